What follows belongs to an exercise in optimizing a design on an open flow for small area, a short achievable clock period and few clock cycles per item; a production flow would make more cautious choices.
At most, simulation tests tie the RTL to the original design; equivalence was not proved.
The runs stand in the order in which they began. Some may have run side by side, so a run need not build on the results above it, and the first need not be the original design.
Some runs may be left out. An edit can pass the tests and still lose a function that they never use.
No functional check of the RTL was part of runs 2 to 9, 14, 17 and 18.

$ cat flow/run.sh
#!/bin/bash
# synth_recipe.tcl (not shown) runs the flow's synth.tcl, then flattens the netlist and writes it again
# the make line also repeats each setting of config.mk as NAME=value (left out here)
make -C /OpenROAD-flow-scripts/flow DESIGN_CONFIG=/design/flow/config.mk WORK_HOME=/design/flow/orfs CLKGATE_MAP_FILE= SYNTH_SCRIPT=/design/flow/synth_recipe.tcl finish
$ cat flow/config.mk
export PLATFORM = sky130hd
export DESIGN_NAME = muldiv_seq
export DESIGN_NICKNAME = muldiv_seq
export VERILOG_FILES = /design/flow/design.v
export SDC_FILE = /design/flow/constraint.sdc
export NUM_CORES = 4
export LEC_CHECK = 0
export CAP_MARGIN = 20
export CORE_MARGIN = 2
export CORE_UTILIZATION = 35
export SLEW_MARGIN = 20
$ cat flow/constraint.sdc
create_clock -name core_clock -period 10.5 [get_ports {clk}]
set_input_delay 2.1000 -clock core_clock [delete_from_list [all_inputs] [get_ports {clk}]]
set_output_delay 2.1000 -clock core_clock [all_outputs]
set_load 0.01 [all_outputs]
$ cat flow/design.v
package muldiv_pkg;
    localparam int unsigned XLEN_DEF = 32;
    localparam int unsigned CNT_W    = 5;
    localparam logic [6:0] F7_MULDIV = 7'b0000001;
    localparam logic [2:0] F3_MUL    = 3'b000;
    localparam logic [2:0] F3_MULH   = 3'b001;
    localparam logic [2:0] F3_MULHSU = 3'b010;
    localparam logic [2:0] F3_MULHU  = 3'b011;
    localparam logic [2:0] F3_DIV    = 3'b100;
    localparam logic [2:0] F3_DIVU   = 3'b101;
    localparam logic [2:0] F3_REM    = 3'b110;
    localparam logic [2:0] F3_REMU   = 3'b111;
    localparam logic [31:0] DIV0_Q     = 32'hFFFF_FFFF;
    localparam logic [31:0] SIGNED_MIN = 32'h8000_0000;
    typedef enum logic [2:0] {
        ST_IDLE,
        ST_MUL,
        ST_DIV,
        ST_FIXUP,
        ST_DONE
    } state_e;
    function automatic logic f3_is_mul(input logic [2:0] f3);
        f3_is_mul = ~f3[2];
    endfunction
    function automatic logic f3_is_signed_div(input logic [2:0] f3);
        f3_is_signed_div = f3[2] & ~f3[0];
    endfunction
endpackage
module div_step
#(
    parameter int unsigned XLEN = 32
) (
    input  logic [XLEN-1:0] rem_i,
    input  logic            dvd_bit_i,
    input  logic [XLEN-1:0] dvs_i,
    output logic [XLEN-1:0] rem_nxt_c,
    output logic            q_bit_c
);
    logic [XLEN:0] shifted;
    logic [XLEN:0] diff;
    always_comb begin
        shifted   = {rem_i, dvd_bit_i};
        diff      = shifted - {1'b0, dvs_i};
        q_bit_c   = ~diff[XLEN];
        rem_nxt_c = q_bit_c ? diff[XLEN-1:0] : shifted[XLEN-1:0];
    end
endmodule
module muldiv_seq
#(
    parameter int unsigned XLEN       = 32,
    parameter int unsigned MUL_STAGES = 2
) (
    input  logic            clk,
    input  logic            rst_n,
    input  logic            req_valid,
    output logic            req_ready,
    input  logic [XLEN-1:0] a,
    input  logic [XLEN-1:0] b,
    input  logic [2:0]      funct3,
    input  logic            flush,
    output logic            resp_valid,
    input  logic            resp_ready,
    output logic [XLEN-1:0] res,
    output logic            busy
);
    muldiv_pkg::state_e state_q;
    muldiv_pkg::state_e state_d;
    logic [muldiv_pkg::CNT_W-1:0] cnt_q, cnt_d;
    logic [XLEN-1:0]   opa_q, opa_d;
    logic [XLEN-1:0]   opb_q, opb_d;
    logic [XLEN-1:0]   rem_q, rem_d;
    logic [XLEN-1:0]   res_q, res_d;
    logic [2:0]        f3_q, f3_d;
    logic              negq_q, negq_d;
    logic              negr_q, negr_d;
    logic              resp_valid_q, resp_valid_d;
    logic              busy_q, busy_d;
    logic              accept;
    logic              sdiv;
    logic              a_neg, b_neg;
    logic [XLEN-1:0]   mag_a, mag_b;
    logic              mul_a_sgn, mul_b_sgn;
    logic [2*XLEN-1:0] ext_a, ext_b, prod;
    logic [XLEN-1:0]   step_rem;
    logic              step_q;
    assign req_ready  = (state_q == muldiv_pkg::ST_IDLE) && !flush;
    assign resp_valid = resp_valid_q;
    assign res        = res_q;
    assign busy       = busy_q;
    always_comb begin
        accept = req_valid && (state_q == muldiv_pkg::ST_IDLE) && !flush;
        sdiv   = muldiv_pkg::f3_is_signed_div(funct3);
        a_neg  = a[XLEN-1];
        b_neg  = b[XLEN-1];
        mag_a  = (sdiv && a_neg) ? -a : a;
        mag_b  = (sdiv && b_neg) ? -b : b;
    end
    always_comb begin
        mul_a_sgn = (f3_q == muldiv_pkg::F3_MULH) || (f3_q == muldiv_pkg::F3_MULHSU);
        mul_b_sgn = (f3_q == muldiv_pkg::F3_MULH);
        ext_a     = {{XLEN{opa_q[XLEN-1] & mul_a_sgn}}, opa_q};
        ext_b     = {{XLEN{opb_q[XLEN-1] & mul_b_sgn}}, opb_q};
        prod      = ext_a * ext_b;
    end
    div_step #(.XLEN(XLEN)) u_div_step (
        .rem_i     (rem_q),
        .dvd_bit_i (opa_q[XLEN-1]),
        .dvs_i     (opb_q),
        .rem_nxt_c (step_rem),
        .q_bit_c   (step_q)
    );
    always_comb begin
        state_d      = state_q;
        cnt_d        = cnt_q;
        opa_d        = opa_q;
        opb_d        = opb_q;
        rem_d        = rem_q;
        res_d        = res_q;
        f3_d         = f3_q;
        negq_d       = negq_q;
        negr_d       = negr_q;
        resp_valid_d = resp_valid_q;
        busy_d       = busy_q;
        case (state_q)
            muldiv_pkg::ST_IDLE: begin
                if (accept) begin
                    f3_d   = funct3;
                    cnt_d  = '0;
                    busy_d = 1'b1;
                    if (muldiv_pkg::f3_is_mul(funct3)) begin
                        opa_d   = a;
                        opb_d   = b;
                        cnt_d   = muldiv_pkg::CNT_W'(MUL_STAGES - 1);
                        state_d = muldiv_pkg::ST_MUL;
                    end else if (b == '0) begin
                        res_d        = funct3[1] ? a : muldiv_pkg::DIV0_Q;
                        resp_valid_d = 1'b1;
                        state_d      = muldiv_pkg::ST_DONE;
                    end else if (sdiv && (a == muldiv_pkg::SIGNED_MIN) && (b == '1)) begin
                        res_d        = funct3[1] ? '0 : muldiv_pkg::SIGNED_MIN;
                        resp_valid_d = 1'b1;
                        state_d      = muldiv_pkg::ST_DONE;
                    end else begin
                        opa_d   = mag_a;
                        opb_d   = mag_b;
                        rem_d   = '0;
                        cnt_d   = muldiv_pkg::CNT_W'(XLEN - 1);
                        negq_d  = sdiv && (a_neg != b_neg);
                        negr_d  = sdiv && a_neg;
                        state_d = muldiv_pkg::ST_DIV;
                    end
                end
            end
            muldiv_pkg::ST_MUL: begin
                if (cnt_q == '0) begin
                    res_d        = (f3_q == muldiv_pkg::F3_MUL) ? prod[XLEN-1:0] : prod[2*XLEN-1:XLEN];
                    resp_valid_d = 1'b1;
                    state_d      = muldiv_pkg::ST_DONE;
                end else begin
                    cnt_d = cnt_q - muldiv_pkg::CNT_W'(1);
                end
            end
            muldiv_pkg::ST_DIV: begin
                rem_d = step_rem;
                opa_d = {opa_q[XLEN-2:0], step_q};
                if (cnt_q == '0) begin
                    state_d = muldiv_pkg::ST_FIXUP;
                end else begin
                    cnt_d = cnt_q - muldiv_pkg::CNT_W'(1);
                end
            end
            muldiv_pkg::ST_FIXUP: begin
                if (f3_q[1]) begin
                    res_d = negr_q ? -rem_q : rem_q;
                end else begin
                    res_d = negq_q ? -opa_q : opa_q;
                end
                resp_valid_d = 1'b1;
                state_d      = muldiv_pkg::ST_DONE;
            end
            muldiv_pkg::ST_DONE: begin
                if (resp_ready) begin
                    resp_valid_d = 1'b0;
                    busy_d       = 1'b0;
                    state_d      = muldiv_pkg::ST_IDLE;
                end
            end
            default: begin
                state_d      = muldiv_pkg::ST_IDLE;
                resp_valid_d = 1'b0;
                busy_d       = 1'b0;
            end
        endcase
        if (flush) begin
            state_d      = muldiv_pkg::ST_IDLE;
            resp_valid_d = 1'b0;
            busy_d       = 1'b0;
            cnt_d        = '0;
            res_d        = res_q;
        end
    end
    always_ff @(posedge clk or negedge rst_n) begin
        if (!rst_n) begin
            state_q      <= muldiv_pkg::ST_IDLE;
            cnt_q        <= '0;
            opa_q        <= '0;
            opb_q        <= '0;
            rem_q        <= '0;
            res_q        <= '0;
            f3_q         <= '0;
            negq_q       <= 1'b0;
            negr_q       <= 1'b0;
            resp_valid_q <= 1'b0;
            busy_q       <= 1'b0;
        end else begin
            state_q      <= state_d;
            cnt_q        <= cnt_d;
            opa_q        <= opa_d;
            opb_q        <= opb_d;
            rem_q        <= rem_d;
            res_q        <= res_d;
            f3_q         <= f3_d;
            negq_q       <= negq_d;
            negr_q       <= negr_d;
            resp_valid_q <= resp_valid_d;
            busy_q       <= busy_d;
        end
    end
endmodule
==> results of run 1 <==
-- layout make-up --
class | instances | area, um2
Inverter | 1242 | 4660
Sequential cell | 143 | 3580
Clock buffer | 20 | 437
Tap cell | 1890 | 2360
Antenna cell | 3 | 7.51
Clock inverter | 11 | 134
Fill cell | 14700 | 87900
Timing Repair Buffer | 225 | 1980
Multi-Input combinational cell | 4068 | 40200
-- synthesized netlist by cell type, drive strengths merged, types with 16 or more instances --
| cell type | instances | area share |
|---|---|---|
| a211oi | 26 | 0.0042 |
| a21o | 39 | 0.0059 |
| a21oi | 217 | 0.022 |
| a31oi | 16 | 0.0023 |
| and2 | 266 | 0.034 |
| and3 | 17 | 0.0021 |
| buf | 73 | 0.0069 |
| clkbuf | 278 | 0.021 |
| dfrtp | 143 | 0.072 |
| fa | 1126 | 0.45 |
| ha | 252 | 0.063 |
| inv | 1241 | 0.094 |
| mux2i | 37 | 0.0074 |
| nand2 | 949 | 0.072 |
| nand2b | 19 | 0.0024 |
| nand3 | 40 | 0.0041 |
| nand4 | 35 | 0.0044 |
| nor2 | 275 | 0.021 |
| nor3 | 38 | 0.0043 |
| nor4 | 27 | 0.0035 |
| o211ai | 26 | 0.0039 |
| o21a | 18 | 0.0027 |
| o21ai | 212 | 0.021 |
| o31ai | 34 | 0.0054 |
| or3 | 28 | 0.0035 |
| xnor2 | 100 | 0.018 |
| xor2 | 98 | 0.017 |
-- through the flow --
step           setup WS, ns  hold slack (ns)  utilization  instances
2_1_floorplan          2.00            0.479            -       5804
3_3_place_gp           1.09            0.499        0.374       7568
3_5_place_dp           1.00            0.505        0.374       7568
4_1_cts               0.975            0.525        0.378       7599
5_1_grt               0.529            0.550        0.378       7599
6_report              0.996            0.530        0.378       7602
-- flip-flops by register name (all words and copies together), names as in the netlist --
signal	cells
opa_q	32
opb_q	32
rem_q	32
res_q	32
cnt_q	5
f3_q	3
state_q	3
busy_q	1
negq_q	1
negr_q	1
resp_valid_q	1
-- kinds of logic after synthesis --
group,Yosys count,synth area share
mux,39,0.00790
buf+inv,1593,0.122
flops,143,0.0719
compound gates,700,0.0880
xor+xnor,198,0.0349
simple gates,1753,0.159
fa+ha+maj,1378,0.517
-- critical path, cell delays in order (launching register included) --
cell	delay, ns
dfrtp_1	1.01
inv_1	0.32
nor4_1	0.43
fa_1	0.47
inv_1	0.26
fa_1	0.46
inv_1	0.12
fa_1	0.62
inv_1	0.32
fa_1	0.60
inv_1	0.53
fa_1	0.55
fa_1	0.51
fa_1	0.51
inv_1	0.05
fa_1	0.47
inv_1	0.04
ha_1	0.48
and3_1	0.23
nand2_1	0.07
or2_2	0.31
o31ai_4	0.35
a21oi_2	0.10
or4b_1	0.51
nand3_1	0.09
-- metal layers --
layer  up-vias  global-route usage
li1      17300                   -
met2      1554               0.384
met5         -                   0
met4         0              0.0947
met1     20900               0.311
met3       324              0.0370
-- path summary, 6_finish.rpt --
path	startpoint	to	cells past startpoint
max in group asynchronous	rst_n	opb_q[28]$_DFFE_PN0P_	3
setup reg to reg	opb_q[2]$_DFFE_PN0P_	res_q[24]$_DFFE_PN0P_	24
hold reg to reg	res_q[12]$_DFFE_PN0P_	res_q[12]$_DFFE_PN0P_	2
hold / removal	res_q[12]$_DFFE_PN0P_	res_q[12]$_DFFE_PN0P_	2
min in group asynchronous	rst_n	resp_valid_q$_DFFE_PN0P_	1
setup / recovery	opb_q[2]$_DFFE_PN0P_	res_q[24]$_DFFE_PN0P_	24
==> flow_summary.yaml, run 1 <==
status:
  outcome: "timing/DRC/antenna clean"
clock_network:
  htreeDepth: 4
  clk_path_buf_depth: 2
  cts_resized: 0
  clock-sinks: 143
  cts_root_buffer: "clkbuf_16"
  cts_made_buffers: 17
  hold_buffers: 0
  clk_pin_slew_ns: 0.07
  cts_setup_buffers: 0
  worstSkewPairLatency_ns: 0.46
  cts_tree: "built"
worst_setup_path:
  cp_data_arrival_time_ns: 9.89
  end_kind: "register"
  cp.required_ns: 10.89
  crit_path_max_fanout: 32
  crit_type: "register to register"
  start_kind: "register"
  regToRegSetupSlack_ns: 1.0
final_layout:
  syn_to_final_growth_pct: 7.25
  drive_above_1_share: 0.0359
  layout_commonest_cell: "inv_1"
  nNetsFinal: 7147
  finalInstanceArea_um2: 53400
  final_cell_mix: "inv_1 (1241), fa_1 (1126), nand2_1 (949)"
grt:
  grt_max_degree: 80
  grt_pass1_wl_um: 259000
  antenna_found_initial: 7
  overflow: 0
  grt_usage: 0.235
  grt_pass1_vias: 41600
placed_design:
  dp_hpwl_um: 138000
  gp_congestion: 0.983
  dpl_cell_area_um2: 52800
  portBuffers: 106
detailed_routing:
  wl_met2_um: 79200
  viasPerCell: 5.27
  wl_met3_um: 12700
  wirelength_um: 168000
  met1_length_um: 68000
  drt_iter0_markers: 3658
  wire_per_inst_um: 22.1
  ant_nets: 0
  vias: 40000
  dr.pass1.iters: 6
  drc_errors: 0
  top_layer: "met4"
synthesis:
  netlist_instances: 5804
  synth_edf_count: 0
  yosysWarnings: 2
  yosysSeqAreaShare: 0.0719
  syn_nets: 7254
  async_reset_ff_frac: 1.00
  synth_flop_cell: "dfrtp_1"
  yosys.cell_types.count: 89
  ys_ff_latch: 143
  syn_area_per_cell_um2: 8.57
  synth_area_um2: 49700
sta:
  slew_headroom: 0.151
  fin_worst_skew_ns: 0.0188
  rsz0062_at_grt: "no"
  min_period_ns: 9.50
  fin_tns_setup_ns: 0
  setup_viol: 0
  hold_viol_final: 0
  worst_pin_slew_ns: 1.26
  max_freq_mhz: 105
  final_max_slew_viol_count: 0
  fin_crit_sh: 0.905
floorplanning:
  die_area_um2: 145000
  die_w_um: 381
  rows: 138
  pin_count: 107
  core-area_um2: 141000
  die_h_um: 381
  start_util: 0.352
job:
  maxCapViolations: 0
worst_hold_path:
  hp-class: "register to register"
Testbench counts, summed over its fixed seeds: cycles 43,463, ops 2,400.
Power of run 1 is left out: the tool's default activity adds up to more than one toggle a clock period on the data nets, which glitch-free logic cannot reach.
==> run 2, diff against run 1 <==
==> flow/design.v (replaced) <==
package muldiv_pkg;
    localparam logic [2:0] F3_MUL    = 3'b000;
    localparam logic [2:0] F3_MULH   = 3'b001;
    localparam logic [2:0] F3_MULHSU = 3'b010;
    localparam logic [2:0] F3_MULHU  = 3'b011;
    localparam logic [2:0] F3_DIV    = 3'b100;
    localparam logic [2:0] F3_DIVU   = 3'b101;
    localparam logic [2:0] F3_REM    = 3'b110;
    localparam logic [2:0] F3_REMU   = 3'b111;
    localparam logic [2:0] PH_MUL  = 3'd0;   
    localparam logic [2:0] PH_MUL9 = 3'd1;   
    localparam logic [2:0] PH_CMP0 = 3'd2;   
    localparam logic [2:0] PH_CMP  = 3'd3;   
    localparam logic [2:0] PH_DIV  = 3'd4;   
    localparam logic [2:0] PH_DONE = 3'd5;   
endpackage
module muldiv_seq
#(
    parameter int unsigned XLEN       = 32,
    parameter int unsigned MUL_STAGES = 2
) (
    input  logic            clk,
    input  logic            rst_n,
    input  logic            req_valid,
    output logic            req_ready,
    input  logic [XLEN-1:0] a,
    input  logic [XLEN-1:0] b,
    input  logic [2:0]      funct3,
    input  logic            flush,
    output logic            resp_valid,
    input  logic            resp_ready,
    output logic [XLEN-1:0] res,
    output logic            busy
);
    logic        busy_q, rv_q;
    logic [2:0]  ph_q, ph_d;
    logic [4:0]  cnt_q, cnt_d;
    logic        selhi_q, selhi_d;    
    logic        neg_q, neg_d;        
    logic        x9_q, x9_d;          
    logic        bp_q, bp_d;          
    logic [32:0] A_q, A_d;            
    logic [32:0] HI_q, HI_d;
    logic [31:0] LO_q, LO_d;
    logic        accept;
    logic        is_div, sdiv, a_neg, b_neg, bnz, swap;
    logic [31:0] a_mag;
    assign accept    = req_valid && !busy_q && !flush;
    assign req_ready = !busy_q && !flush;
    assign busy      = busy_q;
    assign resp_valid = rv_q;
    logic [31:0] rsel;
    assign rsel = selhi_q ? HI_q[31:0] : LO_q;
    assign res  = neg_q ? (32'd0 - rsel) : rsel;
    logic        mode_mul, mode_m9;
    logic [2:0]  bb0, bb1;
    logic        one0, two0, neg0, one1, two1, neg1;
    logic [36:0] X, PP0, PP1, A37, A37x2, sum;
    always_comb begin
        mode_mul = (ph_q == muldiv_pkg::PH_MUL);
        mode_m9  = (ph_q == muldiv_pkg::PH_MUL9);
        bb0 = mode_m9 ? {2'b00, bp_q} : {LO_q[1:0], bp_q};
        bb1 = mode_m9 ? 3'b000 : LO_q[3:1];
        if (mode_mul || mode_m9) begin
            neg0 = bb0[2] & ~(bb0[1] & bb0[0]);
            one0 = bb0[1] ^ bb0[0];
            two0 = (bb0[2] & ~bb0[1] & ~bb0[0]) | (~bb0[2] & bb0[1] & bb0[0]);
            neg1 = bb1[2] & ~(bb1[1] & bb1[0]);
            one1 = bb1[1] ^ bb1[0];
            two1 = (bb1[2] & ~bb1[1] & ~bb1[0]) | (~bb1[2] & bb1[1] & bb1[0]);
        end else begin
            neg0 = ~A_q[32];
            one0 = 1'b1;
            two0 = 1'b0;
            neg1 = 1'b0;
            one1 = 1'b0;
            two1 = 1'b0;
        end
        A37   = {{4{A_q[32]}}, A_q};
        A37x2 = {A37[35:0], 1'b0};
        PP0 = ((one0 ? A37 : 37'd0) | (two0 ? A37x2 : 37'd0)) ^ {37{neg0}};
        PP1 = ((one1 ? A37 : 37'd0) | (two1 ? A37x2 : 37'd0)) ^ {37{neg1}};
        if (ph_q == muldiv_pkg::PH_DIV)
            X = {4'd0, HI_q[31:0], LO_q[31]};
        else
            X = {{4{HI_q[32]}}, HI_q};
        sum = X + PP0 + {PP1[34:0], 2'b00} + {34'd0, neg1, 1'b0, neg0};
    end
    always_comb begin
        is_div = funct3[2];
        sdiv   = funct3[2] & ~funct3[0];
        a_neg  = a[31];
        b_neg  = b[31];
        bnz    = |b;
        a_mag  = (sdiv && a_neg) ? (32'd0 - a) : a;
        swap   = (funct3 == muldiv_pkg::F3_MULHSU) ||
                 ((funct3 == muldiv_pkg::F3_MULHU) && b_neg && !a_neg);
    end
    logic qbit;
    assign qbit = ~sum[36];
    always_comb begin
        ph_d    = ph_q;
        cnt_d   = cnt_q;
        selhi_d = selhi_q;
        neg_d   = neg_q;
        x9_d    = x9_q;
        bp_d    = bp_q;
        A_d     = A_q;
        HI_d    = HI_q;
        LO_d    = LO_q;
        if (!busy_q) begin
            selhi_d = funct3[1] | (~funct3[2] & funct3[0]);
            neg_d   = sdiv & (funct3[1] ? a_neg : ((a_neg ^ b_neg) & bnz));
            x9_d    = (funct3 == muldiv_pkg::F3_MULHU) && a_neg && b_neg;
            bp_d    = 1'b0;
            cnt_d   = is_div ? 5'd31 : 5'd7;
            ph_d    = is_div ? muldiv_pkg::PH_CMP0 : muldiv_pkg::PH_MUL;
            if (is_div) begin
                A_d  = {sdiv & b_neg, b};
                HI_d = {1'b0, a_mag};
                LO_d = '0;
            end else begin
                A_d  = swap ? {1'b0, b} : {~funct3[1] & a_neg, a};
                HI_d = '0;
                LO_d = swap ? a : b;
            end
        end else begin
            case (ph_q)
                muldiv_pkg::PH_MUL: begin
                    HI_d  = sum[36:4];
                    LO_d  = {sum[3:0], LO_q[31:4]};
                    bp_d  = LO_q[3];
                    cnt_d = cnt_q - 5'd1;
                    if (cnt_q == 5'd0)
                        ph_d = x9_q ? muldiv_pkg::PH_MUL9 : muldiv_pkg::PH_DONE;
                end
                muldiv_pkg::PH_MUL9: begin
                    HI_d = sum[32:0];
                    ph_d = muldiv_pkg::PH_DONE;
                end
                muldiv_pkg::PH_CMP0, muldiv_pkg::PH_CMP: begin
                    if (qbit && !(ph_q == muldiv_pkg::PH_CMP && cnt_q == 5'd31)) begin
                        HI_d  = {4'd0, HI_q[32:4]};
                        LO_d  = {HI_q[3:0], LO_q[31:4]};
                        cnt_d = cnt_q + 5'd4;
                        ph_d  = muldiv_pkg::PH_CMP;
                    end else if (ph_q == muldiv_pkg::PH_CMP0) begin
                        ph_d = muldiv_pkg::PH_DONE;   
                    end else begin
                        ph_d = muldiv_pkg::PH_DIV;
                    end
                end
                muldiv_pkg::PH_DIV: begin
                    HI_d  = qbit ? sum[32:0] : {HI_q[31:0], LO_q[31]};
                    LO_d  = {LO_q[30:0], qbit};
                    cnt_d = cnt_q - 5'd1;
                    if (cnt_q == 5'd0)
                        ph_d = muldiv_pkg::PH_DONE;
                end
                default: ;
            endcase
        end
    end
    logic fin;
    always_comb begin
        fin = 1'b0;
        case (ph_q)
            muldiv_pkg::PH_MUL:  fin = (cnt_q == 5'd0) && !x9_q;
            muldiv_pkg::PH_MUL9: fin = 1'b1;
            muldiv_pkg::PH_CMP0: fin = !qbit;
            muldiv_pkg::PH_DIV:  fin = (cnt_q == 5'd0);
            default: fin = 1'b0;
        endcase
    end
    always_ff @(posedge clk or negedge rst_n) begin
        if (!rst_n) begin
            busy_q <= 1'b0;
            rv_q   <= 1'b0;
        end else begin
            if (flush) begin
                busy_q <= 1'b0;
                rv_q   <= 1'b0;
            end else if (!busy_q) begin
                busy_q <= req_valid;
                rv_q   <= 1'b0;
            end else if (rv_q) begin
                if (resp_ready) begin
                    busy_q <= 1'b0;
                    rv_q   <= 1'b0;
                end
            end else begin
                rv_q <= fin;
            end
        end
    end
    always_ff @(posedge clk) begin
        ph_q    <= ph_d;
        cnt_q   <= cnt_d;
        selhi_q <= selhi_d;
        neg_q   <= neg_d;
        x9_q    <= x9_d;
        bp_q    <= bp_d;
        A_q     <= A_d;
        HI_q    <= HI_d;
        LO_q    <= LO_d;
    end
endmodule
==> flow_summary.yaml, run 2 <==
placed_design:
  portBuffers: 106
  dp_hpwl_um: 36600
  gp_congestion: 0.921
sta:
  fin_worst_skew_ns: 0.0121
  fin_tns_setup_ns: 0
  final_max_slew_viol_count: 0
  rsz0062_at_grt: "no"
  hold_viol_final: 0
  slew_headroom: 0.287
  setup_viol: 0
  min_period_ns: 8.06
  fin_crit_sh: 0.768
  max_freq_mhz: 124
  worst_pin_slew_ns: 1.07
worst_setup_path:
  rr_worst_depth: 23
  start_kind: "register"
  cp.required_ns: 10.51
  end_kind: "register"
  crit_type: "register to register"
  r2r_end: "LO_q[19]$_DFFE_PP_"
  regToRegSetupSlack_ns: 2.44
  crit_path_max_fanout: 37
  cp_data_arrival_time_ns: 8.07
  r2r-start: "ph_q[2]$_SDFFCE_PN0P_"
grt:
  antenna_found_initial: 0
  grt_busiest_layer: "met2"
  grtUsageMet3: 0.0477
  grt_max_degree: 61
  grt.met2_usage: 0.371
  grt_usage: 0.238
  met1_usage: 0.328
  grt_pass1_vias: 11900
  overflow: 0
  grt_pass1_wl_um: 72000
clock_network:
  clk_pin_slew_ns: 0.08
  cts_made_buffers: 9
  cts_setup_buffers: 0
  cts_tree: "built"
  cts_root_buffer: "clkbuf_16"
  clock-sinks: 112
  cts_resized: 0
  hold_buffers: 0
  clk_path_buf_depth: 2
  htreeDepth: 3
  worstSkewPairLatency_ns: 0.38
floorplanning:
  pin_count: 107
  start_util: 0.356
  die_h_um: 200
  die_w_um: 200
  die_area_um2: 40000
  rows: 71
  core-area_um2: 37800
final_layout:
  antenna-diode-count: 0
  layout_commonest_cell: "mux2i_1"
  fillCellCount: 3743
  reg_top3: "A_q: 33 flops, HI_q: 33 flops, LO_q: 32 flops"
  syn_to_final_growth_pct: 14.0
  final_cell_mix: "mux2i_1 (112), edfxtp_1 (109), nand2_1 (108)"
  drive_above_1_share: 0.0744
  nNetsFinal: 1741
synthesis:
  netlist_instances: 1513
  synth_flop_cell: "edfxtp_1"
  synth.most_common_cell: "mux2i_1"
  synth_area_um2: 13500
  netlist.area_leader.share: 0.243
  ys_ff_latch: 112
  async_reset_ff_frac: 0.0179
  syn_nets: 1700
  syn_area_per_cell_um2: 8.89
  synthTopCellsByArea: "edfxtp_1 (24%), mux2i_1 (8.3%), ha_1 (7.3%), fa_1 (5.4%), xor2_1 (5.3%)"
  yosysSeqAreaShare: 0.248
  yosysWarnings: 1
  yosys.cell_types.count: 84
  synth_edf_count: 109
  ys_top_cells_by_count: "mux2i_1 (112), nand2_1 (110), edfxtp_1 (109), o21ai_0 (90), inv_1 (85)"
  synth_top_cell_by_area: "edfxtp_1"
job:
  maxCapViolations: 0
detailed_routing:
  drc_errors: 0
  vias: 12400
  ant_nets: 0
  drt_iter0_markers: 1222
  wirelength_um: 47200
  viasPerCell: 5.97
  wire_per_inst_um: 22.8
  dr.pass1.iters: 5
status:
  outcome: "timing/DRC/antenna clean"
worst_hold_path:
  holdPathStages: 2
  hp-class: "register to register"
  worstHoldStart: "bp_q$_SDFFE_PN0P_"
  min_to: "bp_q$_SDFFE_PN0P_"
[run 2: how the worst max path moves through the flow]
| stage | from | to | slack (ns) | depth (start not counted) |
|---|---|---|---|---|
| finish | ph_q[2]$_SDFFCE_PN0P_ | LO_q[19]$_DFFE_PP_ | 2.44 | 23 |
| global route | ph_q[2]$_SDFFCE_PN0P_ | LO_q[21]$_DFFE_PP_ | 1.84 | 23 |
| CTS | ph_q[2]$_SDFFCE_PN0P_ | LO_q[19]$_DFFE_PP_ | 2.52 | 23 |
| detailed placement | ph_q[2]$_SDFFCE_PN0P_ | LO_q[19]$_DFFE_PP_ | 2.56 | 23 |
| global placement | ph_q[2]$_SDFFCE_PN0P_ | LO_q[17]$_DFFE_PP_ | 2.76 | 23 |
| floorplan | ph_q[2]$_SDFFCE_PN0P_ | HI_q[0]$_DFFE_PP_ | 3.50 | 25 |
[run 2: final cells by class]
class,count,area (um2),area share
Multi-Input combinational cell,1220,9440,0.616
Sequential cell,112,3340,0.218
Timing Repair Buffer,126,1230,0.0805
Tap cell,511,639,0.0417
Inverter,85,319,0.0208
Clock buffer,12,256,0.0167
Clock inverter,4,98.8,0.00645
[run 2: routing by layer]
metal | vias up | wire length, um
met5 | - | 0
li1 | 5726 | -
met3 | 72 | 3730
met1 | 6033 | 20700
met4 | 0 | 1350
met2 | 527 | 21400
[run 2: critical path, cell delays in order (launching register included)]
cell	delay, ns
edfxtp_1	0.65
inv_1	0.40
nand2_1	0.16
nor2_1	0.41
nor2b_1	0.10
ha_1	0.30
or3_1	0.35
buf_4	0.27
a22oi_1	0.26
xor2_1	0.22
fa_1	0.47
fa_1	0.55
inv_1	0.04
ha_1	0.24
fa_1	0.42
a21oi_1	0.20
o22ai_1	0.20
a211oi_2	0.28
o221ai_1	0.26
nor3_2	0.49
nor2_2	0.05
buf_4	0.22
nor3_1	0.34
or2_2	0.76
[run 2: logic make-up (layout without fill, tap and decap cells)]
family | after synthesis | in the layout | synth area share
mux | 152 | 152 | 0.117
fa+ha+maj | 115 | 115 | 0.127
xor+xnor | 155 | 155 | 0.101
flops | 112 | 112 | 0.248
buf+inv | 181 | 227 | 0.0529
simple gates | 348 | 348 | 0.130
compound gates | 450 | 450 | 0.224
[run 2: through the flow]
stage / worst slack [ns] / std cells / cell area [um2] / hold WS [ns] / util
2_1_floorplan: 3.50 / 1513 / 13500 / 0.462 / -
3_3_place_gp: 2.76 / 2052 / 14900 / 0.511 / 0.396
3_5_place_dp: 2.56 / 2052 / 14900 / 0.519 / 0.396
4_1_cts: 2.52 / 2068 / 15300 / 0.528 / 0.405
5_1_grt: 1.84 / 2070 / 15300 / 0.547 / 0.406
6_report: 2.44 / 2070 / 15300 / 0.529 / 0.406
Power of run 2 is left out for the same reason.
==> run 3, diff against run 2 <==
==> flow/design.v (replaced) <==
package muldiv_pkg;
    localparam logic [2:0] F3_MUL    = 3'b000;
    localparam logic [2:0] F3_MULH   = 3'b001;
    localparam logic [2:0] F3_MULHSU = 3'b010;
    localparam logic [2:0] F3_MULHU  = 3'b011;
    localparam logic [2:0] F3_DIV    = 3'b100;
    localparam logic [2:0] F3_DIVU   = 3'b101;
    localparam logic [2:0] F3_REM    = 3'b110;
    localparam logic [2:0] F3_REMU   = 3'b111;
endpackage
module muldiv_seq
#(
    parameter int unsigned XLEN       = 32,
    parameter int unsigned MUL_STAGES = 2
) (
    input  logic            clk,
    input  logic            rst_n,
    input  logic            req_valid,
    output logic            req_ready,
    input  logic [XLEN-1:0] a,
    input  logic [XLEN-1:0] b,
    input  logic [2:0]      funct3,
    input  logic            flush,
    output logic            resp_valid,
    input  logic            resp_ready,
    output logic [XLEN-1:0] res,
    output logic            busy
);
    logic        busy_q, rv_q;
    logic        p_mul_q, p_m9_q, p_nega_q, p_cmp0_q, p_cmp_q, p_div_q, p_fix_q, p_done_q;
    logic        p_mul_d, p_m9_d, p_nega_d, p_cmp0_d, p_cmp_d, p_div_d, p_fix_d, p_done_d;
    logic        one0_q, two0_q, inv0_q, one1_q, two1_q, inv1_q, xinv_q;
    logic        one0_d, two0_d, inv0_d, one1_d, two1_d, inv1_d, xinv_d;
    logic        xhi_q, xhi4_q, xdiv_q, xlo_q;
    logic        xhi_d, xhi4_d, xdiv_d, xlo_d;
    logic [4:0]  cnt_q, cnt_d;
    logic        selhi_q, selhi_d;    
    logic        isrem_q, isrem_d;    
    logic        negq_q, negq_d;      
    logic        negr_q, negr_d;      
    logic        x9_q, x9_d;          
    logic [32:0] A_q, A_d;            
    logic [33:0] HI_q, HI_d;          
    logic [31:0] LO_q, LO_d;
    assign req_ready  = !busy_q && !flush;
    assign busy       = busy_q;
    assign resp_valid = rv_q;
    assign res        = selhi_q ? HI_q[31:0] : LO_q;
    logic [36:0] X, A37, A37x2, PP0, PP1, PP1s, S, C, Cs, sum;
    logic        sgn;
    logic        s0, s1, s2, s3;
    always_comb begin
        X = ({37{xhi_q}}  & {{3{HI_q[33]}}, HI_q})
          | ({37{xhi4_q}} & {7'd0, HI_q[33:4]})
          | ({37{xdiv_q}} & {{2{HI_q[33]}}, HI_q, LO_q[31]})
          | ({37{xlo_q}}  & {5'd0, LO_q});
        X = X ^ {37{xinv_q}};
        A37   = {{4{A_q[32]}}, A_q};
        A37x2 = {A37[35:0], 1'b0};
        PP0 = (({37{one0_q}} & A37) | ({37{two0_q}} & A37x2)) ^ {37{inv0_q}};
        PP1 = (({37{one1_q}} & A37) | ({37{two1_q}} & A37x2)) ^ {37{inv1_q}};
        s0 = inv0_q;
        s1 = inv1_q;
        s2 = inv1_q | xinv_q;
        s3 = inv1_q;
        PP1s = {PP1[34:0], s1, s0};
        S  = X ^ PP0 ^ PP1s;
        C  = (X & PP0) | (X & PP1s) | (PP0 & PP1s);
        Cs = {C[35:0], s2};
        sum = S + Cs + {36'd0, s3};
        sgn = sum[36];
    end
    logic is_div, sdiv, a_neg, b_neg, bnz, swap;
    logic [31:0] mpl;
    always_comb begin
        is_div = funct3[2];
        sdiv   = funct3[2] & ~funct3[0];
        a_neg  = a[31];
        b_neg  = b[31];
        bnz    = |b;
        swap   = (funct3 == muldiv_pkg::F3_MULHSU) ||
                 ((funct3 == muldiv_pkg::F3_MULHU) && b_neg && !a_neg);
        mpl    = swap ? a : b;
    end
    function automatic logic [2:0] booth(input logic [2:0] bb);
        booth[2] = bb[1] ^ bb[0];
        booth[1] = (bb[2] & ~bb[1] & ~bb[0]) | (~bb[2] & bb[1] & bb[0]);
        booth[0] = bb[2] & ~(bb[1] & bb[0]);
    endfunction
    logic last;
    assign last = (cnt_q == 5'd0);
    always_comb begin
        {p_mul_d, p_m9_d, p_nega_d, p_cmp0_d, p_cmp_d, p_div_d, p_fix_d, p_done_d} = '0;
        {one0_d, two0_d, inv0_d, one1_d, two1_d, inv1_d, xinv_d} = '0;
        {xhi_d, xhi4_d, xdiv_d, xlo_d} = '0;
        cnt_d   = cnt_q;
        selhi_d = selhi_q;
        isrem_d = isrem_q;
        negq_d  = negq_q;
        negr_d  = negr_q;
        x9_d    = x9_q;
        A_d     = A_q;
        HI_d    = HI_q;
        LO_d    = LO_q;
        if (!busy_q) begin
            selhi_d = funct3[1] | (~funct3[2] & funct3[0]);
            isrem_d = funct3[2] & funct3[1];
            negq_d  = sdiv & (a_neg ^ b_neg) & bnz;
            negr_d  = sdiv & a_neg;
            x9_d    = (funct3 == muldiv_pkg::F3_MULHU) && a_neg && b_neg;
            if (is_div) begin
                A_d   = {sdiv & b_neg, b};
                HI_d  = {{2{sdiv & a_neg}}, a};
                LO_d  = '0;
                cnt_d = 5'd31;
                if (sdiv && a_neg) begin
                    p_nega_d = 1'b1;
                    xhi_d    = 1'b1;
                    xinv_d   = 1'b1;
                end else begin
                    p_cmp0_d = 1'b1;
                    xhi_d    = 1'b1;
                    one0_d   = 1'b1;
                    inv0_d   = ~(sdiv & b_neg);
                end
            end else begin
                A_d   = swap ? {1'b0, b} : {~funct3[1] & a_neg, a};
                HI_d  = '0;
                LO_d  = mpl;
                cnt_d = 5'd7;
                p_mul_d = 1'b1;
                xhi_d   = 1'b1;
                {one0_d, two0_d, inv0_d} = booth({mpl[1:0], 1'b0});
                {one1_d, two1_d, inv1_d} = booth(mpl[3:1]);
            end
        end else begin
            if (p_mul_q) begin
                HI_d  = {sum[36], sum[36:4]};
                LO_d  = {sum[3:0], LO_q[31:4]};
                cnt_d = cnt_q - 5'd1;
                xhi_d = 1'b1;
                if (!last) begin
                    p_mul_d = 1'b1;
                    {one0_d, two0_d, inv0_d} = booth(LO_q[5:3]);
                    {one1_d, two1_d, inv1_d} = booth(LO_q[7:5]);
                end else if (x9_q) begin
                    p_m9_d = 1'b1;
                    one0_d = 1'b1;    
                end else begin
                    p_done_d = 1'b1;
                end
            end
            if (p_m9_q) begin
                HI_d = sum[33:0];
                p_done_d = 1'b1;
            end
            if (p_nega_q) begin
                HI_d     = sum[33:0];
                p_cmp0_d = 1'b1;
                xhi_d    = 1'b1;
                one0_d   = 1'b1;
                inv0_d   = ~A_q[32];
            end
            if (p_cmp0_q || p_cmp_q) begin
                if (p_cmp_q) begin
                    HI_d  = {4'd0, HI_q[33:4]};
                    LO_d  = {HI_q[3:0], LO_q[31:4]};
                    cnt_d = cnt_q + 5'd4;
                end
                one0_d = 1'b1;
                inv0_d = ~A_q[32];
                if (!sgn && !(p_cmp_q && cnt_q == 5'd27)) begin
                    p_cmp_d = 1'b1;
                    xhi4_d  = 1'b1;
                end else if (p_cmp_q) begin
                    p_div_d = 1'b1;
                    xdiv_d  = 1'b1;
                end else if (isrem_q && negr_q) begin
                    p_fix_d = 1'b1;
                    xhi_d   = 1'b1;
                    xinv_d  = 1'b1;
                    one0_d  = 1'b0;
                    inv0_d  = 1'b0;
                end else begin
                    p_done_d = 1'b1;
                end
            end
            if (p_div_q) begin
                HI_d  = sum[33:0];
                LO_d  = {LO_q[30:0], ~sgn};
                cnt_d = cnt_q - 5'd1;
                one0_d = 1'b1;
                if (!last) begin
                    p_div_d = 1'b1;
                    xdiv_d  = 1'b1;
                    inv0_d  = ~sgn ^ A_q[32];           
                end else if (isrem_q) begin
                    if (negr_q) begin
                        p_fix_d = 1'b1;
                        xhi_d   = 1'b1;
                        xinv_d  = 1'b1;
                        one0_d  = sgn;
                        inv0_d  = sgn & ~A_q[32];
                    end else if (sgn) begin
                        p_fix_d = 1'b1;
                        xhi_d   = 1'b1;
                        inv0_d  = A_q[32];
                    end else begin
                        p_done_d = 1'b1;
                    end
                end else if (negq_q) begin
                    p_fix_d = 1'b1;
                    xlo_d   = 1'b1;
                    xinv_d  = 1'b1;
                    one0_d  = 1'b0;
                    selhi_d = 1'b1;
                end else begin
                    p_done_d = 1'b1;
                end
            end
            if (p_fix_q) begin
                HI_d = sum[33:0];
                p_done_d = 1'b1;
            end
            if (p_done_q) begin
                p_done_d = 1'b1;
            end
        end
    end
    always_ff @(posedge clk or negedge rst_n) begin
        if (!rst_n) begin
            busy_q <= 1'b0;
            rv_q   <= 1'b0;
        end else begin
            if (flush) begin
                busy_q <= 1'b0;
                rv_q   <= 1'b0;
            end else if (!busy_q) begin
                busy_q <= req_valid;
                rv_q   <= 1'b0;
            end else if (rv_q) begin
                if (resp_ready) begin
                    busy_q <= 1'b0;
                    rv_q   <= 1'b0;
                end
            end else begin
                rv_q <= p_done_d;
            end
        end
    end
    always_ff @(posedge clk) begin
        {p_mul_q, p_m9_q, p_nega_q, p_cmp0_q, p_cmp_q, p_div_q, p_fix_q, p_done_q} <=
            {p_mul_d, p_m9_d, p_nega_d, p_cmp0_d, p_cmp_d, p_div_d, p_fix_d, p_done_d};
        {one0_q, two0_q, inv0_q, one1_q, two1_q, inv1_q, xinv_q} <=
            {one0_d, two0_d, inv0_d, one1_d, two1_d, inv1_d, xinv_d};
        {xhi_q, xhi4_q, xdiv_q, xlo_q} <= {xhi_d, xhi4_d, xdiv_d, xlo_d};
        cnt_q   <= cnt_d;
        selhi_q <= selhi_d;
        isrem_q <= isrem_d;
        negq_q  <= negq_d;
        negr_q  <= negr_d;
        x9_q    <= x9_d;
        A_q     <= A_d;
        HI_q    <= HI_d;
        LO_q    <= LO_d;
    end
endmodule
==> flow_summary.yaml, run 3 <==
sta:
  worst_pin_slew_ns: 1.06
  final_max_slew_viol_count: 0
  setup_viol: 0
  max_freq_mhz: 156
  hold_viol_final: 0
  fin_crit_sh: 0.612
  slew_headroom: 0.290
  rsz0062_at_grt: "no"
  fin_tns_setup_ns: 0
  min_period_ns: 6.43
  fin_worst_skew_ns: 0.0213
floorplanning:
  die_w_um: 192
  die_h_um: 192
  core-area_um2: 34600
  pin_count: 107
  start_util: 0.356
  rows: 68
  die_area_um2: 36800
final_layout:
  antenna-diode-count: 0
  nNetsFinal: 1636
  reg_top3: "HI_q: 34 flops, A_q: 33 flops, LO_q: 32 flops"
  regMostFlops: "HI_q"
  syn_to_final_growth_pct: 15.9
  drive_above_1_share: 0.104
  largest_reg_flops: 34
  fillCellCount: 3424
  layout_commonest_cell: "a21oi_1"
  final_cell_mix: "a21oi_1 (119), nand2_1 (110), clkdlybuf4s50_1 (106)"
synthesis:
  synthTopCellsByArea: "dfxtp_1 (14%), edfxtp_1 (9.7%), mux2_2 (6.2%), fa_1 (6.0%), xnor2_1 (6.0%)"
  synth_flop_cell: "dfxtp_1"
  netlist.area_leader.share: 0.140
  synth_area_um2: 12300
  synth_top_cell_by_area: "dfxtp_1"
  async_reset_ff_frac: 0.0156
  netlist_instances: 1453
  syn_area_per_cell_um2: 8.49
  synth_edf_count: 40
  yosysWarnings: 1
  syn_nets: 1608
  ys_top_cells_by_count: "a21oi_1 (119), nand2_1 (110), clkbuf_1 (92), dfxtp_1 (86), xnor2_1 (84)"
  synth.most_common_cell: "a21oi_1"
  ys_ff_latch: 128
  yosys.cell_types.count: 80
  yosysSeqAreaShare: 0.241
grt:
  grt_max_degree: 87
  grt_pass1_vias: 11700
  grt_usage: 0.249
  grt_pass1_wl_um: 70600
  overflow: 0
  antenna_found_initial: 1
placed_design:
  portBuffers: 106
  dp_hpwl_um: 31700
  gp_congestion: 0.923
clock_network:
  worstSkewPairLatency_ns: 0.45
  cts_resized: 0
  clock-sinks: 128
  cts_root_buffer: "clkbuf_16"
  clk_pin_slew_ns: 0.07
  htreeDepth: 4
  cts_setup_buffers: 0
  hold_buffers: 0
  cts_tree: "built"
  clk_path_buf_depth: 2
  cts_made_buffers: 17
status:
  outcome: "timing/DRC/antenna clean"
worst_hold_path:
  hp-class: "register to register"
worst_setup_path:
  crit_path_max_fanout: 57
  crit_slowest_cell: "dfxtp_2"
  r2r_end: "inv0_q$_DFF_P_"
  regToRegSetupSlack_ns: 4.07
  setup.worst_path.start: "p_cmp_q$_SDFF_PN0_"
  start_kind: "register"
  r2r-start: "p_cmp_q$_SDFF_PN0_"
  crit_end: "inv0_q$_DFF_P_"
  crit_family: "compound AO/OA/AOI/OAI gates"
  cp.depth: 19
  cp.required_ns: 10.88
  cpPeakStageDelay_ns: 0.78
  crit_chain: "buf_4, clkinv_1, o21ai_0, a221oi_1, xnor2_1, fa_1, ha_1, nand2_1, or3_4, o21ai_4, a21oi_4, xnor2_2, inv_1, ha_1, o21ai_0, a221o_1, a21oi_1, o31ai_1, nand3_1"
  end_kind: "register"
  rr_worst_depth: 19
  cp_num_buf_inv: 3
  crit_type: "register to register"
  cp_data_arrival_time_ns: 6.81
detailed_routing:
  viasPerCell: 6.22
  wirelength_um: 45900
  vias: 12100
  dr.pass1.iters: 5
  ant_nets: 0
  drc_errors: 0
  drt_iter0_markers: 1353
  wire_per_inst_um: 23.6
job:
  maxCapViolations: 0
==> run 3: cell count changes in the layout (fill, tap and decap cells not counted), moves of 29 or more <==
cell and delta:
ha_1 -33, edfxtp_1 -69, mux2i_1 -69, mux2_2 +29, a21oi_1 +40, inv_1 -30
dfxtp_1 +79
==> run 3: area by class of cell <==
cell class | instances | area, um2 | share of cell area
clock buffers | 22 | 508 | 0.0355
clock inverters | 10 | 82.6 | 0.00578
inverters | 56 | 210 | 0.0147
multi-input cells | 1148 | 8690 | 0.608
flip-flops and latches | 128 | 2980 | 0.209
well taps | 455 | 569 | 0.0398
repair buffers | 130 | 1240 | 0.0869
==> run 3: worst register-to-register path, cell delays in order, from the launching register on <==
cell and delay, ns:
dfxtp_2 0.78, buf_4 0.64, clkinv_1 0.62, o21ai_0 0.33, a221oi_1 0.09, xnor2_1 0.27, fa_1 0.48, ha_1 0.44
nand2_1 0.14, or3_4 0.39, o21ai_4 0.31, a21oi_4 0.11, xnor2_2 0.55, inv_1 0.14, ha_1 0.32, o21ai_0 0.08
a221o_1 0.30, a21oi_1 0.16, o31ai_1 0.10, nand3_1 0.11
==> run 3: cell families (layout without fill, tap and decap cells) <==
logic type,after synthesis,count (layout),synth area share
AO/OA/AOI/OAI,532,532,0.297
AND/OR/NAND/NOR,283,283,0.103
buffers and inverters,177,218,0.0560
XOR/XNOR,139,139,0.0993
flip-flops,128,128,0.241
multiplexers,111,111,0.0970
adder cells (fa/ha/maj),83,83,0.107
==> run 3: metal layers <==
metal | vias to the layer above | global-route usage | share of wire
met2 | 622 | 0.391 | 0.45
met4 | 0 | 0.0769 | 0.024
li1 | 5492 | - | -
met1 | 5926 | 0.347 | 0.45
met5 | - | 0 | 0
met3 | 88 | 0.0433 | 0.078
==> run 3: through the flow <==
stage	setup WS, ns	std cells	utilization	hold WS, ns	instance area, um2
final	4.07	1949	0.413	0.518	14300
after global routing	3.74	1949	0.413	0.550	14300
after CTS	4.17	1949	0.413	0.523	14300
after detailed placement	4.22	1917	0.396	0.511	13700
after global placement	4.34	1917	0.396	0.506	13700
after floorplan	5.80	1453	-	0.477	12300
==> run 3: worst min-delay path by stage <==
stage	to	cells after the start	start
floorplan	p_cmp0_q$_DFF_P_	2	p_nega_q$_SDFF_PP0_
global placement	busy_q$_DFF_PN0_	1	busy_q$_DFF_PN0_
detailed placement	busy_q$_DFF_PN0_	1	busy_q$_DFF_PN0_
CTS	busy_q$_DFF_PN0_	1	busy_q$_DFF_PN0_
global route	busy_q$_DFF_PN0_	1	busy_q$_DFF_PN0_
finish	busy_q$_DFF_PN0_	1	busy_q$_DFF_PN0_
Power of run 3 is not shown: the default activity estimate is doubtful for this run.
==> run 4, diff against run 3 <==
--- a/flow/config.mk
+++ b/flow/config.mk
@@ -8,4 +8,5 @@
 export CAP_MARGIN = 20
 export CORE_MARGIN = 2
 export CORE_UTILIZATION = 35
+export SETUP_SLACK_MARGIN = 5
 export SLEW_MARGIN = 20
==> flow_summary.yaml, run 4 <==
floorplanning:
  die_area_um2: 36800
  rows: 68
  start_util: 0.356
  pin_count: 107
  core-area_um2: 34600
  die_h_um: 192
  die_w_um: 192
clock_network:
  cts_tree: "built"
  htreeDepth: 4
  worstSkewPairLatency_ns: 0.45
  cts_root_buffer: "clkbuf_16"
  hold_buffers: 0
  cts_made_buffers: 17
  clk_path_buf_depth: 2
  clock-sinks: 128
  clk_pin_slew_ns: 0.06
grt:
  grt_pass1_wl_um: 70600
  overflow: 0
  grt_pass1_vias: 11700
  antenna_found_initial: 1
  grt_max_degree: 87
  grt_usage: 0.249
worst_setup_path:
  cp_num_buf_inv: 2
  crit_chain: "clkdlybuf4s50_1, nor2_1, clkdlybuf4s50_1"
  crit_type: "primary input to output pin"
  start_kind: "primary input"
  r2r-start: "p_cmp_q$_SDFF_PN0_"
  cp.required_ns: 8.40
  cp_common_cell: "clkdlybuf4s50_1"
  crit_path_max_fanout: 3
  cpPeakStageDelay_ns: 0.54
  end_kind: "output pin"
  regToRegSetupSlack_ns: 5.25
  rr_worst_depth: 19
  cp_data_arrival_time_ns: 3.20
  crit_slowest_cell: "clkdlybuf4s50_1"
  r2r_end: "inv0_q$_DFF_P_"
  crit_family: "buffers and inverters"
detailed_routing:
  wl_met3_um: 3830
  wire_per_inst_um: 23.7
  met1_length_um: 20700
  wl_met2_um: 20500
  top_layer: "met4"
  drt_iter0_markers: 1399
  dr.pass1.iters: 6
  wirelength_um: 46200
  drc_errors: 0
  vias: 12200
  ant_nets: 0
  viasPerCell: 6.24
sta:
  rsz0062_at_grt: "no"
  fin_crit_sh: 0.505
  whs_ns: 0.517
  setup_viol: 0
  fin_worst_skew_ns: 0.0201
  min_period_ns: 5.30
  worst_pin_slew_ns: 1.06
  fin_tns_setup_ns: 0
  max_freq_mhz: 189
  slew_headroom: 0.287
  hold_viol_final: 0
  final_max_slew_viol_count: 0
final_layout:
  syn_to_final_growth_pct: 16.5
  regMostFlops: "HI_q"
  antenna-diode-count: 0
  drive_above_1_share: 0.106
  largest_reg_flops: 34
  reg_top3: "HI_q: 34 flops, A_q: 33 flops, LO_q: 32 flops"
  final_cell_mix: "a21oi_1 (119), nand2_1 (110), clkdlybuf4s50_1 (106)"
  nNetsFinal: 1638
  layout_commonest_cell: "a21oi_1"
worst_hold_path:
  worstHoldStart: "busy_q$_DFF_PN0_"
  hp-class: "register to register"
  min_to: "busy_q$_DFF_PN0_"
  holdPathStages: 1
synthesis:
  syn_area_per_cell_um2: 8.49
  async_reset_ff_frac: 0.0156
  synthTopCellsByArea: "dfxtp_1 (14%), edfxtp_1 (9.7%), mux2_2 (6.2%), fa_1 (6.0%), xnor2_1 (6.0%)"
  synth.most_common_cell: "a21oi_1"
  yosysWarnings: 1
  synth_flop_cell: "dfxtp_1"
  synth_area_um2: 12300
  netlist_instances: 1453
  synth_top_cell_by_area: "dfxtp_1"
  yosys.cell_types.count: 80
  yosysSeqAreaShare: 0.241
  synth_edf_count: 40
  ys_top_cells_by_count: "a21oi_1 (119), nand2_1 (110), clkbuf_1 (92), dfxtp_1 (86), xnor2_1 (84)"
  syn_nets: 1608
  ys_ff_latch: 128
  netlist.area_leader.share: 0.140
placed_design:
  portBuffers: 106
  gp_congestion: 0.923
  dp_hpwl_um: 31700
job:
  maxCapViolations: 0
status:
  outcome: "timing/DRC/antenna clean"
-- run 4: cell types whose count changed in the layout (fill, tap and decap cells not counted), sizes merged --
cell  change
buf       +2
-- run 4: cell type report --
class / instances / area, um2
Fill cell: 3415 / 20300
Multi-Input combinational cell: 1148 / 8710
Sequential cell: 128 / 2990
Timing Repair Buffer: 132 / 1310
Tap cell: 455 / 569
Clock buffer: 22 / 508
Inverter: 56 / 211
Clock inverter: 10 / 82.6
-- run 4: per-layer routing --
| layer | vias up | global-route usage |
|---|---|---|
| li1 | 5504 | - |
| met1 | 5963 | 0.347 |
| met2 | 620 | 0.391 |
| met3 | 79 | 0.0439 |
| met4 | 0 | 0.0769 |
| met5 | - | 0 |
-- run 4: metrics by stage --
stage	cell area [um2]	worst slack [ns]	util	instances
2_1_floorplan	12300	5.80	-	1453
3_5_place_dp	13700	4.22	0.396	1917
5_1_grt	14400	5.01	0.415	1951
4_1_cts	14300	5.04	0.413	1949
3_3_place_gp	13700	4.34	0.396	1917
6_report	14400	5.20	0.415	1951
-- run 4: what timing repair did --
item	in CTS	in global routing
resized for setup	5	7
setup buffers	0	2
setup endpoints to repair	19	2
-- run 4: worst register-to-register path: stages, from the launching register on --
cell,delay [ns]
dfxtp_4,0.52
buf_12,0.30
clkinv_2,0.30
o21ai_0,0.26
a221oi_1,0.10
xnor2_1,0.26
fa_1,0.47
ha_1,0.44
nand2_1,0.14
or3_4,0.39
o21ai_4,0.30
a21oi_4,0.13
xnor2_4,0.40
inv_1,0.12
ha_1,0.31
o21ai_0,0.08
a221o_1,0.31
a21oi_1,0.16
o31ai_1,0.10
nand3_1,0.10
-- run 4: cell families (layout without fill, tap and decap cells) --
family,Yosys count,in the layout,synth area share
AO/OA/AOI/OAI,532,532,0.297
AND/OR/NAND/NOR,283,283,0.103
buffers and inverters,177,220,0.0560
XOR/XNOR,139,139,0.0993
flip-flops,128,128,0.241
multiplexers,111,111,0.0970
adder cells (fa/ha/maj),83,83,0.107
-- run 4: worst max-delay path by stage --
stage,startpoint,to,cells after the start
floorplan,p_cmp_q$_SDFF_PN0_,inv0_q$_DFF_P_,24
global placement,p_cmp_q$_SDFF_PN0_,inv0_q$_DFF_P_,19
detailed placement,p_cmp_q$_SDFF_PN0_,inv0_q$_DFF_P_,19
CTS,p_div_q$_SDFF_PN0_,inv0_q$_DFF_P_,21
global route,p_cmp_q$_SDFF_PN0_,inv0_q$_DFF_P_,19
finish,flush,req_ready,3
Power of run 4 is not shown: the default activity estimate is doubtful for this run.
==> run 5, diff against run 4 <==
--- a/flow/design.v
+++ b/flow/design.v
@@ -8,6 +8,49 @@
     localparam logic [2:0] F3_REM    = 3'b110;
     localparam logic [2:0] F3_REMU   = 3'b111;
 endpackage
+module md_adder
+#(
+    parameter int unsigned N = 37
+) (
+    input  logic [N-1:0] x,
+    input  logic [N-1:0] y,
+    input  logic         ci,
+    output logic [N-1:0] s
+);
+    localparam int unsigned L = $clog2(N);
+    logic [N-1:0] g0, p0, c;
+    logic [N-1:0] G [0:2*L-1];
+    logic [N-1:0] P [0:2*L-1];
+    always_comb begin
+        g0    = x & y;
+        p0    = x ^ y;
+        g0[0] = (x[0] & y[0]) | (ci & p0[0]);
+        G[0]  = g0;
+        P[0]  = p0;
+        for (int l = 0; l < L; l++) begin
+            G[l+1] = G[l];
+            P[l+1] = P[l];
+            for (int i = 0; i < N; i++) begin
+                if (((i + 1) % (2 ** (l + 1))) == 0 && i >= 2 ** l) begin
+                    G[l+1][i] = G[l][i] | (P[l][i] & G[l][i-2**l]);
+                    P[l+1][i] = P[l][i] & P[l][i-2**l];
+                end
+            end
+        end
+        for (int l = L - 1; l >= 1; l--) begin
+            G[2*L-l] = G[2*L-l-1];
+            P[2*L-l] = P[2*L-l-1];
+            for (int i = 0; i < N; i++) begin
+                if (((i + 1) % (2 ** l)) == (2 ** (l - 1)) && i >= 2 ** l) begin
+                    G[2*L-l][i] = G[2*L-l-1][i] | (P[2*L-l-1][i] & G[2*L-l-1][i-2**(l-1)]);
+                    P[2*L-l][i] = P[2*L-l-1][i] & P[2*L-l-1][i-2**(l-1)];
+                end
+            end
+        end
+        c = G[2*L-1];
+        s = p0 ^ {c[N-2:0], ci};
+    end
+endmodule
 module muldiv_seq
 #(
     parameter int unsigned XLEN       = 32,
@@ -67,9 +110,11 @@
         S  = X ^ PP0 ^ PP1s;
         C  = (X & PP0) | (X & PP1s) | (PP0 & PP1s);
         Cs = {C[35:0], s2};
-        sum = S + Cs + {36'd0, s3};
+        sum = add_s;
         sgn = sum[36];
     end
+    logic [36:0] add_s;
+    md_adder #(.N(37)) u_add (.x(S), .y(Cs), .ci(s3), .s(add_s));
     logic is_div, sdiv, a_neg, b_neg, bnz, swap;
     logic [31:0] mpl;
     always_comb begin
==> flow_summary.yaml, run 5 <==
detailed_routing:
  ant_nets: 0
  dr.pass1.iters: 6
  vias: 11800
  drc_errors: 0
  drt_iter0_markers: 1470
  wirelength_um: 43300
  wire_per_inst_um: 22.5
  viasPerCell: 6.14
synthesis:
  netlist.area_leader.share: 0.141
  synth_edf_count: 40
  syn_area_per_cell_um2: 8.53
  yosysSeqAreaShare: 0.244
  yosys.cell_types.count: 63
  synth_area_um2: 12200
  synthTopCellsByArea: "dfxtp_1 (14%), edfxtp_1 (9.9%), fa_1 (8.9%), xnor2_1 (6.8%), mux2_2 (6.4%)"
  synth.most_common_cell: "a21oi_1"
  ys_ff_latch: 128
  synth_flop_cell: "dfxtp_1"
  yosysWarnings: 4
  netlist_instances: 1429
  syn_nets: 1600
  synth_top_cell_by_area: "dfxtp_1"
  async_reset_ff_frac: 0.0156
  ys_top_cells_by_count: "a21oi_1 (144), nand2_1 (143), o21ai_0 (110), clkbuf_1 (96), xnor2_1 (95)"
grt:
  antenna_found_initial: 0
  grt_pass1_vias: 11300
  grt_usage: 0.237
  overflow: 0
  grt_max_degree: 79
  grt_pass1_wl_um: 66700
floorplanning:
  die_w_um: 191
  pin_count: 107
  die_h_um: 191
  start_util: 0.355
  rows: 68
  die_area_um2: 36300
  core-area_um2: 34400
sta:
  slew_headroom: 0.310
  worst_pin_slew_ns: 1.03
  min_period_ns: 5.30
  setup_viol: 0
  hold_viol_final: 0
  fin_crit_sh: 0.505
  final_max_slew_viol_count: 0
  fin_tns_setup_ns: 0
  rsz0062_at_grt: "no"
  fin_worst_skew_ns: 0.00903
  max_freq_mhz: 189
worst_setup_path:
  start_kind: "primary input"
  crit_path_max_fanout: 3
  end_kind: "output pin"
  cp_data_arrival_time_ns: 3.20
  regToRegSetupSlack_ns: 5.32
  crit_type: "primary input to output pin"
  cp.required_ns: 8.40
final_layout:
  reg_top3: "HI_q: 34 flops, A_q: 33 flops, LO_q: 32 flops"
  drive_above_1_share: 0.103
  nNetsFinal: 1626
  final_cell_mix: "nand2_1 (143), a21oi_1 (143), o21ai_0 (109)"
  largest_reg_flops: 34
  fillCellCount: 3454
  regArea_um2: 2990
  regMostFlops: "HI_q"
  syn_to_final_growth_pct: 17.4
  multi_input_area_um2: 8600
  antenna-diode-count: 0
clock_network:
  cts_root_buffer: "clkbuf_16"
  worstSkewPairLatency_ns: 0.44
  hold_buffers: 0
  htreeDepth: 4
  cts_tree: "built"
  clk_path_buf_depth: 2
  clock-sinks: 128
  cts_made_buffers: 17
  clk_pin_slew_ns: 0.06
job:
  maxCapViolations: 0
placed_design:
  gp_congestion: 0.896
  dp_hpwl_um: 30100
  portBuffers: 106
status:
  outcome: "timing/DRC/antenna clean"
worst_hold_path:
  hp-class: "register to register"
run 5: cell count changes after synthesis, sizes merged, moves of 19 or more:
cell   before  now
nand2     110  143
nor2       84   49
a21oi     121  144
a21o       33   13
o21ai      89  111
xor2       54   30
a22oi      72   91
run 5: worst paths after layout:
| check | startpoint | to | cells past startpoint |
|---|---|---|---|
| max | flush | req_ready | 3 |
| min | p_nega_q$_SDFF_PP0_ | p_cmp0_q$_DFF_P_ | 2 |
| max reg2reg | xhi_q$_SDFF_PN1_ | HI_q[23]$_DFF_P_ | 20 |
| min reg2reg | p_nega_q$_SDFF_PP0_ | p_cmp0_q$_DFF_P_ | 2 |
| max in group asynchronous | rst_n | busy_q$_DFF_PN0_ | 1 |
| min in group asynchronous | rst_n | rv_q$_DFF_PN0_ | 1 |
run 5: cells by family after synthesis:
group / share of synthesized area
AO/OA/AOI/OAI: 0.284
AND/OR/NAND/NOR: 0.0957
buffers and inverters: 0.0549
flip-flops: 0.244
XOR/XNOR: 0.0898
multiplexers: 0.0966
adder cells (fa/ha/maj): 0.135
run 5: layout make-up:
type / instances / share of cell area
Tap cell: 455 / 0.0398
Timing Repair Buffer: 129 / 0.0907
Sequential cell: 128 / 0.209
Inverter: 54 / 0.0143
Multi-Input combinational cell: 1125 / 0.601
Clock inverter: 12 / 0.0126
Clock buffer: 20 / 0.0327
run 5: through the flow:
step / std cells / hold slack (ns) / util / worst slack [ns] / area, um2
after floorplan: 1429 / 0.472 / - / 5.38 / 12200
after global placement: 1889 / 0.505 / 0.394 / 5.11 / 13600
after detailed placement: 1890 / 0.510 / 0.395 / 5.05 / 13600
after CTS: 1922 / 0.525 / 0.414 / 5.02 / 14200
after global routing: 1923 / 0.554 / 0.416 / 5.00 / 14300
final: 1923 / 0.528 / 0.416 / 5.20 / 14300
run 5: critical path, cell delays in order:
cell and delay, ns:
clkdlybuf4s50_1 0.44, nor2_1 0.11, clkdlybuf4s50_1 0.55
run 5: per-layer routing:
metal / wire, um / GRT usage
met5: 0 / 0
met4: 1350 / 0.0897
met3: 3110 / 0.0318
met2: 20200 / 0.380
met1: 18600 / 0.325
run 5: what timing repair did:
action                                 in CTS  in global routing
setup endpoints to repair                   0                 17
endpoints found under the hold margin       0                  0
setup buffers                               0                  1
gates resized for setup                     0                 14
Power of run 5 is not shown: the default activity estimate is doubtful for this run.
==> run 6, diff against run 5 <==
==> flow/flow/run.sh (new file) <==
#!/bin/bash
# Standard ORFS layout, with timing repair aimed 6 ns below the clock period
# (the design's 10.5 ns clock and constraints are unchanged).
set -euo pipefail
sed 's/SETUP_SLACK_MARGIN=[0-9.]*/SETUP_SLACK_MARGIN=6/' standard.sh > standard_tight.sh
bash standard_tight.sh > flow_make.log 2>&1
==> flow/standard.sh (new file) <==
#!/bin/bash
# synth_recipe.tcl (not shown) runs the flow's synth.tcl, then flattens the netlist and writes it again
# the make line also repeats each setting of config.mk as NAME=value (left out here)
make -C /OpenROAD-flow-scripts/flow DESIGN_CONFIG=/design/flow/config.mk WORK_HOME=/design/flow/orfs CLKGATE_MAP_FILE= SYNTH_SCRIPT=/design/flow/synth_recipe.tcl "${@:-finish}"
removed: flow/run.sh
==> flow_summary.yaml, run 6 <==
clock_network:
  hold_buffers: 0
  worstSkewPairLatency_ns: 0.44
  cts_root_buffer: "clkbuf_16"
  clk_path_buf_depth: 2
  htreeDepth: 4
  clock-sinks: 128
  clk_pin_slew_ns: 0.06
  cts_made_buffers: 17
  cts_tree: "built"
sta:
  fin_worst_skew_ns: 0.00749
  hold_viol_final: 0
  fin_tns_setup_ns: 0
  slew_headroom: 0.345
  rsz0062_at_grt: "yes"
  setup_viol: 0
  worst_pin_slew_ns: 0.983
  min_period_ns: 4.72
  fin_crit_sh: 0.449
  final_max_slew_viol_count: 0
  max_freq_mhz: 212
synthesis:
  synth_edf_count: 40
  ys_top_cells_by_count: "a21oi_1 (144), nand2_1 (143), o21ai_0 (110), clkbuf_1 (96), xnor2_1 (95)"
  synth.most_common_cell: "a21oi_1"
  netlist_instances: 1429
  syn_area_per_cell_um2: 8.53
  yosysSeqAreaShare: 0.244
  yosysWarnings: 4
  yosys.cell_types.count: 63
  syn_nets: 1600
  synth_flop_cell: "dfxtp_1"
  synth_top_cell_by_area: "dfxtp_1"
  synth_area_um2: 12200
  ys_ff_latch: 128
  async_reset_ff_frac: 0.0156
  synthTopCellsByArea: "dfxtp_1 (14%), edfxtp_1 (9.9%), fa_1 (8.9%), xnor2_1 (6.8%), mux2_2 (6.4%)"
  netlist.area_leader.share: 0.141
final_layout:
  layout_commonest_cell: "nand2_1"
  finalInstanceArea_um2: 15400
  reg_top3: "HI_q: 34 flops, A_q: 33 flops, LO_q: 32 flops"
  final_cell_mix: "nand2_1 (142), a21oi_1 (139), clkdlybuf4s50_1 (103)"
  largest_reg_flops: 34
  antenna-diode-count: 0
  regMostFlops: "HI_q"
  utilization: 0.448
  nNetsFinal: 1675
  syn_to_final_growth_pct: 26.5
  drive_above_1_share: 0.195
  stdcell_count: 1972
detailed_routing:
  wirelength_um: 46500
  drt_iter0_markers: 1194
  vias: 12200
  wire_per_inst_um: 23.6
  dr.pass1.iters: 8
  drc_errors: 0
  viasPerCell: 6.18
  ant_nets: 0
worst_hold_path:
  holdPathStages: 2
  hp-class: "register to register"
placed_design:
  dpl_cell_area_um2: 13600
  gp_congestion: 0.897
  place_inst: 1891
  portBuffers: 106
  dp_hpwl_um: 30300
grt:
  grt_max_degree: 80
  overflow: 0
  grt_pass1_vias: 11900
  grt_pass1_wl_um: 70300
  grt_usage: 0.252
  antenna_found_initial: 1
worst_setup_path:
  rr_worst_depth: 21
  crit_type: "register to register"
  cp_data_arrival_time_ns: 5.04
  end_kind: "register"
  crit_path_max_fanout: 8
  start_kind: "register"
  cp.required_ns: 10.83
floorplanning:
  die_area_um2: 36300
  pin_count: 107
  die_h_um: 191
  start_util: 0.355
  rows: 68
  die_w_um: 191
  core-area_um2: 34400
status:
  outcome: "timing/DRC/antenna clean"
job:
  maxCapViolations: 0
-- run 6: changes by cell type in the layout (fill, tap and decap cells not counted), moves of 14 or more --
| cell | previous run | this run |
|---|---|---|
| a221oi_2 | 0 | 27 |
| ha_1 | 45 | 30 |
| ha_4 | 0 | 14 |
| a221oi_1 | 30 | 3 |
| buf_4 | 18 | 51 |
-- run 6: cell type report --
cell class / instances / area, um2
Tap cell: 455 / 569
Sequential cell: 128 / 3000
Fill cell: 3363 / 19000
Clock buffer: 21 / 460
Multi-Input combinational cell: 1125 / 9240
Inverter: 54 / 204
Timing Repair Buffer: 178 / 1860
Clock inverter: 11 / 90.1
-- run 6: worst max-delay path: stages (launching register included) --
cell and delay [ns]:
dfxtp_4 0.37, buf_12 0.15, buf_6 0.16, a221oi_2 0.27
xnor2_1 0.17, fa_1 0.48, ha_4 0.30, o211ai_1 0.11
o21a_2 0.26, a211o_4 0.36, a21o_4 0.25, o21bai_4 0.12
a21o_1 0.17, a21o_1 0.15, a21oi_2 0.07, fa_2 0.38
xor2_2 0.20, nand2_1 0.07, o21ai_1 0.13, a22oi_1 0.11
o221ai_1 0.26, nand2_1 0.07
-- run 6: worst paths after layout --
kind / startpoint / slack (ns) / end
max in group asynchronous: rst_n / 8.56 / rv_q$_DFF_PN0_
hold reg to reg: p_nega_q$_SDFF_PP0_ / 0.52 / p_cmp0_q$_DFF_P_
setup / recovery: xhi_q$_SDFF_PN1_ / 5.78 / HI_q[19]$_DFF_P_
hold / removal: p_nega_q$_SDFF_PP0_ / 0.52 / p_cmp0_q$_DFF_P_
min in group asynchronous: rst_n / 1.82 / busy_q$_DFF_PN0_
setup reg to reg: xhi_q$_SDFF_PN1_ / 5.78 / HI_q[19]$_DFF_P_
-- run 6: kinds of logic after synthesis --
logic type	count (synthesis)	share of synthesized area
AO/OA/AOI/OAI	529	0.284
AND/OR/NAND/NOR	263	0.0957
buffers and inverters	176	0.0549
flip-flops	128	0.244
XOR/XNOR	125	0.0898
multiplexers	109	0.0966
adder cells (fa/ha/maj)	99	0.135
-- run 6: what timing repair did --
| item | CTS | global route |
|---|---|---|
| setup buffers | 27 | 17 |
| endpoints found under the setup margin | 40 | 32 |
| gates cloned | 5 | 0 |
| gates resized for setup | 84 | 64 |
| pin swaps | 43 | 71 |
-- run 6: layer usage --
metal  up-vias  global-route usage  routed length [um]
li1       5415                   -                   -
met1      5982               0.325               19100
met2       668               0.408               21700
met3       114              0.0438                3800
met4         0               0.122                1940
met5         -                   0                   0
-- run 6: through the flow --
step | setup WS (ns) | hold WS, ns
2_1_floorplan | 6.01 | 0.472
3_3_place_gp | 5.08 | 0.509
3_5_place_dp | 5.11 | 0.517
4_1_cts | 5.84 | 0.530
5_1_grt | 5.63 | 0.564
6_report | 5.78 | 0.523
Power of run 6 is not shown: the default activity estimate is doubtful for this run.
==> run 7, diff against run 6 <==
==> flow/flow/run.sh (replaced) <==
#!/bin/bash
# Standard ORFS layout; port buffers use the small sky130 buffer.
set -euo pipefail
sed 's/"\${@:-finish}"/BUFFER_PORTS_ARGS="-buffer_cell sky130_fd_sc_hd__buf_1" "${@:-finish}"/' standard.sh > standard_mod.sh
bash standard_mod.sh > flow_make.log 2>&1
--- a/flow/config.mk
+++ b/flow/config.mk
@@ -8,5 +8,6 @@
 export CAP_MARGIN = 20
 export CORE_MARGIN = 2
 export CORE_UTILIZATION = 35
+export CTS_BUF_LIST = sky130_fd_sc_hd__clkbuf_4 sky130_fd_sc_hd__clkbuf_8
 export SETUP_SLACK_MARGIN = 5
 export SLEW_MARGIN = 20
==> flow_summary.yaml, run 7 <==
detailed_routing:
  ant_nets: 0
  drc_errors: 0
  top_layer: "met4"
  vias: 11800
  wirelength_um: 42800
  dr.pass1.iters: 6
  wl_met2_um: 20300
  wire_per_inst_um: 22.2
  met1_length_um: 17700
  viasPerCell: 6.09
  wl_met3_um: 3420
  drt_iter0_markers: 1256
floorplanning:
  die_w_um: 191
  start_util: 0.355
  core-area_um2: 34400
  pin_count: 107
  rows: 68
  die_h_um: 191
  die_area_um2: 36300
synthesis:
  netlist.area_leader.share: 0.141
  ys_top_cells_by_count: "a21oi_1 (144), nand2_1 (143), o21ai_0 (110), clkbuf_1 (96), xnor2_1 (95)"
  syn_nets: 1600
  synth_flop_cell: "dfxtp_1"
  synthTopCellsByArea: "dfxtp_1 (14%), edfxtp_1 (9.9%), fa_1 (8.9%), xnor2_1 (6.8%), mux2_2 (6.4%)"
  synth.most_common_cell: "a21oi_1"
  synth_compound_area_frac: 0.284
  synth_top_cell_by_area: "dfxtp_1"
  synth_comb_area_leader: "compound AO/OA/AOI/OAI gates"
  synth_area_um2: 12200
  synth_simple_gate_area_frac: 0.0957
  syn_area_per_cell_um2: 8.53
  synth_xor_area_frac: 0.0898
  synth_edf_count: 40
  yosys.cell_types.count: 63
  synth_mux_area_frac: 0.0966
  synthAdderAreaFrac: 0.135
  ys_ff_latch: 128
  async_reset_ff_frac: 0.0156
  netlist_instances: 1429
  yosysWarnings: 4
  yosysSeqAreaShare: 0.244
final_layout:
  layout_commonest_cell: "a21oi_1"
  nNetsFinal: 1632
  regMostFlops: "HI_q"
  fillCellCount: 3532
  largest_reg_flops: 34
  drive_above_1_share: 0.107
  reg_top3: "HI_q: 34 flops, A_q: 33 flops, LO_q: 32 flops"
  final_cell_mix: "a21oi_1 (144), nand2_1 (143), o21ai_0 (108)"
  antenna-diode-count: 0
  syn_to_final_growth_pct: 10.2
clock_network:
  cts_root_buffer: "clkbuf_8"
  clk_pin_slew_ns: 0.08
  cts_tree: "built"
  clk_path_buf_depth: 2
  clock-sinks: 128
  cts_made_buffers: 17
  htreeDepth: 4
  worstSkewPairLatency_ns: 0.49
placed_design:
  portBuffers: 106
  dp_hpwl_um: 29000
  gp_congestion: 0.891
sta:
  setup_viol: 0
  rsz0062_at_grt: "no"
  worst_pin_slew_ns: 1.04
  fin_tns_setup_ns: 0
  fin_worst_skew_ns: 0.0182
  final_max_slew_viol_count: 0
  min_period_ns: 5.19
  max_freq_mhz: 193
  slew_headroom: 0.307
  hold_viol_final: 0
  fin_crit_sh: 0.495
worst_setup_path:
  cp_data_arrival_time_ns: 5.56
  r2r-start: "xdiv_q$_SDFF_PN0_"
  rr_worst_depth: 22
  start_kind: "register"
  cp.required_ns: 10.86
  setup.worst_path.start: "xdiv_q$_SDFF_PN0_"
  r2r_end: "HI_q[27]$_DFF_P_"
  crit_type: "register to register"
  end_kind: "register"
  crit_end: "HI_q[27]$_DFF_P_"
  crit_path_max_fanout: 62
  regToRegSetupSlack_ns: 5.31
job:
  maxCapViolations: 0
grt:
  grt_pass1_wl_um: 65700
  overflow: 0
  grt_usage: 0.233
  grt_pass1_vias: 11300
  antenna_found_initial: 0
  grt_max_degree: 92
worst_hold_path:
  holdPathStages: 2
  hp-class: "register to register"
status:
  outcome: "timing/DRC/antenna clean"
-- run 7: cell counts after synthesis --
No cell type changed its count.
-- run 7: final cells by class --
cell class / count / area [um2] / share of cell area
repair buffers: 135 / 668 / 0.0498
flip-flops and latches: 128 / 2990 / 0.223
clock buffers: 25 / 307 / 0.0228
well taps: 455 / 569 / 0.0424
inverters: 54 / 204 / 0.0152
clock inverters: 7 / 87.6 / 0.00652
multi-input cells: 1125 / 8600 / 0.641
-- run 7: worst max-delay path, cell delays in order (launching register included) --
cell	delay, ns
dfxtp_4	0.44
buf_12	0.24
a22o_1	0.23
a221oi_1	0.28
xnor2_1	0.15
xnor2_1	0.19
fa_1	0.42
fa_1	0.42
a211oi_1	0.25
o21a_2	0.24
a211o_4	0.18
a21o_1	0.18
o21ai_2	0.11
a21oi_1	0.21
o21bai_1	0.09
a21o_1	0.20
fa_1	0.46
xnor2_2	0.19
nand2_1	0.07
o21ai_0	0.11
a22oi_1	0.10
o221ai_1	0.24
nand2_1	0.07
-- run 7: through the flow --
stage / hold slack (ns) / util / area [um2] / cells / setup WS, ns
after global routing: 0.586 / 0.391 / 13400 / 1929 / 5.00
after floorplan: 0.472 / - / 12200 / 1429 / 5.38
after detailed placement: 0.525 / 0.375 / 12900 / 1890 / 4.47
final: 0.555 / 0.391 / 13400 / 1929 / 5.31
after CTS: 0.546 / 0.388 / 13300 / 1924 / 5.03
after global placement: 0.521 / 0.375 / 12900 / 1890 / 4.55
-- run 7: how the worst min path moves through the flow --
stage	start	to	slack (ns)
6_report	p_cmp0_q$_DFF_P_	xhi4_q$_SDFF_PN0_	0.56
5_1_grt	p_cmp0_q$_DFF_P_	xhi4_q$_SDFF_PN0_	0.59
4_1_cts	p_cmp0_q$_DFF_P_	xhi4_q$_SDFF_PN0_	0.55
3_5_place_dp	p_cmp0_q$_DFF_P_	xhi4_q$_SDFF_PN0_	0.53
3_3_place_gp	p_nega_q$_SDFF_PP0_	xhi_q$_SDFF_PN1_	0.52
2_1_floorplan	p_nega_q$_SDFF_PP0_	xhi_q$_SDFF_PN1_	0.47
-- run 7: kinds of logic (layout without fill, tap and decap cells) --
| logic type | Yosys count | count (layout) |
|---|---|---|
| simple gates | 263 | 263 |
| flops | 128 | 128 |
| buf+inv | 176 | 221 |
| xor+xnor | 125 | 125 |
| mux | 109 | 109 |
| compound gates | 529 | 529 |
| fa+ha+maj | 99 | 99 |
-- run 7: repair_timing --
action                                  4_1_cts  5_1_grt
gates resized for setup                       4        7
endpoints found under the setup margin       13       16
hold buffers                                  0        0
endpoints found under the hold margin         0        0
setup buffers                                 2        4
pin swaps                                     1        1
-- run 7: metal layers --
| metal | vias up | track usage |
|---|---|---|
| li1 | 5344 | - |
| met1 | 5747 | 0.305 |
| met2 | 569 | 0.378 |
| met3 | 90 | 0.0431 |
| met4 | 0 | 0.0921 |
| met5 | - | 0 |
Power of run 7 is not shown: the default activity estimate is doubtful for this run.
==> run 8, diff against run 7 <==
==> flow/design.v (replaced) <==
package muldiv_pkg;
    localparam logic [2:0] F3_MUL    = 3'b000;
    localparam logic [2:0] F3_MULH   = 3'b001;
    localparam logic [2:0] F3_MULHSU = 3'b010;
    localparam logic [2:0] F3_MULHU  = 3'b011;
    localparam logic [2:0] F3_DIV    = 3'b100;
    localparam logic [2:0] F3_DIVU   = 3'b101;
    localparam logic [2:0] F3_REM    = 3'b110;
    localparam logic [2:0] F3_REMU   = 3'b111;
endpackage
module md_adder
#(
    parameter int unsigned N = 37
) (
    input  logic [N-1:0] x,
    input  logic [N-1:0] y,
    input  logic         ci,
    output logic [N-1:0] s
);
    localparam int unsigned L = $clog2(N);
    logic [N-1:0] g0, p0, c;
    logic [N-1:0] G [0:2*L-1];
    logic [N-1:0] P [0:2*L-1];
    always_comb begin
        g0    = x & y;
        p0    = x ^ y;
        g0[0] = (x[0] & y[0]) | (ci & p0[0]);
        G[0]  = g0;
        P[0]  = p0;
        for (int l = 0; l < L; l++) begin
            G[l+1] = G[l];
            P[l+1] = P[l];
            for (int i = 0; i < N; i++) begin
                if (((i + 1) % (2 ** (l + 1))) == 0 && i >= 2 ** l) begin
                    G[l+1][i] = G[l][i] | (P[l][i] & G[l][i-2**l]);
                    P[l+1][i] = P[l][i] & P[l][i-2**l];
                end
            end
        end
        for (int l = L - 1; l >= 1; l--) begin
            G[2*L-l] = G[2*L-l-1];
            P[2*L-l] = P[2*L-l-1];
            for (int i = 0; i < N; i++) begin
                if (((i + 1) % (2 ** l)) == (2 ** (l - 1)) && i >= 2 ** l) begin
                    G[2*L-l][i] = G[2*L-l-1][i] | (P[2*L-l-1][i] & G[2*L-l-1][i-2**(l-1)]);
                    P[2*L-l][i] = P[2*L-l-1][i] & P[2*L-l-1][i-2**(l-1)];
                end
            end
        end
        c = G[2*L-1];
        s = p0 ^ {c[N-2:0], ci};
    end
endmodule
module muldiv_seq
#(
    parameter int unsigned XLEN       = 32,
    parameter int unsigned MUL_STAGES = 2
) (
    input  logic            clk,
    input  logic            rst_n,
    input  logic            req_valid,
    output logic            req_ready,
    input  logic [XLEN-1:0] a,
    input  logic [XLEN-1:0] b,
    input  logic [2:0]      funct3,
    input  logic            flush,
    output logic            resp_valid,
    input  logic            resp_ready,
    output logic [XLEN-1:0] res,
    output logic            busy
);
    logic        busy_q, rv_q;
    logic        p_mul_q, p_m9_q, p_nega_q, p_cmp0_q, p_cmp_q, p_div_q, p_fix_q, p_done_q;
    logic        p_mul_d, p_m9_d, p_nega_d, p_cmp0_d, p_cmp_d, p_div_d, p_fix_d, p_done_d;
    logic        one0_q, two0_q, inv0_q, one1_q, two1_q, inv1_q, xinv_q;
    logic        one0_d, two0_d, inv0_d, one1_d, two1_d, inv1_d, xinv_d;
    logic        xhi_q, xhi4_q, xdiv_q, xlo_q;
    logic        xhi_d, xhi4_d, xdiv_d, xlo_d;
    logic [4:0]  cnt_q, cnt_d;
    logic        selhi_q, selhi_d;    
    logic        isrem_q, isrem_d;    
    logic        negq_q, negq_d;      
    logic        negr_q, negr_d;      
    logic        x9_q, x9_d;          
    logic [32:0] A_q, A_d;            
    logic [33:0] HI_q, HI_d;          
    logic [31:0] LO_q, LO_d;
    assign req_ready  = !busy_q && !flush;
    assign busy       = busy_q;
    assign resp_valid = rv_q;
    assign res        = selhi_q ? HI_q[31:0] : LO_q;
    logic [36:0] X, A37, A37x2, PP0, PP1, PP1s, S, C, Cs, sum;
    logic        sgn;
    logic        s0, s1, s2, s3;
    always_comb begin
        X = ({37{xhi_q}}  & {{3{HI_q[33]}}, HI_q})
          | ({37{xhi4_q}} & {7'd0, HI_q[33:4]})
          | ({37{xdiv_q}} & {{2{HI_q[33]}}, HI_q, LO_q[31]})
          | ({37{xlo_q}}  & {5'd0, LO_q});
        X = X ^ {37{xinv_q}};
        A37   = {{4{A_q[32]}}, A_q};
        A37x2 = {A37[35:0], 1'b0};
        PP0 = (({37{one0_q}} & A37) | ({37{two0_q}} & A37x2)) ^ {37{inv0_q}};
        PP1 = (({37{one1_q}} & A37) | ({37{two1_q}} & A37x2)) ^ {37{inv1_q}};
        s0 = inv0_q;
        s1 = inv1_q;
        s2 = inv1_q | xinv_q;
        s3 = inv1_q;
        PP1s = {PP1[34:0], s1, s0};
        S  = X ^ PP0 ^ PP1s;
        C  = (X & PP0) | (X & PP1s) | (PP0 & PP1s);
        Cs = {C[35:0], s2};
        sum = add_s;
        sgn = sum[36];
    end
    logic [36:0] add_s;
    md_adder #(.N(37)) u_add (.x(S), .y(Cs), .ci(s3), .s(add_s));
    logic is_div, sdiv, a_neg, b_neg, bnz;
    always_comb begin
        is_div = funct3[2];
        sdiv   = funct3[2] & ~funct3[0];
        a_neg  = a[31];
        b_neg  = b[31];
        bnz    = |b;
    end
    function automatic logic [2:0] booth(input logic [2:0] bb);
        booth[2] = bb[1] ^ bb[0];
        booth[1] = (bb[2] & ~bb[1] & ~bb[0]) | (~bb[2] & bb[1] & bb[0]);
        booth[0] = bb[2] & ~(bb[1] & bb[0]);
    endfunction
    logic last;
    assign last = (cnt_q == 5'd0);
    logic       cmp_any, cmp_lim, f_cmp0, f_rneg, f_rcor, f_quo, dlast, mstep;
    logic [2:0] bo0, bo1, bi0, bi1;
    always_comb begin
        cmp_any = p_cmp0_q | p_cmp_q;
        cmp_lim = p_cmp_q & (cnt_q == 5'd27);        
        mstep   = p_mul_q & ~last;
        dlast   = p_div_q & last;
        f_cmp0  = p_cmp0_q & isrem_q & negr_q;        
        f_rneg  = dlast & isrem_q & negr_q;           
        f_rcor  = dlast & isrem_q & ~negr_q;          
        f_quo   = dlast & ~isrem_q & negq_q;          
        bo0     = booth(LO_q[5:3]);
        bo1     = booth(LO_q[7:5]);
        bi0     = booth({a[1:0], 1'b0});
        bi1     = booth(a[3:1]);
        if (!busy_q) begin
            selhi_d  = funct3[1] | (~funct3[2] & funct3[0]);
            isrem_d  = funct3[2] & funct3[1];
            negq_d   = sdiv & (a_neg ^ b_neg) & bnz;
            negr_d   = sdiv & a_neg;
            x9_d     = (funct3 == muldiv_pkg::F3_MULHU) && a_neg;
            cnt_d    = is_div ? 5'd31 : 5'd7;
            p_mul_d  = ~is_div;
            p_m9_d   = 1'b0;
            p_nega_d = is_div & sdiv & a_neg;
            p_cmp0_d = is_div & ~(sdiv & a_neg);
            p_cmp_d  = 1'b0;
            p_div_d  = 1'b0;
            p_fix_d  = 1'b0;
            p_done_d = 1'b0;
            xhi_d    = 1'b1;
            xhi4_d   = 1'b0;
            xdiv_d   = 1'b0;
            xlo_d    = 1'b0;
            xinv_d   = is_div & sdiv & a_neg;
            one0_d   = is_div ? ~(sdiv & a_neg) : bi0[2];
            two0_d   = ~is_div & bi0[1];
            inv0_d   = is_div ? ~(sdiv & (a_neg | b_neg)) : bi0[0];
            one1_d   = ~is_div & bi1[2];
            two1_d   = ~is_div & bi1[1];
            inv1_d   = ~is_div & bi1[0];
        end else begin
            selhi_d  = selhi_q | f_quo;
            isrem_d  = isrem_q;
            negq_d   = negq_q;
            negr_d   = negr_q;
            x9_d     = x9_q;
            cnt_d    = p_cmp_q ? cnt_q + 5'd4 :
                       (p_mul_q | p_div_q) ? cnt_q - 5'd1 : cnt_q;
            p_mul_d  = mstep;
            p_m9_d   = p_mul_q & last & x9_q;
            p_nega_d = 1'b0;
            p_cmp0_d = p_nega_q;
            p_cmp_d  = cmp_any & ~cmp_lim & ~sgn;
            p_div_d  = (p_div_q & ~last) | (p_cmp_q & (cmp_lim | sgn));
            p_fix_d  = f_rneg | f_quo | (sgn ? (f_cmp0 | f_rcor) : 1'b0);
            p_done_d = p_done_q | p_fix_q | p_m9_q | (p_mul_q & last & ~x9_q)
                     | (dlast & ~isrem_q & ~negq_q)
                     | (sgn ? (p_cmp0_q & ~f_cmp0) : (f_rcor));
            xhi_d    = p_mul_q | p_nega_q | f_rneg | (sgn ? (f_cmp0 | f_rcor) : 1'b0);
            xhi4_d   = cmp_any & ~cmp_lim & ~sgn;
            xdiv_d   = (p_div_q & ~last) | (p_cmp_q & (cmp_lim | sgn));
            xlo_d    = f_quo;
            xinv_d   = f_quo | f_rneg | (sgn & f_cmp0);
            one0_d   = (mstep & bo0[2]) | (p_mul_q & last & x9_q) | p_nega_q | (p_div_q & ~f_rneg & ~f_quo)
                     | (sgn ? (p_cmp_q | (p_cmp0_q & ~f_cmp0) | f_rneg) : cmp_any);
            two0_d   = mstep & bo0[1];
            inv0_d   = (mstep & bo0[0]) | ((p_nega_q | p_cmp_q) & ~A_q[32])
                     | (sgn ? ((p_cmp0_q & ~f_cmp0 & ~A_q[32]) | (p_div_q & ~last & A_q[32])
                               | (f_rcor & A_q[32]) | (f_rneg & ~A_q[32]))
                            : ((p_cmp0_q & ~A_q[32]) | (p_div_q & ~last & ~A_q[32])));
            one1_d   = mstep & bo1[2];
            two1_d   = mstep & bo1[1];
            inv1_d   = mstep & bo1[0];
        end
    end
    logic        hs_load, hs_mul, hs_sum, hs_cmp, hs_hold, ls_div, ls_hold;
    logic [33:0] hi_load;
    logic [31:0] lo_load;
    always_comb begin
        hs_load = !busy_q;
        hs_mul  = busy_q & p_mul_q;
        hs_sum  = busy_q & (p_m9_q | p_nega_q | p_div_q | p_fix_q);
        hs_cmp  = busy_q & p_cmp_q;
        hs_hold = busy_q & ~(p_mul_q | p_m9_q | p_nega_q | p_div_q | p_fix_q | p_cmp_q);
        ls_div  = busy_q & p_div_q;
        ls_hold = busy_q & ~(p_mul_q | p_cmp_q | p_div_q);
        hi_load = is_div ? {{2{sdiv & a_neg}}, a} : 34'd0;
        lo_load = is_div ? 32'd0 : a;
        A_d  = busy_q ? A_q : {((funct3 == muldiv_pkg::F3_MULH) || sdiv) && b_neg, b};
        HI_d = ({34{hs_mul}}  & {sum[36], sum[36:4]})
             | ({34{hs_sum}}  & sum[33:0])
             | ({34{hs_cmp}}  & {4'd0, HI_q[33:4]})
             | ({34{hs_hold}} & HI_q)
             | ({34{hs_load}} & hi_load);
        LO_d = ({32{hs_mul}}  & {sum[3:0], LO_q[31:4]})
             | ({32{hs_cmp}}  & {HI_q[3:0], LO_q[31:4]})
             | ({32{ls_div}}  & {LO_q[30:0], ~sgn})
             | ({32{ls_hold}} & LO_q)
             | ({32{hs_load}} & lo_load);
    end
    always_ff @(posedge clk or negedge rst_n) begin
        if (!rst_n) begin
            busy_q <= 1'b0;
            rv_q   <= 1'b0;
        end else begin
            if (flush) begin
                busy_q <= 1'b0;
                rv_q   <= 1'b0;
            end else if (!busy_q) begin
                busy_q <= req_valid;
                rv_q   <= 1'b0;
            end else if (rv_q) begin
                if (resp_ready) begin
                    busy_q <= 1'b0;
                    rv_q   <= 1'b0;
                end
            end else begin
                rv_q <= p_done_d;
            end
        end
    end
    always_ff @(posedge clk) begin
        {p_mul_q, p_m9_q, p_nega_q, p_cmp0_q, p_cmp_q, p_div_q, p_fix_q, p_done_q} <=
            {p_mul_d, p_m9_d, p_nega_d, p_cmp0_d, p_cmp_d, p_div_d, p_fix_d, p_done_d};
        {one0_q, two0_q, inv0_q, one1_q, two1_q, inv1_q, xinv_q} <=
            {one0_d, two0_d, inv0_d, one1_d, two1_d, inv1_d, xinv_d};
        {xhi_q, xhi4_q, xdiv_q, xlo_q} <= {xhi_d, xhi4_d, xdiv_d, xlo_d};
        cnt_q   <= cnt_d;
        selhi_q <= selhi_d;
        isrem_q <= isrem_d;
        negq_q  <= negq_d;
        negr_q  <= negr_d;
        x9_q    <= x9_d;
        A_q     <= A_d;
        HI_q    <= HI_d;
        LO_q    <= LO_d;
    end
endmodule
==> flow/flow/run.sh (replaced) <==
#!/bin/bash
# The standard ORFS layout (standard.sh) with two changes in how the
# layout is made: ports are buffered with sky130_fd_sc_hd__buf_1, and timing repair aims
# 6 ns below the clock period. The 10.5 ns clock, I/O delays and loads in
# constraint.sdc are unchanged.
set -euo pipefail
sed -e 's/SETUP_SLACK_MARGIN=[0-9.]*/SETUP_SLACK_MARGIN=6/' \
    -e 's/"\${@:-finish}"/BUFFER_PORTS_ARGS="-buffer_cell sky130_fd_sc_hd__buf_1" "\${@:-finish}"/' \
    standard.sh > standard_mod.sh
bash standard_mod.sh > flow_make.log 2>&1
--- a/flow/config.mk
+++ b/flow/config.mk
@@ -7,7 +7,7 @@
 export LEC_CHECK = 0
 export CAP_MARGIN = 20
 export CORE_MARGIN = 2
-export CORE_UTILIZATION = 35
-export CTS_BUF_LIST = sky130_fd_sc_hd__clkbuf_4 sky130_fd_sc_hd__clkbuf_8
+export CORE_UTILIZATION = 50
+export CTS_BUF_LIST = sky130_fd_sc_hd__clkbuf_8
 export SETUP_SLACK_MARGIN = 5
 export SLEW_MARGIN = 20
==> flow_summary.yaml, run 8 <==
worst_setup_path:
  crit_path_max_fanout: 2
  cp_data_arrival_time_ns: 2.39
  end_kind: "output pin"
  setup.worst_path.start: "flush"
  crit_family: "buffers and inverters"
  r2r-start: "xlo_q$_SDFF_PN0_"
  regToRegSetupSlack_ns: 6.11
  rr_worst_depth: 16
  crit_slowest_cell: "buf_2"
  start_kind: "primary input"
  cp.required_ns: 8.40
  crit_type: "primary input to output pin"
  cp_num_buf_inv: 2
  r2r_end: "HI_q[31]$_DFF_P_"
  cpPeakStageDelay_ns: 0.14
  crit_chain: "buf_6, nor2_2, buf_2"
placed_design:
  dp_hpwl_um: 24100
  gp_congestion: 0.900
  pre_cts_slack_ns: 5.10
  portBuffers: 106
final_layout:
  largest_reg_flops: 34
  nNetsFinal: 1367
  syn_to_final_growth_pct: 16.6
  antenna-diode-count: 0
  final_cell_mix: "buf_1 (104), nand2_1 (101), a22oi_1 (99)"
  layout_commonest_cell: "buf_1"
  reg_top3: "HI_q: 34 flops, A_q: 33 flops, LO_q: 32 flops"
  regMostFlops: "HI_q"
  drive_above_1_share: 0.169
sta:
  hold_viol_final: 0
  fin_ws_ns: 6.01
  fin_worst_skew_ns: 0.0202
  setup_viol: 0
  fin_tns_setup_ns: 0
  fin_crit_sh: 0.427
  rsz0062_at_grt: "yes"
  slew_headroom: 0.315
  final_max_slew_viol_count: 0
  worst_pin_slew_ns: 1.02
  min_period_ns: 4.49
  max_freq_mhz: 223
clock_network:
  clock-sinks: 128
  htreeDepth: 4
  cts_made_buffers: 17
  clk_pin_slew_ns: 0.09
  clk_path_buf_depth: 2
  worstSkewPairLatency_ns: 0.47
  cts_tree: "built"
  cts_root_buffer: "clkbuf_8"
  hold_buffers: 0
synthesis:
  netlist_instances: 1122
  netlist.area_leader.share: 0.161
  syn_area_per_cell_um2: 9.29
  synth_edf_count: 42
  async_reset_ff_frac: 0.0156
  synth_flop_cell: "dfxtp_1"
  yosysWarnings: 4
  ys_ff_latch: 128
  yosysSeqAreaShare: 0.287
  synth_area_um2: 10400
  ys_top_cells_by_count: "nand2_1 (102), a22oi_1 (99), dfxtp_1 (84)"
  yosys.cell_types.count: 70
  synth.most_common_cell: "nand2_1"
  synth_top_cell_by_area: "dfxtp_1"
  synthTopCellsByArea: "dfxtp_1 (16%), edfxtp_1 (12%), fa_1 (10%), a22oi_1 (7.1%), xnor2_1 (6.5%)"
  syn_nets: 1293
job:
  maxCapViolations: 0
worst_hold_path:
  min_to: "LO_q[1]$_DFF_P_"
  hp-class: "register to register"
  worstHoldStart: "LO_q[1]$_DFF_P_"
  holdPathStages: 2
grt:
  overflow: 0
  grt_max_degree: 51
  grt_pass1_wl_um: 51800
  antenna_found_initial: 1
  grt_pass1_vias: 8886
  grt_usage: 0.308
floorplanning:
  start_util: 0.512
  die_w_um: 148
  pin_count: 107
  rows: 52
  die_h_um: 148
  core-area_um2: 20400
  die_area_um2: 22000
detailed_routing:
  drc_errors: 0
  viasPerCell: 6.35
  vias: 9393
  ant_nets: 0
  dr.pass1.iters: 8
  drt_iter0_markers: 1151
  wire_per_inst_um: 23.0
  wirelength_um: 34100
status:
  outcome: "timing/DRC/antenna clean"
-- run 8: what timing repair did --
| item | 4_1_cts | 5_1_grt |
|---|---|---|
| pin swaps | 16 | 44 |
| resized for setup | 62 | 53 |
| cloned | 2 | 1 |
| endpoints found under the setup margin | 42 | 17 |
| setup buffers | 10 | 11 |
-- run 8: area by class of cell --
cell class                      count  area [um2]
Fill cell                        1815        8220
Multi-Input combinational cell    830        7340
Sequential cell                   128        3030
Timing Repair Buffer              141         748
Tap cell                          270         338
Inverter                           77         293
Clock buffer                       18         248
Clock inverter                     14         140
Timing Repair inverter              1        7.51
-- run 8: how the worst max path moves through the flow --
stage | to | slack, ns | cells past startpoint
2_1_floorplan | HI_q[26]$_DFF_P_ | 6.05 | 19
3_3_place_gp | HI_q[19]$_DFF_P_ | 5.25 | 18
3_5_place_dp | HI_q[19]$_DFF_P_ | 5.10 | 18
4_1_cts | HI_q[19]$_DFF_P_ | 5.95 | 19
5_1_grt | HI_q[19]$_DFF_P_ | 5.91 | 19
6_report | req_ready | 6.01 | 3
-- run 8: worst register-to-register path: stages, from the launching register on --
cell	delay, ns
dfxtp_4	0.39
bufbuf_16	0.30
a222oi_1	0.51
xor2_1	0.17
fa_1	0.58
inv_2	0.05
ha_4	0.26
nand4_1	0.21
or2_1	0.33
o221ai_4	0.19
nor2_4	0.07
o21bai_1	0.18
a21oi_2	0.08
fa_2	0.34
xnor2_1	0.14
a222oi_1	0.33
o21ai_1	0.11
-- run 8: cell families (layout without fill, tap and decap cells) --
group	Yosys count	after routing	share of synthesized area
AOI/OAI and AO/OA	389	389	0.274
xor gates and xnor gates	125	125	0.105
adders and majority gates	99	99	0.158
buffers and inverters	164	251	0.0603
DFF	128	128	0.287
muxes	33	33	0.0355
and+or+nand+nor	184	184	0.0804
-- run 8: layer usage --
| metal | part of all wire | global-route usage | wire length, um | vias up |
|---|---|---|---|---|
| met5 | 0.00032 | 0 | 11 | - |
| met4 | 0.030 | 0.116 | 1020 | 2 |
| met3 | 0.073 | 0.0423 | 2500 | 55 |
| met2 | 0.47 | 0.491 | 16100 | 430 |
| met1 | 0.42 | 0.426 | 14400 | 4583 |
| li1 | - | - | - | 4323 |
-- run 8: through the flow --
stage          std cells  hold slack, ns  utilization  instance area, um2
2_1_floorplan       1122           0.446            -               10400
3_3_place_gp        1423           0.475        0.537               10900
3_5_place_dp        1423           0.481        0.537               10900
4_1_cts             1467           0.494        0.577               11700
5_1_grt             1479           0.510        0.596               12100
6_report            1479           0.492        0.596               12100
Power of run 8 is not shown: the default activity estimate is doubtful for this run.
==> run 9, diff against run 8 <==
--- a/flow/config.mk
+++ b/flow/config.mk
@@ -7,7 +7,7 @@
 export LEC_CHECK = 0
 export CAP_MARGIN = 20
 export CORE_MARGIN = 2
-export CORE_UTILIZATION = 50
+export CORE_UTILIZATION = 35
 export CTS_BUF_LIST = sky130_fd_sc_hd__clkbuf_8
 export SETUP_SLACK_MARGIN = 5
 export SLEW_MARGIN = 20
==> flow_summary.yaml, run 9 <==
status:
  outcome: "timing/DRC/antenna clean"
sta:
  setup_viol: 0
  max_freq_mhz: 224
  rsz0062_at_grt: "yes"
  fin_worst_skew_ns: 0.0154
  fin_crit_sh: 0.426
  slew_headroom: 0.424
  min_period_ns: 4.47
  hold_viol_final: 0
  fin_tns_setup_ns: 0
  worst_pin_slew_ns: 0.864
  final_max_slew_viol_count: 0
synthesis:
  synthTopCellsByArea: "dfxtp_1 (16%), edfxtp_1 (12%), fa_1 (10%), a22oi_1 (7.1%), xnor2_1 (6.5%)"
  syn_area_per_cell_um2: 9.29
  yosysSeqAreaShare: 0.287
  ys_top_cells_by_count: "nand2_1 (102), a22oi_1 (99), dfxtp_1 (84)"
  synth_area_um2: 10400
  yosys.cell_types.count: 70
  synth_edf_count: 42
  netlist_instances: 1122
  synth.most_common_cell: "nand2_1"
  ys_ff_latch: 128
  syn_nets: 1293
  async_reset_ff_frac: 0.0156
  synth_flop_cell: "dfxtp_1"
  netlist.area_leader.share: 0.161
  synth_top_cell_by_area: "dfxtp_1"
  yosysWarnings: 4
worst_setup_path:
  cp_common_cell: "buf_6"
  rr_worst_depth: 19
  crit_type: "primary input to output pin"
  crit_slowest_cell: "buf_6"
  crit_chain: "buf_6, nor2_4, buf_6"
  regToRegSetupSlack_ns: 6.08
  crit_family: "buffers and inverters"
  crit_path_max_fanout: 3
  start_kind: "primary input"
  cp_data_arrival_time_ns: 2.37
  r2r-start: "xlo_q$_SDFF_PN0_"
  cp.required_ns: 8.40
  r2r_end: "HI_q[22]$_DFF_P_"
  end_kind: "output pin"
  cpPeakStageDelay_ns: 0.10
  cp_num_buf_inv: 2
detailed_routing:
  vias: 9469
  ant_nets: 0
  drt_iter0_markers: 1177
  wirelength_um: 35000
  wire_per_inst_um: 21.7
  drc_errors: 0
  dr.pass1.iters: 7
  viasPerCell: 5.87
worst_hold_path:
  holdPathStages: 2
  min_to: "LO_q[1]$_DFF_P_"
  hp-class: "register to register"
  worstHoldStart: "LO_q[1]$_DFF_P_"
grt:
  grt_max_degree: 51
  grt_usage: 0.223
  antenna_found_initial: 0
  grt_pass1_vias: 9111
  grt_pass1_wl_um: 53300
  overflow: 0
final_layout:
  syn_to_final_growth_pct: 18.2
  largest_reg_flops: 34
  nNetsFinal: 1379
  regMostFlops: "HI_q"
  drive_above_1_share: 0.174
  layout_commonest_cell: "buf_1"
  reg_top3: "HI_q: 34 flops, A_q: 33 flops, LO_q: 32 flops"
  final_cell_mix: "buf_1 (104), nand2_1 (101), a22oi_1 (99)"
clock_network:
  cts_tree: "built"
  htreeDepth: 4
  worstSkewPairLatency_ns: 0.47
  cts_made_buffers: 17
  hold_buffers: 0
  clk_pin_slew_ns: 0.08
  clock-sinks: 128
  cts_root_buffer: "clkbuf_8"
  clk_path_buf_depth: 2
placed_design:
  dp_hpwl_um: 24600
  gp_congestion: 0.872
  portBuffers: 106
job:
  maxCapViolations: 0
floorplanning:
  die_w_um: 177
  rows: 63
  start_util: 0.353
  pin_count: 107
  die_h_um: 177
  die_area_um2: 31200
  core-area_um2: 29500
-- run 9: metrics by stage --
step            util  worst slack, ns  cell area (um2)  instances  hold WS (ns)
2_1_floorplan      -             6.05            10400       1122         0.446
3_3_place_gp   0.378             5.03            11100       1550         0.467
3_5_place_dp   0.378             5.12            11100       1551         0.471
4_1_cts        0.403             5.99            11900       1596         0.480
5_1_grt        0.418             5.88            12300       1611         0.507
6_report       0.418             6.03            12300       1612         0.485
-- run 9: how the worst max path moves through the flow --
stage	start	to	slack, ns	depth (start not counted)
floorplan	xhi4_q$_SDFF_PN0_	HI_q[26]$_DFF_P_	6.05	19
CTS	xlo_q$_SDFF_PN0_	HI_q[27]$_DFF_P_	5.99	20
global placement	inv1_q$_DFF_P_	HI_q[19]$_DFF_P_	5.03	18
global route	xlo_q$_SDFF_PN0_	HI_q[22]$_DFF_P_	5.88	19
detailed placement	xdiv_q$_SDFF_PN0_	HI_q[27]$_DFF_P_	5.12	20
finish	flush	req_ready	6.03	3
-- run 9: kinds of logic after synthesis --
logic type,synth area share
DFF,0.287
buffers and inverters,0.0603
xor gates and xnor gates,0.105
AOI/OAI and AO/OA,0.274
and+or+nand+nor,0.0804
muxes,0.0355
adders and majority gates,0.158
-- run 9: layer usage --
| layer | vias up | wire length (um) | GRT usage |
|---|---|---|---|
| li1 | 4340 | - | - |
| met1 | 4614 | 15200 | 0.309 |
| met2 | 458 | 16000 | 0.350 |
| met3 | 57 | 3120 | 0.0459 |
| met4 | 0 | 703 | 0.0637 |
| met5 | - | 0 | 0 |
-- run 9: area by class of cell --
| cell class | instances | area (um2) |
|---|---|---|
| antenna | 1 | 2.50 |
| clock buffer | 19 | 262 |
| clock inverter | 13 | 113 |
| fill | 2921 | 17200 |
| inverter | 77 | 293 |
| multi-input combinational | 830 | 7280 |
| sequential | 128 | 3010 |
| tap | 390 | 488 |
| timing repair buffer | 154 | 871 |
-- run 9: what timing repair did --
item                                    CTS  global route
gates cloned                              1             1
endpoints found under the setup margin   43            20
resized for setup                        45            64
pin swaps                                18            36
setup buffers                            12            13
-- run 9: worst register-to-register path, stage by stage (launching register included) --
cell and delay [ns]:
dfxtp_4 0.39, buf_12 0.15, a22o_1 0.23, a221oi_2 0.24
xnor2_2 0.12, fa_1 0.51, inv_1 0.06, fa_2 0.40
nand2b_4 0.16, a21oi_4 0.14, o211a_1 0.27, o211ai_1 0.16
o21ai_2 0.21, buf_4 0.15, a21o_1 0.11, a21o_1 0.13
fa_2 0.46, nand2_1 0.08, nand2_1 0.07, a221o_1 0.25
Power of run 9 is not shown: the default activity estimate is doubtful for this run.
==> run 10, diff against run 9 <==
--- a/flow/design.v
+++ b/flow/design.v
@@ -17,7 +17,8 @@
     input  logic         ci,
     output logic [N-1:0] s
 );
-    localparam int unsigned L = $clog2(N);
+    localparam int unsigned L = (N > 32) ? 6 : (N > 16) ? 5 : (N > 8) ? 4 :
+                                (N > 4) ? 3 : (N > 2) ? 2 : 1;
     logic [N-1:0] g0, p0, c;
     logic [N-1:0] G [0:2*L-1];
     logic [N-1:0] P [0:2*L-1];
==> flow_summary.yaml, run 10 <==
sta:
  fin_worst_skew_ns: 0.0154
  fin_crit_sh: 0.426
  setup_viol: 0
  min_period_ns: 4.47
  fin_tns_setup_ns: 0
  final_max_slew_viol_count: 0
  max_freq_mhz: 224
  slew_headroom: 0.424
  whs_ns: 0.485
  worst_pin_slew_ns: 0.864
  hold_viol_final: 0
  fin_ws_ns: 6.03
  rsz0062_at_grt: "yes"
final_layout:
  reg_top3: "HI_q: 34 flops, A_q: 33 flops, LO_q: 32 flops"
  drive_above_1_share: 0.174
  syn_to_final_growth_pct: 18.2
  final_cell_mix: "buf_1 (104), nand2_1 (101), a22oi_1 (99)"
  regMostFlops: "HI_q"
  nNetsFinal: 1379
  largest_reg_flops: 34
  stdcell_count: 1612
  layout_commonest_cell: "buf_1"
worst_setup_path:
  cp_common_cell: "buf_6"
  crit_path_max_fanout: 3
  crit_type: "primary input to output pin"
  cpPeakStageDelay_ns: 0.10
  cp.required_ns: 8.40
  crit_slowest_cell: "buf_6"
  cp_num_buf_inv: 2
  crit_family: "buffers and inverters"
  cp_data_arrival_time_ns: 2.37
  end_kind: "output pin"
  crit_chain: "buf_6, nor2_4, buf_6"
  start_kind: "primary input"
detailed_routing:
  drc_errors: 0
  dr.pass1.iters: 7
  wirelength_um: 35000
  viasPerCell: 5.87
  drt_iter0_markers: 1177
  wire_per_inst_um: 21.7
  ant_nets: 0
  vias: 9469
grt:
  grtUsageMet3: 0.0459
  grt_usage: 0.223
  grt_max_degree: 51
  grt.met2_usage: 0.350
  grt_busiest_layer: "met2"
  grt_pass1_wl_um: 53300
  grt_pass1_vias: 9111
  overflow: 0
  met1_usage: 0.309
  antenna_found_initial: 0
synthesis:
  synthTopCellsByArea: "dfxtp_1 (16%), edfxtp_1 (12%), fa_1 (10%), a22oi_1 (7.1%), xnor2_1 (6.5%)"
  netlist_instances: 1122
  synth_flop_cell: "dfxtp_1"
  synth_area_um2: 10400
  yosysWarnings: 4
  synth_edf_count: 42
  synth.most_common_cell: "nand2_1"
  ys_ff_latch: 128
  syn_nets: 1293
  netlist.area_leader.share: 0.161
  synth_top_cell_by_area: "dfxtp_1"
  async_reset_ff_frac: 0.0156
  yosys.cell_types.count: 70
  ys_top_cells_by_count: "nand2_1 (102), a22oi_1 (99), dfxtp_1 (84)"
  syn_area_per_cell_um2: 9.29
  yosysSeqAreaShare: 0.287
floorplanning:
  core-area_um2: 29500
  die_w_um: 177
  pin_count: 107
  die_area_um2: 31200
  die_h_um: 177
  rows: 63
  start_util: 0.353
clock_network:
  htreeDepth: 4
  cts_tree: "built"
  cts_made_buffers: 17
  clock-sinks: 128
  worstSkewPairLatency_ns: 0.47
  cts_root_buffer: "clkbuf_8"
  clk_path_buf_depth: 2
  clk_pin_slew_ns: 0.08
  hold_buffers: 0
worst_hold_path:
  hp-class: "register to register"
placed_design:
  dp_hpwl_um: 24600
  gp_congestion: 0.872
  place_inst: 1551
  pre_cts_slack_ns: 5.12
  portBuffers: 106
status:
  outcome: "timing/DRC/antenna clean"
job:
  maxCapViolations: 0
==> run 10: cell counts in the layout (fill, tap and decap cells not counted) <==
No cell type changed its count.
==> run 10: final timing paths <==
path,cells after the start,end,slack [ns],from
max reg2reg,19,HI_q[22]$_DFF_P_,6.08,xlo_q$_SDFF_PN0_
max in group asynchronous,1,rv_q$_DFF_PN0_,8.95,rst_n
min reg2reg,2,LO_q[1]$_DFF_P_,0.48,LO_q[1]$_DFF_P_
min,2,LO_q[1]$_DFF_P_,0.48,LO_q[1]$_DFF_P_
min in group asynchronous,1,busy_q$_DFF_PN0_,1.41,rst_n
max,3,req_ready,6.03,flush
==> run 10: layout make-up <==
type	count	area, um2
fill	2921	17200
multi-input combinational	830	7280
sequential	128	3010
timing repair buffer	154	871
tap	390	488
inverter	77	293
clock buffer	19	262
clock inverter	13	113
antenna	1	2.50
==> run 10: kinds of logic (layout without fill, tap and decap cells) <==
| kind of cell | Yosys count | in the layout | share of synthesized area |
|---|---|---|---|
| multiplexers | 33 | 33 | 0.0355 |
| XOR/XNOR | 125 | 125 | 0.105 |
| adder cells (fa/ha/maj) | 99 | 99 | 0.158 |
| other | 0 | 1 | 0 |
| AO/OA/AOI/OAI | 389 | 389 | 0.274 |
| buffers and inverters | 164 | 263 | 0.0603 |
| AND/OR/NAND/NOR | 184 | 184 | 0.0804 |
| flip-flops | 128 | 128 | 0.287 |
==> run 10: metrics by stage <==
stage          utilization  cell area, um2
6_report             0.418           12300
5_1_grt              0.418           12300
4_1_cts              0.403           11900
3_5_place_dp         0.378           11100
3_3_place_gp         0.378           11100
2_1_floorplan            -           10400
==> run 10: per-layer routing <==
layer | wire [um] | share of wire
met1 | 15200 | 0.43
met2 | 16000 | 0.46
met3 | 3120 | 0.089
met4 | 703 | 0.020
met5 | 0 | 0
==> run 10: worst min-delay path: cells and delay by family (launching register included) <==
| kind | cells | cell delay (ns) |
|---|---|---|
| flops | 1 | 0.34 |
| simple gates | 2 | 0.10 |
==> run 10: repair_timing <==
| item | CTS | global route |
|---|---|---|
| pin swaps | 18 | 36 |
| cloned | 1 | 1 |
| gates resized for setup | 45 | 64 |
| setup buffers | 12 | 13 |
| endpoints found under the setup margin | 43 | 20 |
Testbench counts for the RTL of run 10, summed over its fixed seeds: cycles 25,495, ops 2,400.
Power of run 10 is not shown: the default activity estimate is doubtful for this run.
==> run 11, diff against run 10 <==
==> flow/flow/run.sh (replaced) <==
#!/bin/bash
# The standard ORFS layout (standard.sh) with two changes in how the
# layout is made: ports are buffered with sky130_fd_sc_hd__buf_1, and timing repair aims
# 6.3 ns below the clock period. The 10.5 ns clock, I/O delays and loads in
# constraint.sdc are unchanged.
set -euo pipefail
sed -e 's/SETUP_SLACK_MARGIN=[0-9.]*/SETUP_SLACK_MARGIN=6.3/' \
    -e 's/"\${@:-finish}"/BUFFER_PORTS_ARGS="-buffer_cell sky130_fd_sc_hd__buf_1" "\${@:-finish}"/' \
    standard.sh > standard_mod.sh
bash standard_mod.sh > flow_make.log 2>&1
==> flow_summary.yaml, run 11 <==
synthesis:
  syn_area_per_cell_um2: 9.29
  netlist_instances: 1122
  synth_area_um2: 10400
  syn_nets: 1293
  yosysWarnings: 4
  synth_edf_count: 42
  ys_top_cells_by_count: "nand2_1 (102), a22oi_1 (99), dfxtp_1 (84)"
  synth_flop_cell: "dfxtp_1"
  yosys.cell_types.count: 70
  synth_top_cell_by_area: "dfxtp_1"
  async_reset_ff_frac: 0.0156
  ys_ff_latch: 128
  synth.most_common_cell: "nand2_1"
  yosysSeqAreaShare: 0.287
  synthTopCellsByArea: "dfxtp_1 (16%), edfxtp_1 (12%), fa_1 (10%), a22oi_1 (7.1%), xnor2_1 (6.5%)"
  netlist.area_leader.share: 0.161
final_layout:
  stdcell_count: 1636
  nNetsFinal: 1404
  drive_above_1_share: 0.225
  syn_to_final_growth_pct: 23.5
  finalInstanceArea_um2: 12900
  reg_top3: "HI_q: 34 flops, A_q: 33 flops, LO_q: 32 flops"
  regMostFlops: "HI_q"
  layout_commonest_cell: "buf_1"
  final_cell_mix: "buf_1 (104), nand2_1 (99), a22oi_1 (99)"
  antenna-diode-count: 0
  largest_reg_flops: 34
  fillCellCount: 2878
grt:
  grt_usage: 0.231
  met1_usage: 0.311
  grt.met2_usage: 0.374
  grt_max_degree: 51
  grt_busiest_layer: "met2"
  grtUsageMet3: 0.0422
  antenna_found_initial: 0
  grt_pass1_vias: 9550
  overflow: 0
  grt_pass1_wl_um: 55700
sta:
  worst_pin_slew_ns: 0.823
  rsz0062_at_grt: "yes"
  min_period_ns: 4.47
  fin_tns_setup_ns: 0
  max_freq_mhz: 224
  fin_worst_skew_ns: 0.0159
  setup_viol: 0
  slew_headroom: 0.451
  fin_crit_sh: 0.425
  hold_viol_final: 0
  final_max_slew_viol_count: 0
placed_design:
  gp_congestion: 0.886
  dp_hpwl_um: 24900
  dpl_cell_area_um2: 11200
  place_inst: 1551
  portBuffers: 106
job:
  maxCapViolations: 0
detailed_routing:
  drc_errors: 0
  wire_per_inst_um: 22.4
  dr.pass1.iters: 9
  viasPerCell: 5.94
  drt_iter0_markers: 1071
  ant_nets: 0
  wirelength_um: 36600
  vias: 9719
worst_setup_path:
  crit_type: "primary input to output pin"
  start_kind: "primary input"
  crit_path_max_fanout: 2
  cp.required_ns: 8.40
  cp_data_arrival_time_ns: 2.37
  end_kind: "output pin"
floorplanning:
  die_w_um: 177
  start_util: 0.353
  pin_count: 107
  core-area_um2: 29500
  die_h_um: 177
  rows: 63
  die_area_um2: 31200
clock_network:
  cts_made_buffers: 17
  cts_tree: "built"
  cts_root_buffer: "clkbuf_8"
  worstSkewPairLatency_ns: 0.48
  htreeDepth: 4
  clk_pin_slew_ns: 0.10
  clock-sinks: 128
  hold_buffers: 0
  clk_path_buf_depth: 2
status:
  outcome: "timing/DRC/antenna clean"
worst_hold_path:
  hp-class: "register to register"
run 11: what timing repair did:
action / in CTS / in global routing
gates cloned: 3 / 1
pin swaps: 84 / 39
setup buffers: 38 / 11
endpoints found under the setup margin: 61 / 34
gates resized for setup: 120 / 43
endpoints found under the hold margin: 0 / 0
run 11: stage by stage:
stage | worst slack (ns) | util | hold slack, ns
2_1_floorplan | 6.22 | - | 0.446
3_3_place_gp | 5.39 | 0.381 | 0.470
3_5_place_dp | 5.31 | 0.381 | 0.479
4_1_cts | 6.01 | 0.426 | 0.490
5_1_grt | 5.97 | 0.437 | 0.535
6_report | 6.03 | 0.437 | 0.494
run 11: area by class of cell:
cell class	instances	area [um2]	share of cell area
multi-input cells	831	7570	0.588
flip-flops and latches	128	3010	0.234
repair buffers	178	1110	0.0863
well taps	390	488	0.0379
inverters	77	293	0.0227
clock buffers	17	234	0.0182
clock inverters	15	159	0.0123
run 11: path summary, 6_finish.rpt:
| check | startpoint | to | slack [ns] | cells after the start |
|---|---|---|---|---|
| max reg2reg | xlo_q$_SDFF_PN0_ | HI_q[18]$_DFF_P_ | 6.14 | 19 |
| max in group asynchronous | rst_n | rv_q$_DFF_PN0_ | 8.97 | 1 |
| min | LO_q[1]$_DFF_P_ | LO_q[1]$_DFF_P_ | 0.49 | 2 |
| min reg2reg | LO_q[1]$_DFF_P_ | LO_q[1]$_DFF_P_ | 0.49 | 2 |
| min in group asynchronous | rst_n | busy_q$_DFF_PN0_ | 1.39 | 1 |
| max | flush | req_ready | 6.03 | 3 |
run 11: cells by family after synthesis:
family	Yosys count	share of synthesized area
muxes	33	0.0355
adders and majority gates	99	0.158
buffers and inverters	164	0.0603
and+or+nand+nor	184	0.0804
xor gates and xnor gates	125	0.105
AOI/OAI and AO/OA	389	0.274
DFF	128	0.287
run 11: routing by layer:
metal  vias up  wire, um
met5         -         0
met4         0      1150
met3        75      2950
met2       484     16700
met1      4764     15800
li1       4396         -
run 11: critical path, cell delays in order:
cell    delay (ns)
buf_8         0.10
nor2_4        0.07
buf_6         0.10
Power of run 11 is not shown: the default activity estimate is doubtful for this run.
==> run 12, diff against run 11 <==
==> flow/flow/run.sh (replaced) <==
#!/bin/bash
# The standard ORFS layout (standard.sh) with two changes in how the
# layout is made: ports are buffered with sky130_fd_sc_hd__buf_1, and timing repair aims
# 6 ns below the clock period. The 10.5 ns clock, I/O delays and loads in
# constraint.sdc are unchanged.
set -euo pipefail
sed -e 's/SETUP_SLACK_MARGIN=[0-9.]*/SETUP_SLACK_MARGIN=6/' \
    -e 's/"\${@:-finish}"/BUFFER_PORTS_ARGS="-buffer_cell sky130_fd_sc_hd__buf_1" "\${@:-finish}"/' \
    standard.sh > standard_mod.sh
bash standard_mod.sh > flow_make.log 2>&1
--- a/flow/config.mk
+++ b/flow/config.mk
@@ -9,5 +9,6 @@
 export CORE_MARGIN = 2
 export CORE_UTILIZATION = 35
 export CTS_BUF_LIST = sky130_fd_sc_hd__clkbuf_8
+export GPL_TIMING_DRIVEN = 1
 export SETUP_SLACK_MARGIN = 5
 export SLEW_MARGIN = 20
==> flow_summary.yaml, run 12 <==
clock_network:
  worstSkewPairLatency_ns: 0.47
  clock-sinks: 128
  htreeDepth: 4
  cts_root_buffer: "clkbuf_8"
  clk_pin_slew_ns: 0.08
  clk_path_buf_depth: 2
  hold_buffers: 0
  cts_made_buffers: 17
  cts_tree: "built"
sta:
  min_period_ns: 4.47
  setup_viol: 0
  fin_worst_skew_ns: 0.0154
  final_max_slew_viol_count: 0
  hold_viol_final: 0
  fin_tns_setup_ns: 0
  slew_headroom: 0.424
  fin_crit_sh: 0.426
  rsz0062_at_grt: "yes"
  max_freq_mhz: 224
  worst_pin_slew_ns: 0.864
final_layout:
  regMostFlops: "HI_q"
  drive_above_1_share: 0.174
  regArea_um2: 3010
  largest_reg_flops: 34
  fillCellCount: 2921
  multi_input_area_um2: 7280
  syn_to_final_growth_pct: 18.2
  nNetsFinal: 1379
  final_cell_mix: "buf_1 (104), nand2_1 (101), a22oi_1 (99)"
  reg_top3: "HI_q: 34 flops, A_q: 33 flops, LO_q: 32 flops"
  layout_commonest_cell: "buf_1"
floorplanning:
  die_w_um: 177
  pin_count: 107
  die_area_um2: 31200
  rows: 63
  die_h_um: 177
  core-area_um2: 29500
  start_util: 0.353
status:
  outcome: "timing/DRC/antenna clean"
synthesis:
  yosysWarnings: 4
  synth_top_cell_by_area: "dfxtp_1"
  synth_edf_count: 42
  synthTopCellsByArea: "dfxtp_1 (16%), edfxtp_1 (12%), fa_1 (10%), a22oi_1 (7.1%), xnor2_1 (6.5%)"
  synth_comb_area_leader: "compound AO/OA/AOI/OAI gates"
  synth_compound_area_frac: 0.274
  synth_flop_cell: "dfxtp_1"
  ys_top_cells_by_count: "nand2_1 (102), a22oi_1 (99), dfxtp_1 (84)"
  synthAdderAreaFrac: 0.158
  netlist.area_leader.share: 0.161
  async_reset_ff_frac: 0.0156
  yosysSeqAreaShare: 0.287
  yosys.cell_types.count: 70
  synth_simple_gate_area_frac: 0.0804
  netlist_instances: 1122
  synth_area_um2: 10400
  ys_ff_latch: 128
  synth_mux_area_frac: 0.0355
  syn_nets: 1293
  synth.most_common_cell: "nand2_1"
  synth_xor_area_frac: 0.105
  syn_area_per_cell_um2: 9.29
grt:
  antenna_found_initial: 0
  grt_pass1_wl_um: 53300
  grt_usage: 0.223
  grt_max_degree: 51
  grt_pass1_vias: 9111
  overflow: 0
detailed_routing:
  vias: 9469
  ant_nets: 0
  wire_per_inst_um: 21.7
  drc_errors: 0
  dr.pass1.iters: 7
  wirelength_um: 35000
  viasPerCell: 5.87
  drt_iter0_markers: 1177
placed_design:
  gp_congestion: 0.872
  dp_hpwl_um: 24600
  portBuffers: 106
worst_setup_path:
  crit_type: "primary input to output pin"
  cp_data_arrival_time_ns: 2.37
  cp.required_ns: 8.40
  start_kind: "primary input"
  crit_path_max_fanout: 3
  end_kind: "output pin"
worst_hold_path:
  hp-class: "register to register"
job:
  maxCapViolations: 0
-- run 12: final cells by class --
cell class,instances,share of cell area
well taps,390,0.0396
flip-flops and latches,128,0.245
diodes,1,0.000203
clock inverters,13,0.00914
repair buffers,154,0.0707
multi-input cells,830,0.591
inverters,77,0.0238
clock buffers,19,0.0212
-- run 12: critical path: stages --
cell and delay (ns):
buf_6 0.10, nor2_4 0.07, buf_6 0.10
-- run 12: timing repair --
action	in CTS	in global routing
endpoints found under the setup margin	43	20
pin swaps	18	36
gates cloned	1	1
setup buffers	12	13
resized for setup	45	64
-- run 12: logic make-up after synthesis --
logic type      Yosys count
compound gates          389
xor+xnor                125
fa+ha+maj                99
buf+inv                 164
flops                   128
mux                      33
simple gates            184
-- run 12: final timing paths --
| kind | startpoint | endpoint | slack (ns) | cells after the start |
|---|---|---|---|---|
| worst max-delay path | flush | req_ready | 6.03 | 3 |
| worst min-delay path | LO_q[1]$_DFF_P_ | LO_q[1]$_DFF_P_ | 0.48 | 2 |
| worst max register to register | xlo_q$_SDFF_PN0_ | HI_q[22]$_DFF_P_ | 6.08 | 19 |
| worst min register to register | LO_q[1]$_DFF_P_ | LO_q[1]$_DFF_P_ | 0.48 | 2 |
| max in group asynchronous | rst_n | rv_q$_DFF_PN0_ | 8.95 | 1 |
| min in group asynchronous | rst_n | busy_q$_DFF_PN0_ | 1.41 | 1 |
-- run 12: stage by stage --
step	cell area (um2)	util	worst slack (ns)	instances	hold WS, ns
2_1_floorplan	10400	-	6.05	1122	0.446
3_3_place_gp	11100	0.378	5.03	1550	0.467
3_5_place_dp	11100	0.378	5.12	1551	0.471
4_1_cts	11900	0.403	5.99	1596	0.480
5_1_grt	12300	0.418	5.88	1611	0.507
6_report	12300	0.418	6.03	1612	0.485
-- run 12: layer usage --
| layer | wire length (um) | GRT usage |
|---|---|---|
| met3 | 3120 | 0.0459 |
| met5 | 0 | 0 |
| met2 | 16000 | 0.350 |
| met1 | 15200 | 0.309 |
| met4 | 703 | 0.0637 |
Power of run 12 is not shown: the default activity estimate is doubtful for this run.
==> run 13, diff against run 12 <==
==> flow/flow/run.sh (replaced) <==
#!/bin/bash
# The standard ORFS layout (standard.sh) with two changes in how the
# layout is made: ports are buffered with sky130_fd_sc_hd__buf_1, and timing repair aims
# 5.6 ns below the clock period. The 10.5 ns clock, I/O delays and loads in
# constraint.sdc are unchanged.
set -euo pipefail
sed -e 's/SETUP_SLACK_MARGIN=[0-9.]*/SETUP_SLACK_MARGIN=5.6/' \
    -e 's/"\${@:-finish}"/BUFFER_PORTS_ARGS="-buffer_cell sky130_fd_sc_hd__buf_1" "\${@:-finish}"/' \
    standard.sh > standard_mod.sh
bash standard_mod.sh > flow_make.log 2>&1
--- a/flow/config.mk
+++ b/flow/config.mk
@@ -9,6 +9,5 @@
 export CORE_MARGIN = 2
 export CORE_UTILIZATION = 35
 export CTS_BUF_LIST = sky130_fd_sc_hd__clkbuf_8
-export GPL_TIMING_DRIVEN = 1
 export SETUP_SLACK_MARGIN = 5
 export SLEW_MARGIN = 20
==> flow_summary.yaml, run 13 <==
status:
  outcome: "timing/DRC/antenna clean"
sta:
  fin_worst_skew_ns: 0.0172
  whs_ns: 0.497
  final_max_slew_viol_count: 0
  worst_pin_slew_ns: 1.00
  fin_tns_setup_ns: 0
  fin_crit_sh: 0.445
  setup_viol: 0
  max_freq_mhz: 214
  hold_viol_final: 0
  rsz0062_at_grt: "yes"
  fin_ws_ns: 5.83
  slew_headroom: 0.329
  min_period_ns: 4.67
final_layout:
  largest_reg_flops: 34
  reg_top3: "HI_q: 34 flops, A_q: 33 flops, LO_q: 32 flops"
  fillCellCount: 2946
  stdcell_count: 1586
  multi_input_area_um2: 6890
  regMostFlops: "HI_q"
  antenna-diode-count: 0
  drive_above_1_share: 0.105
  nNetsFinal: 1354
  final_cell_mix: "buf_1 (106), nand2_1 (102), a22oi_1 (99)"
  regArea_um2: 3010
  syn_to_final_growth_pct: 12.0
  layout_commonest_cell: "buf_1"
job:
  maxCapViolations: 0
detailed_routing:
  wirelength_um: 33900
  drc_errors: 0
  wire_per_inst_um: 21.4
  dr.pass1.iters: 8
  drt_iter0_markers: 1243
  ant_nets: 0
  viasPerCell: 5.90
  vias: 9355
clock_network:
  cts_tree: "built"
  cts_made_buffers: 17
  hold_buffers: 0
  cts_root_buffer: "clkbuf_8"
  clk_path_buf_depth: 2
  worstSkewPairLatency_ns: 0.48
  htreeDepth: 4
  clock-sinks: 128
  clk_pin_slew_ns: 0.10
placed_design:
  portBuffers: 106
  place_inst: 1550
  gp_congestion: 0.873
  dp_hpwl_um: 24700
  pre_cts_slack_ns: 5.11
synthesis:
  synthTopCellsByArea: "dfxtp_1 (16%), edfxtp_1 (12%), fa_1 (10%), a22oi_1 (7.1%), xnor2_1 (6.5%)"
  synth_area_um2: 10400
  netlist_instances: 1122
  yosysWarnings: 4
  synth_edf_count: 42
  ys_ff_latch: 128
  synth_flop_cell: "dfxtp_1"
  async_reset_ff_frac: 0.0156
  syn_area_per_cell_um2: 9.29
  synth.most_common_cell: "nand2_1"
  syn_nets: 1293
  ys_top_cells_by_count: "nand2_1 (102), a22oi_1 (99), dfxtp_1 (84)"
  yosysSeqAreaShare: 0.287
  yosys.cell_types.count: 70
  netlist.area_leader.share: 0.161
  synth_top_cell_by_area: "dfxtp_1"
worst_setup_path:
  cp.required_ns: 10.87
  crit_path_max_fanout: 32
  cp_data_arrival_time_ns: 5.04
  crit_type: "register to register"
  end_kind: "register"
  start_kind: "register"
grt:
  grt_pass1_wl_um: 52400
  grt_usage: 0.217
  grt_pass1_vias: 8797
  overflow: 0
  antenna_found_initial: 0
  grt_max_degree: 51
worst_hold_path:
  hp-class: "register to register"
floorplanning:
  die_area_um2: 31200
  core-area_um2: 29500
  die_h_um: 177
  rows: 63
  start_util: 0.353
  die_w_um: 177
  pin_count: 107
## run 13: area by class of cell
class	instances	area share
Clock inverter	13	0.0128
Timing Repair Buffer	129	0.0505
Clock buffer	19	0.0224
Sequential cell	128	0.258
Tap cell	390	0.0418
Multi-Input combinational cell	830	0.590
Inverter	77	0.0248
## run 13: cell families (layout without fill, tap and decap cells)
logic type / after synthesis / count (layout) / synth area share
AOI/OAI and AO/OA: 389 / 389 / 0.274
buffers and inverters: 164 / 238 / 0.0603
muxes: 33 / 33 / 0.0355
DFF: 128 / 128 / 0.287
adders and majority gates: 99 / 99 / 0.158
xor gates and xnor gates: 125 / 125 / 0.105
and+or+nand+nor: 184 / 184 / 0.0804
## run 13: worst paths after layout
kind,to,from,cells past startpoint,slack [ns]
worst max-delay path,HI_q[19]$_DFF_P_,xlo_q$_SDFF_PN0_,19,5.83
worst min-delay path,LO_q[1]$_DFF_P_,LO_q[1]$_DFF_P_,2,0.50
worst max register to register,HI_q[19]$_DFF_P_,xlo_q$_SDFF_PN0_,19,5.83
worst min register to register,LO_q[1]$_DFF_P_,LO_q[1]$_DFF_P_,2,0.50
max in group asynchronous,busy_q$_DFF_PN0_,rst_n,1,8.97
min in group asynchronous,rv_q$_DFF_PN0_,rst_n,1,1.39
## run 13: worst max-delay path, cell delays in order (launching register included)
cell      delay [ns]
dfxtp_1         0.31
buf_4           0.24
a22o_1          0.31
a221oi_1        0.29
xnor2_1         0.20
fa_1            0.47
ha_1            0.34
a21oi_1         0.13
o21ai_0         0.08
o21bai_2        0.24
o211ai_1        0.27
nand2_1         0.12
a21bo_2         0.23
a21o_1          0.18
a21o_1          0.19
fa_1            0.47
xnor2_2         0.17
o21ai_0         0.12
a21oi_1         0.12
o21ai_0         0.08
## run 13: routing by layer
metal	track usage	part of all wire	up-vias
li1	-	-	4282
met1	0.309	0.45	4522
met2	0.335	0.45	502
met3	0.0394	0.087	49
met4	0.0634	0.021	0
met5	0	0	-
## run 13: repair_timing
item                       in CTS  in global routing
setup buffers                   0                  3
hold endpoints to repair        0                  0
resized for setup               7                 14
setup endpoints to repair      13                 10
pin swaps                       0                  3
## run 13: per-stage QoR
step | cell area, um2 | utilization
finish | 11700 | 0.396
global route | 11700 | 0.396
CTS | 11600 | 0.392
detailed placement | 11100 | 0.378
global placement | 11100 | 0.378
floorplan | 10400 | -
Power of run 13 is not shown: the default activity estimate is doubtful for this run.
==> run 14, diff against run 13 <==
--- a/flow/design.v
+++ b/flow/design.v
@@ -161,7 +161,7 @@
             p_div_d  = 1'b0;
             p_fix_d  = 1'b0;
             p_done_d = 1'b0;
-            xhi_d    = 1'b1;
+            xhi_d    = is_div;      
             xhi4_d   = 1'b0;
             xdiv_d   = 1'b0;
             xlo_d    = 1'b0;
@@ -218,7 +218,7 @@
         hs_hold = busy_q & ~(p_mul_q | p_m9_q | p_nega_q | p_div_q | p_fix_q | p_cmp_q);
         ls_div  = busy_q & p_div_q;
         ls_hold = busy_q & ~(p_mul_q | p_cmp_q | p_div_q);
-        hi_load = is_div ? {{2{sdiv & a_neg}}, a} : 34'd0;
+        hi_load = {{2{sdiv & a_neg}}, a};
         lo_load = is_div ? 32'd0 : a;
         A_d  = busy_q ? A_q : {((funct3 == muldiv_pkg::F3_MULH) || sdiv) && b_neg, b};
         HI_d = ({34{hs_mul}}  & {sum[36], sum[36:4]})
==> flow/flow/run.sh (replaced) <==
#!/bin/bash
# The standard ORFS layout (standard.sh) with two changes in how the
# layout is made: ports are buffered with sky130_fd_sc_hd__buf_1, and timing repair aims
# 5.8 ns below the clock period. The 10.5 ns clock, I/O delays and loads in
# constraint.sdc are unchanged.
set -euo pipefail
sed -e 's/SETUP_SLACK_MARGIN=[0-9.]*/SETUP_SLACK_MARGIN=5.8/' \
    -e 's/"\${@:-finish}"/BUFFER_PORTS_ARGS="-buffer_cell sky130_fd_sc_hd__buf_1" "\${@:-finish}"/' \
    standard.sh > standard_mod.sh
bash standard_mod.sh > flow_make.log 2>&1
==> flow_summary.yaml, run 14 <==
floorplanning:
  start_util: 0.357
  die_area_um2: 31800
  pin_count: 107
  die_h_um: 178
  die_w_um: 178
  rows: 63
  core-area_um2: 29800
clock_network:
  hold_buffers: 0
  worstSkewPairLatency_ns: 0.47
  htreeDepth: 4
  clk_pin_slew_ns: 0.09
  clk_path_buf_depth: 2
  clock-sinks: 128
  cts_made_buffers: 17
  cts_tree: "built"
  cts_root_buffer: "clkbuf_8"
grt:
  grt_pass1_wl_um: 54800
  grt_pass1_vias: 9203
  overflow: 0
  grt_usage: 0.225
  antenna_found_initial: 0
  grt_max_degree: 84
synthesis:
  async_reset_ff_frac: 0.0156
  synth.most_common_cell: "a22oi_1"
  yosysWarnings: 4
  ys_top_cells_by_count: "a22oi_1 (110), inv_1 (93), dfxtp_1 (84), nand2_1 (79), xnor2_1 (79)"
  yosysSeqAreaShare: 0.281
  yosys.cell_types.count: 64
  synthTopCellsByArea: "dfxtp_1 (16%), edfxtp_1 (12%), fa_1 (10%), a22oi_1 (7.8%), xnor2_1 (6.5%)"
  synth_top_cell_by_area: "dfxtp_1"
  ys_ff_latch: 128
  synth_flop_cell: "dfxtp_1"
  syn_area_per_cell_um2: 9.10
  netlist_instances: 1169
  netlist.area_leader.share: 0.158
  synth_area_um2: 10600
  synth_edf_count: 42
  syn_nets: 1340
status:
  outcome: "timing/DRC/antenna clean"
detailed_routing:
  dr.pass1.iters: 8
  drc_errors: 0
  drt_iter0_markers: 1515
  wirelength_um: 36100
  wire_per_inst_um: 22.1
  ant_nets: 0
  viasPerCell: 5.96
  vias: 9738
final_layout:
  regMostFlops: "HI_q"
  nNetsFinal: 1403
  largest_reg_flops: 34
  antenna-diode-count: 0
  layout_commonest_cell: "a22oi_1"
  stdcell_count: 1635
  final_cell_mix: "a22oi_1 (109), buf_1 (106), inv_1 (93)"
  finalInstanceArea_um2: 12600
  reg_top3: "HI_q: 34 flops, A_q: 33 flops, LO_q: 32 flops"
  drive_above_1_share: 0.145
  syn_to_final_growth_pct: 18.0
sta:
  max_freq_mhz: 218
  hold_viol_final: 0
  fin_crit_sh: 0.437
  fin_worst_skew_ns: 0.0161
  fin_tns_setup_ns: 0
  setup_viol: 0
  rsz0062_at_grt: "no"
  worst_pin_slew_ns: 1.03
  min_period_ns: 4.58
  final_max_slew_viol_count: 0
  slew_headroom: 0.313
placed_design:
  dp_hpwl_um: 26000
  gp_congestion: 0.888
  place_inst: 1587
  dpl_cell_area_um2: 11300
  portBuffers: 106
worst_setup_path:
  r2r-start: "xdiv_q$_SDFF_PN0_"
  crit_chain: "buf_12, a22o_1, a221oi_4, xnor2_2, fa_1, ha_4, a21oi_2, nand2_2, o21ai_4, nand2_2, a21o_1, a21oi_2, o21ai_2, a31o_2, fa_1, a221oi_1, a21oi_1, a221o_1"
  cpPeakStageDelay_ns: 0.63
  regToRegSetupSlack_ns: 5.92
  r2r_end: "HI_q[18]$_DFF_P_"
  crit_type: "register to register"
  cp_data_arrival_time_ns: 4.93
  end_kind: "register"
  crit_path_max_fanout: 16
  cp.required_ns: 10.85
  start_kind: "register"
  rr_worst_depth: 18
  crit_slowest_cell: "fa_1"
worst_hold_path:
  holdPathStages: 2
  worstHoldStart: "p_nega_q$_SDFF_PP0_"
  hp-class: "register to register"
  min_to: "p_cmp0_q$_DFF_P_"
job:
  maxCapViolations: 0
## run 14: layout make-up
| cell class | count | area (um2) |
|---|---|---|
| fillers | 2936 | 17200 |
| multi-input cells | 855 | 7520 |
| flip-flops and latches | 128 | 3020 |
| repair buffers | 135 | 741 |
| well taps | 390 | 488 |
| inverters | 94 | 357 |
| clock buffers | 17 | 234 |
| clock inverters | 15 | 194 |
| repair inverters | 1 | 7.51 |
## run 14: timing repair
action                     4_1_cts  5_1_grt
resized for setup               40       71
setup buffers                    7        5
gates cloned                     3        1
setup endpoints to repair       41       26
pin swaps                        4       25
## run 14: how the worst max path moves through the flow
stage,from,endpoint,depth (start not counted)
after floorplan,xinv_q$_DFF_P_,HI_q[26]$_DFF_P_,20
after detailed placement,inv1_q$_DFF_P_,HI_q[26]$_DFF_P_,19
final,xdiv_q$_SDFF_PN0_,HI_q[18]$_DFF_P_,18
after CTS,xhi4_q$_SDFF_PN0_,HI_q[26]$_DFF_P_,21
after global placement,inv1_q$_DFF_P_,HI_q[26]$_DFF_P_,19
after global routing,xhi4_q$_SDFF_PN0_,HI_q[18]$_DFF_P_,18
## run 14: kinds of logic (layout without fill, tap and decap cells)
logic type,after synthesis,count (layout),share of synthesized area
and+or+nand+nor,219,219,0.0966
buffers and inverters,186,262,0.0656
muxes,34,34,0.0356
adders and majority gates,99,99,0.155
xor gates and xnor gates,125,125,0.103
AOI/OAI and AO/OA,378,378,0.263
DFF,128,128,0.281
## run 14: per-stage QoR
| stage | util | worst slack (ns) | hold slack [ns] |
|---|---|---|---|
| 2_1_floorplan | - | 5.81 | 0.446 |
| 3_3_place_gp | 0.379 | 4.94 | 0.487 |
| 3_5_place_dp | 0.379 | 4.77 | 0.491 |
| 4_1_cts | 0.404 | 5.78 | 0.498 |
| 5_1_grt | 0.421 | 5.73 | 0.543 |
| 6_report | 0.421 | 5.92 | 0.506 |
## run 14: routing by layer
| metal | vias to the layer above | routed length [um] | track usage |
|---|---|---|---|
| li1 | 4440 | - | - |
| met5 | - | 0 | 0 |
| met1 | 4739 | 17100 | 0.345 |
| met4 | 0 | 623 | 0.0464 |
| met3 | 54 | 3150 | 0.0407 |
| met2 | 505 | 15300 | 0.329 |
## run 14: worst max-delay path, delay by kind of cell, from the launching register on
kind / cells / cell delay, ns
compound gates: 11 / 2.24
fa+ha+maj: 3 / 1.37
flops: 1 / 0.37
simple gates: 2 / 0.17
buf+inv: 1 / 0.16
xor+xnor: 1 / 0.14
Power of run 14 is not shown: the default activity estimate is doubtful for this run.
==> run 15, diff against run 14 <==
--- a/flow/design.v
+++ b/flow/design.v
@@ -161,7 +161,7 @@
             p_div_d  = 1'b0;
             p_fix_d  = 1'b0;
             p_done_d = 1'b0;
-            xhi_d    = is_div;      
+            xhi_d    = 1'b1;
             xhi4_d   = 1'b0;
             xdiv_d   = 1'b0;
             xlo_d    = 1'b0;
@@ -218,7 +218,7 @@
         hs_hold = busy_q & ~(p_mul_q | p_m9_q | p_nega_q | p_div_q | p_fix_q | p_cmp_q);
         ls_div  = busy_q & p_div_q;
         ls_hold = busy_q & ~(p_mul_q | p_cmp_q | p_div_q);
-        hi_load = {{2{sdiv & a_neg}}, a};
+        hi_load = is_div ? {{2{sdiv & a_neg}}, a} : 34'd0;
         lo_load = is_div ? 32'd0 : a;
         A_d  = busy_q ? A_q : {((funct3 == muldiv_pkg::F3_MULH) || sdiv) && b_neg, b};
         HI_d = ({34{hs_mul}}  & {sum[36], sum[36:4]})
==> flow_summary.yaml, run 15 <==
status:
  outcome: "timing/DRC/antenna clean"
clock_network:
  cts_tree: "built"
  cts_root_buffer: "clkbuf_8"
  worstSkewPairLatency_ns: 0.48
  cts_made_buffers: 17
  clk_path_buf_depth: 2
  clock-sinks: 128
  clk_pin_slew_ns: 0.10
  htreeDepth: 4
synthesis:
  async_reset_ff_frac: 0.0156
  yosysSeqAreaShare: 0.287
  synth_edf_count: 42
  netlist.area_leader.share: 0.161
  synth_top_cell_by_area: "dfxtp_1"
  synth_flop_cell: "dfxtp_1"
  synth.most_common_cell: "nand2_1"
  synthTopCellsByArea: "dfxtp_1 (16%), edfxtp_1 (12%), fa_1 (10%), a22oi_1 (7.1%), xnor2_1 (6.5%)"
  syn_nets: 1293
  syn_area_per_cell_um2: 9.29
  ys_top_cells_by_count: "nand2_1 (102), a22oi_1 (99), dfxtp_1 (84)"
  synth_area_um2: 10400
  ys_ff_latch: 128
  yosys.cell_types.count: 70
  netlist_instances: 1122
  yosysWarnings: 4
final_layout:
  nNetsFinal: 1372
  layout_commonest_cell: "buf_1"
  syn_to_final_growth_pct: 14.5
  reg_top3: "HI_q: 34 flops, A_q: 33 flops, LO_q: 32 flops"
  regMostFlops: "HI_q"
  largest_reg_flops: 34
  final_cell_mix: "buf_1 (106), nand2_1 (102), a22oi_1 (99)"
  antenna-diode-count: 0
  drive_above_1_share: 0.137
sta:
  rsz0062_at_grt: "yes"
  worst_pin_slew_ns: 1.03
  fin_crit_sh: 0.432
  fin_tns_setup_ns: 0
  hold_viol_final: 0
  min_period_ns: 4.54
  fin_worst_skew_ns: 0.0154
  slew_headroom: 0.309
  max_freq_mhz: 220
  setup_viol: 0
  final_max_slew_viol_count: 0
placed_design:
  gp_congestion: 0.873
  dp_hpwl_um: 24700
  portBuffers: 106
grt:
  overflow: 0
  grt_usage: 0.217
  grt_max_degree: 51
  grt_pass1_wl_um: 52400
  grt_pass1_vias: 8819
  antenna_found_initial: 0
worst_setup_path:
  start_kind: "primary input"
  setup.worst_path.start: "flush"
  crit_path_max_fanout: 3
  end_kind: "output pin"
  cp_data_arrival_time_ns: 2.44
  regToRegSetupSlack_ns: 6.00
  crit_end: "req_ready"
  r2r_end: "HI_q[19]$_DFF_P_"
  r2r-start: "xdiv_q$_SDFF_PN0_"
  cp.required_ns: 8.40
  crit_type: "primary input to output pin"
  rr_worst_depth: 20
floorplanning:
  core-area_um2: 29500
  start_util: 0.353
  rows: 63
  die_h_um: 177
  die_w_um: 177
  pin_count: 107
  die_area_um2: 31200
job:
  maxCapViolations: 0
detailed_routing:
  drc_errors: 0
  wire_per_inst_um: 21.4
  vias: 9443
  drt_iter0_markers: 1181
  wirelength_um: 34300
  dr.pass1.iters: 6
  ant_nets: 0
  viasPerCell: 5.89
worst_hold_path:
  hp-class: "register to register"
[run 15: final cells by class]
cell class / count / area [um2]
Tap cell: 390 / 488
Clock inverter: 13 / 149
Clock buffer: 19 / 262
Inverter: 77 / 289
Sequential cell: 128 / 3010
Fill cell: 2930 / 17500
Multi-Input combinational cell: 830 / 7000
Timing Repair Buffer: 147 / 734
[run 15: logic make-up after synthesis]
family	share of synthesized area
adders and majority gates	0.158
AOI/OAI and AO/OA	0.274
buffers and inverters	0.0603
xor gates and xnor gates	0.105
and+or+nand+nor	0.0804
DFF	0.287
muxes	0.0355
[run 15: worst min path at each step]
stage / startpoint / endpoint / cells past startpoint
3_5_place_dp: LO_q[1]$_DFF_P_ / LO_q[1]$_DFF_P_ / 2
2_1_floorplan: LO_q[1]$_DFF_P_ / LO_q[1]$_DFF_P_ / 2
6_report: LO_q[1]$_DFF_P_ / LO_q[1]$_DFF_P_ / 2
3_3_place_gp: LO_q[1]$_DFF_P_ / LO_q[1]$_DFF_P_ / 2
4_1_cts: LO_q[1]$_DFF_P_ / LO_q[1]$_DFF_P_ / 2
5_1_grt: LO_q[2]$_DFF_P_ / LO_q[2]$_DFF_P_ / 2
[run 15: routing by layer]
| layer | vias to the layer above | wire length, um | GRT usage |
|---|---|---|---|
| li1 | 4329 | - | - |
| met1 | 4587 | 15300 | 0.310 |
| met2 | 471 | 15300 | 0.334 |
| met3 | 56 | 2840 | 0.0385 |
| met4 | 0 | 826 | 0.0647 |
| met5 | - | 0 | 0 |
[run 15: critical path: stages]
cell and delay (ns):
buf_1 0.10, nor2_1 0.08, buf_1 0.16
[run 15: per-stage QoR]
| stage | cell area [um2] | cells | util | hold WS (ns) | worst slack [ns] |
|---|---|---|---|---|---|
| 2_1_floorplan | 10400 | 1122 | - | 0.446 | 5.87 |
| 3_3_place_gp | 11100 | 1550 | 0.378 | 0.476 | 5.13 |
| 3_5_place_dp | 11100 | 1550 | 0.378 | 0.488 | 5.11 |
| 4_1_cts | 11600 | 1584 | 0.394 | 0.498 | 5.80 |
| 5_1_grt | 11900 | 1604 | 0.405 | 0.526 | 5.75 |
| 6_report | 11900 | 1604 | 0.405 | 0.493 | 5.96 |
[run 15: repair_timing]
action / in CTS / in global routing
endpoints found under the setup margin: 20 / 15
pin swaps: 4 / 8
setup buffers: 2 / 19
gates resized for setup: 16 / 30
hold buffers: 0 / 0
hold endpoints to repair: 0 / 0
Testbench counts for the RTL of run 15, summed over its fixed seeds: cycles 25,495, ops 2,400.
Power of run 15 is not shown: the default activity estimate is doubtful for this run.
==> run 16, diff against run 15 <==
--- a/flow/config.mk
+++ b/flow/config.mk
@@ -9,5 +9,7 @@
 export CORE_MARGIN = 2
 export CORE_UTILIZATION = 35
 export CTS_BUF_LIST = sky130_fd_sc_hd__clkbuf_8
+export CTS_CLUSTER_DIAMETER = 200
+export CTS_CLUSTER_SIZE = 30
 export SETUP_SLACK_MARGIN = 5
 export SLEW_MARGIN = 20
==> flow_summary.yaml, run 16 <==
grt:
  antenna_found_initial: 0
  grt_usage: 0.217
  grt_pass1_vias: 8819
  overflow: 0
  grt_pass1_wl_um: 52400
  grt_max_degree: 51
synthesis:
  synth_top_cell_by_area: "dfxtp_1"
  netlist_instances: 1122
  yosysWarnings: 4
  synth_flop_cell: "dfxtp_1"
  synthTopCellsByArea: "dfxtp_1 (16%), edfxtp_1 (12%), fa_1 (10%), a22oi_1 (7.1%), xnor2_1 (6.5%)"
  synth_area_um2: 10400
  ys_top_cells_by_count: "nand2_1 (102), a22oi_1 (99), dfxtp_1 (84)"
  syn_area_per_cell_um2: 9.29
  yosys.cell_types.count: 70
  ys_ff_latch: 128
  synth.most_common_cell: "nand2_1"
  netlist.area_leader.share: 0.161
  async_reset_ff_frac: 0.0156
  yosysSeqAreaShare: 0.287
  syn_nets: 1293
  synth_edf_count: 42
final_layout:
  layout_commonest_cell: "buf_1"
  utilization: 0.405
  antenna-diode-count: 0
  regMostFlops: "HI_q"
  drive_above_1_share: 0.137
  largest_reg_flops: 34
  syn_to_final_growth_pct: 14.5
  final_cell_mix: "buf_1 (106), nand2_1 (102), a22oi_1 (99)"
  nNetsFinal: 1372
  reg_top3: "HI_q: 34 flops, A_q: 33 flops, LO_q: 32 flops"
detailed_routing:
  drt_iter0_markers: 1181
  wirelength_um: 34300
  vias: 9443
  drc_errors: 0
  ant_nets: 0
  dr.pass1.iters: 6
  viasPerCell: 5.89
  wire_per_inst_um: 21.4
sta:
  max_freq_mhz: 220
  fin_crit_sh: 0.432
  final_max_slew_viol_count: 0
  min_period_ns: 4.54
  slew_headroom: 0.309
  hold_viol_final: 0
  fin_tns_setup_ns: 0
  worst_pin_slew_ns: 1.03
  rsz0062_at_grt: "yes"
  fin_worst_skew_ns: 0.0154
  setup_viol: 0
floorplanning:
  core-area_um2: 29500
  rows: 63
  die_w_um: 177
  die_area_um2: 31200
  pin_count: 107
  start_util: 0.353
  die_h_um: 177
worst_setup_path:
  cp_num_buf_inv: 2
  cpPeakStageDelay_ns: 0.16
  crit_chain: "buf_1, nor2_1, buf_1"
  cp_data_arrival_time_ns: 2.44
  crit_type: "primary input to output pin"
  crit_path_max_fanout: 3
  cp_common_cell: "buf_1"
  crit_family: "buffers and inverters"
  end_kind: "output pin"
  crit_slowest_cell: "buf_1"
  start_kind: "primary input"
  cp.required_ns: 8.40
status:
  outcome: "timing/DRC/antenna clean"
placed_design:
  gp_congestion: 0.873
  dp_hpwl_um: 24700
  portBuffers: 106
clock_network:
  htreeDepth: 4
  hold_buffers: 0
  cts_root_buffer: "clkbuf_8"
  clk_path_buf_depth: 2
  clock-sinks: 128
  worstSkewPairLatency_ns: 0.48
  cts_tree: "built"
  clk_pin_slew_ns: 0.10
  cts_made_buffers: 17
worst_hold_path:
  hp-class: "register to register"
job:
  maxCapViolations: 0
## run 16: routing by layer
metal  routed length, um  global-route usage
met1               15300               0.310
met2               15300               0.334
met3                2840              0.0385
met4                 826              0.0647
met5                   0                   0
## run 16: metrics by stage
step | instances | worst slack, ns | area (um2) | hold WS (ns)
floorplan | 1122 | 5.87 | 10400 | 0.446
global route | 1604 | 5.75 | 11900 | 0.526
global placement | 1550 | 5.13 | 11100 | 0.476
CTS | 1584 | 5.80 | 11600 | 0.498
finish | 1604 | 5.96 | 11900 | 0.493
detailed placement | 1550 | 5.11 | 11100 | 0.488
## run 16: cells by family (layout without fill, tap and decap cells)
family                     after synthesis  in the layout  synth area share
muxes                                   33             33            0.0355
AOI/OAI and AO/OA                      389            389             0.274
xor gates and xnor gates               125            125             0.105
adders and majority gates               99             99             0.158
buffers and inverters                  164            256            0.0603
and+or+nand+nor                        184            184            0.0804
DFF                                    128            128             0.287
## run 16: area by class of cell
type                            instances  area [um2]
Clock buffer                           19         262
Clock inverter                         13         149
Fill cell                            2930       17500
Inverter                               77         289
Multi-Input combinational cell        830        7000
Sequential cell                       128        3010
Tap cell                              390         488
Timing Repair Buffer                  147         734
## run 16: final timing paths
path | start | to | slack, ns | cells past startpoint
setup / recovery | flush | req_ready | 5.96 | 3
hold / removal | LO_q[1]$_DFF_P_ | LO_q[1]$_DFF_P_ | 0.49 | 2
setup reg to reg | xdiv_q$_SDFF_PN0_ | HI_q[19]$_DFF_P_ | 6.00 | 20
hold reg to reg | LO_q[1]$_DFF_P_ | LO_q[1]$_DFF_P_ | 0.49 | 2
max in group asynchronous | rst_n | busy_q$_DFF_PN0_ | 8.96 | 1
min in group asynchronous | rst_n | rv_q$_DFF_PN0_ | 1.40 | 1
## run 16: worst reg2reg max path, stage by stage (launching register included)
cell and delay (ns):
dfxtp_4 0.39, buf_2 0.18, a22o_1 0.22, a221oi_2 0.23
xor2_1 0.24, fa_1 0.48, inv_1 0.09, ha_1 0.23
nand2b_1 0.12, a21oi_2 0.08, o211a_1 0.27, o211ai_1 0.27
nand2_1 0.12, a21bo_2 0.22, a21o_1 0.18, a21o_1 0.19
fa_2 0.41, xnor2_2 0.16, o21ai_0 0.12, a21oi_1 0.12
o21ai_0 0.08
## run 16: what timing repair did
action	CTS	global route
resized for setup	16	30
endpoints found under the setup margin	20	15
setup buffers	2	19
pin swaps	4	8
cloned	0	0
Power of run 16 is not shown: the default activity estimate is doubtful for this run.
==> run 17, diff against run 16 <==
--- a/flow/design.v
+++ b/flow/design.v
@@ -84,7 +84,7 @@
     logic        negr_q, negr_d;      
     logic        x9_q, x9_d;          
     logic [32:0] A_q, A_d;            
-    logic [33:0] HI_q, HI_d;          
+    logic [32:0] HI_q, HI_d;          
     logic [31:0] LO_q, LO_d;
     assign req_ready  = !busy_q && !flush;
     assign busy       = busy_q;
@@ -94,9 +94,9 @@
     logic        sgn;
     logic        s0, s1, s2, s3;
     always_comb begin
-        X = ({37{xhi_q}}  & {{3{HI_q[33]}}, HI_q})
-          | ({37{xhi4_q}} & {7'd0, HI_q[33:4]})
-          | ({37{xdiv_q}} & {{2{HI_q[33]}}, HI_q, LO_q[31]})
+        X = ({37{xhi_q}}  & {{4{HI_q[32]}}, HI_q})
+          | ({37{xhi4_q}} & {8'd0, HI_q[32:4]})
+          | ({37{xdiv_q}} & {{3{HI_q[32]}}, HI_q, LO_q[31]})
           | ({37{xlo_q}}  & {5'd0, LO_q});
         X = X ^ {37{xinv_q}};
         A37   = {{4{A_q[32]}}, A_q};
@@ -131,14 +131,16 @@
     endfunction
     logic last;
     assign last = (cnt_q == 5'd0);
-    logic       cmp_any, cmp_lim, f_cmp0, f_rneg, f_rcor, f_quo, dlast, mstep;
+    logic       big, c0n, cmp_any, cmp_lim, f_cmp0, f_rneg, f_rcor, f_quo, dlast, mstep;
     logic [2:0] bo0, bo1, bi0, bi1;
     always_comb begin
-        cmp_any = p_cmp0_q | p_cmp_q;
+        big     = ~A_q[32] & A_q[31];
+        c0n     = p_cmp0_q & ~big;
+        cmp_any = c0n | p_cmp_q;
         cmp_lim = p_cmp_q & (cnt_q == 5'd27);        
         mstep   = p_mul_q & ~last;
-        dlast   = p_div_q & last;
-        f_cmp0  = p_cmp0_q & isrem_q & negr_q;        
+        dlast   = (p_div_q & last) | (p_cmp0_q & big);
+        f_cmp0  = c0n & isrem_q & negr_q;             
         f_rneg  = dlast & isrem_q & negr_q;           
         f_rcor  = dlast & isrem_q & ~negr_q;          
         f_quo   = dlast & ~isrem_q & negq_q;          
@@ -189,43 +191,43 @@
             p_fix_d  = f_rneg | f_quo | (sgn ? (f_cmp0 | f_rcor) : 1'b0);
             p_done_d = p_done_q | p_fix_q | p_m9_q | (p_mul_q & last & ~x9_q)
                      | (dlast & ~isrem_q & ~negq_q)
-                     | (sgn ? (p_cmp0_q & ~f_cmp0) : (f_rcor));
+                     | (sgn ? (c0n & ~f_cmp0) : (f_rcor));
             xhi_d    = p_mul_q | p_nega_q | f_rneg | (sgn ? (f_cmp0 | f_rcor) : 1'b0);
             xhi4_d   = cmp_any & ~cmp_lim & ~sgn;
             xdiv_d   = (p_div_q & ~last) | (p_cmp_q & (cmp_lim | sgn));
             xlo_d    = f_quo;
             xinv_d   = f_quo | f_rneg | (sgn & f_cmp0);
-            one0_d   = (mstep & bo0[2]) | (p_mul_q & last & x9_q) | p_nega_q | (p_div_q & ~f_rneg & ~f_quo)
-                     | (sgn ? (p_cmp_q | (p_cmp0_q & ~f_cmp0) | f_rneg) : cmp_any);
+            one0_d   = (mstep & bo0[2]) | (p_mul_q & last & x9_q) | p_nega_q | (p_div_q & ~last)
+                     | (sgn ? (p_cmp_q | f_rneg | f_rcor) : cmp_any);
             two0_d   = mstep & bo0[1];
             inv0_d   = (mstep & bo0[0]) | ((p_nega_q | p_cmp_q) & ~A_q[32])
-                     | (sgn ? ((p_cmp0_q & ~f_cmp0 & ~A_q[32]) | (p_div_q & ~last & A_q[32])
-                               | (f_rcor & A_q[32]) | (f_rneg & ~A_q[32]))
-                            : ((p_cmp0_q & ~A_q[32]) | (p_div_q & ~last & ~A_q[32])));
+                     | (sgn ? ((p_div_q & ~last & A_q[32]) | (f_rcor & A_q[32]) | (f_rneg & ~A_q[32]))
+                            : ((c0n & ~A_q[32]) | (p_div_q & ~last & ~A_q[32])));
             one1_d   = mstep & bo1[2];
             two1_d   = mstep & bo1[1];
             inv1_d   = mstep & bo1[0];
         end
     end
     logic        hs_load, hs_mul, hs_sum, hs_cmp, hs_hold, ls_div, ls_hold;
-    logic [33:0] hi_load;
+    logic [32:0] hi_load;
     logic [31:0] lo_load;
     always_comb begin
         hs_load = !busy_q;
         hs_mul  = busy_q & p_mul_q;
-        hs_sum  = busy_q & (p_m9_q | p_nega_q | p_div_q | p_fix_q);
+        hs_sum  = busy_q & (p_m9_q | p_nega_q | p_div_q | p_fix_q | (p_cmp0_q & big));
         hs_cmp  = busy_q & p_cmp_q;
-        hs_hold = busy_q & ~(p_mul_q | p_m9_q | p_nega_q | p_div_q | p_fix_q | p_cmp_q);
-        ls_div  = busy_q & p_div_q;
-        ls_hold = busy_q & ~(p_mul_q | p_cmp_q | p_div_q);
-        hi_load = is_div ? {{2{sdiv & a_neg}}, a} : 34'd0;
+        hs_hold = busy_q & ~(p_mul_q | p_m9_q | p_nega_q | p_div_q | p_fix_q | p_cmp_q
+                             | (p_cmp0_q & big));
+        ls_div  = busy_q & (p_div_q | (p_cmp0_q & big));
+        ls_hold = busy_q & ~(p_mul_q | p_cmp_q | p_div_q | (p_cmp0_q & big));
+        hi_load = is_div ? {sdiv & a_neg, a} : 33'd0;
         lo_load = is_div ? 32'd0 : a;
         A_d  = busy_q ? A_q : {((funct3 == muldiv_pkg::F3_MULH) || sdiv) && b_neg, b};
-        HI_d = ({34{hs_mul}}  & {sum[36], sum[36:4]})
-             | ({34{hs_sum}}  & sum[33:0])
-             | ({34{hs_cmp}}  & {4'd0, HI_q[33:4]})
-             | ({34{hs_hold}} & HI_q)
-             | ({34{hs_load}} & hi_load);
+        HI_d = ({33{hs_mul}}  & sum[36:4])
+             | ({33{hs_sum}}  & sum[32:0])
+             | ({33{hs_cmp}}  & {4'd0, HI_q[32:4]})
+             | ({33{hs_hold}} & HI_q)
+             | ({33{hs_load}} & hi_load);
         LO_d = ({32{hs_mul}}  & {sum[3:0], LO_q[31:4]})
              | ({32{hs_cmp}}  & {HI_q[3:0], LO_q[31:4]})
              | ({32{ls_div}}  & {LO_q[30:0], ~sgn})
==> flow/flow/run.sh (replaced) <==
#!/bin/bash
# The standard ORFS layout (standard.sh) with two changes in how the
# layout is made: ports are buffered with sky130_fd_sc_hd__buf_1, and timing repair aims
# 6 ns below the clock period. The 10.5 ns clock, I/O delays and loads in
# constraint.sdc are unchanged.
set -euo pipefail
sed -e 's/SETUP_SLACK_MARGIN=[0-9.]*/SETUP_SLACK_MARGIN=6/' \
    -e 's/"\${@:-finish}"/BUFFER_PORTS_ARGS="-buffer_cell sky130_fd_sc_hd__buf_1" "\${@:-finish}"/' \
    standard.sh > standard_mod.sh
bash standard_mod.sh > flow_make.log 2>&1
--- a/flow/config.mk
+++ b/flow/config.mk
@@ -9,7 +9,5 @@
 export CORE_MARGIN = 2
 export CORE_UTILIZATION = 35
 export CTS_BUF_LIST = sky130_fd_sc_hd__clkbuf_8
-export CTS_CLUSTER_DIAMETER = 200
-export CTS_CLUSTER_SIZE = 30
 export SETUP_SLACK_MARGIN = 5
 export SLEW_MARGIN = 20
==> flow_summary.yaml, run 17 <==
status:
  outcome: "timing/DRC/antenna clean"
floorplanning:
  pin_count: 107
  core-area_um2: 29500
  die_h_um: 176
  die_area_um2: 31100
  start_util: 0.353
  die_w_um: 176
  rows: 63
worst_setup_path:
  crit_chain: "buf_6, nor2_4, buf_6"
  crit_family: "buffers and inverters"
  cpPeakStageDelay_ns: 0.11
  cp_num_buf_inv: 2
  crit_path_max_fanout: 2
  end_kind: "output pin"
  cp_data_arrival_time_ns: 2.38
  crit_type: "primary input to output pin"
  crit_slowest_cell: "buf_6"
  cp.required_ns: 8.40
  start_kind: "primary input"
  cp_common_cell: "buf_6"
synthesis:
  synth_area_um2: 10400
  synth.most_common_cell: "nand2_1"
  syn_nets: 1303
  yosysSeqAreaShare: 0.286
  netlist_instances: 1132
  syn_area_per_cell_um2: 9.19
  ys_top_cells_by_count: "nand2_1 (105), a22oi_1 (91), dfxtp_1 (83), xnor2_1 (76), inv_1 (75)"
  synth_top_cell_by_area: "dfxtp_1"
  ys_ff_latch: 127
  yosysWarnings: 4
  synthTopCellsByArea: "dfxtp_1 (16%), edfxtp_1 (12%), fa_1 (10%), a22oi_1 (6.6%), xnor2_1 (6.4%)"
  synth_edf_count: 42
  synth_flop_cell: "dfxtp_1"
  netlist.area_leader.share: 0.160
  yosys.cell_types.count: 60
  async_reset_ff_frac: 0.0157
clock_network:
  cts_tree: "built"
  clock-sinks: 127
  clk_pin_slew_ns: 0.09
  cts_root_buffer: "clkbuf_8"
  worstSkewPairLatency_ns: 0.48
  htreeDepth: 4
  hold_buffers: 0
  cts_made_buffers: 17
  clk_path_buf_depth: 2
grt:
  overflow: 0
  grt_max_degree: 50
  antenna_found_initial: 0
  grt_pass1_wl_um: 53200
  grt_pass1_vias: 8892
  grt_busiest_layer: "met1"
  grt.met2_usage: 0.316
  met1_usage: 0.340
  grt_usage: 0.221
  grtUsageMet3: 0.0424
placed_design:
  gp_congestion: 0.895
  dp_hpwl_um: 25600
  portBuffers: 106
  pre_cts_slack_ns: 5.08
final_layout:
  nNetsFinal: 1379
  antenna-diode-count: 0
  drive_above_1_share: 0.171
  utilization: 0.419
  reg_top3: "A_q: 33 flops, HI_q: 33 flops, LO_q: 32 flops"
  layout_commonest_cell: "buf_1"
  syn_to_final_growth_pct: 18.6
  final_cell_mix: "buf_1 (104), nand2_1 (102), a22oi_1 (91)"
sta:
  final_max_slew_viol_count: 0
  worst_pin_slew_ns: 0.993
  rsz0062_at_grt: "yes"
  setup_viol: 0
  fin_worst_skew_ns: 0.0230
  hold_viol_final: 0
  slew_headroom: 0.338
  fin_tns_setup_ns: 0
  min_period_ns: 4.48
  fin_crit_sh: 0.427
  fin_ws_ns: 6.02
  max_freq_mhz: 223
  whs_ns: 0.513
detailed_routing:
  vias: 9522
  drt_iter0_markers: 1361
  wire_per_inst_um: 21.9
  drc_errors: 0
  viasPerCell: 5.91
  wirelength_um: 35300
  ant_nets: 0
  dr.pass1.iters: 7
worst_hold_path:
  hp-class: "register to register"
job:
  maxCapViolations: 0
run 17: cell types whose count changed in the layout (fill, tap and decap cells not counted), sizes merged, moves of 6 or more:
| cell | delta |
|---|---|
| nor2 | +12 |
| o2111ai | -6 |
| o211ai | +7 |
| buf | -6 |
| nor3 | +9 |
| a22oi | -8 |
| o21ai | -17 |
run 17: routing by layer:
metal  share of wire  wire, um  vias up
met5               0         0        -
met4           0.017       591        0
met3           0.090      3180       34
met2            0.42     14900      550
met1            0.47     16600     4587
li1                -         -     4351
run 17: path summary, 6_finish.rpt:
kind                                  from          endpoint  slack (ns)  depth (start not counted)
setup / recovery                     flush         req_ready        6.02                          3
hold / removal             LO_q[1]$_DFF_P_   LO_q[1]$_DFF_P_        0.51                          2
setup reg to reg            xinv_q$_DFF_P_  HI_q[30]$_DFF_P_        6.13                         17
hold reg to reg            LO_q[1]$_DFF_P_   LO_q[1]$_DFF_P_        0.51                          2
max in group asynchronous            rst_n  busy_q$_DFF_PN0_        8.96                          1
min in group asynchronous            rst_n    rv_q$_DFF_PN0_        1.41                          1
run 17: metrics by stage:
stage                     cells  area (um2)
after detailed placement   1559       11100
after global routing       1611       12300
after global placement     1559       11100
after CTS                  1598       11900
final                      1611       12300
after floorplan            1132       10400
run 17: worst register-to-register path, stage by stage, from the launching register on:
cell and delay [ns]:
dfxtp_2 0.32, buf_4 0.56, xor2_1 0.31, fa_1 0.55
inv_1 0.04, ha_1 0.35, a21oi_1 0.17, o21ai_1 0.11
a211o_1 0.29, a221o_1 0.38, nor2_2 0.15, nor2b_1 0.06
o21a_1 0.17, nor2_2 0.11, fa_1 0.42, nor2_1 0.16
a221oi_2 0.05, o21ai_0 0.11
run 17: kinds of logic after synthesis:
group | after synthesis | share of synthesized area
compound gates | 370 | 0.263
xor+xnor | 124 | 0.104
fa+ha+maj | 99 | 0.158
buf+inv | 161 | 0.0586
flops | 127 | 0.286
mux | 33 | 0.0356
simple gates | 218 | 0.0948
run 17: cell type report:
cell class | instances | area, um2
fill | 2941 | 17100
multi-input combinational | 844 | 7370
sequential | 127 | 2990
timing repair buffer | 142 | 739
tap | 390 | 488
inverter | 75 | 285
clock buffer | 17 | 234
clock inverter | 15 | 220
timing repair inverter | 1 | 7.51
run 17: repair_timing:
item	in CTS	in global routing
gates cloned	1	1
pin swaps	17	32
hold endpoints to repair	0	0
gates resized for setup	55	68
setup endpoints to repair	42	23
setup buffers	6	11
Power of run 17 is not shown: the default activity estimate is doubtful for this run.
==> run 18, diff against run 17 <==
==> flow/flow/run.sh (replaced) <==
#!/bin/bash
# The standard ORFS layout (standard.sh) with two changes in how the
# layout is made: ports are buffered with sky130_fd_sc_hd__buf_1, and timing repair aims
# 5.8 ns below the clock period. The 10.5 ns clock, I/O delays and loads in
# constraint.sdc are unchanged.
set -euo pipefail
sed -e 's/SETUP_SLACK_MARGIN=[0-9.]*/SETUP_SLACK_MARGIN=5.8/' \
    -e 's/"\${@:-finish}"/BUFFER_PORTS_ARGS="-buffer_cell sky130_fd_sc_hd__buf_1" "\${@:-finish}"/' \
    standard.sh > standard_mod.sh
bash standard_mod.sh > flow_make.log 2>&1
==> flow_summary.yaml, run 18 <==
sta:
  worst_pin_slew_ns: 0.996
  slew_headroom: 0.336
  whs_ns: 0.512
  final_max_slew_viol_count: 0
  fin_tns_setup_ns: 0
  fin_crit_sh: 0.435
  setup_viol: 0
  rsz0062_at_grt: "yes"
  fin_worst_skew_ns: 0.0266
  min_period_ns: 4.56
  max_freq_mhz: 219
  hold_viol_final: 0
grt:
  antenna_found_initial: 0
  met1_usage: 0.349
  grt_max_degree: 50
  grt_pass1_vias: 8915
  overflow: 0
  grtUsageMet3: 0.0304
  grt.met2_usage: 0.320
  grt_usage: 0.224
  grt_pass1_wl_um: 54000
  grt_busiest_layer: "met1"
clock_network:
  clk_pin_slew_ns: 0.10
  clk_path_buf_depth: 2
  clock-sinks: 127
  hold_buffers: 0
  htreeDepth: 4
  worstSkewPairLatency_ns: 0.48
  cts_made_buffers: 17
  cts_root_buffer: "clkbuf_8"
  cts_tree: "built"
final_layout:
  drive_above_1_share: 0.144
  final_cell_mix: "buf_1 (106), nand2_1 (104), a22oi_1 (91)"
  reg_top3: "A_q: 33 flops, HI_q: 33 flops, LO_q: 32 flops"
  layout_commonest_cell: "buf_1"
  antenna-diode-count: 0
  syn_to_final_growth_pct: 16.3
  nNetsFinal: 1372
floorplanning:
  die_h_um: 176
  die_w_um: 176
  die_area_um2: 31100
  core-area_um2: 29500
  start_util: 0.353
  pin_count: 107
  rows: 63
detailed_routing:
  ant_nets: 0
  wirelength_um: 35300
  vias: 9490
  drt_iter0_markers: 1598
  dr.pass1.iters: 6
  drc_errors: 0
  wire_per_inst_um: 22.0
  viasPerCell: 5.92
synthesis:
  ys_ff_latch: 127
  yosysSeqAreaShare: 0.286
  synth_flop_cell: "dfxtp_1"
  yosys.cell_types.count: 60
  synthAdderAreaFrac: 0.158
  synth.most_common_cell: "nand2_1"
  synth_area_um2: 10400
  syn_nets: 1303
  synth_comb_area_leader: "compound AO/OA/AOI/OAI gates"
  synth_simple_gate_area_frac: 0.0948
  synthTopCellsByArea: "dfxtp_1 (16%), edfxtp_1 (12%), fa_1 (10%), a22oi_1 (6.6%), xnor2_1 (6.4%)"
  synth_mux_area_frac: 0.0356
  synth_edf_count: 42
  ys_top_cells_by_count: "nand2_1 (105), a22oi_1 (91), dfxtp_1 (83), xnor2_1 (76), inv_1 (75)"
  netlist_instances: 1132
  synth_top_cell_by_area: "dfxtp_1"
  netlist.area_leader.share: 0.160
  yosysWarnings: 4
  synth_xor_area_frac: 0.104
  synth_compound_area_frac: 0.263
  syn_area_per_cell_um2: 9.19
  async_reset_ff_frac: 0.0157
job:
  maxCapViolations: 0
worst_setup_path:
  cp_data_arrival_time_ns: 4.89
  crit_path_max_fanout: 32
  crit_type: "register to register"
  end_kind: "register"
  rr_worst_depth: 19
  cp.required_ns: 10.83
  start_kind: "register"
status:
  outcome: "timing/DRC/antenna clean"
placed_design:
  gp_congestion: 0.890
  dp_hpwl_um: 25800
  portBuffers: 106
worst_hold_path:
  hp-class: "register to register"
  holdPathStages: 2
## run 18: cell counts after synthesis
No cell type changed its count.
## run 18: final cells by class
class / count / area (um2)
Clock buffer: 17 / 234
Clock inverter: 15 / 219
Fill cell: 2925 / 17400
Inverter: 75 / 282
Multi-Input combinational cell: 844 / 7240
Sequential cell: 127 / 2990
Tap cell: 390 / 488
Timing Repair Buffer: 136 / 642
## run 18: kinds of logic after synthesis
logic type / count (synthesis)
compound gates: 370
fa+ha+maj: 99
flops: 127
xor+xnor: 124
simple gates: 218
buf+inv: 161
mux: 33
## run 18: per-stage QoR
stage                     utilization  worst slack [ns]  area, um2  instances
after global placement          0.377              5.30      11100       1561
after global routing            0.410              5.69      12100       1604
after CTS                       0.396              5.80      11700       1595
after detailed placement        0.377              5.21      11100       1561
after floorplan                     -              6.00      10400       1132
final                           0.410              5.94      12100       1604
## run 18: path summary, 6_finish.rpt
kind                                   from          endpoint  slack, ns
min                         LO_q[2]$_DFF_P_   LO_q[3]$_DFF_P_       0.51
max in group asynchronous             rst_n    rv_q$_DFF_PN0_       8.96
min in group asynchronous             rst_n  busy_q$_DFF_PN0_       1.39
max                        xlo_q$_SDFF_PN0_  HI_q[19]$_DFF_P_       5.94
min reg2reg                 LO_q[2]$_DFF_P_   LO_q[3]$_DFF_P_       0.51
max reg2reg                xlo_q$_SDFF_PN0_  HI_q[19]$_DFF_P_       5.94
## run 18: layer usage
layer	vias up	share of wire
met1	4599	0.48
met5	-	0
met4	0	0.017
met3	41	0.082
met2	524	0.42
li1	4326	-
## run 18: worst max-delay path: stages, from the launching register on
cell and delay, ns:
dfxtp_1 0.32, buf_6 0.18, a22o_1 0.27, a221oi_2 0.22, xnor2_1 0.21, fa_1 0.51, ha_4 0.26, a21oi_1 0.20
o21ai_0 0.16, a221oi_2 0.33, nand2_2 0.14, a21o_1 0.20, a21o_1 0.21, a21boi_2 0.15, o21ai_1 0.10, fa_1 0.44
xnor2_1 0.22, o21ai_0 0.10, a21oi_1 0.11, o21ai_0 0.08
## run 18: timing repair
action                                  4_1_cts  5_1_grt
endpoints found under the setup margin       29       26
setup buffers                                 2        9
pin swaps                                     5       14
gates resized for setup                      23       60
cloned                                        0        0
hold endpoints to repair                      0        0
Power of run 18 is not shown: the default activity estimate is doubtful for this run.
==> run 19, diff against run 18 <==
==> flow/design.v: back to that of run 10 <==
==> flow/flow/run.sh (replaced) <==
#!/bin/bash
# The standard ORFS layout (standard.sh) with two changes in how the
# layout is made: ports are buffered with sky130_fd_sc_hd__buf_1, and timing repair aims
# 5.9 ns below the clock period. The 10.5 ns clock, I/O delays and loads in
# constraint.sdc are unchanged.
set -euo pipefail
sed -e 's/SETUP_SLACK_MARGIN=[0-9.]*/SETUP_SLACK_MARGIN=5.9/' \
    -e 's/"\${@:-finish}"/BUFFER_PORTS_ARGS="-buffer_cell sky130_fd_sc_hd__buf_1" "\${@:-finish}"/' \
    standard.sh > standard_mod.sh
bash standard_mod.sh > flow_make.log 2>&1
==> flow_summary.yaml, run 19 <==
floorplanning:
  die_w_um: 177
  rows: 63
  pin_count: 107
  start_util: 0.353
  die_h_um: 177
  die_area_um2: 31200
  core-area_um2: 29500
synthesis:
  synthTopCellsByArea: "dfxtp_1 (16%), edfxtp_1 (12%), fa_1 (10%), a22oi_1 (7.1%), xnor2_1 (6.5%)"
  netlist.area_leader.share: 0.161
  synth_xor_area_frac: 0.105
  synthAdderAreaFrac: 0.158
  synth_comb_area_leader: "compound AO/OA/AOI/OAI gates"
  synth.most_common_cell: "nand2_1"
  yosysSeqAreaShare: 0.287
  netlist_instances: 1122
  yosysWarnings: 4
  ys_top_cells_by_count: "nand2_1 (102), a22oi_1 (99), dfxtp_1 (84)"
  synth_edf_count: 42
  syn_nets: 1293
  synth_mux_area_frac: 0.0355
  yosys.cell_types.count: 70
  synth_simple_gate_area_frac: 0.0804
  ys_ff_latch: 128
  synth_compound_area_frac: 0.274
  synth_top_cell_by_area: "dfxtp_1"
  synth_area_um2: 10400
  async_reset_ff_frac: 0.0156
  syn_area_per_cell_um2: 9.29
  synth_flop_cell: "dfxtp_1"
grt:
  grt_usage: 0.225
  overflow: 0
  antenna_found_initial: 0
  grt_pass1_vias: 9080
  grt_pass1_wl_um: 54100
  grt_max_degree: 51
worst_setup_path:
  cp_data_arrival_time_ns: 2.44
  crit_path_max_fanout: 3
  crit_type: "primary input to output pin"
  start_kind: "primary input"
  end_kind: "output pin"
  cp.required_ns: 8.40
  regToRegSetupSlack_ns: 5.96
sta:
  hold_viol_final: 0
  slew_headroom: 0.271
  fin_crit_sh: 0.432
  fin_worst_skew_ns: 0.0203
  worst_pin_slew_ns: 1.09
  fin_tns_setup_ns: 0
  max_freq_mhz: 220
  setup_viol: 0
  min_period_ns: 4.54
  rsz0062_at_grt: "yes"
  final_max_slew_viol_count: 0
placed_design:
  gp_congestion: 0.856
  portBuffers: 106
  dp_hpwl_um: 24900
clock_network:
  hold_buffers: 0
  clk_path_buf_depth: 2
  clk_pin_slew_ns: 0.08
  htreeDepth: 4
  cts_made_buffers: 17
  cts_root_buffer: "clkbuf_8"
  cts_tree: "built"
  worstSkewPairLatency_ns: 0.47
  clock-sinks: 128
final_layout:
  layout_commonest_cell: "buf_1"
  nNetsFinal: 1375
  final_cell_mix: "buf_1 (106), nand2_1 (100), a22oi_1 (99)"
  drive_above_1_share: 0.153
  syn_to_final_growth_pct: 16.3
  antenna-diode-count: 0
  fillCellCount: 2930
  regMostFlops: "HI_q"
  reg_top3: "HI_q: 34 flops, A_q: 33 flops, LO_q: 32 flops"
  largest_reg_flops: 34
job:
  maxCapViolations: 0
detailed_routing:
  drt_iter0_markers: 1099
  dr.pass1.iters: 9
  vias: 9566
  drc_errors: 0
  wire_per_inst_um: 22.0
  ant_nets: 0
  viasPerCell: 5.95
  wirelength_um: 35300
status:
  outcome: "timing/DRC/antenna clean"
worst_hold_path:
  hp-class: "register to register"
run 19: changes by cell type after synthesis, sizes merged, moves of 4 or more:
cell	previous run	this run
o21ai	62	79
nor2	44	32
nor3	14	5
a22oi	91	99
o211ai	13	6
o2111ai	0	6
a21o	15	10
nand3	7	2
a22o	29	33
nor2b	7	3
run 19: routing by layer:
layer / wire (um) / GRT usage
met5: 0 / 0
met4: 1050 / 0.0778
met3: 3330 / 0.0448
met2: 15600 / 0.342
met1: 15300 / 0.317
run 19: through the flow:
stage	hold WS [ns]	area, um2	setup WS [ns]	util	std cells
global route	0.543	12100	5.76	0.411	1607
CTS	0.507	11700	5.92	0.396	1588
global placement	0.493	11100	5.16	0.378	1550
finish	0.509	12100	5.96	0.411	1607
detailed placement	0.497	11100	5.11	0.378	1550
floorplan	0.446	10400	5.98	-	1122
run 19: path summary, 6_finish.rpt:
check                                   from               end  cells after the start
max                                    flush         req_ready                      3
min                          LO_q[2]$_DFF_P_   LO_q[2]$_DFF_P_                      2
max reg2reg                xdiv_q$_SDFF_PN0_  HI_q[23]$_DFF_P_                     21
min reg2reg                  LO_q[2]$_DFF_P_   LO_q[2]$_DFF_P_                      2
max in group asynchronous              rst_n    rv_q$_DFF_PN0_                      1
min in group asynchronous              rst_n  busy_q$_DFF_PN0_                      1
run 19: area by class of cell:
cell class                      instances  area [um2]  area share
Clock buffer                           17         234      0.0193
Clock inverter                         15         130      0.0107
Inverter                               77         292      0.0241
Multi-Input combinational cell        830        7180       0.593
Sequential cell                       128        3010       0.248
Tap cell                              390         488      0.0403
Timing Repair Buffer                  150         788      0.0650
run 19: kinds of logic (layout without fill, tap and decap cells):
group,after synthesis,in the layout
xor+xnor,125,125
compound gates,389,389
fa+ha+maj,99,99
flops,128,128
simple gates,184,184
buf+inv,164,259
mux,33,33
run 19: what timing repair did:
| item | CTS | global route |
|---|---|---|
| resized for setup | 28 | 56 |
| pin swaps | 8 | 28 |
| setup buffers | 6 | 19 |
| endpoints found under the setup margin | 39 | 17 |
run 19: worst max-delay path, stage by stage:
cell	delay, ns
buf_1	0.10
nor2_1	0.08
buf_1	0.16
Testbench counts for the RTL of run 19, summed over its fixed seeds: cycles 25,495, ops 2,400.
Power of run 19 is not shown: the default activity estimate is doubtful for this run.
==> run 20, diff against run 19 <==
==> flow/flow/run.sh (replaced) <==
#!/bin/bash
# The standard ORFS layout (standard.sh) with two changes in how the
# layout is made: ports are buffered with sky130_fd_sc_hd__buf_1, and timing repair aims
# 5.8 ns below the clock period. The 10.5 ns clock, I/O delays and loads in
# constraint.sdc are unchanged.
set -euo pipefail
sed -e 's/SETUP_SLACK_MARGIN=[0-9.]*/SETUP_SLACK_MARGIN=5.8/' \
    -e 's/"\${@:-finish}"/BUFFER_PORTS_ARGS="-buffer_cell sky130_fd_sc_hd__buf_1" "\${@:-finish}"/' \
    standard.sh > standard_mod.sh
bash standard_mod.sh > flow_make.log 2>&1
--- a/flow/config.mk
+++ b/flow/config.mk
@@ -9,5 +9,6 @@
 export CORE_MARGIN = 2
 export CORE_UTILIZATION = 35
 export CTS_BUF_LIST = sky130_fd_sc_hd__clkbuf_8
+export PLACE_DENSITY = 0.8
 export SETUP_SLACK_MARGIN = 5
 export SLEW_MARGIN = 20
==> flow_summary.yaml, run 20 <==
status:
  outcome: "timing/DRC/antenna clean"
final_layout:
  drive_above_1_share: 0.134
  regMostFlops: "HI_q"
  reg_top3: "HI_q: 34 flops, A_q: 33 flops, LO_q: 32 flops"
  nNetsFinal: 1361
  layout_commonest_cell: "buf_1"
  largest_reg_flops: 34
  final_cell_mix: "buf_1 (106), nand2_1 (102), a22oi_1 (99)"
  antenna-diode-count: 0
  syn_to_final_growth_pct: 14.6
detailed_routing:
  viasPerCell: 6.21
  ant_nets: 0
  dr.pass1.iters: 6
  drt_iter0_markers: 1680
  vias: 9896
  wirelength_um: 34400
  drc_errors: 0
  wire_per_inst_um: 21.6
worst_setup_path:
  cp_data_arrival_time_ns: 4.93
  start_kind: "register"
  crit_chain: "buf_4, a22o_1, a221oi_4, xnor2_2, fa_1, ha_4, a21oi_4, nand2_1, o211a_4, o211ai_1, nand2_1, a21bo_2, buf_4, fa_1, xnor2_1, o21ai_0, a21oi_1, o21ai_0"
  cp_num_buf_inv: 2
  cpPeakStageDelay_ns: 0.48
  crit_slowest_cell: "fa_1"
  cp.required_ns: 10.83
  crit_path_max_fanout: 8
  crit_type: "register to register"
  end_kind: "register"
  crit_family: "compound AO/OA/AOI/OAI gates"
synthesis:
  yosysWarnings: 4
  synth_simple_gate_area_frac: 0.0804
  netlist_instances: 1122
  synth_xor_area_frac: 0.105
  synth_top_cell_by_area: "dfxtp_1"
  synth_flop_cell: "dfxtp_1"
  synth_mux_area_frac: 0.0355
  async_reset_ff_frac: 0.0156
  synth_edf_count: 42
  synth.most_common_cell: "nand2_1"
  syn_area_per_cell_um2: 9.29
  synth_area_um2: 10400
  yosys.cell_types.count: 70
  syn_nets: 1293
  synthTopCellsByArea: "dfxtp_1 (16%), edfxtp_1 (12%), fa_1 (10%), a22oi_1 (7.1%), xnor2_1 (6.5%)"
  ys_top_cells_by_count: "nand2_1 (102), a22oi_1 (99), dfxtp_1 (84)"
  synthAdderAreaFrac: 0.158
  yosysSeqAreaShare: 0.287
  ys_ff_latch: 128
  synth_comb_area_leader: "compound AO/OA/AOI/OAI gates"
  synth_compound_area_frac: 0.274
  netlist.area_leader.share: 0.161
sta:
  fin_worst_skew_ns: 0.0164
  worst_pin_slew_ns: 1.10
  setup_viol: 0
  min_period_ns: 4.61
  fin_crit_sh: 0.439
  fin_tns_setup_ns: 0
  max_freq_mhz: 217
  rsz0062_at_grt: "no"
  final_max_slew_viol_count: 0
  hold_viol_final: 0
  slew_headroom: 0.262
worst_hold_path:
  hp-class: "register to register"
grt:
  grt_max_degree: 51
  overflow: 0
  grt_usage: 0.218
  antenna_found_initial: 1
  grt_pass1_vias: 9210
  grt_pass1_wl_um: 52600
clock_network:
  clk_pin_slew_ns: 0.08
  clk_path_buf_depth: 2
  htreeDepth: 4
  cts_root_buffer: "clkbuf_8"
  cts_tree: "built"
  clock-sinks: 128
  cts_made_buffers: 17
  worstSkewPairLatency_ns: 0.49
job:
  maxCapViolations: 0
floorplanning:
  start_util: 0.353
  rows: 63
  die_h_um: 177
  pin_count: 107
  die_area_um2: 31200
  die_w_um: 177
  core-area_um2: 29500
placed_design:
  portBuffers: 106
  dp_hpwl_um: 24200
  gp_congestion: 1.00
==> run 20: cells by family (layout without fill, tap and decap cells) <==
family | count (synthesis) | count (layout)
fa+ha+maj | 99 | 99
mux | 33 | 33
xor+xnor | 125 | 125
simple gates | 184 | 184
buf+inv | 164 | 245
flops | 128 | 128
compound gates | 389 | 389
==> run 20: tightest hold or removal path: stages, from the launching register on <==
cell and delay (ns):
dfxtp_1 0.35, nand2_1 0.07, nand2_1 0.04
==> run 20: layout make-up <==
cell class | instances | area [um2]
Fill cell | 2879 | 17500
Inverter | 77 | 293
Timing Repair inverter | 1 | 7.51
Clock buffer | 18 | 248
Sequential cell | 128 | 3010
Clock inverter | 14 | 164
Multi-Input combinational cell | 830 | 7080
Tap cell | 390 | 488
Timing Repair Buffer | 135 | 654
==> run 20: worst paths after layout <==
check	depth (start not counted)	to	slack, ns	from
setup / recovery	18	HI_q[17]$_DFF_P_	5.89	xlo_q$_SDFF_PN0_
hold / removal	2	LO_q[2]$_DFF_P_	0.50	LO_q[2]$_DFF_P_
setup reg to reg	18	HI_q[17]$_DFF_P_	5.89	xlo_q$_SDFF_PN0_
hold reg to reg	2	LO_q[2]$_DFF_P_	0.50	LO_q[2]$_DFF_P_
max in group asynchronous	1	rv_q$_DFF_PN0_	8.99	rst_n
min in group asynchronous	1	busy_q$_DFF_PN0_	1.38	rst_n
==> run 20: timing repair <==
| action | in CTS | in global routing |
|---|---|---|
| hold buffers | 0 | 0 |
| resized for setup | 15 | 50 |
| cloned | 1 | 0 |
| endpoints found under the setup margin | 41 | 13 |
| pin swaps | 2 | 17 |
| setup buffers | 2 | 11 |
==> run 20: per-stage QoR <==
stage | worst slack (ns) | cells | util | instance area [um2] | hold slack, ns
final | 5.89 | 1593 | 0.405 | 11900 | 0.500
after global routing | 5.76 | 1593 | 0.405 | 11900 | 0.511
after CTS | 5.80 | 1582 | 0.393 | 11600 | 0.486
after detailed placement | 4.79 | 1547 | 0.377 | 11100 | 0.475
after global placement | 4.92 | 1547 | 0.377 | 11100 | 0.466
after floorplan | 5.87 | 1122 | - | 10400 | 0.446
==> run 20: metal layers <==
layer  GRT usage  vias to the layer above  part of all wire
met5           0                        -           0.00046
met4      0.0899                        2             0.045
met3      0.0540                      128              0.13
met2       0.332                      730              0.44
met1       0.294                     4727              0.39
li1            -                     4309                 -
Power of run 20 is not shown: the default activity estimate is doubtful for this run.

separate check: timing with driven ports:
Ports are ideal in the flow. The routed layouts listed here were re-timed in OpenROAD.
Step 1 sets driving cells, clkbuf_16 on the clock port and buf_2 on the other inputs (assumed; they add their load-dependent delay and slew).
Step 2 moves the port delays by t, midway between the first and last clock arrival at a register: inputs arrive t later, outputs are due t later. That takes back most of the time a late clock gives input paths.
Slacks: ideal ports / drivers / drivers and shift; pairs: ideal ports / drivers.
run	shift t [ns]	setup WS [ns]	clock arrival spread, ns	worst slew at a driven data input, ns
run 1	0.508	0.996 / 0.996 / 0.996	0.019 / 0.019	0.05
run 2	0.426	2.439 / 2.439 / 2.439	0.012 / 0.012	0.05
run 3	0.491	4.072 / 4.072 / 4.072	0.022 / 0.021	0.04
run 4	0.491	5.200 / 5.176 / 5.176	0.021 / 0.021	0.04
run 5	0.483	5.201 / 5.180 / 5.180	0.009 / 0.009	0.07
run 6	0.482	5.781 / 5.781 / 5.651	0.007 / 0.007	0.06
run 7	0.526	5.306 / 5.306 / 5.306	0.018 / 0.018	0.05
run 8	0.497	6.012 / 5.982 / 5.982	0.021 / 0.021	0.04
run 9	0.508	6.030 / 5.995 / 5.995	0.015 / 0.015	0.04
run 10	0.508	6.030 / 5.995 / 5.995	0.015 / 0.015	0.04
run 11	0.512	6.034 / 5.995 / 5.995	0.016 / 0.016	0.05
run 12	0.508	6.030 / 5.995 / 5.995	0.015 / 0.015	0.04
run 13	0.518	5.832 / 5.832 / 5.832	0.018 / 0.017	0.05
run 14	0.505	5.916 / 5.916 / 5.916	0.016 / 0.016	0.04
run 15	0.510	5.961 / 5.940 / 5.940	0.015 / 0.015	0.05
run 16	0.510	5.961 / 5.940 / 5.940	0.015 / 0.015	0.05
run 17	0.508	6.018 / 5.986 / 5.986	0.023 / 0.023	0.04
run 18	0.510	5.938 / 5.938 / 5.938	0.026 / 0.026	0.04
run 19	0.500	5.959 / 5.939 / 5.939	0.020 / 0.020	0.04
run 20	0.524	5.893 / 5.893 / 5.893	0.018 / 0.019	0.05
After both steps every run listed still meets setup and hold. For run 6, which loses most, drivers alone change the setup slack by 0.000 ns; drivers and shift together by -0.130 ns.
